What follows belongs to an exercise in optimizing a design on an open flow for a short achievable clock period and few clock cycles per item; a production flow would make more cautious choices. At most, simulation tests tie the RTL to the original design; equivalence was not proved. The runs stand in the order in which they began. Some may have run side by side, so a run need not build on the results above it, and the first need not be the original design. Some runs may be left out. An edit can pass the tests and still lose a function that they never use. No functional check of the RTL was part of runs 1 to 3, 8 to 11 and 15. In runs 13 to 18 the design's own scripts or RTL, not TritonCTS, make the clock network. The flow treats the clock pin as an ideal source. Dropping or thinning the clock tree relies on that and would not hold on a real chip. Power and IR drop assume default switching activity.

==> flow/design.v <==
`timescale 1ns/100ps
package dll_tx_pkg;
  typedef logic [31:0] dword_t;
  typedef logic [3:0]  keep_t;
  typedef logic [11:0] seq_num_t;
  typedef logic [7:0]  hdr_credit_t;
  typedef logic [11:0] data_credit_t;
  typedef logic [9:0]  tlp_len_t;
  typedef logic [31:0] crc_t;
  typedef enum logic [2:0] {
    CC_NONE,
    CC_P_HDR,
    CC_P_DATA,
    CC_NP_HDR,
    CC_NP_DATA,
    CC_CPL_HDR,
    CC_CPL_DATA
  } credit_class_e;
  localparam logic [7:0] TK_MRD    = 8'h00;
  localparam logic [7:0] TK_MWR    = 8'h40;
  localparam logic [7:0] TK_IORD   = 8'h02;
  localparam logic [7:0] TK_IOWR   = 8'h42;
  localparam logic [7:0] TK_CFGRD0 = 8'h04;
  localparam logic [7:0] TK_CFGWR0 = 8'h44;
  localparam logic [7:0] TK_MSG    = 8'h30;
  localparam logic [7:0] TK_MSGD   = 8'h70;
  localparam logic [7:0] TK_CPL    = 8'h0A;
  localparam logic [7:0] TK_CPLD   = 8'h4A;
  localparam int DW_PER_DATA_CREDIT = 4;
  localparam crc_t CRC_POLY = 32'hEDB88320;
endpackage
`timescale 1ns/100ps
module stream_skid_buffer
#(
  parameter int W = 33
) (
  input  logic         clk_i,
  input  logic         rst_i,
  input  logic [W-1:0] up_data,
  input  logic         up_valid,
  output logic         up_ready,
  output logic [W-1:0] dn_data,
  output logic         dn_valid,
  input  logic         dn_ready
);
  logic [W-1:0] main_data_q, skid_data_q;
  logic         main_valid_q, skid_valid_q;
  logic         ready_q;
  logic         up_fire;
  logic         dn_free;
  logic         skid_valid_d;
  assign up_fire = up_valid && ready_q;
  assign dn_free = !main_valid_q || dn_ready;
  assign skid_valid_d = dn_free ? 1'b0 : (skid_valid_q || up_fire);
  always_ff @(posedge clk_i) begin
    if (rst_i) begin
      main_valid_q <= 1'b0;
      skid_valid_q <= 1'b0;
      ready_q      <= 1'b0;
    end else begin
      if (dn_free) begin
        main_valid_q <= skid_valid_q || up_fire;
      end
      skid_valid_q <= skid_valid_d;
      ready_q      <= !skid_valid_d;
    end
  end
  always_ff @(posedge clk_i) begin
    if (dn_free) begin
      main_data_q <= skid_valid_q ? skid_data_q : up_data;
    end
    if (!skid_valid_q) begin
      skid_data_q <= up_data;
    end
  end
  assign up_ready = ready_q;
  assign dn_data  = main_data_q;
  assign dn_valid = main_valid_q;
endmodule
`timescale 1ns/100ps
module fc_credit_gate
(
  input  logic         clk_i,
  input  logic         rst_i,
  input  logic         update_fc_i,
  input  dll_tx_pkg::hdr_credit_t  fc_ph_i,
  input  dll_tx_pkg::hdr_credit_t  fc_nph_i,
  input  dll_tx_pkg::hdr_credit_t  fc_cplh_i,
  input  dll_tx_pkg::data_credit_t fc_pd_i,
  input  dll_tx_pkg::data_credit_t fc_npd_i,
  input  dll_tx_pkg::data_credit_t fc_cpld_i,
  input  dll_tx_pkg::dword_t       hdr_dw0_i,   
  input  logic         take_i,      
  output logic         room_o       
);
  dll_tx_pkg::hdr_credit_t  hlim_q [3];
  dll_tx_pkg::hdr_credit_t  hused_q[3];
  dll_tx_pkg::data_credit_t dlim_q [3];
  dll_tx_pkg::data_credit_t dused_q[3];
  dll_tx_pkg::data_credit_t dav_q  [3];
  logic                     room_q;
  logic [2:0]               hneed_q, dneed_q;    
  logic [7:0]               dreq_q;
  logic [7:0]               kind;
  logic [7:0]               len_credits;
  logic [2:0]               hneed, dneed;
  logic [7:0]               dreq;
  logic [5:0]               ok;
  assign kind        = hdr_dw0_i[7:0];
  assign len_credits = {hdr_dw0_i[17:16], hdr_dw0_i[31:26]};
  always_comb begin
    hneed = 3'b000;
    dneed = 3'b000;
    unique case (kind)
      dll_tx_pkg::TK_MRD, dll_tx_pkg::TK_IORD, dll_tx_pkg::TK_CFGRD0: hneed = 3'b010;
      dll_tx_pkg::TK_IOWR, dll_tx_pkg::TK_CFGWR0: begin hneed = 3'b010; dneed = 3'b010; end
      dll_tx_pkg::TK_MWR, dll_tx_pkg::TK_MSGD:    begin hneed = 3'b001; dneed = 3'b001; end
      dll_tx_pkg::TK_MSG:                         hneed = 3'b001;
      dll_tx_pkg::TK_CPL:                         hneed = 3'b100;
      dll_tx_pkg::TK_CPLD:                        begin hneed = 3'b100; dneed = 3'b100; end
      default: ;
    endcase
    dreq = (dneed[1] || len_credits == '0) ? 8'd1 : len_credits;
  end
  always_comb begin
    for (int c = 0; c < 3; c++) begin
      ok[c]     = !hneed_q[c] || (hlim_q[c] != hused_q[c]);
      ok[3 + c] = !dneed_q[c] || (dav_q[c][11:8] != '0) || (dav_q[c][7:0] >= dreq_q);
    end
  end
  always_ff @(posedge clk_i) begin
    hneed_q <= hneed;
    dneed_q <= dneed;
    dreq_q  <= dreq;
  end
  always_ff @(posedge clk_i) begin
    if (rst_i) begin
      for (int c = 0; c < 3; c++) begin
        hlim_q[c]  <= '0;
        hused_q[c] <= '0;
        dlim_q[c]  <= '0;
        dused_q[c] <= '0;
        dav_q[c]   <= '0;
      end
      room_q <= 1'b0;
    end else begin
      if (update_fc_i) begin
        hlim_q[0] <= fc_ph_i;
        hlim_q[1] <= fc_nph_i;
        hlim_q[2] <= fc_cplh_i;
        dlim_q[0] <= fc_pd_i;
        dlim_q[1] <= fc_npd_i;
        dlim_q[2] <= fc_cpld_i;
      end
      for (int c = 0; c < 3; c++) begin
        if (take_i && hneed_q[c]) hused_q[c] <= hused_q[c] + dll_tx_pkg::hdr_credit_t'(1);
        if (take_i && dneed_q[c]) dused_q[c] <= dused_q[c] + dll_tx_pkg::data_credit_t'(dreq_q);
        dav_q[c] <= dlim_q[c] - dused_q[c];
      end
      room_q <= &ok;
    end
  end
  assign room_o = room_q;
endmodule
`timescale 1ns/100ps
module lcrc_dword_term
(
  input  dll_tx_pkg::dword_t d_i,
  output dll_tx_pkg::crc_t   p_o,
  output dll_tx_pkg::crc_t   q_o
);
  assign p_o[0] = d_i[1] ^ d_i[4] ^ d_i[11] ^ d_i[12] ^ d_i[13] ^ d_i[15];
  assign p_o[1] = d_i[0] ^ d_i[2] ^ d_i[3] ^ d_i[4] ^ d_i[5] ^ d_i[9] ^ d_i[10] ^ d_i[11] ^ d_i[15];
  assign p_o[2] = d_i[2] ^ d_i[5] ^ d_i[8] ^ d_i[11] ^ d_i[12] ^ d_i[13];
  assign p_o[3] = d_i[4] ^ d_i[5] ^ d_i[7] ^ d_i[9] ^ d_i[11] ^ d_i[12] ^ d_i[14] ^ d_i[15];
  assign p_o[4] = d_i[0] ^ d_i[1] ^ d_i[3] ^ d_i[4] ^ d_i[6] ^ d_i[7] ^ d_i[11] ^ d_i[12] ^ d_i[14] ^ d_i[15];
  assign p_o[5] = d_i[0] ^ d_i[1] ^ d_i[3] ^ d_i[4] ^ d_i[5] ^ d_i[7] ^ d_i[9] ^ d_i[11];
  assign p_o[6] = d_i[0] ^ d_i[2] ^ d_i[3] ^ d_i[4] ^ d_i[5] ^ d_i[6] ^ d_i[7] ^ d_i[11] ^ d_i[12] ^ d_i[13];
  assign p_o[7] = d_i[1] ^ d_i[7] ^ d_i[8] ^ d_i[12] ^ d_i[13] ^ d_i[15];
  assign p_o[8] = d_i[1] ^ d_i[3] ^ d_i[4] ^ d_i[13] ^ d_i[14];
  assign p_o[9] = d_i[3] ^ d_i[5] ^ d_i[6] ^ d_i[7] ^ d_i[8] ^ d_i[9] ^ d_i[15];
  assign p_o[10] = d_i[0] ^ d_i[1] ^ d_i[3] ^ d_i[4] ^ d_i[12] ^ d_i[13] ^ d_i[14];
  assign p_o[11] = d_i[0] ^ d_i[9] ^ d_i[13];
  assign p_o[12] = d_i[0] ^ d_i[1] ^ d_i[3] ^ d_i[8] ^ d_i[13] ^ d_i[14] ^ d_i[15];
  assign p_o[13] = d_i[0] ^ d_i[2] ^ d_i[6] ^ d_i[8] ^ d_i[15];
  assign p_o[14] = d_i[1] ^ d_i[3] ^ d_i[6] ^ d_i[7] ^ d_i[9] ^ d_i[11] ^ d_i[15];
  assign p_o[15] = d_i[0] ^ d_i[1] ^ d_i[2] ^ d_i[3] ^ d_i[4] ^ d_i[5] ^ d_i[8] ^ d_i[13] ^ d_i[14] ^ d_i[15];
  assign p_o[16] = d_i[0] ^ d_i[1] ^ d_i[2] ^ d_i[3] ^ d_i[5] ^ d_i[6] ^ d_i[7] ^ d_i[11] ^ d_i[13] ^ d_i[14];
  assign p_o[17] = d_i[2] ^ d_i[8] ^ d_i[12] ^ d_i[13];
  assign p_o[18] = d_i[0] ^ d_i[3] ^ d_i[7] ^ d_i[9] ^ d_i[14];
  assign p_o[19] = d_i[1] ^ d_i[2] ^ d_i[3] ^ d_i[4] ^ d_i[6] ^ d_i[9] ^ d_i[12] ^ d_i[13] ^ d_i[14] ^ d_i[15];
  assign p_o[20] = d_i[3] ^ d_i[6] ^ d_i[7] ^ d_i[8] ^ d_i[9] ^ d_i[12] ^ d_i[13] ^ d_i[15];
  assign p_o[21] = d_i[0] ^ d_i[1] ^ d_i[3] ^ d_i[4] ^ d_i[12] ^ d_i[13] ^ d_i[15];
  assign p_o[22] = d_i[0] ^ d_i[1] ^ d_i[2] ^ d_i[4] ^ d_i[7] ^ d_i[8] ^ d_i[11] ^ d_i[13] ^ d_i[15];
  assign p_o[23] = d_i[2] ^ d_i[3] ^ d_i[4] ^ d_i[5] ^ d_i[7] ^ d_i[8] ^ d_i[9] ^ d_i[12] ^ d_i[14] ^ d_i[15];
  assign p_o[24] = d_i[1] ^ d_i[3] ^ d_i[4] ^ d_i[7] ^ d_i[13] ^ d_i[14] ^ d_i[15];
  assign p_o[25] = d_i[2] ^ d_i[3] ^ d_i[5] ^ d_i[8] ^ d_i[9] ^ d_i[11] ^ d_i[13];
  assign p_o[26] = d_i[0] ^ d_i[2] ^ d_i[3] ^ d_i[5] ^ d_i[7] ^ d_i[9] ^ d_i[11] ^ d_i[14] ^ d_i[15];
  assign p_o[27] = d_i[0] ^ d_i[1] ^ d_i[3] ^ d_i[5] ^ d_i[6] ^ d_i[11] ^ d_i[15];
  assign p_o[28] = d_i[2] ^ d_i[3] ^ d_i[4] ^ d_i[5] ^ d_i[7] ^ d_i[8] ^ d_i[13] ^ d_i[14] ^ d_i[15];
  assign p_o[29] = d_i[1] ^ d_i[3] ^ d_i[4] ^ d_i[5] ^ d_i[6] ^ d_i[7] ^ d_i[8] ^ d_i[11] ^ d_i[12] ^ d_i[13];
  assign p_o[30] = d_i[8] ^ d_i[12] ^ d_i[13] ^ d_i[14] ^ d_i[15];
  assign p_o[31] = d_i[1] ^ d_i[4] ^ d_i[5] ^ d_i[6] ^ d_i[8] ^ d_i[11] ^ d_i[12] ^ d_i[13];
  assign q_o[0] = d_i[24] ^ d_i[26] ^ d_i[28] ^ d_i[30];
  assign q_o[1] = d_i[16] ^ d_i[20] ^ d_i[21] ^ d_i[24] ^ d_i[26] ^ d_i[31];
  assign q_o[2] = d_i[18] ^ d_i[19] ^ d_i[20] ^ d_i[21] ^ d_i[22] ^ d_i[25] ^ d_i[27] ^ d_i[28] ^ d_i[29];
  assign q_o[3] = d_i[16] ^ d_i[17] ^ d_i[19] ^ d_i[21] ^ d_i[24] ^ d_i[25] ^ d_i[27] ^ d_i[30];
  assign q_o[4] = d_i[16] ^ d_i[18] ^ d_i[23] ^ d_i[24] ^ d_i[31];
  assign q_o[5] = d_i[17] ^ d_i[18] ^ d_i[19] ^ d_i[26] ^ d_i[30];
  assign q_o[6] = d_i[16] ^ d_i[18] ^ d_i[20] ^ d_i[23] ^ d_i[24] ^ d_i[25] ^ d_i[27] ^ d_i[30];
  assign q_o[7] = d_i[16] ^ d_i[18] ^ d_i[19] ^ d_i[20] ^ d_i[22] ^ d_i[23] ^ d_i[24] ^ d_i[27] ^ d_i[28] ^ d_i[29];
  assign q_o[8] = d_i[21] ^ d_i[22] ^ d_i[23] ^ d_i[26] ^ d_i[27] ^ d_i[28];
  assign q_o[9] = d_i[16] ^ d_i[17] ^ d_i[18] ^ d_i[23] ^ d_i[26] ^ d_i[27] ^ d_i[28] ^ d_i[29] ^ d_i[30] ^ d_i[31];
  assign q_o[10] = d_i[17] ^ d_i[19] ^ d_i[20] ^ d_i[25] ^ d_i[26] ^ d_i[27] ^ d_i[30];
  assign q_o[11] = d_i[17] ^ d_i[18] ^ d_i[21] ^ d_i[22] ^ d_i[25] ^ d_i[27] ^ d_i[31];
  assign q_o[12] = d_i[17] ^ d_i[19] ^ d_i[21] ^ d_i[23] ^ d_i[24] ^ d_i[25] ^ d_i[30];
  assign q_o[13] = d_i[16] ^ d_i[17] ^ d_i[19] ^ d_i[20] ^ d_i[22] ^ d_i[24] ^ d_i[29];
  assign q_o[14] = d_i[19] ^ d_i[20] ^ d_i[22] ^ d_i[23] ^ d_i[25] ^ d_i[26] ^ d_i[27] ^ d_i[28] ^ d_i[29] ^ d_i[30] ^ d_i[31];
  assign q_o[15] = d_i[16] ^ d_i[18] ^ d_i[19] ^ d_i[20] ^ d_i[21] ^ d_i[22] ^ d_i[23] ^ d_i[24] ^ d_i[28] ^ d_i[29] ^ d_i[30] ^ d_i[31];
  assign q_o[16] = d_i[16] ^ d_i[17] ^ d_i[18] ^ d_i[21] ^ d_i[22] ^ d_i[24] ^ d_i[27] ^ d_i[30];
  assign q_o[17] = d_i[27] ^ d_i[28] ^ d_i[29] ^ d_i[31];
  assign q_o[18] = d_i[16] ^ d_i[18] ^ d_i[19] ^ d_i[20] ^ d_i[21] ^ d_i[22] ^ d_i[24] ^ d_i[26] ^ d_i[28] ^ d_i[29] ^ d_i[30] ^ d_i[31];
  assign q_o[19] = d_i[16] ^ d_i[21] ^ d_i[23] ^ d_i[24] ^ d_i[27] ^ d_i[28] ^ d_i[30];
  assign q_o[20] = d_i[18] ^ d_i[20] ^ d_i[26] ^ d_i[29] ^ d_i[30] ^ d_i[31];
  assign q_o[21] = d_i[16] ^ d_i[18] ^ d_i[19] ^ d_i[20] ^ d_i[23] ^ d_i[25] ^ d_i[26] ^ d_i[27] ^ d_i[28] ^ d_i[30];
  assign q_o[22] = d_i[17] ^ d_i[18] ^ d_i[21] ^ d_i[27] ^ d_i[29] ^ d_i[31];
  assign q_o[23] = d_i[16] ^ d_i[18] ^ d_i[21] ^ d_i[22] ^ d_i[23] ^ d_i[24] ^ d_i[25] ^ d_i[27] ^ d_i[28] ^ d_i[29];
  assign q_o[24] = d_i[18] ^ d_i[20] ^ d_i[21] ^ d_i[22] ^ d_i[23] ^ d_i[24] ^ d_i[27] ^ d_i[28];
  assign q_o[25] = d_i[16] ^ d_i[18] ^ d_i[21] ^ d_i[22] ^ d_i[23] ^ d_i[24];
  assign q_o[26] = d_i[17] ^ d_i[18] ^ d_i[19] ^ d_i[21] ^ d_i[22] ^ d_i[25] ^ d_i[26] ^ d_i[27] ^ d_i[28] ^ d_i[29] ^ d_i[30] ^ d_i[31];
  assign q_o[27] = d_i[17] ^ d_i[21] ^ d_i[22] ^ d_i[23] ^ d_i[24] ^ d_i[26] ^ d_i[27] ^ d_i[28] ^ d_i[29] ^ d_i[31];
  assign q_o[28] = d_i[16] ^ d_i[17] ^ d_i[20] ^ d_i[21] ^ d_i[23] ^ d_i[24] ^ d_i[25] ^ d_i[26] ^ d_i[31];
  assign q_o[29] = d_i[16] ^ d_i[18] ^ d_i[19] ^ d_i[20] ^ d_i[23] ^ d_i[24] ^ d_i[26] ^ d_i[27] ^ d_i[31];
  assign q_o[30] = d_i[19] ^ d_i[20] ^ d_i[22] ^ d_i[25] ^ d_i[31];
  assign q_o[31] = d_i[17] ^ d_i[18] ^ d_i[19] ^ d_i[20] ^ d_i[21] ^ d_i[22] ^ d_i[25] ^ d_i[27] ^ d_i[29];
endmodule
module lcrc_seq_term
(
  input  dll_tx_pkg::seq_num_t seq_i,
  output dll_tx_pkg::crc_t     y0_o
);
  assign y0_o[0] = 1'b1 ^ seq_i[1] ^ seq_i[3] ^ seq_i[5] ^ seq_i[9] ^ seq_i[10] ^ seq_i[11];
  assign y0_o[1] = seq_i[0] ^ seq_i[1] ^ seq_i[2] ^ seq_i[3] ^ seq_i[4] ^ seq_i[5] ^ seq_i[6] ^ seq_i[9] ^ seq_i[10] ^ seq_i[11];
  assign y0_o[2] = 1'b1 ^ seq_i[0] ^ seq_i[1] ^ seq_i[2] ^ seq_i[3] ^ seq_i[5] ^ seq_i[7] ^ seq_i[8] ^ seq_i[9] ^ seq_i[10] ^ seq_i[11];
  assign y0_o[3] = 1'b1 ^ seq_i[1] ^ seq_i[3] ^ seq_i[4] ^ seq_i[5] ^ seq_i[10] ^ seq_i[11];
  assign y0_o[4] = 1'b1 ^ seq_i[0] ^ seq_i[5] ^ seq_i[6] ^ seq_i[8] ^ seq_i[10];
  assign y0_o[5] = seq_i[0] ^ seq_i[1] ^ seq_i[3] ^ seq_i[5] ^ seq_i[7] ^ seq_i[8] ^ seq_i[9] ^ seq_i[11];
  assign y0_o[6] = 1'b1 ^ seq_i[2] ^ seq_i[6] ^ seq_i[9] ^ seq_i[10] ^ seq_i[11];
  assign y0_o[7] = 1'b1 ^ seq_i[0] ^ seq_i[5] ^ seq_i[6] ^ seq_i[8] ^ seq_i[9] ^ seq_i[11];
  assign y0_o[8] = seq_i[0] ^ seq_i[1] ^ seq_i[4] ^ seq_i[8] ^ seq_i[9];
  assign y0_o[9] = 1'b1 ^ seq_i[2] ^ seq_i[3] ^ seq_i[4];
  assign y0_o[10] = seq_i[1] ^ seq_i[2] ^ seq_i[4] ^ seq_i[6] ^ seq_i[7] ^ seq_i[8] ^ seq_i[11];
  assign y0_o[11] = 1'b1 ^ seq_i[2] ^ seq_i[5] ^ seq_i[6] ^ seq_i[10];
  assign y0_o[12] = 1'b1 ^ seq_i[5] ^ seq_i[7] ^ seq_i[11];
  assign y0_o[13] = seq_i[0] ^ seq_i[1] ^ seq_i[6] ^ seq_i[9] ^ seq_i[11];
  assign y0_o[14] = seq_i[0] ^ seq_i[5] ^ seq_i[8] ^ seq_i[9] ^ seq_i[11];
  assign y0_o[15] = 1'b1 ^ seq_i[1] ^ seq_i[2] ^ seq_i[3] ^ seq_i[4] ^ seq_i[5] ^ seq_i[6] ^ seq_i[7] ^ seq_i[11];
  assign y0_o[16] = 1'b1 ^ seq_i[0] ^ seq_i[1] ^ seq_i[3] ^ seq_i[4] ^ seq_i[6] ^ seq_i[7] ^ seq_i[8] ^ seq_i[9];
  assign y0_o[17] = seq_i[0] ^ seq_i[3] ^ seq_i[6] ^ seq_i[8] ^ seq_i[9] ^ seq_i[10];
  assign y0_o[18] = 1'b1 ^ seq_i[3] ^ seq_i[4] ^ seq_i[5] ^ seq_i[7];
  assign y0_o[19] = seq_i[0] ^ seq_i[2] ^ seq_i[4] ^ seq_i[5] ^ seq_i[6] ^ seq_i[7] ^ seq_i[8] ^ seq_i[10] ^ seq_i[11];
  assign y0_o[20] = 1'b1 ^ seq_i[0] ^ seq_i[3] ^ seq_i[4] ^ seq_i[6] ^ seq_i[8];
  assign y0_o[21] = 1'b1 ^ seq_i[2] ^ seq_i[5] ^ seq_i[6] ^ seq_i[7] ^ seq_i[10];
  assign y0_o[22] = seq_i[2] ^ seq_i[4] ^ seq_i[5] ^ seq_i[6] ^ seq_i[8] ^ seq_i[9];
  assign y0_o[23] = 1'b1 ^ seq_i[1] ^ seq_i[7] ^ seq_i[11];
  assign y0_o[24] = 1'b1 ^ seq_i[0] ^ seq_i[1] ^ seq_i[3] ^ seq_i[4] ^ seq_i[5] ^ seq_i[8] ^ seq_i[10];
  assign y0_o[25] = 1'b1 ^ seq_i[0] ^ seq_i[3] ^ seq_i[4] ^ seq_i[10];
  assign y0_o[26] = seq_i[0] ^ seq_i[1] ^ seq_i[3] ^ seq_i[5] ^ seq_i[8] ^ seq_i[9] ^ seq_i[11];
  assign y0_o[27] = 1'b1 ^ seq_i[1] ^ seq_i[2] ^ seq_i[3] ^ seq_i[4] ^ seq_i[5] ^ seq_i[6] ^ seq_i[7] ^ seq_i[9] ^ seq_i[10] ^ seq_i[11];
  assign y0_o[28] = 1'b1 ^ seq_i[0] ^ seq_i[2] ^ seq_i[3] ^ seq_i[4] ^ seq_i[5] ^ seq_i[7] ^ seq_i[9];
  assign y0_o[29] = 1'b1 ^ seq_i[0] ^ seq_i[1] ^ seq_i[2] ^ seq_i[7] ^ seq_i[8] ^ seq_i[9];
  assign y0_o[30] = seq_i[0] ^ seq_i[2] ^ seq_i[3] ^ seq_i[7] ^ seq_i[8] ^ seq_i[10] ^ seq_i[11];
  assign y0_o[31] = 1'b1 ^ seq_i[1] ^ seq_i[7] ^ seq_i[11];
endmodule
module lcrc_step
(
  input  dll_tx_pkg::crc_t y_i,
  output dll_tx_pkg::crc_t cy_o
);
  assign cy_o[0] = y_i[31];
  assign cy_o[1] = y_i[0] ^ y_i[31];
  assign cy_o[2] = y_i[1] ^ y_i[31];
  assign cy_o[3] = y_i[2];
  assign cy_o[4] = y_i[3] ^ y_i[31];
  assign cy_o[5] = y_i[4] ^ y_i[31];
  assign cy_o[6] = y_i[5];
  assign cy_o[7] = y_i[6] ^ y_i[31];
  assign cy_o[8] = y_i[7] ^ y_i[31];
  assign cy_o[9] = y_i[8];
  assign cy_o[10] = y_i[9] ^ y_i[31];
  assign cy_o[11] = y_i[10] ^ y_i[31];
  assign cy_o[12] = y_i[11] ^ y_i[31];
  assign cy_o[13] = y_i[12];
  assign cy_o[14] = y_i[13];
  assign cy_o[15] = y_i[14];
  assign cy_o[16] = y_i[15] ^ y_i[31];
  assign cy_o[17] = y_i[16];
  assign cy_o[18] = y_i[17];
  assign cy_o[19] = y_i[18];
  assign cy_o[20] = y_i[19];
  assign cy_o[21] = y_i[20];
  assign cy_o[22] = y_i[21] ^ y_i[31];
  assign cy_o[23] = y_i[22] ^ y_i[31];
  assign cy_o[24] = y_i[23];
  assign cy_o[25] = y_i[24];
  assign cy_o[26] = y_i[25] ^ y_i[31];
  assign cy_o[27] = y_i[26];
  assign cy_o[28] = y_i[27];
  assign cy_o[29] = y_i[28];
  assign cy_o[30] = y_i[29];
  assign cy_o[31] = y_i[30];
endmodule
module lcrc_out
(
  input  dll_tx_pkg::crc_t y_i,
  output dll_tx_pkg::crc_t lcrc_o
);
  assign lcrc_o[0] = ~(y_i[2] ^ y_i[4] ^ y_i[6] ^ y_i[7] ^ y_i[10] ^ y_i[11] ^ y_i[12] ^ y_i[15] ^ y_i[16] ^ y_i[17] ^ y_i[20] ^ y_i[22] ^ y_i[24] ^ y_i[27] ^ y_i[28] ^ y_i[29] ^ y_i[30] ^ y_i[31]);
  assign lcrc_o[1] = ~(y_i[2] ^ y_i[3] ^ y_i[4] ^ y_i[5] ^ y_i[6] ^ y_i[9] ^ y_i[13] ^ y_i[17] ^ y_i[18] ^ y_i[19] ^ y_i[22] ^ y_i[23] ^ y_i[25] ^ y_i[28] ^ y_i[31]);
  assign lcrc_o[2] = ~(y_i[1] ^ y_i[7] ^ y_i[8] ^ y_i[10] ^ y_i[11] ^ y_i[12] ^ y_i[13] ^ y_i[15] ^ y_i[19] ^ y_i[20] ^ y_i[26] ^ y_i[29] ^ y_i[31]);
  assign lcrc_o[3] = ~(y_i[1] ^ y_i[11] ^ y_i[13] ^ y_i[21] ^ y_i[23] ^ y_i[25] ^ y_i[26] ^ y_i[27] ^ y_i[28] ^ y_i[30] ^ y_i[31]);
  assign lcrc_o[4] = ~(y_i[1] ^ y_i[2] ^ y_i[6] ^ y_i[12] ^ y_i[16] ^ y_i[19] ^ y_i[21] ^ y_i[22] ^ y_i[24] ^ y_i[28] ^ y_i[30]);
  assign lcrc_o[5] = ~(y_i[4] ^ y_i[5] ^ y_i[9] ^ y_i[10] ^ y_i[11] ^ y_i[16] ^ y_i[17] ^ y_i[18] ^ y_i[19] ^ y_i[21] ^ y_i[23] ^ y_i[24] ^ y_i[26] ^ y_i[27] ^ y_i[28] ^ y_i[30]);
  assign lcrc_o[6] = ~(y_i[1] ^ y_i[4] ^ y_i[5] ^ y_i[7] ^ y_i[8] ^ y_i[10] ^ y_i[12] ^ y_i[13] ^ y_i[14] ^ y_i[19] ^ y_i[21] ^ y_i[23] ^ y_i[24] ^ y_i[28] ^ y_i[29] ^ y_i[30] ^ y_i[31]);
  assign lcrc_o[7] = ~(y_i[1] ^ y_i[3] ^ y_i[5] ^ y_i[6] ^ y_i[9] ^ y_i[10] ^ y_i[11] ^ y_i[12] ^ y_i[13] ^ y_i[15] ^ y_i[17] ^ y_i[19] ^ y_i[21] ^ y_i[23] ^ y_i[24] ^ y_i[25] ^ y_i[27] ^ y_i[31]);
  assign lcrc_o[8] = ~(y_i[3] ^ y_i[4] ^ y_i[5] ^ y_i[6] ^ y_i[7] ^ y_i[8] ^ y_i[9] ^ y_i[11] ^ y_i[12] ^ y_i[15] ^ y_i[16] ^ y_i[17] ^ y_i[18] ^ y_i[20] ^ y_i[21] ^ y_i[22] ^ y_i[25] ^ y_i[26] ^ y_i[29] ^ y_i[30]);
  assign lcrc_o[9] = ~(y_i[3] ^ y_i[7] ^ y_i[8] ^ y_i[9] ^ y_i[12] ^ y_i[13] ^ y_i[17] ^ y_i[18] ^ y_i[19] ^ y_i[20] ^ y_i[21] ^ y_i[22] ^ y_i[23] ^ y_i[25] ^ y_i[26] ^ y_i[27] ^ y_i[29] ^ y_i[30]);
  assign lcrc_o[10] = ~(y_i[0] ^ y_i[2] ^ y_i[4] ^ y_i[5] ^ y_i[11] ^ y_i[14] ^ y_i[16] ^ y_i[18] ^ y_i[26] ^ y_i[27] ^ y_i[29] ^ y_i[30] ^ y_i[31]);
  assign lcrc_o[11] = ~(y_i[1] ^ y_i[5] ^ y_i[7] ^ y_i[10] ^ y_i[11] ^ y_i[12] ^ y_i[14] ^ y_i[16] ^ y_i[17] ^ y_i[20] ^ y_i[22] ^ y_i[25] ^ y_i[27] ^ y_i[28] ^ y_i[29] ^ y_i[30]);
  assign lcrc_o[12] = ~(y_i[3] ^ y_i[9] ^ y_i[11] ^ y_i[15] ^ y_i[17] ^ y_i[18] ^ y_i[19] ^ y_i[20] ^ y_i[21] ^ y_i[22] ^ y_i[26] ^ y_i[29] ^ y_i[30] ^ y_i[31]);
  assign lcrc_o[13] = ~(y_i[1] ^ y_i[2] ^ y_i[3] ^ y_i[4] ^ y_i[6] ^ y_i[7] ^ y_i[8] ^ y_i[10] ^ y_i[12] ^ y_i[16] ^ y_i[18] ^ y_i[22] ^ y_i[23] ^ y_i[27] ^ y_i[29] ^ y_i[31]);
  assign lcrc_o[14] = ~(y_i[3] ^ y_i[4] ^ y_i[7] ^ y_i[9] ^ y_i[11] ^ y_i[13] ^ y_i[14] ^ y_i[18] ^ y_i[20] ^ y_i[21] ^ y_i[22] ^ y_i[26] ^ y_i[28] ^ y_i[30]);
  assign lcrc_o[15] = ~(y_i[1] ^ y_i[6] ^ y_i[8] ^ y_i[11] ^ y_i[13] ^ y_i[14] ^ y_i[16] ^ y_i[17] ^ y_i[20] ^ y_i[22] ^ y_i[23] ^ y_i[29]);
  assign lcrc_o[16] = ~(y_i[1] ^ y_i[2] ^ y_i[3] ^ y_i[7] ^ y_i[8] ^ y_i[10] ^ y_i[12] ^ y_i[13] ^ y_i[15] ^ y_i[18] ^ y_i[19] ^ y_i[21] ^ y_i[22] ^ y_i[23] ^ y_i[24] ^ y_i[26] ^ y_i[27] ^ y_i[31]);
  assign lcrc_o[17] = ~(y_i[2] ^ y_i[8] ^ y_i[9] ^ y_i[11] ^ y_i[14] ^ y_i[21] ^ y_i[22] ^ y_i[23] ^ y_i[25] ^ y_i[26] ^ y_i[29] ^ y_i[31]);
  assign lcrc_o[18] = ~(y_i[2] ^ y_i[4] ^ y_i[6] ^ y_i[8] ^ y_i[10] ^ y_i[11] ^ y_i[12] ^ y_i[14] ^ y_i[16] ^ y_i[17] ^ y_i[18] ^ y_i[20] ^ y_i[21] ^ y_i[22] ^ y_i[23] ^ y_i[25] ^ y_i[26] ^ y_i[27] ^ y_i[29]);
  assign lcrc_o[19] = ~(y_i[1] ^ y_i[2] ^ y_i[3] ^ y_i[4] ^ y_i[5] ^ y_i[6] ^ y_i[8] ^ y_i[9] ^ y_i[11] ^ y_i[13] ^ y_i[14] ^ y_i[16] ^ y_i[19] ^ y_i[21] ^ y_i[24] ^ y_i[26] ^ y_i[28] ^ y_i[29] ^ y_i[30]);
  assign lcrc_o[20] = ~(y_i[3] ^ y_i[4] ^ y_i[6] ^ y_i[8] ^ y_i[9] ^ y_i[10] ^ y_i[11] ^ y_i[12] ^ y_i[13] ^ y_i[16] ^ y_i[17] ^ y_i[19] ^ y_i[20] ^ y_i[21] ^ y_i[24] ^ y_i[25] ^ y_i[27] ^ y_i[30] ^ y_i[31]);
  assign lcrc_o[21] = ~(y_i[4] ^ y_i[5] ^ y_i[11] ^ y_i[16] ^ y_i[21] ^ y_i[22] ^ y_i[24] ^ y_i[25] ^ y_i[26] ^ y_i[28] ^ y_i[29] ^ y_i[30] ^ y_i[31]);
  assign lcrc_o[22] = ~(y_i[2] ^ y_i[3] ^ y_i[4] ^ y_i[5] ^ y_i[6] ^ y_i[7] ^ y_i[10] ^ y_i[15] ^ y_i[21] ^ y_i[22] ^ y_i[24] ^ y_i[25] ^ y_i[26] ^ y_i[28] ^ y_i[30]);
  assign lcrc_o[23] = ~(y_i[3] ^ y_i[8] ^ y_i[9] ^ y_i[12] ^ y_i[16] ^ y_i[17] ^ y_i[19] ^ y_i[20] ^ y_i[21] ^ y_i[23] ^ y_i[24]);
  assign lcrc_o[24] = ~(y_i[1] ^ y_i[5] ^ y_i[7] ^ y_i[8] ^ y_i[10] ^ y_i[11] ^ y_i[16] ^ y_i[19] ^ y_i[21] ^ y_i[23] ^ y_i[25] ^ y_i[26] ^ y_i[27] ^ y_i[28] ^ y_i[29] ^ y_i[30] ^ y_i[31]);
  assign lcrc_o[25] = ~(y_i[1] ^ y_i[4] ^ y_i[8] ^ y_i[11] ^ y_i[12] ^ y_i[13] ^ y_i[15] ^ y_i[18] ^ y_i[19] ^ y_i[22] ^ y_i[23] ^ y_i[24] ^ y_i[25] ^ y_i[26] ^ y_i[27] ^ y_i[28] ^ y_i[29]);
  assign lcrc_o[26] = ~(y_i[1] ^ y_i[2] ^ y_i[11] ^ y_i[12] ^ y_i[13] ^ y_i[15] ^ y_i[18] ^ y_i[19] ^ y_i[20] ^ y_i[23] ^ y_i[28] ^ y_i[29]);
  assign lcrc_o[27] = ~(y_i[4] ^ y_i[5] ^ y_i[8] ^ y_i[9] ^ y_i[12] ^ y_i[13] ^ y_i[14] ^ y_i[15] ^ y_i[16] ^ y_i[17] ^ y_i[18] ^ y_i[21] ^ y_i[22]);
  assign lcrc_o[28] = ~(y_i[2] ^ y_i[3] ^ y_i[8] ^ y_i[12] ^ y_i[13] ^ y_i[15] ^ y_i[16] ^ y_i[17] ^ y_i[18] ^ y_i[20] ^ y_i[21] ^ y_i[22] ^ y_i[23] ^ y_i[28] ^ y_i[29] ^ y_i[30] ^ y_i[31]);
  assign lcrc_o[29] = ~(y_i[2] ^ y_i[3] ^ y_i[5] ^ y_i[7] ^ y_i[8] ^ y_i[10] ^ y_i[12] ^ y_i[15] ^ y_i[20] ^ y_i[23] ^ y_i[25] ^ y_i[26] ^ y_i[28] ^ y_i[30] ^ y_i[31]);
  assign lcrc_o[30] = ~(y_i[2] ^ y_i[5] ^ y_i[7] ^ y_i[10] ^ y_i[11] ^ y_i[12] ^ y_i[15] ^ y_i[17] ^ y_i[18] ^ y_i[19] ^ y_i[20] ^ y_i[22] ^ y_i[24] ^ y_i[25] ^ y_i[27] ^ y_i[29] ^ y_i[30]);
  assign lcrc_o[31] = ~(y_i[2] ^ y_i[3] ^ y_i[4] ^ y_i[5] ^ y_i[9] ^ y_i[10] ^ y_i[11] ^ y_i[13] ^ y_i[14] ^ y_i[16] ^ y_i[18] ^ y_i[20] ^ y_i[22] ^ y_i[23] ^ y_i[27] ^ y_i[29] ^ y_i[31]);
endmodule
`timescale 1ns/100ps
module tlp_framer
#(
  parameter dll_tx_pkg::seq_num_t SEQ_INIT = '0
) (
  input  logic      clk_i,
  input  logic      rst_i,
  input  dll_tx_pkg::dword_t    in_data,
  input  logic      in_valid,
  input  logic      in_last,
  output logic      in_ready,
  output dll_tx_pkg::dword_t    out_data,
  output logic      out_valid,
  output logic      out_last,
  input  logic      out_ready,
  output dll_tx_pkg::dword_t    hdr_dw0_o,
  output logic      take_o,
  input  logic      room_i
);
  logic               adv, consume, take, emit, hdr_go;
  logic               st_lo_q, st_hi_q;      
  logic               first_q;               
  logic               fresh_q, fresh2_q;     
  dll_tx_pkg::seq_num_t seq_q;
  logic [15:0]        carry_q;
  dll_tx_pkg::dword_t word;
  dll_tx_pkg::dword_t p1_data_q, p2_data_q;
  logic               p1_valid_q, p1_lo_q, p1_hi_q;
  logic               p2_valid_q, p2_lo_q, p2_hi_q;
  dll_tx_pkg::crc_t   p_d, q_d, p_q, q_q;
  logic               pq_valid_q, pq_first_q;
  dll_tx_pkg::crc_t   y_q, cy, y0_d, y0_q, lcrc_d, lcrc_q;
  assign adv      = out_ready;
  assign hdr_go   = room_i && !fresh_q && !fresh2_q;
  assign consume  = adv && !st_lo_q && !st_hi_q && in_valid && (!first_q || hdr_go);
  assign take     = consume && first_q;
  assign emit     = consume || st_lo_q || st_hi_q;
  assign in_ready = consume;
  assign take_o   = take;
  always_comb begin
    if (st_lo_q) begin
      word = {16'h0, carry_q};
    end else if (st_hi_q) begin
      word = '0;
    end else if (first_q) begin
      word = {in_data[15:0], seq_q[7:0], 4'h0, seq_q[11:8]};
    end else begin
      word = {in_data[15:0], carry_q};
    end
  end
  always_ff @(posedge clk_i) begin
    if (rst_i) begin
      st_lo_q    <= 1'b0;
      st_hi_q    <= 1'b0;
      first_q    <= 1'b1;
      fresh_q    <= 1'b1;
      fresh2_q   <= 1'b1;
      seq_q      <= SEQ_INIT;
      p1_valid_q <= 1'b0;
      p2_valid_q <= 1'b0;
      pq_valid_q <= 1'b0;
    end else begin
      fresh_q  <= consume || !in_valid;
      fresh2_q <= fresh_q;
      if (consume) begin
        first_q <= in_last;
      end
      if (adv) begin
        st_lo_q    <= consume && in_last;
        st_hi_q    <= st_lo_q;
        p1_valid_q <= emit;
        p2_valid_q <= p1_valid_q;
        pq_valid_q <= consume;
        if (pq_valid_q && pq_first_q) begin
          seq_q <= seq_q + dll_tx_pkg::seq_num_t'(1);
        end
      end
    end
  end
  lcrc_dword_term lcrc_dword_term_i (
    .d_i (in_data),
    .p_o (p_d),
    .q_o (q_d)
  );
  lcrc_seq_term lcrc_seq_term_i (
    .seq_i (seq_q),
    .y0_o  (y0_d)
  );
  lcrc_step lcrc_step_i (
    .y_i  (y_q),
    .cy_o (cy)
  );
  lcrc_out lcrc_out_i (
    .y_i    (y_q),
    .lcrc_o (lcrc_d)
  );
  always_ff @(posedge clk_i) begin
    y0_q <= y0_d;
    if (consume) begin
      carry_q <= in_data[31:16];
    end
    if (adv) begin
      p1_data_q  <= word;
      p1_lo_q    <= st_lo_q;
      p1_hi_q    <= st_hi_q;
      p2_data_q  <= p1_data_q;
      p2_lo_q    <= p1_lo_q;
      p2_hi_q    <= p1_hi_q;
      p_q        <= p_d;
      q_q        <= q_d;
      pq_first_q <= first_q;
      lcrc_q     <= lcrc_d;
      if (pq_valid_q) begin
        y_q <= (pq_first_q ? y0_q : cy) ^ p_q ^ q_q;
      end
    end
  end
  assign out_valid = p2_valid_q;
  assign out_last  = p2_hi_q;
  assign out_data  = p2_lo_q ? {lcrc_q[15:0], p2_data_q[15:0]} :
                     p2_hi_q ? {16'h0, lcrc_q[31:16]} : p2_data_q;
  assign hdr_dw0_o = in_data;
endmodule
`timescale 1ns/100ps
module dll_tx_top
#(
  parameter dll_tx_pkg::seq_num_t SEQ_INIT = '0
) (
  input  logic         clk_i,
  input  logic         rst_i,
  input  dll_tx_pkg::dword_t       s_tdata_i,
  input  logic         s_tvalid_i,
  input  logic         s_tlast_i,
  output logic         s_tready_o,
  output dll_tx_pkg::dword_t       m_tdata_o,
  output dll_tx_pkg::keep_t        m_tkeep_o,
  output logic         m_tvalid_o,
  output logic         m_tlast_o,
  input  logic         m_tready_i,
  output dll_tx_pkg::seq_num_t     seq_num_o,
  input  logic         update_fc_i,
  input  dll_tx_pkg::hdr_credit_t  fc_ph_i,
  input  dll_tx_pkg::hdr_credit_t  fc_nph_i,
  input  dll_tx_pkg::hdr_credit_t  fc_cplh_i,
  input  dll_tx_pkg::data_credit_t fc_pd_i,
  input  dll_tx_pkg::data_credit_t fc_npd_i,
  input  dll_tx_pkg::data_credit_t fc_cpld_i
);
  dll_tx_pkg::dword_t in_data,  out_data;
  logic   in_valid, out_valid;
  logic   in_last,  out_last;
  logic   in_ready, out_ready;
  logic   m_khi;
  dll_tx_pkg::dword_t hdr_dw0;
  logic   take, room;
  dll_tx_pkg::seq_num_t oseq_q;
  stream_skid_buffer #(.W(33)) in_buf_i (
    .clk_i    (clk_i),
    .rst_i    (rst_i),
    .up_data  ({s_tlast_i, s_tdata_i}),
    .up_valid (s_tvalid_i),
    .up_ready (s_tready_o),
    .dn_data  ({in_last, in_data}),
    .dn_valid (in_valid),
    .dn_ready (in_ready)
  );
  tlp_framer #(.SEQ_INIT(SEQ_INIT)) tlp_framer_i (
    .clk_i     (clk_i),
    .rst_i     (rst_i),
    .in_data   (in_data),
    .in_valid  (in_valid),
    .in_last   (in_last),
    .in_ready  (in_ready),
    .out_data  (out_data),
    .out_valid (out_valid),
    .out_last  (out_last),
    .out_ready (out_ready),
    .hdr_dw0_o (hdr_dw0),
    .take_o    (take),
    .room_i    (room)
  );
  fc_credit_gate fc_credit_gate_i (
    .clk_i       (clk_i),
    .rst_i       (rst_i),
    .update_fc_i (update_fc_i),
    .fc_ph_i     (fc_ph_i),
    .fc_nph_i    (fc_nph_i),
    .fc_cplh_i   (fc_cplh_i),
    .fc_pd_i     (fc_pd_i),
    .fc_npd_i    (fc_npd_i),
    .fc_cpld_i   (fc_cpld_i),
    .hdr_dw0_i   (hdr_dw0),
    .take_i      (take),
    .room_o      (room)
  );
  stream_skid_buffer #(.W(34)) out_buf_i (
    .clk_i    (clk_i),
    .rst_i    (rst_i),
    .up_data  ({!out_last, out_last, out_data}),
    .up_valid (out_valid),
    .up_ready (out_ready),
    .dn_data  ({m_khi, m_tlast_o, m_tdata_o}),
    .dn_valid (m_tvalid_o),
    .dn_ready (m_tready_i)
  );
  assign m_tkeep_o = {m_khi, m_khi, 2'b11};
  always_ff @(posedge clk_i) begin
    if (rst_i) begin
      oseq_q <= SEQ_INIT;
    end else if (out_valid && out_ready && out_last) begin
      oseq_q <= oseq_q + dll_tx_pkg::seq_num_t'(1);
    end
  end
  assign seq_num_o = oseq_q;
endmodule
==> flow/run.sh <==
#!/bin/bash
# synth_recipe.tcl (not shown) runs the flow's synth.tcl, then flattens the netlist and writes it again
# the make line also repeats each setting of config.mk as NAME=value (left out here)
make -C /OpenROAD-flow-scripts/flow DESIGN_CONFIG=/design/flow/config.mk WORK_HOME=/design/flow/orfs CLKGATE_MAP_FILE= SYNTH_SCRIPT=/design/flow/synth_recipe.tcl finish
==> flow/config.mk <==
export PLATFORM = sky130hd
export DESIGN_NAME = dll_tx_top
export DESIGN_NICKNAME = dll_tx_top
export VERILOG_FILES = /design/flow/design.v
export SDC_FILE = /design/flow/constraint.sdc
export NUM_CORES = 4
export LEC_CHECK = 0
export CAP_MARGIN = 20
export CORE_MARGIN = 2
export CORE_UTILIZATION = 40
export PLACE_DENSITY = 0.6
export SETUP_SLACK_MARGIN = 3.5
export SLEW_MARGIN = 20
==> flow/constraint.sdc <==
create_clock -name core_clock -period 5.5 [get_ports {clk_i}]
set_input_delay 1.1000 -clock core_clock [delete_from_list [all_inputs] [get_ports {clk_i}]]
set_output_delay 1.1000 -clock core_clock [all_outputs]
set_load 0.01 [all_outputs]
==> results of run 1 <==
-- where the power goes --
part / internal [mW] / switching [mW]
Clock: 2.61 / 1.72
Combinational: 0.978 / 1.03
Sequential: 5.12 / 0.273
Total: 8.71 / 3.02
-- cells in the mapped netlist (6+ instances only) --
| cell | number | share of area (%) |
|---|---|---|
| a211oi_1 | 15 | 0.39 |
| a21o_1 | 8 | 0.21 |
| a21oi_1 | 71 | 1.2 |
| a22oi_1 | 27 | 0.70 |
| and2_1 | 24 | 0.52 |
| and3_1 | 13 | 0.28 |
| buf_1 | 9 | 0.12 |
| buf_2 | 52 | 0.90 |
| buf_4 | 14 | 0.36 |
| clkbuf_1 | 64 | 0.83 |
| dfxtp_1 | 307 | 21 |
| edfxtp_1 | 280 | 29 |
| fa_1 | 6 | 0.42 |
| ha_1 | 97 | 4.2 |
| inv_1 | 70 | 0.91 |
| mux2_2 | 35 | 1.4 |
| mux2i_1 | 106 | 3.7 |
| nand2_1 | 122 | 1.6 |
| nand2b_1 | 13 | 0.28 |
| nand3_1 | 23 | 0.40 |
| nand3b_1 | 7 | 0.18 |
| nand4_1 | 27 | 0.59 |
| nor2_1 | 177 | 2.3 |
| nor2b_1 | 30 | 0.65 |
| nor3_1 | 43 | 0.75 |
| nor4_1 | 16 | 0.35 |
| nor4b_1 | 7 | 0.21 |
| o21a_1 | 29 | 0.76 |
| o21ai_0 | 99 | 1.7 |
| o31a_1 | 7 | 0.21 |
| or3_1 | 15 | 0.33 |
| xnor2_1 | 459 | 14 |
| xnor2_2 | 13 | 0.73 |
| xor2_1 | 190 | 5.8 |
| xor2_2 | 6 | 0.34 |
-- state kept, by name (all words and copies together) (netlist names), 33 cells and up --
name and count:
out_buf_i.main_data_q 34, fc_credit_gate_i.dused_q 36, in_buf_i.skid_data_q 33, fc_credit_gate_i.dlim_q 36, in_buf_i.main_data_q 33, out_buf_i.skid_data_q 34, fc_credit_gate_i.dav_q 36
-- per-layer routing --
layer  GRT usage (%)  up-vias  part of all wire, %
li1                -     9211                    -
met1            25.8     9060                   46
met2            30.5      396                   46
met3            3.00      126                  4.7
met4            6.55        2                  3.4
met5               0        -                0.018
-- final timing paths --
| path | from | to | slack (ns) | cells after the start |
|---|---|---|---|---|
| worst min register to register | tlp_framer_i.p1_data_q[26] | tlp_framer_i.p2_data_q[26] | 0.41 | 0 |
| worst min-delay path | tlp_framer_i.p1_data_q[26] | tlp_framer_i.p2_data_q[26] | 0.41 | 0 |
| worst max-delay path | out_buf_i.main_data_q[24] | m_tdata_o[24] | 3.25 | 1 |
| worst max register to register | fc_credit_gate_i.dreq_q[0] | fc_credit_gate_i.dused_q[0][8] | 3.29 | 10 |
-- worst register-to-register path, stage by stage, from the launching register on --
cell and delay [ns]:
dfxtp_4 0.38, buf_12 0.11, ha_4 0.13, inv_2 0.04
fa_2 0.41, nor2b_4 0.15, o21a_1 0.19, o21ai_4 0.09
a21oi_4 0.20, nor4_1 0.07, a311o_1 0.33
-- what timing repair did --
item,in CTS,in global routing
pin swaps,52,69
resized for setup,411,121
hold endpoints to repair,0,0
setup endpoints to repair,357,223
setup buffers,132,51
-- metrics by stage --
| step | std cells | util, % | instance area, sq um | hold slack, ns | total power, mW |
|---|---|---|---|---|---|
| floorplan | 2551 | - | 29100 | 0.400 | 6.75 |
| global placement | 3514 | 43.5 | 31000 | 0.404 | 7.28 |
| detailed placement | 3514 | 43.5 | 31000 | 0.405 | 7.33 |
| CTS | 3757 | 48.8 | 34800 | 0.408 | 11.8 |
| global route | 3808 | 50.3 | 35900 | 0.424 | 12.2 |
| finish | 3808 | 50.3 | 35900 | 0.409 | 11.7 |
-- cell families after synthesis --
logic type / after synthesis
xor+xnor: 671
flops: 587
simple gates: 535
compound gates: 298
buf+inv: 214
mux: 141
fa+ha+maj: 103
other cells: 1
-- layout make-up --
type | instances | share of cell area [%]
Clock inverter | 30 | 1.07
Clock buffer | 81 | 4.81
Sequential cell | 587 | 40.8
Inverter | 71 | 0.781
Multi-Input combinational cell | 1750 | 41.0
Tap cell | 950 | 3.31
Timing Repair Buffer | 339 | 8.22
==> reports/metrics.csv, run 1 <==
metric,value,unit
critPathMaxFanout,1,
grt_pass1_vias,18869,
maxCapViolCount,0,
multi_input_area,14700,sq um
nets,3011,
rsz0062_at_grt,true,
holdBufCountCts,0,
yosysWarnings,10,
clk_latency,0.62,ns
synth-edff-count,280,
crit_chain,buf_2,
num_rows,98,
synth_comb_area_leader,XOR/XNOR gates,
drive_above_1_share,22.4,%
cp_data_required_time,4.40,ns
clk_pin_slew,0.06,ns
layout_common_cells,"416 x xnor2_1, 280 x edfxtp_1, 263 x dfxtp_1",
slew_headroom,33.3,%
htree_levels,2,
grt_overflow,0,
io_pins,149,
drc,0,
n_fill_cell,6282,
synth-simple-area-share,9.00,%
syn_area,28800,sq um
dp_hpwl,49700,microns
dr_total_vias,18795,
leakage,13.6,nW
antenna_cells,0,
via_per_inst,4.94,
setup_tns,0,ns
antenna_found_initial,1,
post_drt_wl_per_cell,18.8,microns
seq_area_frac_synth,50.5,%
ys.flop_type,dfxtp_1,
final_common_cell,xnor2_1,
fp.dieW,272,microns
worstMarginPinSlew,1.00,ns
dieArea,74200,sq um
critPathLaunchType,flop,
synth_cell_types,69,
grt_max_degree,92,
status,finished clean,
hold_viol,0,
crit_arrival,1.15,ns
hold_path.class,flop to flop,
dp_slack,2.14,ns
synth-compound-area-share,6.39,%
slowest_stage,edfxtp_1,
drt-initial-drc-count,1144,
syn_avg_cell_area,11.3,sq um
synthXorXnorAreaFrac,21.1,%
max_freq,445,MHz
drv_slew,0,
finalSetupViolCount,0,
cts_tree,built,
fin_crit_sh,40.8,%
grt_pass1_wl,109000,microns
cellPowerDensity,327,nW/um^2
cts_buffers,61,
critPathCaptureType,output port,
path_class,flop to output port,
fin_ws,3.25,ns
portBuffers,146,
fin_crit,2.25,ns
muxShareOfSynthArea,5.05,%
async_flop_share,0,%
ir_worst_vdd,0.000250,V
die_y,272,microns
routabilityCongestion,0.941,
finClkSkew,0.0185,ns
drt-total-wl,71500,microns
clockBufferDepth,3,
clkSinkCount,587,
critPathMaxStageDelay,0.37,ns
syn_inst,2550,
cp_num_buf_inv,1,
area_delta_synth_final,24.6,%
start_util,40.4,%
ant_nets,0,
crit_family,flip-flops,
core,71400,sq um
regArea,14600,sq um
drt_first_pass_iters,5,
clockRootBuffer,clkbuf_16,
grt_use_total,18.9,%
synthAdderAreaFrac,4.63,%
ys_seq_elements,587,
==> run 2, diff against run 1 <==
--- a/flow/config.mk
+++ b/flow/config.mk
@@ -10,2 +10,4 @@
 export CORE_UTILIZATION = 40
+export CTS_CLUSTER_DIAMETER = 60
+export CTS_CLUSTER_SIZE = 40
 export PLACE_DENSITY = 0.6
==> run 2 against run 1 <==
Against the previous run:
- global-route usage down 0.19 points
- cell count down 0.63%
- via count down 0.80%
- worst hold slack worse by 0.0055 ns
- critical path type unchanged
- largest cell class unchanged
- highest routed layer unchanged
==> reports/metrics.csv, run 2 <==
metric,value,unit,change
clockRootBuffer,clkbuf_16,,unchanged
seqPwrFrac,49.3,%,was 45.9%
clk_pin_slew,0.10,ns,was 0.06 ns
slowest_stage,edfxtp_1,,unchanged
crit_chain,buf_2,,unchanged
syn_inst,2550,,unchanged
cp_data_required_time,4.40,ns,about the same
p_sw,3.14,mW,was 3.02 mW
drive_above_1_share,21.8,%,was 22.4%
critPathLaunchType,flop,,unchanged
synthXorXnorAreaFrac,21.1,%,unchanged
reg.largest.list,"fc_credit_gate_i.dav_q: 36 flops, fc_credit_gate_i.dlim_q: 36 flops, fc_credit_gate_i.dused_q: 36 flops",,unchanged
post-route-util,49.5,%,was 50.3%
htree_levels,2,,unchanged
drt-initial-drc-count,1239,,was 1144
yosysWarnings,10,,unchanged
cellPowerDensity,308,nW/um^2,was 327 nW/um^2
crit_arrival,1.15,ns,about the same
synthTopCellsByArea,"edfxtp_1 29%, dfxtp_1 21%, xnor2_1 14%, xor2_1 5.8%, ha_1 4.2%",,unchanged
intPower,7.76,mW,was 8.71 mW
routabilityCongestion,0.941,,unchanged
grt_pass1_vias,18703,,was 18869
pwr-share-clk,32.3,%,was 37.0%
synth_top_area_share,29.2,%,unchanged
drt_first_pass_iters,5,,unchanged
yosysMostFrequentCell,xnor2_1,,unchanged
cts_buffers,43,,was 61
path_class,flop to output port,,unchanged
critPathCaptureType,output port,,unchanged
synth-simple-area-share,9.00,%,unchanged
finalSetupViolCount,0,,unchanged
drc,0,,unchanged
clockBufferDepth,3,,unchanged
clk_latency,0.61,ns,was 0.62 ns
antenna_cells,0,,unchanged
portBuffers,146,,unchanged
hold_viol,0,,unchanged
antenna_found_initial,2,,was 1
dp_hpwl,49700,microns,unchanged
synth-edff-count,280,,unchanged
num_rows,98,,unchanged
nets,3000,,was 3011
grt_use_total,18.7,%,was 18.9%
dieArea,74200,sq um,unchanged
hold_path.class,flop to flop,,unchanged
start_util,40.4,%,unchanged
post_drt_wl_per_cell,18.8,microns,about the same
synth_comb_area_leader,XOR/XNOR gates,,unchanged
p_comb_share,18.5,%,was 17.1%
core,71400,sq um,unchanged
cp_num_buf_inv,1,,unchanged
die_y,272,microns,unchanged
final_common_cell,xnor2_1,,unchanged
switching_share,28.8,%,was 25.7%
ys.flop_type,dfxtp_1,,unchanged
async_flop_share,0,%,unchanged
critPathMaxFanout,1,,unchanged
setup_tns,0,ns,unchanged
muxShareOfSynthArea,5.05,%,unchanged
holdBufCountCts,0,,unchanged
cts_tree,built,,unchanged
max_freq,444,MHz,was 445 MHz
rsz0062_at_grt,true,,unchanged
dr_total_vias,18644,,was 18795
synthAdderAreaFrac,4.63,%,unchanged
io_pins,149,,unchanged
stdcell_area,35400,sq um,was 35900 sq um
maxCapViolCount,0,,unchanged
synth_cell_types,69,,unchanged
ys_seq_elements,587,,unchanged
status,finished clean,,unchanged
synth-compound-area-share,6.39,%,unchanged
seq_area_frac_synth,50.5,%,unchanged
ant_nets,0,,unchanged
fin_crit,2.25,ns,about the same
syn_avg_cell_area,11.3,sq um,unchanged
crit_family,flip-flops,,unchanged
n_fill_cell,6349,,was 6282
critPathMaxStageDelay,0.39,ns,was 0.37 ns
leakage,13.3,nW,was 13.6 nW
place_area,31000,sq um,unchanged
slew_headroom,33.2,%,was 33.3%
netlist_top_cells_count,"459 x xnor2_1, 307 x dfxtp_1, 280 x edfxtp_1",,unchanged
ir_worst_vdd,0.000179,V,was 0.000250 V
yosysTopAreaCell,edfxtp_1,,unchanged
worstMarginPinSlew,1.00,ns,about the same
clkSinkCount,587,,unchanged
grt_overflow,0,,unchanged
grt_max_degree,92,,unchanged
grt_pass1_wl,108000,microns,was 109000 microns
fin_crit_sh,40.9,%,was 40.8%
syn_area,28800,sq um,unchanged
area_delta_synth_final,22.7,%,was 24.6%
power.total,10.9,mW,was 11.7 mW
layout_common_cells,"416 x xnor2_1, 280 x edfxtp_1, 264 x dfxtp_1",,"was 416 x xnor2_1, 280 x edfxtp_1, 263 x dfxtp_1"
finClkSkew,0.0391,ns,was 0.0185 ns
via_per_inst,4.93,,was 4.94
fp.dieW,272,microns,unchanged
drv_slew,0,,unchanged
drt-total-wl,71000,microns,was 71500 microns
[run 2: cell types whose count changed in the layout (fill, tap and decap cells not counted), moves of 5 or more]
cell,change
clkbuf_8,-5
clkinv_8,+12
clkbuf_16,-20
a21oi_1,+5
clkinv_2,-11
inv_8,+7
clkbuf_1,-8
buf_4,+13
bufinv_16,-8
buf_6,-8
[run 2: final cells by class]
type / instances / area [sq um] / area share, %
clock inverters: 33 / 478 / 1.35
inverters: 71 / 280 / 0.793
flip-flops and latches: 587 / 14600 / 41.4
clock buffers: 47 / 1110 / 3.15
multi-input cells: 1750 / 14700 / 41.5
repair buffers: 346 / 2990 / 8.46
well taps: 950 / 1190 / 3.36
[run 2: worst paths after layout]
kind / start / end / slack (ns) / cells after the start
max: out_buf_i.main_data_q[24] / m_tdata_o[24] / 3.25 / 1
min: tlp_framer_i.p1_data_q[26] / tlp_framer_i.p2_data_q[26] / 0.40 / 0
max reg2reg: fc_credit_gate_i.dreq_q[0] / fc_credit_gate_i.dused_q[2][10] / 3.32 / 10
min reg2reg: tlp_framer_i.p1_data_q[26] / tlp_framer_i.p2_data_q[26] / 0.40 / 0
[run 2: through the flow]
step	worst slack (ns)	std cells	hold slack [ns]
after floorplan	2.65	2551	0.400
after global placement	2.23	3514	0.404
after detailed placement	2.14	3514	0.405
after CTS	3.22	3715	0.408
after global routing	3.19	3784	0.416
final	3.25	3784	0.403
[run 2: power groups by stage]
| stage | Combinational [mW] | Sequential [mW] | Clock (mW) |
|---|---|---|---|
| floorplan | 1.39 | 5.36 | 0 |
| global placement | 1.78 | 5.50 | 0 |
| detailed placement | 1.82 | 5.50 | 0 |
| CTS | 1.92 | 5.39 | 3.62 |
| global route | 2.19 | 5.41 | 3.78 |
| finish | 2.01 | 5.37 | 3.52 |
[run 2: cell families after synthesis]
group / after synthesis
AO/OA/AOI/OAI: 298
multiplexers: 141
flip-flops: 587
other: 1
XOR/XNOR: 671
adder cells (fa/ha/maj): 103
AND/OR/NAND/NOR: 535
buffers and inverters: 214
[run 2: metal layers]
| layer | track usage, % | up-vias | wire (microns) |
|---|---|---|---|
| li1 | - | 9188 | - |
| met1 | 25.6 | 8993 | 32900 |
| met2 | 30.0 | 346 | 32800 |
| met3 | 2.85 | 113 | 2810 |
| met4 | 6.90 | 4 | 2520 |
| met5 | 0 | - | 27 |
[run 2: worst register-to-register path, stage by stage (launching register included)]
cell	delay [ns]
dfxtp_4	0.41
buf_6	0.12
ha_4	0.12
inv_2	0.03
fa_2	0.36
nor2b_2	0.15
o21a_1	0.22
o21ai_4	0.11
a21oi_4	0.23
mux2i_1	0.22
o21ai_1	0.09
[run 2: what timing repair did]
item                       CTS  global route
resized for setup          406           105
setup buffers              121            69
setup endpoints to repair  364           246
pin swaps                   44            66
==> run 3, diff against run 2 <==
--- a/flow/design.v
+++ b/flow/design.v
@@ -79,2 +79,50 @@
 endmodule
+module stream_out_buffer
+#(
+  parameter int W = 34
+) (
+  input  logic         clk_i,
+  input  logic         rst_i,
+  input  logic [W-1:0] up_data,
+  input  logic         up_valid,
+  output logic         up_ready,
+  output logic [W-1:0] dn_data,
+  output logic         dn_valid,
+  input  logic         dn_ready
+);
+  logic [W-1:0] main_data_q, hold_data_q, skid_data_q, next_data;
+  logic         main_valid_q, hold_valid_q, skid_valid_q, next_valid;
+  logic         ready_q;
+  logic         up_fire;
+  logic         dn_free;
+  logic         skid_valid_d;
+  assign up_fire = up_valid && ready_q;
+  assign dn_free = !main_valid_q || dn_ready;
+  assign skid_valid_d = dn_free ? 1'b0 : (skid_valid_q || up_fire);
+  assign next_data  = skid_valid_q ? skid_data_q : up_data;
+  assign next_valid = skid_valid_q || up_fire;
+  always_ff @(posedge clk_i) begin
+    if (rst_i) begin
+      main_valid_q <= 1'b0;
+      hold_valid_q <= 1'b0;
+      skid_valid_q <= 1'b0;
+      ready_q      <= 1'b0;
+    end else begin
+      main_valid_q <= dn_free ? next_valid : hold_valid_q;
+      hold_valid_q <= dn_free ? next_valid : main_valid_q;
+      skid_valid_q <= skid_valid_d;
+      ready_q      <= !skid_valid_d;
+    end
+  end
+  always_ff @(posedge clk_i) begin
+    main_data_q <= dn_free ? next_data : hold_data_q;
+    hold_data_q <= dn_free ? next_data : main_data_q;
+    if (!skid_valid_q) begin
+      skid_data_q <= up_data;
+    end
+  end
+  assign up_ready = ready_q;
+  assign dn_data  = main_data_q;
+  assign dn_valid = main_valid_q;
+endmodule
 `timescale 1ns/100ps
@@ -108,2 +156,25 @@
   logic [5:0]               ok;
+  logic                     rst_q;
+  function automatic dll_tx_pkg::data_credit_t add12(dll_tx_pkg::data_credit_t a,
+                                                    dll_tx_pkg::data_credit_t b, logic cin);
+    logic [11:0] g, p, gn, pn;
+    logic [12:0] c;
+    g = a & b;
+    p = a ^ b;
+    for (int d = 1; d < 12; d = d * 2) begin
+      gn = g;
+      pn = p;
+      for (int i = d; i < 12; i++) begin
+        gn[i] = g[i] | (p[i] & g[i - d]);
+        pn[i] = p[i] & p[i - d];
+      end
+      g = gn;
+      p = pn;
+    end
+    c[0] = cin;
+    for (int i = 0; i < 12; i++) begin
+      c[i + 1] = g[i] | (p[i] & cin);
+    end
+    add12 = a ^ b ^ c[11:0];
+  endfunction
   assign kind        = hdr_dw0_i[7:0];
@@ -136,27 +207,29 @@
   always_ff @(posedge clk_i) begin
-    if (rst_i) begin
+    rst_q <= rst_i;
+  end
+  always_ff @(posedge clk_i) begin
+    if (update_fc_i) begin
+      hlim_q[0] <= fc_ph_i;
+      hlim_q[1] <= fc_nph_i;
+      hlim_q[2] <= fc_cplh_i;
+      dlim_q[0] <= fc_pd_i;
+      dlim_q[1] <= fc_npd_i;
+      dlim_q[2] <= fc_cpld_i;
+    end else if (rst_q) begin
       for (int c = 0; c < 3; c++) begin
-        hlim_q[c]  <= '0;
+        hlim_q[c] <= '0;
+        dlim_q[c] <= '0;
+      end
+    end
+    for (int c = 0; c < 3; c++) begin
+      if (rst_q) begin
         hused_q[c] <= '0;
-        dlim_q[c]  <= '0;
         dused_q[c] <= '0;
-        dav_q[c]   <= '0;
-      end
-      room_q <= 1'b0;
-    end else begin
-      if (update_fc_i) begin
-        hlim_q[0] <= fc_ph_i;
-        hlim_q[1] <= fc_nph_i;
-        hlim_q[2] <= fc_cplh_i;
-        dlim_q[0] <= fc_pd_i;
-        dlim_q[1] <= fc_npd_i;
-        dlim_q[2] <= fc_cpld_i;
-      end
-      for (int c = 0; c < 3; c++) begin
+      end else begin
         if (take_i && hneed_q[c]) hused_q[c] <= hused_q[c] + dll_tx_pkg::hdr_credit_t'(1);
-        if (take_i && dneed_q[c]) dused_q[c] <= dused_q[c] + dll_tx_pkg::data_credit_t'(dreq_q);
-        dav_q[c] <= dlim_q[c] - dused_q[c];
+        if (take_i && dneed_q[c]) dused_q[c] <= add12(dused_q[c], {4'h0, dreq_q}, 1'b0);
       end
-      room_q <= &ok;
+      dav_q[c] <= add12(dlim_q[c], ~dused_q[c], 1'b1);
     end
+    room_q <= &ok;
   end
@@ -505,3 +578,4 @@
   logic   take, room;
-  dll_tx_pkg::seq_num_t oseq_q;
+  dll_tx_pkg::seq_num_t oseq_q, oseq_hold_q;
+  logic   oseq_inc;
   stream_skid_buffer #(.W(33)) in_buf_i (
@@ -545,3 +619,3 @@
   );
-  stream_skid_buffer #(.W(34)) out_buf_i (
+  stream_out_buffer #(.W(34)) out_buf_i (
     .clk_i    (clk_i),
@@ -556,7 +630,10 @@
   assign m_tkeep_o = {m_khi, m_khi, 2'b11};
+  assign oseq_inc = out_valid && out_ready && out_last;
   always_ff @(posedge clk_i) begin
     if (rst_i) begin
-      oseq_q <= SEQ_INIT;
-    end else if (out_valid && out_ready && out_last) begin
-      oseq_q <= oseq_q + dll_tx_pkg::seq_num_t'(1);
+      oseq_q      <= SEQ_INIT;
+      oseq_hold_q <= SEQ_INIT;
+    end else begin
+      oseq_q      <= oseq_inc ? oseq_hold_q + dll_tx_pkg::seq_num_t'(1) : oseq_hold_q;
+      oseq_hold_q <= oseq_inc ? oseq_q + dll_tx_pkg::seq_num_t'(1) : oseq_q;
     end
--- a/flow/config.mk
+++ b/flow/config.mk
@@ -10,6 +10,4 @@
 export CORE_UTILIZATION = 40
-export CTS_CLUSTER_DIAMETER = 60
-export CTS_CLUSTER_SIZE = 40
 export PLACE_DENSITY = 0.6
-export SETUP_SLACK_MARGIN = 3.5
+export SETUP_SLACK_MARGIN = 3.6
 export SLEW_MARGIN = 20
==> run 3 against run 2 <==
Against the previous run:
- maximum frequency is 1.4% higher
- clock-buffer cell count is 55 higher
- clock power is 39% higher
- critical endpoint is now fc_credit_gate_i.dused_q[1][10]
==> reports/metrics.csv, run 3 <==
metric,value,unit,change
clockBufferDepth,3,,unchanged
dp_slack,2.34,ns,was 2.14 ns
finalSetupViolCount,0,,unchanged
grt_pass1_wl,116000,microns,was 108000 microns
ys.flop_type,dfxtp_1,,unchanged
drt-total-wl,78800,microns,was 71000 microns
setup_tns,0,ns,unchanged
grt_use_total,19.5,%,was 18.7%
whs,0.414,ns,was 0.403 ns
antenna_cells,0,,unchanged
via_per_inst,4.98,,was 4.93
fp.dieW,277,microns,was 272 microns
clk_latency,0.61,ns,about the same
drv_slew,0,,unchanged
htree_levels,3,,was 2
fin_ws,3.28,ns,was 3.25 ns
antenna_found_initial,0,,was 2
cp_data_required_time,5.99,ns,was 4.40 ns
layout_common_cells,"391 x xnor2_1, 306 x edfxtp_1, 255 x dfxtp_1",,"was 416 x xnor2_1, 280 x edfxtp_1, 264 x dfxtp_1"
core,74100,sq um,was 71400 sq um
grt_overflow,0,,unchanged
leakage,15.4,nW,was 13.3 nW
top_layer,met4,,was met5
yosysMostFrequentCell,xnor2_1,,unchanged
place_area,32200,sq um,was 31000 sq um
critPathMaxFanout,2,,was 1
drive_above_1_share,28.6,%,was 21.8%
num_rows,100,,was 98
synth_comb_area_leader,XOR/XNOR gates,,unchanged
synthAdderAreaFrac,4.44,%,was 4.63%
dp_cells,3626,,was 3514
holdBufCountCts,0,,unchanged
seq_area_frac_synth,52.9,%,was 50.5%
ir_worst_vdd,0.000190,V,was 0.000179 V
routabilityCongestion,0.885,,was 0.941
dr_total_vias,20107,,was 18644
synth_cell_types,65,,was 69
status,finished clean,,unchanged
crit_arrival,2.71,ns,was 1.15 ns
finClkSkew,0.0253,ns,was 0.0391 ns
fin_cells,4040,,was 3784
ant_nets,0,,unchanged
n_fill_cell,6191,,was 6349
drt-initial-drc-count,1023,,was 1239
synthTopCellsByArea,"edfxtp_1 31%, dfxtp_1 22%, xnor2_1 15%, xor2_1 4.9%, ha_1 4.2%",,"was edfxtp_1 29%, dfxtp_1 21%, xnor2_1 14%, xor2_1 5.8%, ha_1 4.2%"
drt_first_pass_iters,5,,unchanged
synthXorXnorAreaFrac,20.3,%,was 21.1%
wl_met3,3100,microns,was 2810 microns
die_y,277,microns,was 272 microns
hold_path.class,flop to flop,,unchanged
cellPowerDensity,318,nW/um^2,was 308 nW/um^2
critPathCaptureType,flop,,was output port
slew_headroom,39.6,%,was 33.2%
dp_hpwl,50800,microns,was 49700 microns
power.total,12.6,mW,was 10.9 mW
drt-met1-wl,31500,microns,was 32900 microns
worstMarginPinSlew,0.905,ns,was 1.00 ns
fin_crit_sh,40.4,%,was 40.9%
async_flop_share,0,%,unchanged
ys_seq_elements,635,,was 587
io_pins,149,,unchanged
syn_avg_cell_area,11.3,sq um,about the same
syn_area,29800,sq um,was 28800 sq um
area_delta_synth_final,33.3,%,was 22.7%
fin_crit,2.22,ns,was 2.25 ns
syn_inst,2634,,was 2550
critPathLaunchType,flop,,unchanged
yosysTopAreaCell,edfxtp_1,,unchanged
synth-simple-area-share,9.87,%,was 9.00%
synth_top_area_share,30.8,%,was 29.2%
start_util,40.3,%,was 40.4%
portBuffers,146,,unchanged
grt_pass1_vias,20536,,was 18703
path_class,flop to flop,,was flop to output port
dieArea,76800,sq um,was 74200 sq um
max_freq,450,MHz,was 444 MHz
nets,3216,,was 3000
synth-compound-area-share,6.50,%,was 6.39%
reg.largest.list,"fc_credit_gate_i.dav_q: 36 flops, fc_credit_gate_i.dlim_q: 36 flops, fc_credit_gate_i.dused_q: 36 flops",,unchanged
grt_max_degree,69,,was 92
netlist_top_cells_count,"511 x xnor2_1, 329 x dfxtp_1, 306 x edfxtp_1",,"was 459 x xnor2_1, 307 x dfxtp_1, 280 x edfxtp_1"
clkSinkCount,635,,was 587
maxCapViolCount,0,,unchanged
post_drt_wl_per_cell,19.5,microns,was 18.8 microns
synth-edff-count,306,,was 280
clockRootBuffer,clkbuf_16,,unchanged
drc,0,,unchanged
stdcell_area,39800,sq um,was 35400 sq um
clk_pin_slew,0.06,ns,was 0.10 ns
final_common_cell,xnor2_1,,unchanged
yosysWarnings,10,,unchanged
wl_met2,40700,microns,was 32800 microns
cts_tree,built,,unchanged
muxShareOfSynthArea,2.97,%,was 5.05%
post-route-util,53.7,%,was 49.5%
hold_viol,0,,unchanged
rsz0062_at_grt,true,,unchanged
cts_buffers,70,,was 43
==> run 3: cell types whose count changed after synthesis, sizes merged, moves of 13 or more <==
cell	delta
xor2	-28
buf	-21
xnor2	+41
nor2	-57
and2	+70
mux2i	-64
a21o	+43
nand2	+74
dfxtp	+22
clkbuf	+13
edfxtp	+26
==> run 3: layer usage <==
metal  vias up  track usage, %
met5         -               0
met4         0            8.33
met3       190            2.56
met2       517            35.1
met1      9734            23.2
li1       9666               -
==> run 3: repair_timing <==
item	in CTS	in global routing
cloned	11	4
resized for setup	545	199
setup buffers	182	88
pin swaps	88	104
endpoints found under the setup margin	578	304
==> run 3: where the power goes <==
| group | leakage [nW] | total (mW) | switching [mW] | internal, mW |
|---|---|---|---|---|
| Combinational | 8.44 | 1.93 | 0.947 | 0.981 |
| Sequential | 5.79 | 5.80 | 0.270 | 5.53 |
| Clock | 1.21 | 4.90 | 1.90 | 2.99 |
| Total | 15.4 | 12.6 | 3.12 | 9.50 |
==> run 3: final timing paths <==
kind | cells after the start | endpoint | slack [ns] | start
setup / recovery | 9 | fc_credit_gate_i.dused_q[1][10] | 3.28 | fc_credit_gate_i.dused_q[1][0]
setup reg to reg | 9 | fc_credit_gate_i.dused_q[1][10] | 3.28 | fc_credit_gate_i.dused_q[1][0]
hold / removal | 0 | tlp_framer_i.p2_data_q[15] | 0.41 | tlp_framer_i.p1_data_q[15]
hold reg to reg | 0 | tlp_framer_i.p2_data_q[15] | 0.41 | tlp_framer_i.p1_data_q[15]
==> run 3: cell type report <==
type | count | area [sq um] | share of cell area [%]
clock buffer | 102 | 2180 | 5.47
clock inverter | 27 | 277 | 0.695
inverter | 79 | 309 | 0.777
tap | 969 | 1210 | 3.05
multi-input combinational | 1796 | 15800 | 39.7
timing repair buffer | 432 | 4110 | 10.3
sequential | 635 | 15900 | 40.0
==> run 3: cell families after synthesis <==
group | Yosys count
flip-flops | 635
adder cells (fa/ha/maj) | 104
other | 1
XOR/XNOR | 685
AND/OR/NAND/NOR | 602
buffers and inverters | 214
AO/OA/AOI/OAI | 310
multiplexers | 83
==> run 3: critical path: stages (launching register included) <==
cell and delay [ns]:
dfxtp_2 0.36, ha_4 0.14, inv_2 0.04, fa_2 0.38, nor2b_4 0.14, o21ai_2 0.08, a21boi_2 0.18, o221ai_2 0.14
a2111oi_4 0.32, mux2_4 0.33
==> run 4, diff against run 3 <==
--- a/flow/design.v
+++ b/flow/design.v
@@ -99,3 +99,3 @@
   assign up_fire = up_valid && ready_q;
-  assign dn_free = !main_valid_q || dn_ready;
+  assign dn_free = !hold_valid_q || dn_ready;
   assign skid_valid_d = dn_free ? 1'b0 : (skid_valid_q || up_fire);
@@ -147,6 +147,11 @@
   dll_tx_pkg::data_credit_t dused_q[3];
+  dll_tx_pkg::data_credit_t dsum_q [3];
   dll_tx_pkg::data_credit_t dav_q  [3];
-  logic                     room_q;
+  logic                     room_q, rst_q;
+  logic [1:0]               gap_q;
+  logic                     gap_ok;
   logic [2:0]               hneed_q, dneed_q;    
+  logic                     one_q;               
   logic [7:0]               dreq_q;
+  logic [2:0]               hok_q, cmp_q, nz_q;
   logic [7:0]               kind;
@@ -154,5 +159,4 @@
   logic [2:0]               hneed, dneed;
-  logic [7:0]               dreq;
+  logic                     one;
   logic [5:0]               ok;
-  logic                     rst_q;
   function automatic dll_tx_pkg::data_credit_t add12(dll_tx_pkg::data_credit_t a,
@@ -193,3 +197,14 @@
     endcase
-    dreq = (dneed[1] || len_credits == '0) ? 8'd1 : len_credits;
+    one = dneed[1] || len_credits == '0;
+  end
+  always_ff @(posedge clk_i) begin
+    hneed_q <= hneed;
+    dneed_q <= dneed;
+    one_q   <= one;
+    dreq_q  <= one ? 8'd1 : len_credits;
+    for (int c = 0; c < 3; c++) begin
+      hok_q[c] <= hlim_q[c] != hused_q[c];
+      cmp_q[c] <= (dav_q[c][11:8] != '0) || (dav_q[c][7:0] >= len_credits);
+      nz_q[c]  <= dav_q[c] != '0;
+    end
   end
@@ -197,13 +212,19 @@
     for (int c = 0; c < 3; c++) begin
-      ok[c]     = !hneed_q[c] || (hlim_q[c] != hused_q[c]);
-      ok[3 + c] = !dneed_q[c] || (dav_q[c][11:8] != '0) || (dav_q[c][7:0] >= dreq_q);
+      ok[c]     = !hneed_q[c] || hok_q[c];
+      ok[3 + c] = !dneed_q[c] || (one_q ? nz_q[c] : cmp_q[c]);
     end
   end
+  assign gap_ok = gap_q == 2'd3;
   always_ff @(posedge clk_i) begin
-    hneed_q <= hneed;
-    dneed_q <= dneed;
-    dreq_q  <= dreq;
+    rst_q  <= rst_i;
+    room_q <= (&ok) && gap_ok && !take_i;
   end
   always_ff @(posedge clk_i) begin
-    rst_q <= rst_i;
+    if (rst_i) begin
+      gap_q <= 2'd0;
+    end else if (take_i) begin
+      gap_q <= 2'd0;
+    end else if (!gap_ok) begin
+      gap_q <= gap_q + 2'd1;
+    end
   end
@@ -229,7 +250,7 @@
         if (take_i && hneed_q[c]) hused_q[c] <= hused_q[c] + dll_tx_pkg::hdr_credit_t'(1);
-        if (take_i && dneed_q[c]) dused_q[c] <= add12(dused_q[c], {4'h0, dreq_q}, 1'b0);
+        if (take_i && dneed_q[c]) dused_q[c] <= dsum_q[c];
       end
-      dav_q[c] <= add12(dlim_q[c], ~dused_q[c], 1'b1);
+      dsum_q[c] <= add12(dused_q[c], {4'h0, dreq_q}, 1'b0);
+      dav_q[c]  <= add12(dlim_q[c], ~dused_q[c], 1'b1);
     end
-    room_q <= &ok;
   end
@@ -637,3 +658,3 @@
       oseq_q      <= oseq_inc ? oseq_hold_q + dll_tx_pkg::seq_num_t'(1) : oseq_hold_q;
-      oseq_hold_q <= oseq_inc ? oseq_q + dll_tx_pkg::seq_num_t'(1) : oseq_q;
+      oseq_hold_q <= oseq_inc ? oseq_hold_q + dll_tx_pkg::seq_num_t'(1) : oseq_q;
     end
==> run 4 against run 3 <==
Against the previous run:
- maximum frequency is 2.7% higher
- power is 4.6% higher
- synthesized cell count is 4.5% higher
- synthesized area is 4.4% higher
- cell count is 4.3% higher
- still clean
- largest power group unchanged
==> reports/metrics.csv, run 4 <==
metric,value,unit,change
status,finished clean,,unchanged
routabilityCongestion,0.908,,was 0.885
leakage,15.7,nW,was 15.4 nW
drv_slew,0,,unchanged
critPathMaxFanout,3,,was 2
cellPowerDensity,318,nW/um^2,about the same
drt_first_pass_iters,5,,unchanged
worstHoldEndpoint,out_buf_i.main_data_q[14],,was tlp_framer_i.p2_data_q[15]
seqPwrFrac,46.6,%,was 45.9%
crit_arrival,1.06,ns,was 2.71 ns
cp_num_buf_inv,1,,unchanged
dr_total_vias,20636,,was 20107
ys_seq_elements,683,,was 635
cp_data_required_time,4.40,ns,was 5.99 ns
synth_cell_types,54,,was 65
portBuffers,146,,unchanged
grt_pass1_vias,20911,,was 20536
grt_use_total,19.1,%,was 19.5%
grt_pass1_wl,120000,microns,was 116000 microns
muxShareOfSynthArea,2.93,%,was 2.97%
die_y,283,microns,was 277 microns
power.total,13.2,mW,was 12.6 mW
maxCapViolCount,0,,unchanged
ys.flop_type,dfxtp_1,,unchanged
clk_latency,0.61,ns,about the same
critPathMaxStageDelay,0.35,ns,was 0.38 ns
synth_top_area_share,29.5,%,was 30.8%
clockBufferDepth,3,,unchanged
rr_worst_depth,7,,was 9
synthTopCellsByArea,"edfxtp_1 30%, dfxtp_1 24%, xnor2_1 14%, xor2_1 5.5%, ha_1 4.1%",,"was edfxtp_1 31%, dfxtp_1 22%, xnor2_1 15%, xor2_1 4.9%, ha_1 4.2%"
fin_crit_sh,39.3,%,was 40.4%
rsz0062_at_grt,true,,unchanged
drive_above_1_share,30.0,%,was 28.6%
fp.dieW,283,microns,was 277 microns
finalSetupViolCount,0,,unchanged
yosysWarnings,11,,was 10
syn_inst,2752,,was 2634
ant_nets,0,,unchanged
htree_levels,3,,unchanged
worstMarginPinSlew,1.23,ns,was 0.905 ns
min_path_cells,1,,was 0
cts_tree,built,,unchanged
syn_avg_cell_area,11.3,sq um,about the same
p_comb_share,15.9,%,was 15.3%
post_drt_wl_per_cell,19.1,microns,was 19.5 microns
drt-initial-drc-count,1059,,was 1023
r2r-end,fc_credit_gate_i.dav_q[2][11],,was fc_credit_gate_i.dused_q[1][10]
synth-compound-area-share,6.24,%,was 6.50%
switching_share,25.3,%,was 24.7%
critPathCaptureType,output port,,was flop
nets,3319,,was 3216
max_freq,463,MHz,was 450 MHz
drt-total-wl,80500,microns,was 78800 microns
hold_viol,0,,unchanged
via_per_inst,4.90,,was 4.98
yosysMostFrequentCell,xnor2_1,,unchanged
grt_max_degree,69,,unchanged
netlist_top_cells_count,"507 x xnor2_1, 377 x dfxtp_1, 306 x edfxtp_1",,"was 511 x xnor2_1, 329 x dfxtp_1, 306 x edfxtp_1"
p_sw,3.34,mW,was 3.12 mW
area_delta_synth_final,33.6,%,was 33.3%
critPathLaunchType,flop,,unchanged
slowest_stage,dfxtp_2,,was fa_2
crit_family,flip-flops,,was compound AO/OA/AOI/OAI gates
pwr-share-clk,37.5,%,was 38.8%
drc,0,,unchanged
antenna_found_initial,1,,was 0
synth_comb_area_leader,XOR/XNOR gates,,unchanged
final_common_cell,xnor2_1,,unchanged
hp-start,out_buf_i.hold_data_q[14],,was tlp_framer_i.p1_data_q[15]
io_pins,149,,unchanged
grt_overflow,0,,unchanged
antenna_cells,0,,unchanged
hold_path.class,flop to flop,,unchanged
async_flop_share,0,%,unchanged
core,77200,sq um,was 74100 sq um
path_class,flop to output port,,was flop to flop
clockRootBuffer,clkbuf_16,,unchanged
synthXorXnorAreaFrac,20.1,%,was 20.3%
dp_hpwl,51100,microns,was 50800 microns
intPower,9.87,mW,was 9.50 mW
ir_worst_vdd,0.000247,V,was 0.000190 V
r2r_slack,3.44,ns,was 3.28 ns
dieArea,80100,sq um,was 76800 sq um
synth-edff-count,306,,unchanged
layout_common_cells,"396 x xnor2_1, 306 x edfxtp_1, 296 x dfxtp_1",,"was 391 x xnor2_1, 306 x edfxtp_1, 255 x dfxtp_1"
clkSinkCount,683,,was 635
slew_headroom,17.9,%,was 39.6%
worstReg2RegStart,fc_credit_gate_i.dlim_q[2][0],,was fc_credit_gate_i.dused_q[1][0]
num_rows,102,,was 100
synth-simple-area-share,9.67,%,was 9.87%
crit_chain,buf_6,,"was ha_4, inv_2, fa_2, nor2b_4, o21ai_2, a21boi_2, o221ai_2, a2111oi_4, mux2_4"
start_util,40.3,%,about the same
synthAdderAreaFrac,4.25,%,was 4.44%
yosysTopAreaCell,edfxtp_1,,unchanged
finClkSkew,0.0345,ns,was 0.0253 ns
syn_area,31100,sq um,was 29800 sq um
fin_crit,2.16,ns,was 2.22 ns
clk_pin_slew,0.06,ns,about the same
seq_area_frac_synth,53.8,%,was 52.9%
cts_buffers,74,,was 70
setup_tns,0,ns,unchanged
run 4: cell count changes in the layout (fill, tap and decap cells not counted), moves of 12 or more:
cell / delta
dfxtp_2: +13
nand2_1: -14
nand3_2: +25
nand3_1: -13
a21oi_2: +26
dfxtp_1: +41
nand2_4: +27
buf_4: -12
xor2_1: +24
run 4: per-stage QoR:
step                utilization (%)  hold WS, ns  setup WS (ns)  cells  instance area [sq um]
global placement               43.4        0.403           2.42   3803                  33500
floorplan                         -        0.399           2.61   2753                  31400
finish                         53.8        0.407           3.34   4214                  41600
detailed placement             43.4        0.406           2.35   3803                  33500
global route                   53.8        0.437           3.29   4214                  41600
CTS                            51.1        0.412           3.30   4118                  39500
run 4: worst max path at each step:
stage / from / to / slack [ns] / cells past startpoint
finish: out_buf_i.main_data_q[33] / m_tkeep_o[2] / 3.34 / 1
floorplan: out_buf_i.ready_q / fc_credit_gate_i.hused_q[2][3] / 2.61 / 7
global route: out_buf_i.main_data_q[33] / m_tkeep_o[2] / 3.29 / 1
global placement: update_fc_i / fc_credit_gate_i.hlim_q[1][0] / 2.42 / 3
CTS: oseq_q[9] / seq_num_o[9] / 3.30 / 1
detailed placement: update_fc_i / fc_credit_gate_i.hlim_q[1][1] / 2.35 / 3
run 4: kinds of logic (layout without fill, tap and decap cells):
group | Yosys count | in the layout
xor+xnor | 708 | 708
flops | 683 | 683
simple gates | 626 | 634
compound gates | 317 | 317
buf+inv | 226 | 639
fa+ha+maj | 104 | 104
mux | 87 | 87
other cells | 1 | 2
run 4: layout make-up:
cell class	instances	area, sq um
clock buffer	98	2060
clock inverter	35	357
fill	6299	35600
inverter	75	294
multi-input combinational	1852	16400
sequential	683	16900
tap	1040	1300
timing repair buffer	431	4330
run 4: per-layer routing:
layer | global-route usage [%] | share of wire, % | up-vias
met2 | 33.9 | 50 | 461
met1 | 23.9 | 42 | 10002
li1 | - | - | 10004
met4 | 6.60 | 3.8 | 0
met5 | 0 | 0 | -
met3 | 2.42 | 3.5 | 169
run 4: power groups by stage:
stage	Combinational, mW	Clock (mW)	Sequential [mW]
finish	2.10	4.94	6.16
CTS	1.96	5.07	6.17
floorplan	1.29	0	6.15
global placement	1.72	0	6.29
detailed placement	1.76	0	6.29
global route	2.26	5.28	6.19
run 4: what timing repair did:
| action | CTS | global route |
|---|---|---|
| hold buffers | 0 | 0 |
| setup endpoints to repair | 618 | 386 |
| cloned | 15 | 4 |
| pin swaps | 137 | 143 |
| setup buffers | 167 | 92 |
| gates resized for setup | 592 | 257 |
Testbench counts for the RTL of run 4, summed over its fixed seeds: cycles 21,868, items 2,400.
==> run 5, diff against run 4 <==
--- a/flow/config.mk
+++ b/flow/config.mk
@@ -9,4 +9,4 @@
 export CORE_MARGIN = 2
-export CORE_UTILIZATION = 40
-export PLACE_DENSITY = 0.6
+export CORE_UTILIZATION = 75
+export PLACE_DENSITY = 0.85
 export SETUP_SLACK_MARGIN = 3.6
==> run 5 against run 4 <==
Against the previous run:
- the flow now stops in 5_1_grt
- synthesized area stayed put
- synthesized cell count stayed put
==> reports/metrics.csv, run 5 <==
metric,value,unit,change
routabilityCongestion,0.935,,was 0.908
dp_cells,3293,,was 3803
netlist_top_cells_count,"507 x xnor2_1, 377 x dfxtp_1, 306 x edfxtp_1",,unchanged
synth-edff-count,306,,unchanged
dp_slack,2.46,ns,was 2.35 ns
ys_seq_elements,683,,unchanged
first-error,"[ERROR DPL-0038] Utilization greater than 100%, impossible to legalize",,
die_y,208,microns,was 283 microns
holdBufCountCts,0,,unchanged
htree_levels,3,,unchanged
yosysMostFrequentCell,xnor2_1,,unchanged
portBuffers,146,,unchanged
start_util,76.1,%,was 40.3%
synth_top_area_share,29.5,%,unchanged
grt_max_degree,85,,
status,did not finish,,was finished clean
stop_stage,5_1_grt,,
syn_inst,2752,,unchanged
syn_area,31100,sq um,unchanged
cts_buffers,69,,was 74
yosysTopAreaCell,edfxtp_1,,unchanged
clkSinkCount,683,,unchanged
synth_cell_types,54,,unchanged
num_rows,74,,was 102
seq_area_frac_synth,53.8,%,unchanged
grt_repair_worst_endpoint,fc_credit_gate_i.dav_q[0][11]$_DFF_P_/D,,
fp.dieW,208,microns,was 283 microns
yosysWarnings,11,,unchanged
synthTopCellsByArea,"edfxtp_1 30%, dfxtp_1 24%, xnor2_1 14%, xor2_1 5.5%, ha_1 4.1%",,unchanged
dp_hpwl,50300,microns,was 51100 microns
clockBufferDepth,3,,unchanged
worst_endpoint_kind,register input,,
syn_avg_cell_area,11.3,sq um,unchanged
io_pins,149,,unchanged
clockRootBuffer,clkbuf_16,,unchanged
place_area,32900,sq um,was 33500 sq um
ys.flop_type,dfxtp_1,,unchanged
async_flop_share,0,%,unchanged
==> run 5: cell counts after synthesis <==
No cell type changed its count.
==> run 5: how the worst max path moves through the flow <==
stage                                             start                              to  cells past startpoint
after floorplan                       out_buf_i.ready_q  fc_credit_gate_i.hused_q[2][3]                      7
after global placement                out_buf_i.ready_q  fc_credit_gate_i.dused_q[2][0]                      6
after detailed placement              out_buf_i.ready_q  fc_credit_gate_i.dused_q[2][9]                      6
after CTS                 fc_credit_gate_i.dlim_q[0][0]   fc_credit_gate_i.dav_q[0][11]                      7
==> run 5: metrics by stage <==
stage | power [mW] | utilization [%]
4_1_cts | 13.0 | 94.2
3_5_place_dp | 7.98 | 80.4
3_3_place_gp | 7.88 | 80.4
2_1_floorplan | 7.44 | -
==> run 5: power groups by stage <==
stage               sequential, mW  combinational, mW  clock, mW
floorplan                     6.15               1.29          0
CTS                           6.17               1.96       4.83
global placement              6.27               1.61          0
detailed placement            6.29               1.69          0
==> run 5: timing repair <==
action                                  4_1_cts
gates cloned                                  7
pin swaps                                    88
endpoints found under the setup margin      584
setup buffers                               186
gates resized for setup                     568
==> run 5: kinds of logic after synthesis <==
group | share of synthesized area (%)
AO/OA/AOI/OAI | 6.24
XOR/XNOR | 20.1
adder cells (fa/ha/maj) | 4.25
buffers and inverters | 3.03
flip-flops | 53.8
multiplexers | 2.93
other | 0.0120
AND/OR/NAND/NOR | 9.67
==> run 6, diff against run 5 <==
--- a/flow/config.mk
+++ b/flow/config.mk
@@ -9,4 +9,4 @@
 export CORE_MARGIN = 2
-export CORE_UTILIZATION = 75
-export PLACE_DENSITY = 0.85
+export CORE_UTILIZATION = 55
+export PLACE_DENSITY = 0.7
 export SETUP_SLACK_MARGIN = 3.6
==> run 6 against run 5 <==
Against the previous run:
- now clean on timing, DRC and antenna
- synthesized cell count did not move
- synthesized area did not move
==> reports/metrics.csv, run 6 <==
metric,value,unit,change
status,finished clean,,was did not finish
rsz0062_at_grt,true,,
hold_path.class,flop to flop,,
num_rows,87,,was 74
drt_first_pass_iters,5,,
post-route-util,73.6,%,
ys_seq_elements,683,,unchanged
synthTopCellsByArea,"edfxtp_1 30%, dfxtp_1 24%, xnor2_1 14%, xor2_1 5.5%, ha_1 4.1%",,unchanged
antenna_found_initial,0,,
syn_area,31100,sq um,unchanged
critPathCaptureType,output port,,
cellPowerDensity,318,nW/um^2,
ys.flop_type,dfxtp_1,,unchanged
fin_crit_sh,39.6,%,
antenna_cells,0,,
fp.dieW,242,microns,was 208 microns
grt_max_degree,78,,
synth-simple-area-share,9.67,%,unchanged
synthXorXnorAreaFrac,20.1,%,unchanged
cp_num_buf_inv,1,,
ir_worst_vdd,0.000237,V,
netlist_top_cells_count,"507 x xnor2_1, 377 x dfxtp_1, 306 x edfxtp_1",,unchanged
area_delta_synth_final,32.8,%,
yosysWarnings,11,,unchanged
clk_pin_slew,0.06,ns,
leakage,15.8,nW,
min_path_cells,0,,
maxCapViolCount,0,,
slew_headroom,7.57,%,
post_drt_wl_per_cell,21.0,microns,
dp_cells,3517,,was 3293
cp_data_required_time,4.40,ns,
cts_buffers,73,,was 69
nets,3308,,
crit_chain,buf_6,,
layout_common_cells,"379 x xnor2_1, 306 x edfxtp_1, 303 x dfxtp_1",,
cts_tree,built,,
drt-total-wl,82400,microns,
hp-start,tlp_framer_i.p1_data_q[7],,
final_common_cell,xnor2_1,,
drt-initial-drc-count,1477,,
htree_levels,3,,unchanged
core,56200,sq um,
seq_area_frac_synth,53.8,%,unchanged
dr_total_vias,21088,,
grt_use_total,26.1,%,
clockBufferDepth,3,,unchanged
worstReg2RegStart,tlp_framer_i.fresh_q,,
dieArea,58500,sq um,
synthAdderAreaFrac,4.25,%,unchanged
drive_above_1_share,29.2,%,
portBuffers,146,,unchanged
start_util,55.4,%,was 76.1%
path_class,flop to output port,,
rr_worst_depth,7,,
fin_cells,3920,,
hold_viol,0,,
power.total,13.2,mW,
synth-edff-count,306,,unchanged
muxShareOfSynthArea,2.93,%,unchanged
r2r-end,fc_credit_gate_i.hused_q[2][7],,
fin_crit,2.18,ns,
critPathMaxFanout,3,,
critPathLaunchType,flop,,
worstMarginPinSlew,1.38,ns,
slowest_stage,dfxtp_4,,
place_area,33200,sq um,was 32900 sq um
finalSetupViolCount,0,,
critPathMaxStageDelay,0.36,ns,
synth_top_area_share,29.5,%,unchanged
setup_tns,0,ns,
crit_arrival,1.08,ns,
synth-compound-area-share,6.24,%,unchanged
grt_pass1_vias,20972,,
max_freq,459,MHz,
via_per_inst,5.38,,
r2r_slack,3.39,ns,
synth_cell_types,54,,unchanged
n_fill_cell,3613,,
syn_inst,2752,,unchanged
clkSinkCount,683,,unchanged
worstHoldEndpoint,tlp_framer_i.p2_data_q[7],,
io_pins,149,,unchanged
drc,0,,
yosysTopAreaCell,edfxtp_1,,unchanged
finClkSkew,0.0311,ns,
grt_pass1_wl,119000,microns,
routabilityCongestion,0.920,,was 0.935
clockRootBuffer,clkbuf_16,,unchanged
holdBufCountCts,0,,unchanged
clk_latency,0.63,ns,
async_flop_share,0,%,unchanged
die_y,242,microns,was 208 microns
dp_hpwl,49300,microns,was 50300 microns
grt_overflow,0,,
stdcell_area,41300,sq um,
ant_nets,0,,
crit_family,flip-flops,,
yosysMostFrequentCell,xnor2_1,,unchanged
synth_comb_area_leader,XOR/XNOR gates,,unchanged
drv_slew,0,,
syn_avg_cell_area,11.3,sq um,unchanged
## run 6: cell counts after synthesis
Identical to the previous run, type by type.
## run 6: kinds of logic (layout without fill, tap and decap cells)
group,after synthesis,in the layout
xor gates and xnor gates,708,708
DFF,683,683
and+or+nand+nor,626,632
AOI/OAI and AO/OA,317,317
buffers and inverters,226,631
adders and majority gates,104,104
muxes,87,87
other,1,2
## run 6: worst max path at each step
stage	start	to	slack, ns	depth (start not counted)
after floorplan	out_buf_i.ready_q	fc_credit_gate_i.hused_q[2][3]	2.61	7
after global placement	update_fc_i	fc_credit_gate_i.dlim_q[1][0]	1.84	2
after detailed placement	out_buf_i.ready_q	fc_credit_gate_i.hused_q[1][6]	2.58	7
after CTS	out_buf_i.main_data_q[33]	m_tkeep_o[3]	3.30	1
after global routing	out_buf_i.main_data_q[33]	m_tkeep_o[3]	3.28	1
final	out_buf_i.main_data_q[33]	m_tkeep_o[3]	3.32	1
## run 6: layer usage
layer  up-vias  GRT usage, %  wire (microns)
met1     10238          31.7           32000
met2       641          46.3           42100
met5         -             0               0
met4         0          10.9            4500
met3       239          4.08            3830
li1       9970             -               -
## run 6: repair_timing
action / in CTS / in global routing
setup buffers: 163 / 92
setup endpoints to repair: 561 / 311
resized for setup: 598 / 254
pin swaps: 145 / 137
cloned: 12 / 3
hold endpoints to repair: 0 / 0
## run 6: metrics by stage
stage / setup slack, ns / hold slack [ns]
2_1_floorplan: 2.61 / 0.399
3_3_place_gp: 1.84 / 0.402
3_5_place_dp: 2.58 / 0.405
4_1_cts: 3.30 / 0.417
5_1_grt: 3.28 / 0.423
6_report: 3.32 / 0.416
## run 6: final cells by class
cell class	instances	area, sq um	share of cell area (%)
clock buffer	109	2180	5.27
clock inverter	24	255	0.618
inverter	75	294	0.712
multi-input combinational	1850	16400	39.8
sequential	683	16800	40.8
tap	756	946	2.29
timing repair buffer	423	4370	10.6
## run 6: power by group
group | switching, mW | internal, mW | total [mW] | leakage [nW]
Combinational | 1.00 | 1.01 | 2.01 | 8.40
Clock | 1.99 | 2.98 | 4.97 | 1.19
Sequential | 0.279 | 5.90 | 6.18 | 6.19
==> run 7, diff against run 6 <==
--- a/flow/config.mk
+++ b/flow/config.mk
@@ -9,5 +9,5 @@
 export CORE_MARGIN = 2
-export CORE_UTILIZATION = 55
-export PLACE_DENSITY = 0.7
-export SETUP_SLACK_MARGIN = 3.6
+export CORE_UTILIZATION = 40
+export PLACE_DENSITY = 0.6
+export SETUP_SLACK_MARGIN = 3.45
 export SLEW_MARGIN = 20
==> run 7 against run 6 <==
Against the previous run:
- worst setup slack improved by 0.019 ns
- sequential power barely moved
- wire length shrank 8.9%
- sequential share of layout area is 3.0 points higher
- power up 0.40%
- combinational power is 5% lower
- flip-flop and latch count unchanged
- clock-buffer cell count stayed put
- clock skew down 0.0063 ns
- core utilization is 24 points lower
- die area rose by 37%
==> reports/metrics.csv, run 7 <==
metric,value,unit,change
fp.dieW,283,microns,was 242 microns
max_freq,463,MHz,was 459 MHz
grt_use_total,18.4,%,was 26.1%
yosysTopAreaCell,edfxtp_1,,unchanged
fin_crit,2.16,ns,was 2.18 ns
core,77200,sq um,was 56200 sq um
layout_common_cells,"456 x xnor2_1, 314 x dfxtp_1, 306 x edfxtp_1",,"was 379 x xnor2_1, 306 x edfxtp_1, 303 x dfxtp_1"
htree_levels,3,,unchanged
clkSinkCount,683,,unchanged
drt-met1-wl,32300,microns,was 32000 microns
drt-initial-drc-count,1084,,was 1477
ys.flop_type,dfxtp_1,,unchanged
dp_hpwl,51600,microns,was 49300 microns
synth_top_area_share,29.5,%,unchanged
cellPowerDensity,344,nW/um^2,was 318 nW/um^2
cts_tree,built,,unchanged
yosysWarnings,11,,unchanged
via_per_inst,4.87,,was 5.38
syn_area,31100,sq um,unchanged
crit_chain,buf_6,,unchanged
antenna_found_initial,0,,unchanged
top_layer,met4,,unchanged
start_util,40.3,%,was 55.4%
syn_inst,2752,,unchanged
drv_slew,0,,unchanged
clk_pin_slew,0.06,ns,about the same
crit_family,flip-flops,,unchanged
ant_nets,0,,unchanged
fin_ws,3.34,ns,was 3.32 ns
yosysMostFrequentCell,xnor2_1,,unchanged
antenna_cells,0,,unchanged
fin_crit_sh,39.3,%,was 39.6%
ys_seq_elements,683,,unchanged
pwr-share-clk,38.8,%,was 37.8%
crit_arrival,1.06,ns,was 1.08 ns
path_class,flop to output port,,unchanged
cts_buffers,75,,was 73
io_pins,149,,unchanged
finClkSkew,0.0248,ns,was 0.0311 ns
hold_viol,0,,unchanged
synthTopCellsByArea,"edfxtp_1 30%, dfxtp_1 24%, xnor2_1 14%, xor2_1 5.5%, ha_1 4.1%",,unchanged
hold_path.class,flop to flop,,unchanged
seq_area_frac_synth,53.8,%,unchanged
num_rows,102,,was 87
p_sw,3.30,mW,was 3.27 mW
post_drt_wl_per_cell,18.4,microns,was 21.0 microns
intPower,9.91,mW,was 9.89 mW
drt_first_pass_iters,7,,was 5
wl_met2,38300,microns,was 42100 microns
async_flop_share,0,%,unchanged
wl_met3,2240,microns,was 3830 microns
area_delta_synth_final,23.5,%,was 32.8%
dr_total_vias,19846,,was 21088
critPathMaxFanout,2,,was 3
portBuffers,146,,unchanged
status,finished clean,,unchanged
grt_overflow,0,,unchanged
critPathCaptureType,output port,,unchanged
worstMarginPinSlew,1.04,ns,was 1.38 ns
clockRootBuffer,clkbuf_16,,unchanged
slew_headroom,30.5,%,was 7.57%
setup_tns,0,ns,unchanged
p_comb_share,14.5,%,was 15.3%
drt-total-wl,75100,microns,was 82400 microns
power.total,13.2,mW,about the same
synth_cell_types,54,,unchanged
cp_data_required_time,4.40,ns,about the same
dieArea,80100,sq um,was 58500 sq um
drive_above_1_share,19.3,%,was 29.2%
drc,0,,unchanged
die_y,283,microns,was 242 microns
switching_share,25.0,%,was 24.9%
final_common_cell,xnor2_1,,unchanged
finalSetupViolCount,0,,unchanged
grt_pass1_vias,20200,,was 20972
routabilityCongestion,0.909,,was 0.920
synth-edff-count,306,,unchanged
nets,3180,,was 3308
clockBufferDepth,3,,unchanged
seqPwrFrac,46.7,%,was 46.9%
grt_pass1_wl,116000,microns,was 119000 microns
netlist_top_cells_count,"507 x xnor2_1, 377 x dfxtp_1, 306 x edfxtp_1",,unchanged
slowest_stage,dfxtp_2,,was dfxtp_4
dp_slack,2.26,ns,was 2.58 ns
grt_max_degree,87,,was 78
cp_num_buf_inv,1,,unchanged
rsz0062_at_grt,true,,unchanged
clk_latency,0.61,ns,was 0.63 ns
ir_worst_vdd,0.000224,V,was 0.000237 V
leakage,14.5,nW,was 15.8 nW
maxCapViolCount,0,,unchanged
critPathMaxStageDelay,0.36,ns,about the same
critPathLaunchType,flop,,unchanged
syn_avg_cell_area,11.3,sq um,unchanged
-- run 7: per-layer routing --
| layer | up-vias | GRT usage [%] |
|---|---|---|
| met3 | 144 | 2.37 |
| met5 | - | 0 |
| met2 | 369 | 32.6 |
| met1 | 9610 | 23.0 |
| li1 | 9723 | - |
| met4 | 0 | 6.42 |
-- run 7: cell type report --
type / count / area (sq um)
clock buffer: 109 / 2290
fill: 6746 / 38800
inverter: 75 / 293
clock inverter: 28 / 274
sequential: 683 / 16800
tap: 1040 / 1300
multi-input combinational: 1849 / 14700
timing repair buffer: 294 / 2770
-- run 7: power groups by stage --
stage | registers [mW] | clock network (mW) | logic [mW]
finish | 6.17 | 5.13 | 1.91
global route | 6.21 | 5.45 | 2.09
CTS | 6.19 | 5.24 | 1.84
detailed placement | 6.30 | 0 | 1.73
global placement | 6.29 | 0 | 1.69
floorplan | 6.15 | 0 | 1.28
-- run 7: path summary, 6_finish.rpt --
kind | from | endpoint | slack [ns] | cells after the start
worst max-delay path | out_buf_i.main_data_q[0] | m_tdata_o[0] | 3.34 | 1
worst min-delay path | out_buf_i.hold_data_q[14] | out_buf_i.main_data_q[14] | 0.41 | 1
worst max register to register | fc_credit_gate_i.dlim_q[2][0] | fc_credit_gate_i.dav_q[2][11] | 3.41 | 7
worst min register to register | out_buf_i.hold_data_q[14] | out_buf_i.main_data_q[14] | 0.41 | 1
-- run 7: stage by stage --
stage,instances,util [%],hold slack [ns],cell area (sq um)
floorplan,2753,-,0.399,31300
global placement,3801,43.4,0.405,33500
detailed placement,3801,43.4,0.405,33500
CTS,4019,48.5,0.417,37500
global route,4078,49.8,0.426,38500
finish,4078,49.8,0.414,38500
-- run 7: worst reg2reg max path: stages, from the launching register on --
cell and delay [ns]:
edfxtp_1 0.48, ha_4 0.27, o211ai_1 0.25, a21boi_2 0.14, a2111oi_4 0.34, o21bai_2 0.14, o31ai_2 0.26, xnor2_1 0.10
-- run 7: cell families after synthesis --
kind of cell	share of synthesized area (%)
compound gates	6.24
xor+xnor	20.1
other cells	0.0120
buf+inv	3.03
fa+ha+maj	4.25
mux	2.93
flops	53.8
simple gates	9.67
-- run 7: repair_timing --
| item | 4_1_cts | 5_1_grt |
|---|---|---|
| cloned | 5 | 0 |
| gates resized for setup | 415 | 82 |
| setup buffers | 76 | 58 |
| pin swaps | 24 | 36 |
| setup endpoints to repair | 415 | 227 |
| hold buffers | 0 | 0 |
==> run 8, diff against run 7 <==
--- a/flow/design.v
+++ b/flow/design.v
@@ -47,3 +47,3 @@
   logic         main_valid_q, skid_valid_q;
-  logic         ready_q;
+  logic         ready_q, ready_port_q;
   logic         up_fire;
@@ -59,2 +59,3 @@
       ready_q      <= 1'b0;
+      ready_port_q <= 1'b0;
     end else begin
@@ -65,2 +66,3 @@
       ready_q      <= !skid_valid_d;
+      ready_port_q <= dn_free || !(skid_valid_q || up_fire);
     end
@@ -75,3 +77,3 @@
   end
-  assign up_ready = ready_q;
+  assign up_ready = ready_port_q;
   assign dn_data  = main_data_q;
@@ -596,3 +598,3 @@
   logic   in_ready, out_ready;
-  logic   m_khi;
+  logic   m_khi2, m_khi3;
   dll_tx_pkg::dword_t hdr_dw0;
@@ -640,9 +642,9 @@
   );
-  stream_out_buffer #(.W(34)) out_buf_i (
+  stream_out_buffer #(.W(35)) out_buf_i (
     .clk_i    (clk_i),
     .rst_i    (rst_i),
-    .up_data  ({!out_last, out_last, out_data}),
+    .up_data  ({!out_last, !out_last, out_last, out_data}),
     .up_valid (out_valid),
     .up_ready (out_ready),
-    .dn_data  ({m_khi, m_tlast_o, m_tdata_o}),
+    .dn_data  ({m_khi3, m_khi2, m_tlast_o, m_tdata_o}),
     .dn_valid (m_tvalid_o),
@@ -650,3 +652,3 @@
   );
-  assign m_tkeep_o = {m_khi, m_khi, 2'b11};
+  assign m_tkeep_o = {m_khi3, m_khi2, 2'b11};
   assign oseq_inc = out_valid && out_ready && out_last;
--- a/flow/config.mk
+++ b/flow/config.mk
@@ -11,3 +11,3 @@
 export PLACE_DENSITY = 0.6
-export SETUP_SLACK_MARGIN = 3.45
+export SETUP_SLACK_MARGIN = 3.6
 export SLEW_MARGIN = 20
==> run 8 against run 7 <==
Against the previous run:
- power is 2.5% higher
- design area is 9.3% higher
- sequential share of layout area is 3.5 points lower
- highest routed layer unchanged
==> reports/metrics.csv, run 8 <==
metric,value,unit,change
synth-simple-area-share,9.74,%,was 9.67%
synth_top_area_share,29.6,%,was 29.5%
nets,3352,,was 3180
clkSinkCount,686,,was 683
clk_pin_slew,0.06,ns,about the same
fin_crit_sh,39.8,%,was 39.3%
maxCapViolCount,0,,unchanged
path_class,flop to output port,,unchanged
dp_hpwl,51000,microns,was 51600 microns
power.total,13.5,mW,was 13.2 mW
grt_pass1_wl,120000,microns,was 116000 microns
critPathMaxStageDelay,0.35,ns,was 0.36 ns
yosysWarnings,11,,unchanged
ir_worst_vdd,0.000205,V,was 0.000224 V
synth_comb_area_leader,XOR/XNOR gates,,unchanged
max_freq,457,MHz,was 463 MHz
cts_tree,built,,unchanged
drt-total-wl,82400,microns,was 75100 microns
synth-edff-count,306,,unchanged
final_common_cell,xnor2_1,,unchanged
dr_total_vias,20832,,was 19846
syn_inst,2751,,was 2752
status,finished clean,,unchanged
muxShareOfSynthArea,2.75,%,was 2.93%
portBuffers,146,,unchanged
critPathCaptureType,output port,,unchanged
crit_arrival,1.09,ns,was 1.06 ns
dieArea,79900,sq um,was 80100 sq um
area_delta_synth_final,35.2,%,was 23.5%
yosysMostFrequentCell,xnor2_1,,unchanged
cp_data_required_time,4.40,ns,about the same
setup_tns,0,ns,unchanged
async_flop_share,0,%,unchanged
crit_family,flip-flops,,unchanged
via_per_inst,4.90,,was 4.87
synthXorXnorAreaFrac,20.1,%,about the same
cp_num_buf_inv,1,,unchanged
grt_overflow,0,,unchanged
holdBufCountCts,0,,unchanged
antenna_found_initial,0,,unchanged
routabilityCongestion,0.914,,was 0.909
synthAdderAreaFrac,4.26,%,was 4.25%
fin_cells,4251,,was 4078
critPathLaunchType,flop,,unchanged
worstMarginPinSlew,1.32,ns,was 1.04 ns
finClkSkew,0.0310,ns,was 0.0248 ns
grt_pass1_vias,21023,,was 20200
slew_headroom,12.0,%,was 30.5%
post_drt_wl_per_cell,19.4,microns,was 18.4 microns
antenna_cells,0,,unchanged
syn_avg_cell_area,11.3,sq um,about the same
ys.flop_type,dfxtp_1,,unchanged
finalSetupViolCount,0,,unchanged
fp.dieW,283,microns,about the same
synth_cell_types,53,,was 54
drc,0,,unchanged
post-route-util,54.4,%,was 49.8%
synth-compound-area-share,6.17,%,was 6.24%
seq_area_frac_synth,54.1,%,was 53.8%
htree_levels,3,,unchanged
drt_first_pass_iters,5,,was 7
slowest_stage,dfxtp_2,,unchanged
ys_seq_elements,686,,was 683
ant_nets,0,,unchanged
leakage,16.0,nW,was 14.5 nW
stdcell_area,42000,sq um,was 38500 sq um
die_y,283,microns,about the same
rsz0062_at_grt,true,,unchanged
drive_above_1_share,30.3,%,was 19.3%
hold_path.class,flop to flop,,unchanged
clockRootBuffer,clkbuf_16,,unchanged
place_area,33500,sq um,about the same
syn_area,31100,sq um,about the same
synthTopCellsByArea,"edfxtp_1 30%, dfxtp_1 24%, xnor2_1 14%, xor2_1 5.7%, ha_1 4.1%",,"was edfxtp_1 30%, dfxtp_1 24%, xnor2_1 14%, xor2_1 5.5%, ha_1 4.1%"
cellPowerDensity,322,nW/um^2,was 344 nW/um^2
yosysTopAreaCell,edfxtp_1,,unchanged
clockBufferDepth,3,,unchanged
fin_crit,2.19,ns,was 2.16 ns
critPathMaxFanout,2,,unchanged
core,77200,sq um,unchanged
drv_slew,0,,unchanged
cts_buffers,76,,was 75
drt-initial-drc-count,1069,,was 1084
start_util,40.2,%,was 40.3%
clk_latency,0.64,ns,was 0.61 ns
hold_viol,0,,unchanged
grt_use_total,19.5,%,was 18.4%
layout_common_cells,"384 x xnor2_1, 308 x dfxtp_1, 306 x edfxtp_1",,"was 456 x xnor2_1, 314 x dfxtp_1, 306 x edfxtp_1"
crit_chain,buf_6,,unchanged
io_pins,149,,unchanged
netlist_top_cells_count,"500 x xnor2_1, 380 x dfxtp_1, 306 x edfxtp_1",,"was 507 x xnor2_1, 377 x dfxtp_1, 306 x edfxtp_1"
dp_cells,3801,,unchanged
num_rows,102,,unchanged
grt_max_degree,87,,unchanged
-- run 8: cell count changes after synthesis, moves of 7 or more --
cell / previous run / this run
buf_2: 49 / 37
xnor2_1: 507 / 500
nor3_1: 32 / 18
a21oi_1: 89 / 96
nand3_1: 51 / 60
xor2_1: 194 / 201
nand2b_1: 17 / 27
clkbuf_1: 84 / 99
o21ai_0: 88 / 100
nand2_1: 213 / 221
-- run 8: metal layers --
metal  part of all wire [%]  wire, microns  vias to the layer above  track usage [%]
met1                     42          34700                    10202             24.5
li1                       -              -                    10035                -
met4                    3.7           3070                        0             6.92
met5                      0              0                        -                0
met3                    3.5           2870                      159             2.43
met2                     51          41800                      436             34.7
-- run 8: cell type report --
type	instances	area, sq um
fill	6328	35200
clock inverter	38	510
tap	1040	1300
multi-input combinational	1852	16400
inverter	76	302
clock buffer	101	2080
sequential	686	16900
timing repair buffer	458	4480
-- run 8: final timing paths --
kind,to,start,cells past startpoint,slack [ns]
worst max register to register,fc_credit_gate_i.dav_q[2][11],fc_credit_gate_i.dlim_q[2][0],7,3.32
worst max-delay path,m_tdata_o[21],out_buf_i.main_data_q[21],1,3.31
worst min-delay path,tlp_framer_i.p2_data_q[1],tlp_framer_i.p1_data_q[1],0,0.42
worst min register to register,tlp_framer_i.p2_data_q[1],tlp_framer_i.p1_data_q[1],0,0.42
-- run 8: logic make-up (layout without fill, tap and decap cells) --
logic type / Yosys count / after routing
buf+inv: 225 / 673
fa+ha+maj: 104 / 104
other cells: 1 / 2
compound gates: 317 / 317
simple gates: 630 / 641
xor+xnor: 707 / 707
flops: 686 / 686
mux: 81 / 81
-- run 8: timing repair --
| item | CTS | global route |
|---|---|---|
| gates resized for setup | 599 | 267 |
| setup endpoints to repair | 551 | 404 |
| cloned | 15 | 5 |
| setup buffers | 190 | 101 |
| pin swaps | 156 | 157 |
-- run 8: through the flow --
stage / worst slack, ns / hold WS (ns)
floorplan: 2.59 / 0.399
global placement: 2.38 / 0.403
detailed placement: 2.32 / 0.407
CTS: 3.29 / 0.419
global route: 3.24 / 0.424
finish: 3.31 / 0.419
-- run 8: report_power, final --
group | total (mW) | switching (mW) | internal, mW
combinational | 2.09 | 1.04 | 1.05
clock | 5.25 | 2.11 | 3.15
sequential | 6.19 | 0.270 | 5.92
total | 13.5 | 3.42 | 10.1
==> run 9, diff against run 8 <==
--- a/flow/design.v
+++ b/flow/design.v
@@ -47,3 +47,3 @@
   logic         main_valid_q, skid_valid_q;
-  logic         ready_q, ready_port_q;
+  logic         ready_q;
   logic         up_fire;
@@ -59,3 +59,2 @@
       ready_q      <= 1'b0;
-      ready_port_q <= 1'b0;
     end else begin
@@ -66,3 +65,2 @@
       ready_q      <= !skid_valid_d;
-      ready_port_q <= dn_free || !(skid_valid_q || up_fire);
     end
@@ -77,3 +75,3 @@
   end
-  assign up_ready = ready_port_q;
+  assign up_ready = ready_q;
   assign dn_data  = main_data_q;
@@ -150,3 +148,5 @@
   dll_tx_pkg::data_credit_t dsum_q [3];
-  dll_tx_pkg::data_credit_t dav_q  [3];
+  logic [6:0]               dlo_q  [3];         
+  logic [5:0]               dhi0_q [3], dhi1_q[3];  
+  dll_tx_pkg::data_credit_t dav    [3];
   logic                     room_q, rst_q;
@@ -201,2 +201,7 @@
   end
+  always_comb begin
+    for (int c = 0; c < 3; c++) begin
+      dav[c] = {dlo_q[c][6] ? dhi1_q[c] : dhi0_q[c], dlo_q[c][5:0]};
+    end
+  end
   always_ff @(posedge clk_i) begin
@@ -208,4 +213,4 @@
       hok_q[c] <= hlim_q[c] != hused_q[c];
-      cmp_q[c] <= (dav_q[c][11:8] != '0) || (dav_q[c][7:0] >= len_credits);
-      nz_q[c]  <= dav_q[c] != '0;
+      cmp_q[c] <= (dav[c][11:8] != '0) || (dav[c][7:0] >= len_credits);
+      nz_q[c]  <= dav[c] != '0;
     end
@@ -255,3 +260,5 @@
       dsum_q[c] <= add12(dused_q[c], {4'h0, dreq_q}, 1'b0);
-      dav_q[c]  <= add12(dlim_q[c], ~dused_q[c], 1'b1);
+      dlo_q[c]  <= {1'b0, dlim_q[c][5:0]} + {1'b0, ~dused_q[c][5:0]} + 7'd1;
+      dhi0_q[c] <= dlim_q[c][11:6] + ~dused_q[c][11:6];
+      dhi1_q[c] <= dlim_q[c][11:6] + ~dused_q[c][11:6] + 6'd1;
     end
@@ -598,3 +605,3 @@
   logic   in_ready, out_ready;
-  logic   m_khi2, m_khi3;
+  logic   m_khi;
   dll_tx_pkg::dword_t hdr_dw0;
@@ -642,9 +649,9 @@
   );
-  stream_out_buffer #(.W(35)) out_buf_i (
+  stream_out_buffer #(.W(34)) out_buf_i (
     .clk_i    (clk_i),
     .rst_i    (rst_i),
-    .up_data  ({!out_last, !out_last, out_last, out_data}),
+    .up_data  ({!out_last, out_last, out_data}),
     .up_valid (out_valid),
     .up_ready (out_ready),
-    .dn_data  ({m_khi3, m_khi2, m_tlast_o, m_tdata_o}),
+    .dn_data  ({m_khi, m_tlast_o, m_tdata_o}),
     .dn_valid (m_tvalid_o),
@@ -652,3 +659,3 @@
   );
-  assign m_tkeep_o = {m_khi3, m_khi2, 2'b11};
+  assign m_tkeep_o = {m_khi, m_khi, 2'b11};
   assign oseq_inc = out_valid && out_ready && out_last;
==> run 9 against run 8 <==
Against the previous run:
- sequential power up 2%
- largest power group unchanged
- non-clock buffer count shrank 36
- register-to-register slack is essentially flat
- power is 0.96% higher
- clock power is essentially flat
- maximum frequency about the same
- critical path type unchanged
- synthesized area up 2.0%
==> reports/metrics.csv, run 9 <==
metric,value,unit,change
ys_seq_elements,704,,was 686
fin_cells,4236,,was 4251
netlist_top_cells_count,"504 x xnor2_1, 398 x dfxtp_1, 306 x edfxtp_1",,"was 500 x xnor2_1, 380 x dfxtp_1, 306 x edfxtp_1"
status,finished clean,,unchanged
r2r_slack,3.32,ns,about the same
clkSinkCount,704,,was 686
io_pins,149,,unchanged
dp_cells,3818,,was 3801
slew_headroom,11.5,%,was 12.0%
synth_top_area_share,29.0,%,was 29.6%
cts_tree,built,,unchanged
yosysWarnings,14,,was 11
maxCapViolCount,0,,unchanged
antenna_found_initial,0,,unchanged
nets,3330,,was 3352
syn_inst,2757,,was 2751
setup_tns,0,ns,unchanged
ys.flop_type,dfxtp_1,,unchanged
hold_viol,0,,unchanged
cp_num_buf_inv,1,,unchanged
yosysMostFrequentCell,xnor2_1,,unchanged
synthTopCellsByArea,"edfxtp_1 29%, dfxtp_1 25%, xnor2_1 14%, xor2_1 5.7%, ha_1 4.0%",,"was edfxtp_1 30%, dfxtp_1 24%, xnor2_1 14%, xor2_1 5.7%, ha_1 4.1%"
ant_nets,0,,unchanged
clockRootBuffer,clkbuf_16,,unchanged
critPathMaxFanout,3,,was 2
die_y,286,microns,was 283 microns
layout_common_cells,"385 x xnor2_1, 316 x dfxtp_1, 306 x edfxtp_1",,"was 384 x xnor2_1, 308 x dfxtp_1, 306 x edfxtp_1"
crit_arrival,1.09,ns,about the same
critPathMaxStageDelay,0.33,ns,was 0.35 ns
finClkSkew,0.0354,ns,was 0.0310 ns
dr_total_vias,20412,,was 20832
via_per_inst,4.82,,was 4.90
core,78700,sq um,was 77200 sq um
post_drt_wl_per_cell,18.9,microns,was 19.4 microns
grt_pass1_wl,119000,microns,was 120000 microns
grt_max_degree,76,,was 87
grt_overflow,0,,unchanged
synth_cell_types,56,,was 53
finalSetupViolCount,0,,unchanged
drt-initial-drc-count,1094,,was 1069
start_util,40.3,%,was 40.2%
ir_worst_vdd,0.000213,V,was 0.000205 V
drt-total-wl,80200,microns,was 82400 microns
fin_crit_sh,39.8,%,about the same
drc,0,,unchanged
n_fill_cell,6480,,was 6328
drv_slew,0,,unchanged
fin_crit,2.19,ns,about the same
holdBufCountCts,0,,unchanged
critPathLaunchType,flop,,unchanged
syn_avg_cell_area,11.5,sq um,was 11.3 sq um
leakage,16.4,nW,was 16.0 nW
antenna_cells,0,,unchanged
reg.largest.list,"fc_credit_gate_i.dlim_q: 36 flops, fc_credit_gate_i.dsum_q: 36 flops, fc_credit_gate_i.dused_q: 36 flops",,
drt_first_pass_iters,5,,unchanged
drive_above_1_share,29.7,%,was 30.3%
yosysTopAreaCell,edfxtp_1,,unchanged
critPathCaptureType,output port,,unchanged
dieArea,81500,sq um,was 79900 sq um
path_class,flop to output port,,unchanged
clk_pin_slew,0.06,ns,about the same
grt_pass1_vias,20851,,was 21023
fp.dieW,286,microns,was 283 microns
clockBufferDepth,3,,unchanged
dp_hpwl,52700,microns,was 51000 microns
area_delta_synth_final,32.4,%,was 35.2%
cp_data_required_time,4.40,ns,about the same
final_common_cell,xnor2_1,,unchanged
htree_levels,3,,unchanged
clk_latency,0.64,ns,about the same
async_flop_share,0,%,unchanged
syn_area,31700,sq um,was 31100 sq um
cellPowerDensity,326,nW/um^2,was 322 nW/um^2
portBuffers,146,,unchanged
num_rows,103,,was 102
slowest_stage,dfxtp_2,,unchanged
grt_use_total,18.9,%,was 19.5%
routabilityCongestion,0.903,,was 0.914
seq_area_frac_synth,54.1,%,about the same
hold_path.class,flop to flop,,unchanged
worstMarginPinSlew,1.33,ns,was 1.32 ns
crit_family,flip-flops,,unchanged
cts_buffers,76,,unchanged
crit_chain,buf_2,,was buf_6
max_freq,457,MHz,about the same
synth-edff-count,306,,unchanged
rsz0062_at_grt,true,,unchanged
run 9: cell types whose count changed in the layout (fill, tap and decap cells not counted), sizes merged, moves of 15 or more:
| cell | before | now |
|---|---|---|
| inv | 73 | 111 |
| nor2 | 115 | 97 |
| nand2b | 29 | 14 |
| buf | 360 | 321 |
| o21ai | 100 | 73 |
| a21o | 42 | 60 |
| nand2 | 224 | 206 |
| dfxtp | 380 | 398 |
run 9: per-stage QoR:
stage	hold slack (ns)	area [sq um]	utilization [%]	power [mW]	setup WS (ns)
finish	0.409	42000	53.3	13.7	3.31
global route	0.430	42000	53.3	14.2	3.26
CTS	0.416	39700	50.4	13.7	3.27
detailed placement	0.405	34100	43.4	8.27	2.06
global placement	0.404	34100	43.4	8.22	2.19
floorplan	0.399	32000	-	7.65	2.60
run 9: final timing paths:
kind                                   from                              to  cells past startpoint
hold reg to reg   out_buf_i.hold_data_q[11]       out_buf_i.main_data_q[11]                      1
setup / recovery  out_buf_i.main_data_q[33]                    m_tkeep_o[3]                      1
setup reg to reg    fc_credit_gate_i.room_q  fc_credit_gate_i.hused_q[2][5]                      7
hold / removal    out_buf_i.hold_data_q[11]       out_buf_i.main_data_q[11]                      1
run 9: cell type report:
| type | count | area (sq um) | share of cell area, % |
|---|---|---|---|
| clock inverters | 34 | 378 | 0.901 |
| clock buffers | 108 | 2240 | 5.33 |
| well taps | 1050 | 1310 | 3.13 |
| inverters | 105 | 407 | 0.969 |
| flip-flops and latches | 704 | 17300 | 41.2 |
| repair buffers | 422 | 4050 | 9.66 |
| multi-input cells | 1813 | 16300 | 38.8 |
run 9: kinds of logic after synthesis:
logic type | Yosys count | share of synthesized area [%]
xor+xnor | 720 | 20.2
flops | 704 | 54.1
simple gates | 574 | 8.77
compound gates | 305 | 6.02
buf+inv | 252 | 3.25
fa+ha+maj | 110 | 4.55
mux | 91 | 3.03
other cells | 1 | 0.0118
run 9: where the power goes:
| group | switching (mW) | total (mW) | internal [mW] |
|---|---|---|---|
| logic | 1.03 | 2.07 | 1.04 |
| clock network | 2.14 | 5.26 | 3.11 |
| registers | 0.269 | 6.34 | 6.08 |
run 9: metal layers:
layer	part of all wire (%)	vias up	GRT usage (%)
met2	50	400	32.6
met3	3.1	148	2.51
met1	44	9925	24.2
met5	0	-	0
li1	-	9939	-
met4	3.4	0	6.79
run 9: repair_timing:
action,4_1_cts,5_1_grt
pin swaps,58,141
setup buffers,181,76
resized for setup,507,287
endpoints found under the hold margin,0,0
cloned,11,8
setup endpoints to repair,492,281
==> run 10, diff against run 9 <==
--- a/flow/design.v
+++ b/flow/design.v
@@ -151,3 +151,3 @@
   dll_tx_pkg::data_credit_t dav    [3];
-  logic                     room_q, rst_q;
+  logic                     room_q, rst_q, take_q;
   logic [1:0]               gap_q;
@@ -226,2 +226,3 @@
     rst_q  <= rst_i;
+    take_q <= take_i;
     room_q <= (&ok) && gap_ok && !take_i;
@@ -256,4 +257,4 @@
       end else begin
-        if (take_i && hneed_q[c]) hused_q[c] <= hused_q[c] + dll_tx_pkg::hdr_credit_t'(1);
-        if (take_i && dneed_q[c]) dused_q[c] <= dsum_q[c];
+        if (take_q && hneed_q[c]) hused_q[c] <= hused_q[c] + dll_tx_pkg::hdr_credit_t'(1);
+        if (take_q && dneed_q[c]) dused_q[c] <= dsum_q[c];
       end
@@ -551,2 +552,3 @@
     y0_q <= y0_d;
+    lcrc_q <= lcrc_d;
     if (consume) begin
@@ -564,3 +566,2 @@
       pq_first_q <= first_q;
-      lcrc_q     <= lcrc_d;
       if (pq_valid_q) begin
==> run 10 against run 9 <==
Against the previous run:
- sequential power is 0.8% lower
- register-to-register slack better by 0.28 ns
- via count is 3.2% lower
- critical endpoint is now m_tdata_o[8]
- worst hold slack worse by 0.010 ns
- power is 0.45% lower
- non-clock buffer count is 101 lower
- clock skew hardly changed
- clock power hardly changed
- synthesized area is 1.2% lower
- first-iteration DRC count is 16% higher
- largest power group unchanged
- global-route usage is 0.17 points lower
==> reports/metrics.csv, run 10 <==
metric,value,unit,change
status,finished clean,,unchanged
p_sw,3.46,mW,was 3.44 mW
crit_family,flip-flops,,unchanged
grt_max_degree,77,,was 76
grt_pass1_vias,20113,,was 20851
fin_ws,3.30,ns,was 3.31 ns
crit_chain,buf_6,,was buf_2
slowest_stage,dfxtp_4,,was dfxtp_2
leakage,15.2,nW,was 16.4 nW
num_rows,102,,was 103
pwr-share-clk,38.7,%,was 38.4%
intPower,10.1,mW,was 10.2 mW
syn_inst,2771,,was 2757
fin_crit_sh,40.0,%,was 39.8%
dp_cells,3822,,was 3818
synth_cell_types,51,,was 56
reg.largest.list,"fc_credit_gate_i.dlim_q: 36 flops, fc_credit_gate_i.dsum_q: 36 flops, fc_credit_gate_i.dused_q: 36 flops",,unchanged
drv_slew,0,,unchanged
drt-initial-drc-count,1265,,was 1094
slew_headroom,30.4,%,was 11.5%
finalSetupViolCount,0,,unchanged
io_pins,149,,unchanged
synth-edff-count,274,,was 306
via_per_inst,4.78,,was 4.82
power.total,13.6,mW,was 13.7 mW
drt-total-wl,76900,microns,was 80200 microns
seq_area_frac_synth,53.8,%,was 54.1%
rsz0062_at_grt,true,,unchanged
yosysWarnings,14,,unchanged
nets,3239,,was 3330
critPathCaptureType,output port,,unchanged
syn_avg_cell_area,11.3,sq um,was 11.5 sq um
area_delta_synth_final,24.1,%,was 32.4%
cts_buffers,77,,was 76
seqPwrFrac,46.2,%,was 46.4%
grt_use_total,18.7,%,was 18.9%
clockRootBuffer,clkbuf_16,,unchanged
critPathMaxStageDelay,0.36,ns,was 0.33 ns
dp_slack,2.86,ns,was 2.06 ns
clk_latency,0.64,ns,about the same
cp_data_required_time,4.40,ns,about the same
fin_cells,4135,,was 4236
r2r_slack,3.60,ns,was 3.32 ns
fp.dieW,284,microns,was 286 microns
finClkSkew,0.0356,ns,was 0.0354 ns
dieArea,80500,sq um,was 81500 sq um
netlist_top_cells_count,"520 x xnor2_1, 431 x dfxtp_1, 274 x edfxtp_1",,"was 504 x xnor2_1, 398 x dfxtp_1, 306 x edfxtp_1"
start_util,40.4,%,was 40.3%
max_freq,454,MHz,was 457 MHz
yosysMostFrequentCell,xnor2_1,,unchanged
die_y,284,microns,was 286 microns
grt_pass1_wl,117000,microns,was 119000 microns
clk_pin_slew,0.06,ns,about the same
synthTopCellsByArea,"dfxtp_1 28%, edfxtp_1 26%, xnor2_1 15%, xor2_1 5.5%, ha_1 4.0%",,"was edfxtp_1 29%, dfxtp_1 25%, xnor2_1 14%, xor2_1 5.7%, ha_1 4.0%"
ant_nets,0,,unchanged
critPathLaunchType,flop,,unchanged
drt_first_pass_iters,5,,unchanged
ys.flop_type,dfxtp_1,,unchanged
routabilityCongestion,0.881,,was 0.903
drive_above_1_share,20.8,%,was 29.7%
p_comb_share,15.1,%,about the same
holdBufCountCts,0,,unchanged
antenna_cells,0,,unchanged
switching_share,25.4,%,was 25.2%
critPathMaxFanout,2,,was 3
clockBufferDepth,3,,unchanged
antenna_found_initial,0,,unchanged
grt_overflow,0,,unchanged
cp_num_buf_inv,1,,unchanged
async_flop_share,0,%,unchanged
crit_arrival,1.10,ns,was 1.09 ns
dp_hpwl,53000,microns,was 52700 microns
layout_common_cells,"452 x xnor2_1, 355 x dfxtp_1, 274 x edfxtp_1",,"was 385 x xnor2_1, 316 x dfxtp_1, 306 x edfxtp_1"
maxCapViolCount,0,,unchanged
n_fill_cell,6772,,was 6480
cts_tree,built,,unchanged
syn_area,31300,sq um,was 31700 sq um
ys_seq_elements,705,,was 704
setup_tns,0,ns,unchanged
cellPowerDensity,350,nW/um^2,was 326 nW/um^2
portBuffers,146,,unchanged
hold_viol,0,,unchanged
hold_path.class,flop to flop,,unchanged
post_drt_wl_per_cell,18.6,microns,was 18.9 microns
final_common_cell,xnor2_1,,unchanged
fin_crit,2.20,ns,was 2.19 ns
yosysTopAreaCell,dfxtp_1,,was edfxtp_1
synth_top_area_share,27.6,%,was 29.0%
htree_levels,3,,unchanged
worstMarginPinSlew,1.04,ns,was 1.33 ns
core,77500,sq um,was 78700 sq um
ir_worst_vdd,0.000225,V,was 0.000213 V
dr_total_vias,19756,,was 20412
path_class,flop to output port,,unchanged
clkSinkCount,705,,was 704
drc,0,,unchanged
==> run 10: changes by cell type after synthesis, moves of 9 or more <==
cell	change
nor2_1	+9
edfxtp_1	-32
xnor2_1	+16
xor2_1	-9
nand3_1	-40
dfxtp_1	+33
nand2_1	+48
o21ai_0	+9
==> run 10: metrics by stage <==
stage / cell area (sq um) / utilization (%) / hold WS (ns)
after floorplan: 31400 / - / 0.399
after global placement: 33500 / 43.3 / 0.407
after detailed placement: 33500 / 43.3 / 0.406
after global routing: 38900 / 50.2 / 0.416
after CTS: 37700 / 48.7 / 0.404
final: 38900 / 50.2 / 0.399
==> run 10: logic make-up after synthesis <==
| kind of cell | after synthesis | share of synthesized area, % |
|---|---|---|
| buffers and inverters | 253 | 3.35 |
| and+or+nand+nor | 588 | 8.83 |
| muxes | 86 | 2.91 |
| adders and majority gates | 110 | 4.61 |
| other | 1 | 0.0120 |
| AOI/OAI and AO/OA | 304 | 5.98 |
| xor gates and xnor gates | 724 | 20.5 |
| DFF | 705 | 53.8 |
==> run 10: worst paths after layout <==
check                                                from                   endpoint  cells after the start
worst min-delay path            out_buf_i.hold_data_q[18]  out_buf_i.main_data_q[18]                      2
worst max-delay path             out_buf_i.main_data_q[8]               m_tdata_o[8]                      1
worst max register to register        tlp_framer_i.y_q[3]     tlp_framer_i.lcrc_q[7]                      7
worst min register to register  out_buf_i.hold_data_q[18]  out_buf_i.main_data_q[18]                      2
==> run 10: area by class of cell <==
type                    count  area [sq um]  area share, %
repair buffers            321          2950           7.59
multi-input cells        1818         14600           37.6
flip-flops and latches    705         17000           43.7
well taps                1040          1300           3.35
clock inverters            28           359          0.924
inverters                 108           412           1.06
clock buffers             115          2250           5.80
==> run 10: power groups by stage <==
stage               Combinational [mW]  Clock (mW)  Sequential, mW
finish                            2.06        5.26            6.29
global route                      2.22        5.60            6.33
CTS                               1.98        5.37            6.30
detailed placement                1.81           0            6.44
global placement                  1.78           0            6.43
floorplan                         1.32           0            6.29
==> run 10: what timing repair did <==
action / in CTS / in global routing
resized for setup: 408 / 115
hold endpoints to repair: 0 / 0
pin swaps: 24 / 45
setup buffers: 103 / 63
cloned: 2 / 2
endpoints found under the setup margin: 451 / 269
==> run 10: per-layer routing <==
layer	GRT usage [%]	vias up	part of all wire, %	wire length, microns
li1	-	9693	-	-
met1	24.5	9527	44	33800
met2	31.6	410	49	37500
met3	2.75	126	3.9	2980
met4	6.61	0	3.3	2530
met5	0	-	0	0
==> run 11, diff against run 10 <==
--- a/flow/design.v
+++ b/flow/design.v
@@ -47,3 +47,3 @@
   logic         main_valid_q, skid_valid_q;
-  logic         ready_q;
+  logic         ready_q, ready_port_q;
   logic         up_fire;
@@ -59,2 +59,3 @@
       ready_q      <= 1'b0;
+      ready_port_q <= 1'b0;
     end else begin
@@ -65,2 +66,3 @@
       ready_q      <= !skid_valid_d;
+      ready_port_q <= dn_free || !(skid_valid_q || up_fire);
     end
@@ -75,3 +77,3 @@
   end
-  assign up_ready = ready_q;
+  assign up_ready = ready_port_q;
   assign dn_data  = main_data_q;
@@ -111,3 +113,3 @@
       main_valid_q <= dn_free ? next_valid : hold_valid_q;
-      hold_valid_q <= dn_free ? next_valid : main_valid_q;
+      hold_valid_q <= (dn_free && next_valid) || (!dn_free && hold_valid_q);
       skid_valid_q <= skid_valid_d;
@@ -118,3 +120,3 @@
     main_data_q <= dn_free ? next_data : hold_data_q;
-    hold_data_q <= dn_free ? next_data : main_data_q;
+    hold_data_q <= (dn_free && !skid_valid_q) ? up_data : (dn_free ? skid_data_q : hold_data_q);
     if (!skid_valid_q) begin
@@ -606,3 +608,3 @@
   logic   in_ready, out_ready;
-  logic   m_khi;
+  logic   m_khi2, m_khi3;
   dll_tx_pkg::dword_t hdr_dw0;
@@ -650,9 +652,9 @@
   );
-  stream_out_buffer #(.W(34)) out_buf_i (
+  stream_out_buffer #(.W(35)) out_buf_i (
     .clk_i    (clk_i),
     .rst_i    (rst_i),
-    .up_data  ({!out_last, out_last, out_data}),
+    .up_data  ({!out_last, !out_last, out_last, out_data}),
     .up_valid (out_valid),
     .up_ready (out_ready),
-    .dn_data  ({m_khi, m_tlast_o, m_tdata_o}),
+    .dn_data  ({m_khi3, m_khi2, m_tlast_o, m_tdata_o}),
     .dn_valid (m_tvalid_o),
@@ -660,3 +662,3 @@
   );
-  assign m_tkeep_o = {m_khi, m_khi, 2'b11};
+  assign m_tkeep_o = {m_khi3, m_khi2, 2'b11};
   assign oseq_inc = out_valid && out_ready && out_last;
@@ -668,3 +670,3 @@
       oseq_q      <= oseq_inc ? oseq_hold_q + dll_tx_pkg::seq_num_t'(1) : oseq_hold_q;
-      oseq_hold_q <= oseq_inc ? oseq_hold_q + dll_tx_pkg::seq_num_t'(1) : oseq_q;
+      oseq_hold_q <= oseq_hold_q + dll_tx_pkg::seq_num_t'(oseq_inc);
     end
==> run 11 against run 10 <==
Against the previous run:
- worst hold slack gained 0.018 ns
- largest cell class unchanged
- clock skew shrank 0.013 ns
- combinational power about the same
- largest power group unchanged
- worst setup slack improved by 0.024 ns
- highest routed layer unchanged
- core utilization grew 0.89 points
==> reports/metrics.csv, run 11 <==
metric,value,unit,change
dieArea,82300,sq um,was 80500 sq um
critPathLaunchType,flop,,unchanged
drt_first_pass_iters,5,,unchanged
core,79100,sq um,was 77500 sq um
htree_levels,3,,unchanged
yosysMostFrequentCell,xnor2_1,,unchanged
finalSetupViolCount,0,,unchanged
start_util,40.4,%,about the same
crit_arrival,1.08,ns,was 1.10 ns
grt_use_total,18.7,%,about the same
dp_slack,2.17,ns,was 2.86 ns
yosysWarnings,14,,unchanged
cts_tree,built,,unchanged
grt_pass1_vias,20199,,was 20113
ant_nets,0,,unchanged
num_rows,103,,was 102
final_common_cell,xnor2_1,,unchanged
synth-edff-count,309,,was 274
muxShareOfSynthArea,6.33,%,was 2.91%
antenna_found_initial,0,,unchanged
worstReg2RegStart,fc_credit_gate_i.dreq_q[1],,was tlp_framer_i.y_q[3]
critPathMaxStageDelay,0.35,ns,was 0.36 ns
synth_comb_area_leader,XOR/XNOR gates,,unchanged
grt_overflow,0,,unchanged
drive_above_1_share,26.7,%,was 20.8%
routabilityCongestion,0.881,,about the same
crit_chain,buf_6,,unchanged
fp.dieW,287,microns,was 284 microns
cellPowerDensity,334,nW/um^2,was 350 nW/um^2
clockBufferDepth,3,,unchanged
clockRootBuffer,clkbuf_16,,unchanged
ir_worst_vdd,0.000250,V,was 0.000225 V
ys_seq_elements,706,,was 705
crit_family,flip-flops,,unchanged
cp_num_buf_inv,1,,unchanged
netlist_top_cells_count,"503 x xnor2_1, 397 x dfxtp_1, 309 x edfxtp_1",,"was 520 x xnor2_1, 431 x dfxtp_1, 274 x edfxtp_1"
clk_latency,0.63,ns,was 0.64 ns
synth_top_area_share,29.0,%,was 27.6%
status,finished clean,,unchanged
via_per_inst,4.78,,about the same
startpoint,oseq_q[0],,was out_buf_i.main_data_q[8]
die_y,287,microns,was 284 microns
cp_data_required_time,4.40,ns,about the same
rr_worst_depth,8,,was 7
nets,3159,,was 3239
yosysTopAreaCell,edfxtp_1,,was dfxtp_1
n_fill_cell,6825,,was 6772
io_pins,149,,unchanged
setup_tns,0,ns,unchanged
holdBufCountCts,0,,unchanged
slew_headroom,32.3,%,was 30.4%
synth_cell_types,62,,was 51
grt_pass1_wl,118000,microns,was 117000 microns
clk_pin_slew,0.06,ns,about the same
syn_inst,2647,,was 2771
drt-total-wl,78300,microns,was 76900 microns
antenna_cells,0,,unchanged
ys.flop_type,dfxtp_1,,unchanged
critPathMaxFanout,2,,unchanged
portBuffers,146,,unchanged
path_class,flop to output port,,unchanged
syn_area,32000,sq um,was 31300 sq um
post_drt_wl_per_cell,19.3,microns,was 18.6 microns
dr_total_vias,19437,,was 19756
grt_max_degree,76,,was 77
drv_slew,0,,unchanged
r2r-end,fc_credit_gate_i.dsum_q[0][10],,was tlp_framer_i.lcrc_q[7]
syn_avg_cell_area,12.1,sq um,was 11.3 sq um
synthXorXnorAreaFrac,20.4,%,was 20.5%
fin_crit,2.18,ns,was 2.20 ns
endpoint,seq_num_o[0],,was m_tdata_o[8]
cp.depth,1,,unchanged
clkSinkCount,706,,was 705
worstMarginPinSlew,1.02,ns,was 1.04 ns
drt-initial-drc-count,915,,was 1265
area_delta_synth_final,26.3,%,was 24.1%
dp_hpwl,51700,microns,was 53000 microns
fin_crit_sh,39.6,%,was 40.0%
synth-compound-area-share,4.54,%,was 5.98%
drc,0,,unchanged
hold_path.class,flop to flop,,unchanged
max_freq,459,MHz,was 454 MHz
synth-simple-area-share,7.00,%,was 8.83%
cts_buffers,78,,was 77
rsz0062_at_grt,true,,unchanged
synthAdderAreaFrac,4.59,%,was 4.61%
hold_viol,0,,unchanged
slowest_stage,dfxtp_4,,unchanged
async_flop_share,0,%,unchanged
min_path_cells,0,,was 2
layout_common_cells,"435 x xnor2_1, 346 x dfxtp_1, 309 x edfxtp_1",,"was 452 x xnor2_1, 355 x dfxtp_1, 274 x edfxtp_1"
leakage,15.7,nW,was 15.2 nW
r2r_slack,3.52,ns,was 3.60 ns
seq_area_frac_synth,53.8,%,about the same
critPathCaptureType,output port,,unchanged
synthTopCellsByArea,"edfxtp_1 29%, dfxtp_1 25%, xnor2_1 14%, mux2_2 5.4%, xor2_1 5.4%",,"was dfxtp_1 28%, edfxtp_1 26%, xnor2_1 15%, xor2_1 5.5%, ha_1 4.0%"
finClkSkew,0.0230,ns,was 0.0356 ns
fin_ws,3.32,ns,was 3.30 ns
reg.largest.list,"fc_credit_gate_i.dlim_q: 36 flops, fc_credit_gate_i.dsum_q: 36 flops, fc_credit_gate_i.dused_q: 36 flops",,unchanged
maxCapViolCount,0,,unchanged
==> run 11: changes by cell type after synthesis, moves of 17 or more <==
cell / delta
nand2_1: -115
mux2_2: +114
edfxtp_1: +35
dfxtp_1: -34
o21ai_0: -31
a21o_1: -30
clkbuf_1: -19
and2_1: -18
mux2i_1: -17
xnor2_1: -17
==> run 11: metrics by stage <==
stage / instances / instance area [sq um] / hold slack (ns) / utilization [%] / total power [mW]
finish: 4064 / 40400 / 0.417 / 51.1 / 13.5
global route: 4064 / 40400 / 0.427 / 51.1 / 14.1
CTS: 4001 / 39200 / 0.418 / 49.5 / 13.5
detailed placement: 3721 / 34600 / 0.405 / 43.7 / 8.26
global placement: 3721 / 34600 / 0.407 / 43.7 / 8.21
floorplan: 2648 / 32600 / 0.400 / - / 7.69
==> run 11: area by class of cell <==
| cell class | count | area, sq um | area share, % |
|---|---|---|---|
| flip-flops and latches | 706 | 17300 | 42.8 |
| clock inverters | 37 | 318 | 0.787 |
| inverters | 105 | 407 | 1.01 |
| repair buffers | 346 | 3320 | 8.22 |
| clock buffers | 108 | 2200 | 5.44 |
| multi-input cells | 1712 | 15500 | 38.5 |
| well taps | 1050 | 1310 | 3.25 |
==> run 11: per-layer routing <==
metal	track usage (%)	share of wire (%)	up-vias
met5	0	0	-
met4	5.73	3.0	0
met3	2.69	3.2	131
met2	34.1	52	335
met1	22.8	42	9478
li1	-	-	9493
==> run 11: worst min path at each step <==
stage,from,end,slack (ns)
floorplan,tlp_framer_i.p1_data_q[0],tlp_framer_i.p2_data_q[0],0.40
global placement,tlp_framer_i.p1_data_q[5],tlp_framer_i.p2_data_q[5],0.41
detailed placement,tlp_framer_i.p1_data_q[15],tlp_framer_i.p2_data_q[15],0.40
CTS,tlp_framer_i.p1_data_q[5],tlp_framer_i.p2_data_q[5],0.42
global route,tlp_framer_i.p1_data_q[5],tlp_framer_i.p2_data_q[5],0.43
finish,tlp_framer_i.p1_data_q[15],tlp_framer_i.p2_data_q[15],0.42
==> run 11: logic make-up after synthesis <==
kind of cell / count (synthesis)
compound gates: 236
xor+xnor: 720
fa+ha+maj: 112
buf+inv: 238
flops: 706
mux: 183
other cells: 1
simple gates: 451
==> run 11: what timing repair did <==
action	CTS	global route
setup buffers	124	60
pin swaps	35	56
gates resized for setup	414	135
cloned	11	3
setup endpoints to repair	552	250
==> run 11: report_power, final <==
group          switching, mW  internal (mW)  total (mW)  leakage (nW)
clock network           2.12           2.96        5.08          1.24
logic                  0.970           1.07        2.04          8.01
registers              0.289           6.09        6.38          6.42
total                   3.38           10.1        13.5          15.7
==> run 12, diff against run 11 <==
--- a/flow/design.v
+++ b/flow/design.v
@@ -47,3 +47,3 @@
   logic         main_valid_q, skid_valid_q;
-  logic         ready_q, ready_port_q;
+  logic         ready_q, busy_q;
   logic         up_fire;
@@ -51,3 +51,3 @@
   logic         skid_valid_d;
-  assign up_fire = up_valid && ready_q;
+  assign up_fire = up_valid && !busy_q;
   assign dn_free = !main_valid_q || dn_ready;
@@ -59,3 +59,3 @@
       ready_q      <= 1'b0;
-      ready_port_q <= 1'b0;
+      busy_q       <= 1'b1;
     end else begin
@@ -66,3 +66,3 @@
       ready_q      <= !skid_valid_d;
-      ready_port_q <= dn_free || !(skid_valid_q || up_fire);
+      busy_q       <= skid_valid_d;
     end
@@ -77,3 +77,3 @@
   end
-  assign up_ready = ready_port_q;
+  assign up_ready = ready_q;
   assign dn_data  = main_data_q;
@@ -95,4 +95,4 @@
   logic [W-1:0] main_data_q, hold_data_q, skid_data_q, next_data;
-  logic         main_valid_q, hold_valid_q, skid_valid_q, next_valid;
-  logic         ready_q;
+  logic         main_valid_q, hold_empty_q, skid_valid_q, next_valid;
+  logic         ready_q, busy_q;
   logic         up_fire;
@@ -100,4 +100,4 @@
   logic         skid_valid_d;
-  assign up_fire = up_valid && ready_q;
-  assign dn_free = !hold_valid_q || dn_ready;
+  assign up_fire = up_valid && !busy_q;
+  assign dn_free = hold_empty_q || dn_ready;
   assign skid_valid_d = dn_free ? 1'b0 : (skid_valid_q || up_fire);
@@ -108,10 +108,12 @@
       main_valid_q <= 1'b0;
-      hold_valid_q <= 1'b0;
+      hold_empty_q <= 1'b1;
       skid_valid_q <= 1'b0;
       ready_q      <= 1'b0;
+      busy_q       <= 1'b1;
     end else begin
-      main_valid_q <= dn_free ? next_valid : hold_valid_q;
-      hold_valid_q <= (dn_free && next_valid) || (!dn_free && hold_valid_q);
+      main_valid_q <= dn_free ? next_valid : !hold_empty_q;
+      hold_empty_q <= dn_free ? !next_valid : hold_empty_q;
       skid_valid_q <= skid_valid_d;
       ready_q      <= !skid_valid_d;
+      busy_q       <= skid_valid_d;
     end
@@ -611,3 +613,3 @@
   logic   take, room;
-  dll_tx_pkg::seq_num_t oseq_q, oseq_hold_q;
+  dll_tx_pkg::seq_num_t oseq_q, oseq_hold_n_q;
   logic   oseq_inc;
@@ -666,7 +668,7 @@
     if (rst_i) begin
-      oseq_q      <= SEQ_INIT;
-      oseq_hold_q <= SEQ_INIT;
+      oseq_q        <= SEQ_INIT;
+      oseq_hold_n_q <= ~SEQ_INIT;
     end else begin
-      oseq_q      <= oseq_inc ? oseq_hold_q + dll_tx_pkg::seq_num_t'(1) : oseq_hold_q;
-      oseq_hold_q <= oseq_hold_q + dll_tx_pkg::seq_num_t'(oseq_inc);
+      oseq_q        <= ~oseq_hold_n_q + dll_tx_pkg::seq_num_t'(oseq_inc);
+      oseq_hold_n_q <= oseq_hold_n_q - dll_tx_pkg::seq_num_t'(oseq_inc);
     end
==> run 12 against run 11 <==
Against the previous run:
- sequential power hardly changed
- synthesized cell count rose by 0.45%
- die area grew 1.8%
- core utilization is 0.64 points lower
- critical endpoint is now m_tdata_o[11]
- combinational power rose by 8%
- register-to-register slack got worse by 0.08 ns
- critical path depth unchanged
- non-clock buffer count grew 1
- global-route usage is 0.54 points lower
- clock skew is 0.0011 ns lower
==> reports/metrics.csv, run 12 <==
metric,value,unit,change
status,finished clean,,unchanged
crit_family,flip-flops,,unchanged
grt_use_total,18.2,%,was 18.7%
finClkSkew,0.0220,ns,was 0.0230 ns
cp_data_required_time,4.40,ns,about the same
yosysMostFrequentCell,xnor2_1,,unchanged
portBuffers,146,,unchanged
reg.largest.list,"fc_credit_gate_i.dlim_q: 36 flops, fc_credit_gate_i.dsum_q: 36 flops, fc_credit_gate_i.dused_q: 36 flops",,unchanged
nets,3166,,was 3159
critPathLaunchType,flop,,unchanged
final_common_cell,xnor2_1,,unchanged
synth_top_area_share,28.5,%,was 29.0%
core,80500,sq um,was 79100 sq um
start_util,40.5,%,was 40.4%
async_flop_share,0,%,unchanged
drt-initial-drc-count,797,,was 915
synth-edff-count,309,,unchanged
maxCapViolCount,0,,unchanged
cts_buffers,77,,was 78
drive_above_1_share,27.4,%,was 26.7%
dr_total_vias,19400,,was 19437
setup_tns,0,ns,unchanged
leakage,15.9,nW,was 15.7 nW
routabilityCongestion,0.856,,was 0.881
via_per_inst,4.75,,was 4.78
fin_crit_sh,39.5,%,was 39.6%
netlist_top_cells_count,"487 x xnor2_1, 401 x dfxtp_1, 309 x edfxtp_1",,"was 503 x xnor2_1, 397 x dfxtp_1, 309 x edfxtp_1"
layout_common_cells,"416 x xnor2_1, 343 x dfxtp_1, 309 x edfxtp_1",,"was 435 x xnor2_1, 346 x dfxtp_1, 309 x edfxtp_1"
io_pins,149,,unchanged
cp_num_buf_inv,1,,unchanged
ys.flop_type,dfxtp_1,,unchanged
crit_chain,buf_6,,unchanged
ant_nets,0,,unchanged
drc,0,,unchanged
fin_crit,2.17,ns,was 2.18 ns
grt_overflow,0,,unchanged
post-route-util,50.4,%,was 51.1%
clk_pin_slew,0.06,ns,about the same
grt_pass1_vias,19913,,was 20199
critPathMaxStageDelay,0.33,ns,was 0.35 ns
fp.dieW,289,microns,was 287 microns
max_freq,460,MHz,was 459 MHz
place_area,35000,sq um,was 34600 sq um
clkSinkCount,710,,was 706
finalSetupViolCount,0,,unchanged
clk_latency,0.63,ns,about the same
die_y,289,microns,was 287 microns
dp_hpwl,53000,microns,was 51700 microns
critPathMaxFanout,1,,was 2
whs,0.403,ns,was 0.417 ns
hold_path.class,flop to flop,,unchanged
dieArea,83800,sq um,was 82300 sq um
path_class,flop to output port,,unchanged
ir_worst_vdd,0.000225,V,was 0.000250 V
drt_first_pass_iters,5,,unchanged
drt-total-wl,76700,microns,was 78300 microns
cellPowerDensity,337,nW/um^2,was 334 nW/um^2
power.total,13.7,mW,was 13.5 mW
syn_area,32600,sq um,was 32000 sq um
stdcell_area,40600,sq um,was 40400 sq um
synth_cell_types,55,,was 62
syn_avg_cell_area,12.3,sq um,was 12.1 sq um
drv_slew,0,,unchanged
rsz0062_at_grt,true,,unchanged
antenna_found_initial,4,,was 0
post_drt_wl_per_cell,18.8,microns,was 19.3 microns
num_rows,104,,was 103
grt_pass1_wl,116000,microns,was 118000 microns
yosysTopAreaCell,edfxtp_1,,unchanged
clockRootBuffer,clkbuf_16,,unchanged
htree_levels,3,,unchanged
hold_viol,0,,unchanged
cts_tree,built,,unchanged
slew_headroom,53.5,%,was 32.3%
clockBufferDepth,3,,unchanged
ys_seq_elements,710,,was 706
yosysWarnings,14,,unchanged
synthTopCellsByArea,"edfxtp_1 28%, dfxtp_1 25%, xnor2_1 13%, xor2_1 4.7%, mux2_2 4.4%",,"was edfxtp_1 29%, dfxtp_1 25%, xnor2_1 14%, mux2_2 5.4%, xor2_1 5.4%"
seq_area_frac_synth,53.1,%,was 53.8%
syn_inst,2659,,was 2647
grt_max_degree,74,,was 76
slowest_stage,dfxtp_2,,was dfxtp_4
worstMarginPinSlew,0.697,ns,was 1.02 ns
area_delta_synth_final,24.6,%,was 26.3%
crit_arrival,1.07,ns,was 1.08 ns
critPathCaptureType,output port,,unchanged
antenna_cells,0,,unchanged
run 12: layout make-up:
class / count / area (sq um)
flip-flops and latches: 710 / 17400
multi-input cells: 1701 / 15600
well taps: 1060 / 1330
fillers: 6902 / 39900
repair buffers: 347 / 3310
inverters: 120 / 463
clock inverters: 26 / 251
clock buffers: 116 / 2300
run 12: layer usage:
layer	GRT usage (%)	part of all wire (%)	vias to the layer above	routed length (microns)
met3	3.22	4.1	156	3140
met1	22.4	42	9362	32400
li1	-	-	9490	-
met5	0	0.068	-	52
met2	31.5	50	384	38100
met4	7.02	3.8	8	2920
run 12: per-stage QoR:
step,std cells,worst slack [ns]
5_1_grt,4080,3.29
6_report,4080,3.33
4_1_cts,4020,3.29
3_5_place_dp,3741,2.46
3_3_place_gp,3741,2.50
2_1_floorplan,2660,3.00
run 12: worst paths after layout:
path / end / slack [ns] / depth (start not counted) / startpoint
worst max-delay path: m_tdata_o[11] / 3.33 / 1 / out_buf_i.main_data_q[11]
worst max register to register: fc_credit_gate_i.dsum_q[1][10] / 3.44 / 9 / fc_credit_gate_i.dreq_q[0]
worst min register to register: tlp_framer_i.p2_data_q[11] / 0.40 / 0 / tlp_framer_i.p1_data_q[11]
worst min-delay path: tlp_framer_i.p2_data_q[11] / 0.40 / 0 / tlp_framer_i.p1_data_q[11]
run 12: timing repair:
item,CTS,global route
setup endpoints to repair,469,208
hold buffers,0,0
gates cloned,7,1
setup buffers,130,59
pin swaps,38,51
resized for setup,373,120
run 12: power by group:
part	leakage [nW]	internal, mW	total [mW]	switching (mW)
registers	6.46	6.11	6.36	0.242
clock network	1.26	2.98	5.12	2.15
logic	8.14	1.11	2.20	1.09
total	15.9	10.2	13.7	3.47
run 12: logic make-up after synthesis:
| family | after synthesis | synth area share, % |
|---|---|---|
| XOR/XNOR | 711 | 20.8 |
| flip-flops | 710 | 53.1 |
| AND/OR/NAND/NOR | 465 | 7.04 |
| buffers and inverters | 254 | 3.61 |
| AO/OA/AOI/OAI | 222 | 4.30 |
| multiplexers | 185 | 6.63 |
| adder cells (fa/ha/maj) | 111 | 4.47 |
| other | 1 | 0.0115 |
run 12: worst reg2reg max path: cells and delay by family (launching register included):
family                   cells  cell delay, ns
buffers and inverters        1            0.03
adder cells (fa/ha/maj)      2            0.54
XOR/XNOR                     1            0.16
AO/OA/AOI/OAI                3            0.58
AND/OR/NAND/NOR              2            0.29
flip-flops                   1            0.41
Testbench counts for the RTL of run 12, summed over its fixed seeds: cycles 21,868, items 2,400.
==> run 13, diff against run 12 <==
==> flow/flow/run.sh (new file) <==
#!/bin/bash
# Standard ORFS layout (standard.sh), with the clock tree rebuilt
# right after CTS by clock_tree.tcl (hooked in as POST_CTS_TCL): the clock
# port drives four root buffers, each root drives eight leaf buffers, and
# each leaf drives an equal, compact group of flip-flops. Everything else,
# synthesis included, is the standard flow.
set -euo pipefail
work=$(pwd)
export POST_CTS_TCL="$work/flow/clock_tree.tcl"
bash standard.sh > "$work/standard_flow.log" 2>&1
==> flow/flow/clock_tree.tcl (new file) <==

set clk_roots 4
set clk_leaves 8

proc ct_tree_sinks_and_cells {net} {
  set sinks {}; set cells {}; set nets {}
  set todo [list $net]
  while {[llength $todo]} {
    set n [lindex $todo 0]; set todo [lrange $todo 1 end]
    foreach it [$n getITerms] {
      if {[$it getIoType] ne "INPUT"} continue
      set inst [$it getInst]
      set m [[$inst getMaster] getName]
      if {[regexp {^sky130_fd_sc_hd__(clkbuf|clkinv|inv|bufinv|buf_|clkdlybuf)} $m]} {
        lappend cells $inst
        foreach ot [$inst getITerms] {
          if {[$ot getIoType] eq "OUTPUT" && [$ot getNet] ne "NULL"} {
            lappend nets [$ot getNet]
            lappend todo [$ot getNet]
          }
        }
      } else {
        lappend sinks $it
      }
    }
  }
  return [list $sinks $cells $nets]
}

# items: list of {x y payload}; returns K groups (K a power of 2)
proc ct_bisect {items K} {
  if {$K <= 1} { return [list $items] }
  set xs [lsort -integer -index 0 $items]
  set ys [lsort -integer -index 1 $items]
  set dx [expr {[lindex $xs end 0] - [lindex $xs 0 0]}]
  set dy [expr {[lindex $ys end 1] - [lindex $ys 0 1]}]
  set s [expr {$dx >= $dy ? $xs : $ys}]
  set h [expr {[llength $s] / 2}]
  set k [expr {$K / 2}]
  return [concat [ct_bisect [lrange $s 0 [expr {$h - 1}]] $k] [ct_bisect [lrange $s $h end] $k]]
}

proc ct_centroid {items} {
  set x 0.0; set y 0.0
  foreach i $items { set x [expr {$x + [lindex $i 0]}]; set y [expr {$y + [lindex $i 1]}] }
  set n [llength $items]
  return [list [expr {int($x / $n)}] [expr {int($y / $n)}]]
}

proc ct_buffer {name x y in out} {
  set block [ord::get_db_block]
  set bm [[ord::get_db] findMaster sky130_fd_sc_hd__clkbuf_16]
  set b [odb::dbInst_create $block $bm $name]
  $b setLocation $x $y
  $b setPlacementStatus PLACED
  [$b findITerm A] connect $in
  [$b findITerm X] connect $out
  return $b
}

proc ct_net {name} {
  set n [odb::dbNet_create [ord::get_db_block] $name]
  $n setSigType CLOCK
  return $n
}

proc ct_build {M L} {
  set block [ord::get_db_block]
  set clk [[$block findBTerm clk_i] getNet]
  lassign [ct_tree_sinks_and_cells $clk] sinks cells nets
  foreach it $sinks { $it disconnect }
  foreach c $cells {
    foreach it [$c getITerms] { if {[$it getNet] ne "NULL"} { $it disconnect } }
    odb::dbInst_destroy $c
  }
  foreach n $nets { odb::dbNet_destroy $n }
  set items {}
  foreach it $sinks {
    set b [[$it getInst] getBBox]
    lappend items [list [expr {([$b xMin] + [$b xMax]) / 2}] [expr {([$b yMin] + [$b yMax]) / 2}] $it]
  }
  set sizes {}
  set m 0
  foreach grp [ct_bisect $items $M] {
    set leaves [ct_bisect $grp $L]
    set pts {}
    foreach lf $leaves { lappend pts [ct_centroid $lf] }
    lassign [ct_centroid $pts] mx my
    set rnet [ct_net clknet_root_$m]
    ct_buffer clkbuf_root_$m $mx $my $clk $rnet
    set l 0
    foreach lf $leaves {
      lassign [ct_centroid $lf] cx cy
      set lnet [ct_net clknet_leaf_${m}_$l]
      ct_buffer clkbuf_leaf_${m}_$l $cx $cy $rnet $lnet
      foreach i $lf { [lindex $i 2] connect $lnet }
      lappend sizes [llength $lf]
      incr l
    }
    incr m
  }
  puts "clock_tree.tcl: $M roots x $L leaves, [llength $sinks] sinks, leaf sizes [lsort -integer -unique $sizes], replaced [llength $cells] tree cells"
}

ct_build $clk_roots $clk_leaves
detailed_placement
estimate_parasitics -placement
report_clock_latency
repair_timing_helper
detailed_placement
check_placement -verbose
estimate_parasitics -placement
report_clock_latency
report_worst_slack -max
report_worst_slack -min
==> flow/standard.sh (new file) <==
#!/bin/bash
# synth_recipe.tcl (not shown) runs the flow's synth.tcl, then flattens the netlist and writes it again
# the make line also repeats each setting of config.mk as NAME=value (left out here)
make -C /OpenROAD-flow-scripts/flow DESIGN_CONFIG=/design/flow/config.mk WORK_HOME=/design/flow/orfs CLKGATE_MAP_FILE= SYNTH_SCRIPT=/design/flow/synth_recipe.tcl "${@:-finish}"
removed: flow/run.sh
==> run 13 against run 12 <==
Against the previous run:
- largest power group unchanged
- via count shrank 1.2%
- design area shrank 2.5%
- still clean
- combinational power about the same
- power down 18%
- global-route usage down 0.14 points
- sequential share of layout area rose by 1.1 points
- flip-flop and latch count unchanged
- register-to-register slack improved by 0.04 ns
- clock power is 47% lower
- sequential power about the same
- worst setup slack better by 0.15 ns
==> reports/metrics.csv, run 13 <==
metric,value,unit,change
status,finished clean,,unchanged
cellPowerDensity,284,nW/um^2,was 337 nW/um^2
drive_above_1_share,26.7,%,was 27.4%
core,80500,sq um,unchanged
crit_chain,"ha_4, inv_4, fa_2, nor2b_2, o21ai_1, nand2b_1, a311oi_4, a221oi_2, xnor2_1",,was buf_6
grt_overflow,0,,unchanged
dr_total_vias,19170,,was 19400
start_util,40.5,%,unchanged
hold_path.class,flop to flop,,unchanged
setup_tns,0,ns,unchanged
leakage,15.4,nW,was 15.9 nW
io_pins,149,,unchanged
ys.flop_type,dfxtp_1,,unchanged
syn_inst,2659,,unchanged
yosysMostFrequentCell,xnor2_1,,unchanged
grt_use_total,18.0,%,was 18.2%
grt_pass1_vias,19599,,was 19913
area_delta_synth_final,21.4,%,was 24.6%
final_common_cell,xnor2_1,,unchanged
reg.largest.list,"fc_credit_gate_i.dlim_q: 36 flops, fc_credit_gate_i.dsum_q: 36 flops, fc_credit_gate_i.dused_q: 36 flops",,unchanged
dp_hpwl,53000,microns,unchanged
clk_pin_slew,0.09,ns,was 0.06 ns
drc,0,,unchanged
clk_latency,0.40,ns,was 0.63 ns
drt-total-wl,77200,microns,was 76700 microns
critPathCaptureType,flop,,was output port
synth-edff-count,309,,unchanged
r2r_slack,3.48,ns,was 3.44 ns
yosysTopAreaCell,edfxtp_1,,unchanged
post_drt_wl_per_cell,19.2,microns,was 18.8 microns
slew_headroom,55.0,%,was 53.5%
drv_slew,0,,unchanged
wl_met3,3120,microns,was 3140 microns
path_class,flop to flop,,was flop to output port
dp_cells,3741,,unchanged
ir_worst_vdd,0.000166,V,was 0.000225 V
max_freq,494,MHz,was 460 MHz
dieArea,83800,sq um,unchanged
die_y,289,microns,unchanged
clkSinkCount,710,,unchanged
drt-initial-drc-count,873,,was 797
async_flop_share,0,%,unchanged
stdcell_area,39600,sq um,was 40600 sq um
antenna_found_initial,4,,unchanged
wl_met2,38700,microns,was 38100 microns
seq_area_frac_synth,53.1,%,unchanged
routabilityCongestion,0.856,,unchanged
nets,3160,,was 3166
top_layer,met5,,unchanged
critPathLaunchType,flop,,unchanged
slowest_stage,dfxtp_4,,was dfxtp_2
antenna_cells,0,,unchanged
ant_nets,0,,unchanged
grt_pass1_wl,115000,microns,was 116000 microns
via_per_inst,4.78,,was 4.75
synthTopCellsByArea,"edfxtp_1 28%, dfxtp_1 25%, xnor2_1 13%, xor2_1 4.7%, mux2_2 4.4%",,unchanged
synth_top_area_share,28.5,%,unchanged
num_rows,104,,unchanged
cp_data_required_time,5.77,ns,was 4.40 ns
crit_arrival,2.30,ns,was 1.07 ns
yosysWarnings,14,,unchanged
fin_crit,2.02,ns,was 2.17 ns
fin_cells,4009,,was 4080
critPathMaxFanout,3,,was 1
place_area,35000,sq um,unchanged
fin_crit_sh,36.8,%,was 39.5%
ys_seq_elements,710,,unchanged
layout_common_cells,"410 x xnor2_1, 342 x dfxtp_1, 309 x edfxtp_1",,"was 416 x xnor2_1, 343 x dfxtp_1, 309 x edfxtp_1"
worstMarginPinSlew,0.674,ns,was 0.697 ns
rsz0062_at_grt,true,,unchanged
synth_cell_types,55,,unchanged
netlist_top_cells_count,"487 x xnor2_1, 401 x dfxtp_1, 309 x edfxtp_1",,unchanged
drt_first_pass_iters,5,,unchanged
maxCapViolCount,0,,unchanged
syn_area,32600,sq um,unchanged
hold_viol,0,,unchanged
drt-met1-wl,32500,microns,was 32400 microns
grt_max_degree,74,,unchanged
finClkSkew,0.0438,ns,was 0.0220 ns
n_fill_cell,6968,,was 6902
syn_avg_cell_area,12.3,sq um,unchanged
fp.dieW,289,microns,unchanged
finalSetupViolCount,0,,unchanged
critPathMaxStageDelay,0.41,ns,was 0.33 ns
portBuffers,146,,unchanged
## run 13: cell counts after synthesis
Identical to the previous run, type by type.
## run 13: final cells by class
class                      instances  area (sq um)  area share, %
sequential                       710         17400           43.9
multi-input combinational       1703         15800           39.9
timing repair buffer             380          3710           9.36
tap                             1060          1330           3.35
buffer                            36           901           2.28
inverter                         120           463           1.17
## run 13: metrics by stage
| stage | power (mW) | hold slack, ns | setup WS [ns] | utilization [%] |
|---|---|---|---|---|
| final | 11.3 | 0.419 | 3.48 | 49.1 |
| after global routing | 11.7 | 0.433 | 3.34 | 49.1 |
| after detailed placement | 8.39 | 0.405 | 2.46 | 43.5 |
| after global placement | 8.35 | 0.404 | 2.50 | 43.5 |
| after floorplan | 7.76 | 0.400 | 3.00 | - |
## run 13: power breakdown
part	leakage [nW]	total (mW)	internal (mW)	switching (mW)
Combinational	8.48	2.19	1.11	1.08
Sequential	6.46	6.35	6.10	0.242
Clock	0.444	2.72	1.18	1.55
## run 13: logic make-up (layout without fill, tap and decap cells)
group | count (synthesis) | count (layout) | share of synthesized area, %
AOI/OAI and AO/OA | 222 | 222 | 4.30
muxes | 185 | 185 | 6.63
DFF | 710 | 710 | 53.1
adders and majority gates | 111 | 111 | 4.47
xor gates and xnor gates | 711 | 711 | 20.8
other | 1 | 2 | 0.0115
buffers and inverters | 254 | 536 | 3.61
and+or+nand+nor | 465 | 472 | 7.04
## run 13: worst paths after layout
check,from,endpoint,cells after the start
max,fc_credit_gate_i.dreq_q[0],fc_credit_gate_i.dsum_q[1][10],9
min,fc_credit_gate_i.dsum_q[2][5],fc_credit_gate_i.dused_q[2][5],2
max reg2reg,fc_credit_gate_i.dreq_q[0],fc_credit_gate_i.dsum_q[1][10],9
min reg2reg,fc_credit_gate_i.dsum_q[2][5],fc_credit_gate_i.dused_q[2][5],2
## run 13: metal layers
layer / vias up / track usage (%)
li1: 9406 / -
met1: 9257 / 22.5
met2: 375 / 31.7
met3: 124 / 2.70
met4: 8 / 6.20
met5: - / 0
## run 13: critical path, delay by kind of cell (launching register included)
kind                       cells  cell delay, ns
AOI/OAI and AO/OA              3            0.54
adders and majority gates      2            0.53
xor gates and xnor gates       1            0.12
and+or+nand+nor                2            0.29
DFF                            1            0.41
buffers and inverters          1            0.03
==> run 14, diff against run 13 <==
--- a/flow/design.v
+++ b/flow/design.v
@@ -94,3 +94,3 @@
 );
-  logic [W-1:0] main_data_q, hold_data_q, skid_data_q, next_data;
+  logic [W-1:0] main_data_q, hold_data_q, skid_data_q, next_data, next_data_alt;
   logic         main_valid_q, hold_empty_q, skid_valid_q, next_valid;
@@ -105,2 +105,3 @@
   assign next_valid = skid_valid_q || up_fire;
+  assign next_data_alt = ({W{skid_valid_q}} & skid_data_q) | ({W{!skid_valid_q}} & up_data);
   always_ff @(posedge clk_i) begin
@@ -122,3 +123,5 @@
     main_data_q <= dn_free ? next_data : hold_data_q;
-    hold_data_q <= (dn_free && !skid_valid_q) ? up_data : (dn_free ? skid_data_q : hold_data_q);
+    if (dn_free) begin
+      hold_data_q <= next_data_alt;
+    end
     if (!skid_valid_q) begin
@@ -151,3 +154,4 @@
   dll_tx_pkg::data_credit_t dused_q[3];
-  dll_tx_pkg::data_credit_t dsum_q [3];
+  logic [6:0]               slo_q  [3];         
+  logic [5:0]               shi0_q [3], shi1_q[3];  
   logic [6:0]               dlo_q  [3];         
@@ -167,24 +171,2 @@
   logic [5:0]               ok;
-  function automatic dll_tx_pkg::data_credit_t add12(dll_tx_pkg::data_credit_t a,
-                                                    dll_tx_pkg::data_credit_t b, logic cin);
-    logic [11:0] g, p, gn, pn;
-    logic [12:0] c;
-    g = a & b;
-    p = a ^ b;
-    for (int d = 1; d < 12; d = d * 2) begin
-      gn = g;
-      pn = p;
-      for (int i = d; i < 12; i++) begin
-        gn[i] = g[i] | (p[i] & g[i - d]);
-        pn[i] = p[i] & p[i - d];
-      end
-      g = gn;
-      p = pn;
-    end
-    c[0] = cin;
-    for (int i = 0; i < 12; i++) begin
-      c[i + 1] = g[i] | (p[i] & cin);
-    end
-    add12 = a ^ b ^ c[11:0];
-  endfunction
   assign kind        = hdr_dw0_i[7:0];
@@ -262,5 +244,7 @@
         if (take_q && hneed_q[c]) hused_q[c] <= hused_q[c] + dll_tx_pkg::hdr_credit_t'(1);
-        if (take_q && dneed_q[c]) dused_q[c] <= dsum_q[c];
+        if (take_q && dneed_q[c]) dused_q[c] <= {slo_q[c][6] ? shi1_q[c] : shi0_q[c], slo_q[c][5:0]};
       end
-      dsum_q[c] <= add12(dused_q[c], {4'h0, dreq_q}, 1'b0);
+      slo_q[c]  <= {1'b0, dused_q[c][5:0]} + {1'b0, dreq_q[5:0]};
+      shi0_q[c] <= dused_q[c][11:6] + {4'h0, dreq_q[7:6]};
+      shi1_q[c] <= dused_q[c][11:6] + {4'h0, dreq_q[7:6]} + 6'd1;
       dlo_q[c]  <= {1'b0, dlim_q[c][5:0]} + {1'b0, ~dused_q[c][5:0]} + 7'd1;
==> run 14 against run 13 <==
Against the previous run:
- global-route usage down 0.27 points
- synthesized area down 1.7%
- worst hold slack about the same
- critical path depth down 8
- synthesized cell count down 0.64%
- sequential power up 3%
- clock skew down 0.018 ns
- still clean
- largest cell class unchanged
- flip-flop and latch count up 21
==> reports/metrics.csv, run 14 <==
metric,value,unit,change
fin_ws,3.54,ns,was 3.48 ns
start_util,40.5,%,about the same
ant_nets,0,,unchanged
use_met1,23.0,%,was 22.5%
portBuffers,146,,unchanged
finalSetupViolCount,0,,unchanged
drt-initial-drc-count,1025,,was 873
nets,3084,,was 3160
status,finished clean,,unchanged
drc,0,,unchanged
seq_area_frac_synth,55.3,%,was 53.1%
cp_num_buf_inv,1,,unchanged
max_freq,509,MHz,was 494 MHz
worstMarginPinSlew,0.884,ns,was 0.674 ns
use_met3,2.48,%,was 2.70%
grt_max_degree,89,,was 74
synth-edff-count,309,,unchanged
ys.flop_type,dfxtp_1,,unchanged
layout_common_cells,"428 x xnor2_1, 380 x dfxtp_1, 309 x edfxtp_1",,"was 410 x xnor2_1, 342 x dfxtp_1, 309 x edfxtp_1"
hold_viol,0,,unchanged
antenna_cells,0,,unchanged
drive_above_1_share,19.7,%,was 26.7%
path_class,flop to output port,,was flop to flop
dp_hpwl,50300,microns,was 53000 microns
area_delta_synth_final,18.0,%,was 21.4%
critPathMaxFanout,1,,was 3
dp_slack,2.30,ns,was 2.46 ns
place_area,34400,sq um,was 35000 sq um
antenna_found_initial,3,,was 4
synthTopCellsByArea,"edfxtp_1 29%, dfxtp_1 26%, xnor2_1 13%, xor2_1 6.1%, ha_1 4.2%",,"was edfxtp_1 28%, dfxtp_1 25%, xnor2_1 13%, xor2_1 4.7%, mux2_2 4.4%"
clkSinkCount,731,,was 710
grt_use_total,17.8,%,was 18.0%
critPathLaunchType,flop,,unchanged
clk_latency,0.40,ns,about the same
grt_pass1_vias,19357,,was 19599
stdcell_area,37800,sq um,was 39600 sq um
critPathCaptureType,output port,,was flop
drt-total-wl,73300,microns,was 77200 microns
fin_crit,1.96,ns,was 2.02 ns
final_common_cell,xnor2_1,,unchanged
ir_worst_vdd,0.000174,V,was 0.000166 V
power.total,11.3,mW,about the same
slowest_stage,dfxtp_2,,was dfxtp_4
busiest_layer,met2,,unchanged
drv_slew,0,,unchanged
syn_avg_cell_area,12.1,sq um,was 12.3 sq um
crit_chain,buf_6,,"was ha_4, inv_4, fa_2, nor2b_2, o21ai_1, nand2b_1, a311oi_4, a221oi_2, xnor2_1"
dieArea,82400,sq um,was 83800 sq um
leakage,14.6,nW,was 15.4 nW
reg.largest.list,"fc_credit_gate_i.dlim_q: 36 flops, fc_credit_gate_i.dused_q: 36 flops",,"was fc_credit_gate_i.dlim_q: 36 flops, fc_credit_gate_i.dsum_q: 36 flops, fc_credit_gate_i.dused_q: 36 flops"
syn_inst,2642,,was 2659
n_fill_cell,7005,,was 6968
grt_pass1_wl,113000,microns,was 115000 microns
cellPowerDensity,298,nW/um^2,was 284 nW/um^2
netlist_top_cells_count,"484 x xnor2_1, 422 x dfxtp_1, 309 x edfxtp_1",,"was 487 x xnor2_1, 401 x dfxtp_1, 309 x edfxtp_1"
dr_total_vias,18595,,was 19170
clk_pin_slew,0.10,ns,was 0.09 ns
async_flop_share,0,%,unchanged
whs,0.419,ns,about the same
finClkSkew,0.0254,ns,was 0.0438 ns
syn_area,32000,sq um,was 32600 sq um
yosysMostFrequentCell,xnor2_1,,unchanged
routabilityCongestion,0.851,,was 0.856
core,79100,sq um,was 80500 sq um
regArea,17800,sq um,was 17400 sq um
multi_input_area,14600,sq um,was 15800 sq um
yosysTopAreaCell,edfxtp_1,,unchanged
die_y,287,microns,was 289 microns
ys_seq_elements,731,,was 710
hold_path.class,flop to flop,,unchanged
num_rows,103,,was 104
crit_family,flip-flops,,was compound AO/OA/AOI/OAI gates
synth_cell_types,59,,was 55
fp.dieW,287,microns,was 289 microns
crit_arrival,0.86,ns,was 2.30 ns
rsz0062_at_grt,true,,unchanged
io_pins,149,,unchanged
maxCapViolCount,0,,unchanged
fin_crit_sh,35.7,%,was 36.8%
slew_headroom,41.1,%,was 55.0%
via_per_inst,4.75,,was 4.78
post_drt_wl_per_cell,18.7,microns,was 19.2 microns
use_met2,31.2,%,was 31.7%
yosysWarnings,16,,was 14
cp_data_required_time,4.40,ns,was 5.77 ns
setup_tns,0,ns,unchanged
synth_top_area_share,29.0,%,was 28.5%
grt_overflow,0,,unchanged
drt_first_pass_iters,7,,was 5
critPathMaxStageDelay,0.37,ns,was 0.41 ns
[run 14: changes by cell type in the layout (fill, tap and decap cells not counted), sizes merged, moves of 17 or more]
cell,change
xor2,+29
mux2i,+38
a21oi,-18
nand2,-25
a211oi,+20
nand3,-17
mux2,-81
xnor2,-18
buf,-65
dfxtp,+21
[run 14: final cells by class]
class | count | area share, %
buffer | 36 | 2.38
inverter | 113 | 1.16
sequential | 731 | 47.0
timing repair buffer | 312 | 7.31
tap | 1050 | 3.47
multi-input combinational | 1673 | 38.6
[run 14: power breakdown]
part           total (mW)  switching (mW)  internal (mW)
logic                1.99            1.01          0.983
registers            6.52           0.254           6.26
clock network        2.76            1.58           1.18
total                11.3            2.85           8.42
[run 14: worst paths after layout]
kind | slack (ns) | start | cells past startpoint | endpoint
worst max-delay path | 3.54 | in_buf_i.ready_q | 1 | s_tready_o
worst min register to register | 0.42 | tlp_framer_i.p1_data_q[29] | 0 | tlp_framer_i.p2_data_q[29]
worst min-delay path | 0.42 | tlp_framer_i.p1_data_q[29] | 0 | tlp_framer_i.p2_data_q[29]
worst max register to register | 3.59 | in_buf_i.main_data_q[26] | 7 | fc_credit_gate_i.cmp_q[1]
[run 14: logic make-up after synthesis]
family,Yosys count,synth area share (%)
AOI/OAI and AO/OA,240,4.67
DFF,731,55.3
adders and majority gates,119,4.93
and+or+nand+nor,437,6.81
xor gates and xnor gates,723,20.3
muxes,142,4.73
other,1,0.0117
buffers and inverters,249,3.23
[run 14: per-layer routing]
layer  vias up  share of wire, %
met5         -             0.053
met4         6               2.5
met3        84               3.2
met2       272                50
met1      9041                44
li1       9192                 -
[run 14: worst register-to-register path: stages, from the launching register on]
cell,delay (ns)
edfxtp_1,0.51
ha_1,0.31
nand2b_1,0.13
a21o_1,0.17
a21o_1,0.16
a211oi_2,0.18
o31ai_1,0.09
a211o_1,0.26
[run 14: through the flow]
| stage | instances | utilization, % |
|---|---|---|
| final | 3915 | 47.8 |
| after global routing | 3915 | 47.8 |
| after detailed placement | 3709 | 43.5 |
| after global placement | 3709 | 43.5 |
| after floorplan | 2643 | - |
Testbench counts for the RTL of run 14, summed over its fixed seeds: cycles 21,868, items 2,400.
==> run 15, diff against run 14 <==
--- a/flow/design.v
+++ b/flow/design.v
@@ -45,3 +45,3 @@
 );
-  logic [W-1:0] main_data_q, skid_data_q;
+  logic [W-1:0] main_data_q, hold_data_q, skid_data_q, next_data_alt;
   logic         main_valid_q, skid_valid_q;
@@ -54,2 +54,3 @@
   assign skid_valid_d = dn_free ? 1'b0 : (skid_valid_q || up_fire);
+  assign next_data_alt = ({W{skid_valid_q}} & skid_data_q) | ({W{!skid_valid_q}} & up_data);
   always_ff @(posedge clk_i) begin
@@ -70,4 +71,5 @@
   always_ff @(posedge clk_i) begin
+    main_data_q <= dn_free ? (skid_valid_q ? skid_data_q : up_data) : hold_data_q;
     if (dn_free) begin
-      main_data_q <= skid_valid_q ? skid_data_q : up_data;
+      hold_data_q <= next_data_alt;
     end
@@ -597,3 +599,3 @@
   logic   take, room;
-  dll_tx_pkg::seq_num_t oseq_q, oseq_hold_n_q;
+  dll_tx_pkg::seq_num_t oseq_q, oseq_hold_n_q, oseq_inc_q;
   logic   oseq_inc;
@@ -655,6 +657,9 @@
     end else begin
-      oseq_q        <= ~oseq_hold_n_q + dll_tx_pkg::seq_num_t'(oseq_inc);
-      oseq_hold_n_q <= oseq_hold_n_q - dll_tx_pkg::seq_num_t'(oseq_inc);
+      oseq_q        <= oseq_inc ? oseq_inc_q : ~oseq_hold_n_q;
+      oseq_hold_n_q <= oseq_inc ? ~oseq_inc_q : oseq_hold_n_q;
     end
   end
+  always_ff @(posedge clk_i) begin
+    oseq_inc_q <= ~oseq_hold_n_q + dll_tx_pkg::seq_num_t'(1);
+  end
   assign seq_num_o = oseq_q;
==> run 15 against run 14 <==
Against the previous run:
- critical endpoint is now tlp_framer_i.lcrc_q[29]
- die area increased by 5.1%
- sequential power increased by 7.5%
- largest cell class unchanged
- core utilization decreased by 0.97 points
- still clean
- worst setup slack got worse by 0.0081 ns
- sequential share of layout area increased by 0.92 points
- design area increased by 3.5%
- synthesized area increased by 5.2%
- power increased by 6.7%
- clock skew increased by 0.0048 ns
- critical path depth increased by 2
- worst hold slack got worse by 0.0010 ns
- cell count increased by 2.7%
==> reports/metrics.csv, run 15 <==
metric,value,unit,change
layout_common_cells,"461 x xnor2_1, 390 x dfxtp_1, 309 x edfxtp_1",,"was 428 x xnor2_1, 380 x dfxtp_1, 309 x edfxtp_1"
path_class,flop to flop,,was flop to output port
ys_seq_elements,776,,was 731
core,83600,sq um,was 79100 sq um
leakage,15.1,nW,was 14.6 nW
drc,0,,unchanged
synth_top_area_share,27.7,%,was 29.0%
fin_crit_sh,35.8,%,was 35.7%
yosysWarnings,16,,unchanged
syn_area,33700,sq um,was 32000 sq um
worstReg2RegStart,tlp_framer_i.y_q[15],,was in_buf_i.main_data_q[26]
yosysMostFrequentCell,xnor2_1,,unchanged
fin_crit,1.97,ns,was 1.96 ns
post_drt_wl_per_cell,19.5,microns,was 18.7 microns
ys.flop_type,dfxtp_1,,unchanged
grt_overflow,0,,unchanged
start_util,40.3,%,was 40.5%
cp_data_required_time,5.76,ns,was 4.40 ns
hold_path.class,flop to flop,,unchanged
finalSetupViolCount,0,,unchanged
hp-start,oseq_hold_n_q[0],,was tlp_framer_i.p1_data_q[29]
status,finished clean,,unchanged
setup_tns,0,ns,unchanged
crit_chain,"xnor2_2, xnor2_1, xnor3_1",,was buf_6
syn_inst,2741,,was 2642
synth-edff-count,309,,unchanged
grt_pass1_vias,20149,,was 19357
synthTopCellsByArea,"dfxtp_1 28%, edfxtp_1 28%, xnor2_1 13%, xor2_1 4.8%, ha_1 3.9%",,"was edfxtp_1 29%, dfxtp_1 26%, xnor2_1 13%, xor2_1 6.1%, ha_1 4.2%"
cellPowerDensity,307,nW/um^2,was 298 nW/um^2
fp.dieW,294,microns,was 287 microns
maxCapViolCount,0,,unchanged
dieArea,86600,sq um,was 82400 sq um
r2r_slack,3.53,ns,was 3.59 ns
grt_use_total,18.0,%,was 17.8%
area_delta_synth_final,16.1,%,was 18.0%
critPathMaxFanout,6,,was 1
crit_family,XOR/XNOR gates,,was flip-flops
worstMarginPinSlew,0.855,ns,was 0.884 ns
ant_nets,0,,unchanged
drt_first_pass_iters,5,,was 7
rsz0062_at_grt,true,,unchanged
via_per_inst,4.80,,was 4.75
syn_avg_cell_area,12.3,sq um,was 12.1 sq um
yosysTopAreaCell,dfxtp_1,,was edfxtp_1
regArea,18800,sq um,was 17800 sq um
slowest_stage,edfxtp_1,,was dfxtp_2
reg.largest.list,"fc_credit_gate_i.dlim_q: 36 flops, fc_credit_gate_i.dused_q: 36 flops",,unchanged
finClkSkew,0.0302,ns,was 0.0254 ns
critPathLaunchType,flop,,unchanged
multi_input_area,14800,sq um,was 14600 sq um
die_y,294,microns,was 287 microns
num_rows,106,,was 103
slew_headroom,43.0,%,was 41.1%
critPathMaxStageDelay,0.64,ns,was 0.37 ns
max_freq,507,MHz,was 509 MHz
whs,0.418,ns,was 0.419 ns
grt_pass1_wl,119000,microns,was 113000 microns
clkSinkCount,776,,was 731
crit_arrival,2.23,ns,was 0.86 ns
cp_num_buf_inv,0,,was 1
routabilityCongestion,0.864,,was 0.851
startpoint,tlp_framer_i.y_q[15],,was in_buf_i.ready_q
synth_cell_types,54,,was 59
ir_worst_vdd,0.000223,V,was 0.000174 V
drive_above_1_share,19.9,%,was 19.7%
drt-initial-drc-count,1143,,was 1025
final_common_cell,xnor2_1,,unchanged
hold_viol,0,,unchanged
clk_pin_slew,0.10,ns,about the same
seq_area_frac_synth,55.3,%,about the same
drt-total-wl,78300,microns,was 73300 microns
io_pins,149,,unchanged
grt_max_degree,85,,was 89
clk_latency,0.40,ns,about the same
drv_slew,0,,unchanged
dp_hpwl,53500,microns,was 50300 microns
antenna_found_initial,0,,was 3
netlist_top_cells_count,"516 x xnor2_1, 467 x dfxtp_1, 309 x edfxtp_1",,"was 484 x xnor2_1, 422 x dfxtp_1, 309 x edfxtp_1"
dr_total_vias,19291,,was 18595
dp_cells,3839,,was 3709
fin_cells,4022,,was 3915
n_fill_cell,7452,,was 7005
critPathCaptureType,flop,,was output port
nets,3157,,was 3084
portBuffers,146,,unchanged
async_flop_share,0,%,unchanged
==> run 15: changes by cell type in the layout (fill, tap and decap cells not counted), sizes merged, moves of 9 or more <==
cell	change
nand2b	-9
xor2	-29
a211o	+11
inv	+20
nand3	+13
dfxtp	+45
buf	-24
xnor2	+39
and3	-10
mux2	+33
==> run 15: worst register-to-register path, delay by kind of cell (launching register included) <==
kind	cells	cell delay (ns)
flops	1	0.64
xor+xnor	3	1.19
==> run 15: logic make-up (layout without fill, tap and decap cells) <==
logic type	Yosys count	after routing	share of synthesized area, %
xor+xnor	734	734	20.2
mux	170	170	5.45
buf+inv	270	456	3.76
flops	776	776	55.3
compound gates	252	252	4.71
simple gates	422	435	6.07
other cells	1	3	0.0111
fa+ha+maj	116	116	4.57
==> run 15: report_power, final <==
part / internal (mW) / leakage (nW) / switching, mW
clock network: 1.18 / 0.444 / 1.66
registers: 6.69 / 7.01 / 0.323
logic: 1.08 / 7.60 / 1.09
==> run 15: cell type report <==
| cell class | instances | share of cell area, % |
|---|---|---|
| plain buffers | 36 | 2.30 |
| multi-input cells | 1709 | 37.9 |
| flip-flops and latches | 776 | 48.0 |
| inverters | 132 | 1.29 |
| well taps | 1080 | 3.45 |
| diodes | 1 | 0.00639 |
| repair buffers | 288 | 7.09 |
==> run 15: worst paths after layout <==
kind                                                 to  depth (start not counted)
worst max-delay path            tlp_framer_i.lcrc_q[29]                          3
worst min-delay path                      oseq_inc_q[0]                          0
worst max register to register  tlp_framer_i.lcrc_q[29]                          3
worst min register to register            oseq_inc_q[0]                          0
==> run 15: metrics by stage <==
stage	cell area, sq um	power, mW	util (%)	worst slack [ns]
2_1_floorplan	33900	8.53	-	2.83
3_3_place_gp	35900	9.14	43.0	2.37
3_5_place_dp	35900	9.20	43.0	2.31
5_1_grt	39100	12.6	46.8	3.50
6_report	39100	12.0	46.8	3.53
==> run 15: layer usage <==
layer | track usage (%) | vias to the layer above | part of all wire (%)
met1 | 22.9 | 9473 | 43
met4 | 4.37 | 0 | 2.3
met2 | 32.8 | 294 | 52
met3 | 1.64 | 71 | 2.9
met5 | 0 | - | 0
li1 | - | 9453 | -
==> run 16, diff against run 15 <==
--- a/flow/design.v
+++ b/flow/design.v
@@ -409,36 +409,69 @@
   input  dll_tx_pkg::crc_t y_i,
-  output dll_tx_pkg::crc_t lcrc_o
+  output dll_tx_pkg::crc_t lo_o,
+  output dll_tx_pkg::crc_t hi_o
 );
-  assign lcrc_o[0] = ~(y_i[2] ^ y_i[4] ^ y_i[6] ^ y_i[7] ^ y_i[10] ^ y_i[11] ^ y_i[12] ^ y_i[15] ^ y_i[16] ^ y_i[17] ^ y_i[20] ^ y_i[22] ^ y_i[24] ^ y_i[27] ^ y_i[28] ^ y_i[29] ^ y_i[30] ^ y_i[31]);
-  assign lcrc_o[1] = ~(y_i[2] ^ y_i[3] ^ y_i[4] ^ y_i[5] ^ y_i[6] ^ y_i[9] ^ y_i[13] ^ y_i[17] ^ y_i[18] ^ y_i[19] ^ y_i[22] ^ y_i[23] ^ y_i[25] ^ y_i[28] ^ y_i[31]);
-  assign lcrc_o[2] = ~(y_i[1] ^ y_i[7] ^ y_i[8] ^ y_i[10] ^ y_i[11] ^ y_i[12] ^ y_i[13] ^ y_i[15] ^ y_i[19] ^ y_i[20] ^ y_i[26] ^ y_i[29] ^ y_i[31]);
-  assign lcrc_o[3] = ~(y_i[1] ^ y_i[11] ^ y_i[13] ^ y_i[21] ^ y_i[23] ^ y_i[25] ^ y_i[26] ^ y_i[27] ^ y_i[28] ^ y_i[30] ^ y_i[31]);
-  assign lcrc_o[4] = ~(y_i[1] ^ y_i[2] ^ y_i[6] ^ y_i[12] ^ y_i[16] ^ y_i[19] ^ y_i[21] ^ y_i[22] ^ y_i[24] ^ y_i[28] ^ y_i[30]);
-  assign lcrc_o[5] = ~(y_i[4] ^ y_i[5] ^ y_i[9] ^ y_i[10] ^ y_i[11] ^ y_i[16] ^ y_i[17] ^ y_i[18] ^ y_i[19] ^ y_i[21] ^ y_i[23] ^ y_i[24] ^ y_i[26] ^ y_i[27] ^ y_i[28] ^ y_i[30]);
-  assign lcrc_o[6] = ~(y_i[1] ^ y_i[4] ^ y_i[5] ^ y_i[7] ^ y_i[8] ^ y_i[10] ^ y_i[12] ^ y_i[13] ^ y_i[14] ^ y_i[19] ^ y_i[21] ^ y_i[23] ^ y_i[24] ^ y_i[28] ^ y_i[29] ^ y_i[30] ^ y_i[31]);
-  assign lcrc_o[7] = ~(y_i[1] ^ y_i[3] ^ y_i[5] ^ y_i[6] ^ y_i[9] ^ y_i[10] ^ y_i[11] ^ y_i[12] ^ y_i[13] ^ y_i[15] ^ y_i[17] ^ y_i[19] ^ y_i[21] ^ y_i[23] ^ y_i[24] ^ y_i[25] ^ y_i[27] ^ y_i[31]);
-  assign lcrc_o[8] = ~(y_i[3] ^ y_i[4] ^ y_i[5] ^ y_i[6] ^ y_i[7] ^ y_i[8] ^ y_i[9] ^ y_i[11] ^ y_i[12] ^ y_i[15] ^ y_i[16] ^ y_i[17] ^ y_i[18] ^ y_i[20] ^ y_i[21] ^ y_i[22] ^ y_i[25] ^ y_i[26] ^ y_i[29] ^ y_i[30]);
-  assign lcrc_o[9] = ~(y_i[3] ^ y_i[7] ^ y_i[8] ^ y_i[9] ^ y_i[12] ^ y_i[13] ^ y_i[17] ^ y_i[18] ^ y_i[19] ^ y_i[20] ^ y_i[21] ^ y_i[22] ^ y_i[23] ^ y_i[25] ^ y_i[26] ^ y_i[27] ^ y_i[29] ^ y_i[30]);
-  assign lcrc_o[10] = ~(y_i[0] ^ y_i[2] ^ y_i[4] ^ y_i[5] ^ y_i[11] ^ y_i[14] ^ y_i[16] ^ y_i[18] ^ y_i[26] ^ y_i[27] ^ y_i[29] ^ y_i[30] ^ y_i[31]);
-  assign lcrc_o[11] = ~(y_i[1] ^ y_i[5] ^ y_i[7] ^ y_i[10] ^ y_i[11] ^ y_i[12] ^ y_i[14] ^ y_i[16] ^ y_i[17] ^ y_i[20] ^ y_i[22] ^ y_i[25] ^ y_i[27] ^ y_i[28] ^ y_i[29] ^ y_i[30]);
-  assign lcrc_o[12] = ~(y_i[3] ^ y_i[9] ^ y_i[11] ^ y_i[15] ^ y_i[17] ^ y_i[18] ^ y_i[19] ^ y_i[20] ^ y_i[21] ^ y_i[22] ^ y_i[26] ^ y_i[29] ^ y_i[30] ^ y_i[31]);
-  assign lcrc_o[13] = ~(y_i[1] ^ y_i[2] ^ y_i[3] ^ y_i[4] ^ y_i[6] ^ y_i[7] ^ y_i[8] ^ y_i[10] ^ y_i[12] ^ y_i[16] ^ y_i[18] ^ y_i[22] ^ y_i[23] ^ y_i[27] ^ y_i[29] ^ y_i[31]);
-  assign lcrc_o[14] = ~(y_i[3] ^ y_i[4] ^ y_i[7] ^ y_i[9] ^ y_i[11] ^ y_i[13] ^ y_i[14] ^ y_i[18] ^ y_i[20] ^ y_i[21] ^ y_i[22] ^ y_i[26] ^ y_i[28] ^ y_i[30]);
-  assign lcrc_o[15] = ~(y_i[1] ^ y_i[6] ^ y_i[8] ^ y_i[11] ^ y_i[13] ^ y_i[14] ^ y_i[16] ^ y_i[17] ^ y_i[20] ^ y_i[22] ^ y_i[23] ^ y_i[29]);
-  assign lcrc_o[16] = ~(y_i[1] ^ y_i[2] ^ y_i[3] ^ y_i[7] ^ y_i[8] ^ y_i[10] ^ y_i[12] ^ y_i[13] ^ y_i[15] ^ y_i[18] ^ y_i[19] ^ y_i[21] ^ y_i[22] ^ y_i[23] ^ y_i[24] ^ y_i[26] ^ y_i[27] ^ y_i[31]);
-  assign lcrc_o[17] = ~(y_i[2] ^ y_i[8] ^ y_i[9] ^ y_i[11] ^ y_i[14] ^ y_i[21] ^ y_i[22] ^ y_i[23] ^ y_i[25] ^ y_i[26] ^ y_i[29] ^ y_i[31]);
-  assign lcrc_o[18] = ~(y_i[2] ^ y_i[4] ^ y_i[6] ^ y_i[8] ^ y_i[10] ^ y_i[11] ^ y_i[12] ^ y_i[14] ^ y_i[16] ^ y_i[17] ^ y_i[18] ^ y_i[20] ^ y_i[21] ^ y_i[22] ^ y_i[23] ^ y_i[25] ^ y_i[26] ^ y_i[27] ^ y_i[29]);
-  assign lcrc_o[19] = ~(y_i[1] ^ y_i[2] ^ y_i[3] ^ y_i[4] ^ y_i[5] ^ y_i[6] ^ y_i[8] ^ y_i[9] ^ y_i[11] ^ y_i[13] ^ y_i[14] ^ y_i[16] ^ y_i[19] ^ y_i[21] ^ y_i[24] ^ y_i[26] ^ y_i[28] ^ y_i[29] ^ y_i[30]);
-  assign lcrc_o[20] = ~(y_i[3] ^ y_i[4] ^ y_i[6] ^ y_i[8] ^ y_i[9] ^ y_i[10] ^ y_i[11] ^ y_i[12] ^ y_i[13] ^ y_i[16] ^ y_i[17] ^ y_i[19] ^ y_i[20] ^ y_i[21] ^ y_i[24] ^ y_i[25] ^ y_i[27] ^ y_i[30] ^ y_i[31]);
-  assign lcrc_o[21] = ~(y_i[4] ^ y_i[5] ^ y_i[11] ^ y_i[16] ^ y_i[21] ^ y_i[22] ^ y_i[24] ^ y_i[25] ^ y_i[26] ^ y_i[28] ^ y_i[29] ^ y_i[30] ^ y_i[31]);
-  assign lcrc_o[22] = ~(y_i[2] ^ y_i[3] ^ y_i[4] ^ y_i[5] ^ y_i[6] ^ y_i[7] ^ y_i[10] ^ y_i[15] ^ y_i[21] ^ y_i[22] ^ y_i[24] ^ y_i[25] ^ y_i[26] ^ y_i[28] ^ y_i[30]);
-  assign lcrc_o[23] = ~(y_i[3] ^ y_i[8] ^ y_i[9] ^ y_i[12] ^ y_i[16] ^ y_i[17] ^ y_i[19] ^ y_i[20] ^ y_i[21] ^ y_i[23] ^ y_i[24]);
-  assign lcrc_o[24] = ~(y_i[1] ^ y_i[5] ^ y_i[7] ^ y_i[8] ^ y_i[10] ^ y_i[11] ^ y_i[16] ^ y_i[19] ^ y_i[21] ^ y_i[23] ^ y_i[25] ^ y_i[26] ^ y_i[27] ^ y_i[28] ^ y_i[29] ^ y_i[30] ^ y_i[31]);
-  assign lcrc_o[25] = ~(y_i[1] ^ y_i[4] ^ y_i[8] ^ y_i[11] ^ y_i[12] ^ y_i[13] ^ y_i[15] ^ y_i[18] ^ y_i[19] ^ y_i[22] ^ y_i[23] ^ y_i[24] ^ y_i[25] ^ y_i[26] ^ y_i[27] ^ y_i[28] ^ y_i[29]);
-  assign lcrc_o[26] = ~(y_i[1] ^ y_i[2] ^ y_i[11] ^ y_i[12] ^ y_i[13] ^ y_i[15] ^ y_i[18] ^ y_i[19] ^ y_i[20] ^ y_i[23] ^ y_i[28] ^ y_i[29]);
-  assign lcrc_o[27] = ~(y_i[4] ^ y_i[5] ^ y_i[8] ^ y_i[9] ^ y_i[12] ^ y_i[13] ^ y_i[14] ^ y_i[15] ^ y_i[16] ^ y_i[17] ^ y_i[18] ^ y_i[21] ^ y_i[22]);
-  assign lcrc_o[28] = ~(y_i[2] ^ y_i[3] ^ y_i[8] ^ y_i[12] ^ y_i[13] ^ y_i[15] ^ y_i[16] ^ y_i[17] ^ y_i[18] ^ y_i[20] ^ y_i[21] ^ y_i[22] ^ y_i[23] ^ y_i[28] ^ y_i[29] ^ y_i[30] ^ y_i[31]);
-  assign lcrc_o[29] = ~(y_i[2] ^ y_i[3] ^ y_i[5] ^ y_i[7] ^ y_i[8] ^ y_i[10] ^ y_i[12] ^ y_i[15] ^ y_i[20] ^ y_i[23] ^ y_i[25] ^ y_i[26] ^ y_i[28] ^ y_i[30] ^ y_i[31]);
-  assign lcrc_o[30] = ~(y_i[2] ^ y_i[5] ^ y_i[7] ^ y_i[10] ^ y_i[11] ^ y_i[12] ^ y_i[15] ^ y_i[17] ^ y_i[18] ^ y_i[19] ^ y_i[20] ^ y_i[22] ^ y_i[24] ^ y_i[25] ^ y_i[27] ^ y_i[29] ^ y_i[30]);
-  assign lcrc_o[31] = ~(y_i[2] ^ y_i[3] ^ y_i[4] ^ y_i[5] ^ y_i[9] ^ y_i[10] ^ y_i[11] ^ y_i[13] ^ y_i[14] ^ y_i[16] ^ y_i[18] ^ y_i[20] ^ y_i[22] ^ y_i[23] ^ y_i[27] ^ y_i[29] ^ y_i[31]);
+  assign lo_o[0] = ~(y_i[2] ^ y_i[4] ^ y_i[6] ^ y_i[7] ^ y_i[10] ^ y_i[11] ^ y_i[12] ^ y_i[15]);
+  assign lo_o[1] = ~(y_i[2] ^ y_i[3] ^ y_i[4] ^ y_i[5] ^ y_i[6] ^ y_i[9] ^ y_i[13]);
+  assign lo_o[2] = ~(y_i[1] ^ y_i[7] ^ y_i[8] ^ y_i[10] ^ y_i[11] ^ y_i[12] ^ y_i[13] ^ y_i[15]);
+  assign lo_o[3] = ~(y_i[1] ^ y_i[11] ^ y_i[13]);
+  assign lo_o[4] = ~(y_i[1] ^ y_i[2] ^ y_i[6] ^ y_i[12]);
+  assign lo_o[5] = ~(y_i[4] ^ y_i[5] ^ y_i[9] ^ y_i[10] ^ y_i[11]);
+  assign lo_o[6] = ~(y_i[1] ^ y_i[4] ^ y_i[5] ^ y_i[7] ^ y_i[8] ^ y_i[10] ^ y_i[12] ^ y_i[13] ^ y_i[14]);
+  assign lo_o[7] = ~(y_i[1] ^ y_i[3] ^ y_i[5] ^ y_i[6] ^ y_i[9] ^ y_i[10] ^ y_i[11] ^ y_i[12] ^ y_i[13] ^ y_i[15]);
+  assign lo_o[8] = ~(y_i[3] ^ y_i[4] ^ y_i[5] ^ y_i[6] ^ y_i[7] ^ y_i[8] ^ y_i[9] ^ y_i[11] ^ y_i[12] ^ y_i[15]);
+  assign lo_o[9] = ~(y_i[3] ^ y_i[7] ^ y_i[8] ^ y_i[9] ^ y_i[12] ^ y_i[13]);
+  assign lo_o[10] = ~(y_i[0] ^ y_i[2] ^ y_i[4] ^ y_i[5] ^ y_i[11] ^ y_i[14]);
+  assign lo_o[11] = ~(y_i[1] ^ y_i[5] ^ y_i[7] ^ y_i[10] ^ y_i[11] ^ y_i[12] ^ y_i[14]);
+  assign lo_o[12] = ~(y_i[3] ^ y_i[9] ^ y_i[11] ^ y_i[15]);
+  assign lo_o[13] = ~(y_i[1] ^ y_i[2] ^ y_i[3] ^ y_i[4] ^ y_i[6] ^ y_i[7] ^ y_i[8] ^ y_i[10] ^ y_i[12]);
+  assign lo_o[14] = ~(y_i[3] ^ y_i[4] ^ y_i[7] ^ y_i[9] ^ y_i[11] ^ y_i[13] ^ y_i[14]);
+  assign lo_o[15] = ~(y_i[1] ^ y_i[6] ^ y_i[8] ^ y_i[11] ^ y_i[13] ^ y_i[14]);
+  assign lo_o[16] = ~(y_i[1] ^ y_i[2] ^ y_i[3] ^ y_i[7] ^ y_i[8] ^ y_i[10] ^ y_i[12] ^ y_i[13] ^ y_i[15]);
+  assign lo_o[17] = ~(y_i[2] ^ y_i[8] ^ y_i[9] ^ y_i[11] ^ y_i[14]);
+  assign lo_o[18] = ~(y_i[2] ^ y_i[4] ^ y_i[6] ^ y_i[8] ^ y_i[10] ^ y_i[11] ^ y_i[12] ^ y_i[14]);
+  assign lo_o[19] = ~(y_i[1] ^ y_i[2] ^ y_i[3] ^ y_i[4] ^ y_i[5] ^ y_i[6] ^ y_i[8] ^ y_i[9] ^ y_i[11] ^ y_i[13] ^ y_i[14]);
+  assign lo_o[20] = ~(y_i[3] ^ y_i[4] ^ y_i[6] ^ y_i[8] ^ y_i[9] ^ y_i[10] ^ y_i[11] ^ y_i[12] ^ y_i[13]);
+  assign lo_o[21] = ~(y_i[4] ^ y_i[5] ^ y_i[11]);
+  assign lo_o[22] = ~(y_i[2] ^ y_i[3] ^ y_i[4] ^ y_i[5] ^ y_i[6] ^ y_i[7] ^ y_i[10] ^ y_i[15]);
+  assign lo_o[23] = ~(y_i[3] ^ y_i[8] ^ y_i[9] ^ y_i[12]);
+  assign lo_o[24] = ~(y_i[1] ^ y_i[5] ^ y_i[7] ^ y_i[8] ^ y_i[10] ^ y_i[11]);
+  assign lo_o[25] = ~(y_i[1] ^ y_i[4] ^ y_i[8] ^ y_i[11] ^ y_i[12] ^ y_i[13] ^ y_i[15]);
+  assign lo_o[26] = ~(y_i[1] ^ y_i[2] ^ y_i[11] ^ y_i[12] ^ y_i[13] ^ y_i[15]);
+  assign lo_o[27] = ~(y_i[4] ^ y_i[5] ^ y_i[8] ^ y_i[9] ^ y_i[12] ^ y_i[13] ^ y_i[14] ^ y_i[15]);
+  assign lo_o[28] = ~(y_i[2] ^ y_i[3] ^ y_i[8] ^ y_i[12] ^ y_i[13] ^ y_i[15]);
+  assign lo_o[29] = ~(y_i[2] ^ y_i[3] ^ y_i[5] ^ y_i[7] ^ y_i[8] ^ y_i[10] ^ y_i[12] ^ y_i[15]);
+  assign lo_o[30] = ~(y_i[2] ^ y_i[5] ^ y_i[7] ^ y_i[10] ^ y_i[11] ^ y_i[12] ^ y_i[15]);
+  assign lo_o[31] = ~(y_i[2] ^ y_i[3] ^ y_i[4] ^ y_i[5] ^ y_i[9] ^ y_i[10] ^ y_i[11] ^ y_i[13] ^ y_i[14]);
+  assign hi_o[0] = y_i[16] ^ y_i[17] ^ y_i[20] ^ y_i[22] ^ y_i[24] ^ y_i[27] ^ y_i[28] ^ y_i[29] ^ y_i[30] ^ y_i[31];
+  assign hi_o[1] = y_i[17] ^ y_i[18] ^ y_i[19] ^ y_i[22] ^ y_i[23] ^ y_i[25] ^ y_i[28] ^ y_i[31];
+  assign hi_o[2] = y_i[19] ^ y_i[20] ^ y_i[26] ^ y_i[29] ^ y_i[31];
+  assign hi_o[3] = y_i[21] ^ y_i[23] ^ y_i[25] ^ y_i[26] ^ y_i[27] ^ y_i[28] ^ y_i[30] ^ y_i[31];
+  assign hi_o[4] = y_i[16] ^ y_i[19] ^ y_i[21] ^ y_i[22] ^ y_i[24] ^ y_i[28] ^ y_i[30];
+  assign hi_o[5] = y_i[16] ^ y_i[17] ^ y_i[18] ^ y_i[19] ^ y_i[21] ^ y_i[23] ^ y_i[24] ^ y_i[26] ^ y_i[27] ^ y_i[28] ^ y_i[30];
+  assign hi_o[6] = y_i[19] ^ y_i[21] ^ y_i[23] ^ y_i[24] ^ y_i[28] ^ y_i[29] ^ y_i[30] ^ y_i[31];
+  assign hi_o[7] = y_i[17] ^ y_i[19] ^ y_i[21] ^ y_i[23] ^ y_i[24] ^ y_i[25] ^ y_i[27] ^ y_i[31];
+  assign hi_o[8] = y_i[16] ^ y_i[17] ^ y_i[18] ^ y_i[20] ^ y_i[21] ^ y_i[22] ^ y_i[25] ^ y_i[26] ^ y_i[29] ^ y_i[30];
+  assign hi_o[9] = y_i[17] ^ y_i[18] ^ y_i[19] ^ y_i[20] ^ y_i[21] ^ y_i[22] ^ y_i[23] ^ y_i[25] ^ y_i[26] ^ y_i[27] ^ y_i[29] ^ y_i[30];
+  assign hi_o[10] = y_i[16] ^ y_i[18] ^ y_i[26] ^ y_i[27] ^ y_i[29] ^ y_i[30] ^ y_i[31];
+  assign hi_o[11] = y_i[16] ^ y_i[17] ^ y_i[20] ^ y_i[22] ^ y_i[25] ^ y_i[27] ^ y_i[28] ^ y_i[29] ^ y_i[30];
+  assign hi_o[12] = y_i[17] ^ y_i[18] ^ y_i[19] ^ y_i[20] ^ y_i[21] ^ y_i[22] ^ y_i[26] ^ y_i[29] ^ y_i[30] ^ y_i[31];
+  assign hi_o[13] = y_i[16] ^ y_i[18] ^ y_i[22] ^ y_i[23] ^ y_i[27] ^ y_i[29] ^ y_i[31];
+  assign hi_o[14] = y_i[18] ^ y_i[20] ^ y_i[21] ^ y_i[22] ^ y_i[26] ^ y_i[28] ^ y_i[30];
+  assign hi_o[15] = y_i[16] ^ y_i[17] ^ y_i[20] ^ y_i[22] ^ y_i[23] ^ y_i[29];
+  assign hi_o[16] = y_i[18] ^ y_i[19] ^ y_i[21] ^ y_i[22] ^ y_i[23] ^ y_i[24] ^ y_i[26] ^ y_i[27] ^ y_i[31];
+  assign hi_o[17] = y_i[21] ^ y_i[22] ^ y_i[23] ^ y_i[25] ^ y_i[26] ^ y_i[29] ^ y_i[31];
+  assign hi_o[18] = y_i[16] ^ y_i[17] ^ y_i[18] ^ y_i[20] ^ y_i[21] ^ y_i[22] ^ y_i[23] ^ y_i[25] ^ y_i[26] ^ y_i[27] ^ y_i[29];
+  assign hi_o[19] = y_i[16] ^ y_i[19] ^ y_i[21] ^ y_i[24] ^ y_i[26] ^ y_i[28] ^ y_i[29] ^ y_i[30];
+  assign hi_o[20] = y_i[16] ^ y_i[17] ^ y_i[19] ^ y_i[20] ^ y_i[21] ^ y_i[24] ^ y_i[25] ^ y_i[27] ^ y_i[30] ^ y_i[31];
+  assign hi_o[21] = y_i[16] ^ y_i[21] ^ y_i[22] ^ y_i[24] ^ y_i[25] ^ y_i[26] ^ y_i[28] ^ y_i[29] ^ y_i[30] ^ y_i[31];
+  assign hi_o[22] = y_i[21] ^ y_i[22] ^ y_i[24] ^ y_i[25] ^ y_i[26] ^ y_i[28] ^ y_i[30];
+  assign hi_o[23] = y_i[16] ^ y_i[17] ^ y_i[19] ^ y_i[20] ^ y_i[21] ^ y_i[23] ^ y_i[24];
+  assign hi_o[24] = y_i[16] ^ y_i[19] ^ y_i[21] ^ y_i[23] ^ y_i[25] ^ y_i[26] ^ y_i[27] ^ y_i[28] ^ y_i[29] ^ y_i[30] ^ y_i[31];
+  assign hi_o[25] = y_i[18] ^ y_i[19] ^ y_i[22] ^ y_i[23] ^ y_i[24] ^ y_i[25] ^ y_i[26] ^ y_i[27] ^ y_i[28] ^ y_i[29];
+  assign hi_o[26] = y_i[18] ^ y_i[19] ^ y_i[20] ^ y_i[23] ^ y_i[28] ^ y_i[29];
+  assign hi_o[27] = y_i[16] ^ y_i[17] ^ y_i[18] ^ y_i[21] ^ y_i[22];
+  assign hi_o[28] = y_i[16] ^ y_i[17] ^ y_i[18] ^ y_i[20] ^ y_i[21] ^ y_i[22] ^ y_i[23] ^ y_i[28] ^ y_i[29] ^ y_i[30] ^ y_i[31];
+  assign hi_o[29] = y_i[20] ^ y_i[23] ^ y_i[25] ^ y_i[26] ^ y_i[28] ^ y_i[30] ^ y_i[31];
+  assign hi_o[30] = y_i[17] ^ y_i[18] ^ y_i[19] ^ y_i[20] ^ y_i[22] ^ y_i[24] ^ y_i[25] ^ y_i[27] ^ y_i[29] ^ y_i[30];
+  assign hi_o[31] = y_i[16] ^ y_i[18] ^ y_i[20] ^ y_i[22] ^ y_i[23] ^ y_i[27] ^ y_i[29] ^ y_i[31];
 endmodule
@@ -475,3 +508,3 @@
   logic               pq_valid_q, pq_first_q;
-  dll_tx_pkg::crc_t   y_q, cy, y0_d, y0_q, lcrc_d, lcrc_q;
+  dll_tx_pkg::crc_t   y_q, cy, y0_d, y0_q, lcrc_lo_d, lcrc_hi_d, lcrc_lo_q, lcrc_hi_q, lcrc;
   assign adv      = out_ready;
@@ -537,4 +570,5 @@
   lcrc_out lcrc_out_i (
-    .y_i    (y_q),
-    .lcrc_o (lcrc_d)
+    .y_i  (y_q),
+    .lo_o (lcrc_lo_d),
+    .hi_o (lcrc_hi_d)
   );
@@ -542,3 +576,4 @@
     y0_q <= y0_d;
-    lcrc_q <= lcrc_d;
+    lcrc_lo_q <= lcrc_lo_d;
+    lcrc_hi_q <= lcrc_hi_d;
     if (consume) begin
@@ -563,4 +598,5 @@
   assign out_last  = p2_hi_q;
-  assign out_data  = p2_lo_q ? {lcrc_q[15:0], p2_data_q[15:0]} :
-                     p2_hi_q ? {16'h0, lcrc_q[31:16]} : p2_data_q;
+  assign lcrc      = lcrc_lo_q ^ lcrc_hi_q;
+  assign out_data  = p2_lo_q ? {lcrc[15:0], p2_data_q[15:0]} :
+                     p2_hi_q ? {16'h0, lcrc[31:16]} : p2_data_q;
   assign hdr_dw0_o = in_data;
==> run 16 against run 15 <==
Against the previous run:
- still clean
- clock skew is 0.0017 ns higher
- synthesized area rose by 1.4%
- core utilization is 1.1 points lower
- global-route usage shrank 1.2 points
- maximum frequency is 1.9% higher
- critical path type is now flop to output port
- largest cell class unchanged
==> reports/metrics.csv, run 16 <==
metric,value,unit,change
antenna_found_initial,0,,unchanged
finClkSkew,0.0319,ns,was 0.0302 ns
muxShareOfSynthArea,4.95,%,was 5.45%
drv_slew,0,,unchanged
synth_comb_area_leader,XOR/XNOR gates,,unchanged
crit_family,flip-flops,,was XOR/XNOR gates
cellPowerDensity,320,nW/um^2,was 307 nW/um^2
dp_hpwl,53300,microns,was 53500 microns
synth-edff-count,309,,unchanged
fin_crit,1.93,ns,was 1.97 ns
intPower,9.21,mW,was 8.94 mW
grt_pass1_wl,114000,microns,was 119000 microns
dieArea,87800,sq um,was 86600 sq um
power.total,12.4,mW,was 12.0 mW
rr_worst_depth,5,,was 3
drc,0,,unchanged
cp_num_buf_inv,1,,was 0
synth_top_area_share,29.2,%,was 27.7%
drt_first_pass_iters,5,,unchanged
worstReg2RegStart,in_buf_i.main_data_q[3],,was tlp_framer_i.y_q[15]
clkSinkCount,808,,was 776
startpoint,out_buf_i.main_data_q[6],,was tlp_framer_i.y_q[15]
ys.flop_type,dfxtp_1,,unchanged
rsz0062_at_grt,true,,unchanged
synthXorXnorAreaFrac,19.3,%,was 20.2%
fin_crit_sh,35.2,%,was 35.8%
via_per_inst,4.76,,was 4.80
leakage,14.9,nW,was 15.1 nW
synth-compound-area-share,4.98,%,was 4.71%
path_class,flop to output port,,was flop to flop
ir_worst_vdd,0.000224,V,was 0.000223 V
final_common_cell,xnor2_1,,unchanged
io_pins,149,,unchanged
n_fill_cell,7670,,was 7452
drt-initial-drc-count,982,,was 1143
pwr-share-clk,23.1,%,was 23.7%
stdcell_area,38800,sq um,was 39100 sq um
status,finished clean,,unchanged
place_area,36500,sq um,was 35900 sq um
post_drt_wl_per_cell,18.4,microns,was 19.5 microns
core,84900,sq um,was 83600 sq um
grt_overflow,0,,unchanged
seqPwrFrac,58.2,%,was 58.3%
finalSetupViolCount,0,,unchanged
crit_chain,buf_6,,"was xnor2_2, xnor2_1, xnor3_1"
drt-total-wl,75100,microns,was 78300 microns
maxCapViolCount,0,,unchanged
critPathLaunchType,flop,,unchanged
ant_nets,0,,unchanged
synth-simple-area-share,6.41,%,was 6.07%
slew_headroom,35.6,%,was 43.0%
clk_latency,0.40,ns,about the same
fp.dieW,296,microns,was 294 microns
crit_arrival,0.83,ns,was 2.23 ns
grt_max_degree,73,,was 85
grt_use_total,16.8,%,was 18.0%
syn_inst,2800,,was 2741
yosysMostFrequentCell,dfxtp_1,,was xnor2_1
max_freq,517,MHz,was 507 MHz
hold_path.class,flop to flop,,unchanged
r2r_slack,3.62,ns,was 3.53 ns
critPathMaxStageDelay,0.33,ns,was 0.64 ns
switching_share,26.0,%,was 25.6%
antenna_cells,0,,was 1
drive_above_1_share,16.5,%,was 19.9%
hp-start,oseq_hold_n_q[0],,unchanged
die_y,296,microns,was 294 microns
critPathCaptureType,output port,,was flop
fin_cells,4078,,was 4022
async_flop_share,0,%,unchanged
yosysWarnings,16,,unchanged
dr_total_vias,19399,,was 19291
critPathMaxFanout,1,,was 6
grt_pass1_vias,19881,,was 20149
synthAdderAreaFrac,4.51,%,was 4.57%
nets,3150,,was 3157
area_delta_synth_final,13.6,%,was 16.1%
syn_avg_cell_area,12.2,sq um,was 12.3 sq um
dp_cells,3951,,was 3839
reg.largest.list,"fc_credit_gate_i.dlim_q: 36 flops, fc_credit_gate_i.dused_q: 36 flops",,unchanged
p_comb_share,18.7,%,was 18.0%
hold_viol,0,,unchanged
synth_cell_types,60,,was 54
synthTopCellsByArea,"dfxtp_1 29%, edfxtp_1 27%, xnor2_1 12%, xor2_1 5.4%, ha_1 3.8%",,"was dfxtp_1 28%, edfxtp_1 28%, xnor2_1 13%, xor2_1 4.8%, ha_1 3.9%"
yosysTopAreaCell,dfxtp_1,,unchanged
clk_pin_slew,0.10,ns,about the same
min_path_cells,0,,unchanged
whs,0.421,ns,was 0.418 ns
worstMarginPinSlew,0.966,ns,was 0.855 ns
num_rows,107,,was 106
start_util,40.3,%,about the same
slowest_stage,dfxtp_2,,was edfxtp_1
cp_data_required_time,4.40,ns,was 5.76 ns
ys_seq_elements,808,,was 776
cp.depth,1,,was 3
seq_area_frac_synth,56.4,%,was 55.3%
syn_area,34200,sq um,was 33700 sq um
setup_tns,0,ns,unchanged
p_sw,3.23,mW,was 3.08 mW
netlist_top_cells_count,"499 x dfxtp_1, 485 x xnor2_1, 309 x edfxtp_1",,"was 516 x xnor2_1, 467 x dfxtp_1, 309 x edfxtp_1"
layout_common_cells,"455 x xnor2_1, 428 x dfxtp_1, 309 x edfxtp_1",,"was 461 x xnor2_1, 390 x dfxtp_1, 309 x edfxtp_1"
routabilityCongestion,0.861,,was 0.864
portBuffers,146,,unchanged
run 16: cell type report:
cell class              count  area [sq um]  area share (%)
plain buffers              36           901            2.32
well taps                1144          1430            3.69
repair buffers            230          2130            5.48
multi-input cells        1724         14500            37.3
flip-flops and latches    808         19400            49.9
inverters                 136           517            1.33
run 16: final timing paths:
path | end
worst max-delay path | m_tdata_o[6]
worst min-delay path | oseq_inc_q[0]
worst max register to register | tlp_framer_i.p_q[20]
worst min register to register | oseq_inc_q[0]
run 16: per-layer routing:
layer	wire length [microns]	track usage (%)	vias up
li1	-	-	9533
met1	33500	22.1	9455
met2	37300	29.5	335
met3	2280	1.54	76
met4	2070	5.01	0
met5	0	0	-
run 16: power groups by stage:
stage	combinational, mW	clock, mW	sequential (mW)
floorplan	1.56	0	7.21
global placement	2.12	0	7.36
detailed placement	2.16	0	7.38
global route	2.50	3.16	7.30
finish	2.32	2.88	7.24
run 16: cells by family after synthesis:
kind of cell,after synthesis
xor gates and xnor gates,722
muxes,154
and+or+nand+nor,446
adders and majority gates,116
AOI/OAI and AO/OA,272
buffers and inverters,281
DFF,808
other,1
run 16: worst reg2reg max path, cell delays in order, from the launching register on:
cell,delay (ns)
dfxtp_4,0.37
buf_4,0.16
xnor2_2,0.34
xor2_1,0.15
xnor2_1,0.35
xor2_1,0.31
run 16: through the flow:
stage	worst slack [ns]	utilization (%)
global placement	2.62	43.0
global route	3.52	45.8
finish	3.57	45.8
detailed placement	2.54	43.0
floorplan	2.72	-
Testbench counts for the RTL of run 16, summed over its fixed seeds: cycles 21,868, items 2,400.
==> run 17, diff against run 16 <==
--- a/flow/config.mk
+++ b/flow/config.mk
@@ -9,4 +9,4 @@
 export CORE_MARGIN = 2
-export CORE_UTILIZATION = 40
-export PLACE_DENSITY = 0.6
+export CORE_UTILIZATION = 55
+export PLACE_DENSITY = 0.7
 export SETUP_SLACK_MARGIN = 3.6
==> run 17 against run 16 <==
Against the previous run:
- still clean on timing, DRC and antenna
- first-iteration DRC count rose by 4.3%
- die area fell by 27%
- maximum frequency down 0.60%
- largest cell class unchanged
==> reports/metrics.csv, run 17 <==
metric,value,unit,change
maxCapViolCount,0,,unchanged
fin_cells,3754,,was 4078
yosysTopAreaCell,dfxtp_1,,unchanged
drv_slew,0,,unchanged
cp_data_required_time,4.40,ns,about the same
final_common_cell,xnor2_1,,unchanged
slowest_stage,dfxtp_1,,was dfxtp_2
use_met1,28.1,%,was 22.1%
switching_share,25.7,%,was 26.0%
p_sw,3.18,mW,was 3.23 mW
io_pins,149,,unchanged
synth_top_area_share,29.2,%,unchanged
dp_hpwl,51200,microns,was 53300 microns
crit_arrival,0.85,ns,was 0.83 ns
clk_pin_slew,0.10,ns,about the same
fin_crit_sh,35.4,%,was 35.2%
crit_chain,buf_2,,was buf_6
busiest_layer,met2,,unchanged
grt_pass1_wl,111000,microns,was 114000 microns
path_class,flop to output port,,unchanged
antenna_found_initial,0,,unchanged
synth_cell_types,60,,unchanged
dieArea,64200,sq um,was 87800 sq um
seqPwrFrac,58.6,%,was 58.2%
layout_common_cells,"462 x xnor2_1, 435 x dfxtp_1, 309 x edfxtp_1",,"was 455 x xnor2_1, 428 x dfxtp_1, 309 x edfxtp_1"
slew_headroom,47.7,%,was 35.6%
synthTopCellsByArea,"dfxtp_1 29%, edfxtp_1 27%, xnor2_1 12%, xor2_1 5.4%, ha_1 3.8%",,unchanged
portBuffers,146,,unchanged
area_delta_synth_final,11.7,%,was 13.6%
antenna_cells,0,,unchanged
worstMarginPinSlew,0.784,ns,was 0.966 ns
seq_area_frac_synth,56.4,%,unchanged
syn_area,34200,sq um,unchanged
use_met3,2.17,%,was 1.54%
hold_viol,0,,unchanged
drt_first_pass_iters,5,,unchanged
grt_use_total,22.6,%,was 16.8%
num_rows,91,,was 107
setup_tns,0,ns,unchanged
multi_input_area,14400,sq um,was 14500 sq um
clk_latency,0.40,ns,about the same
die_y,253,microns,was 296 microns
finClkSkew,0.0296,ns,was 0.0319 ns
crit_family,flip-flops,,unchanged
critPathMaxStageDelay,0.33,ns,about the same
dr_total_vias,19378,,was 19399
grt_overflow,0,,unchanged
fp.dieW,253,microns,was 296 microns
status,finished clean,,unchanged
cp_num_buf_inv,1,,unchanged
pwr-share-clk,23.3,%,was 23.1%
regArea,19400,sq um,about the same
reg.largest.list,"fc_credit_gate_i.dlim_q: 36 flops, fc_credit_gate_i.dused_q: 36 flops",,unchanged
grt_pass1_vias,19618,,was 19881
max_freq,514,MHz,was 517 MHz
yosysWarnings,16,,unchanged
critPathMaxFanout,1,,unchanged
critPathLaunchType,flop,,unchanged
leakage,14.7,nW,was 14.9 nW
dp_cells,3647,,was 3951
n_fill_cell,4755,,was 7670
yosysMostFrequentCell,dfxtp_1,,unchanged
nets,3133,,was 3150
intPower,9.18,mW,was 9.21 mW
core,61600,sq um,was 84900 sq um
ant_nets,0,,unchanged
drt-initial-drc-count,1024,,was 982
ir_worst_vdd,0.000233,V,was 0.000224 V
syn_inst,2800,,unchanged
drt-total-wl,73000,microns,was 75100 microns
start_util,55.5,%,was 40.3%
ys_seq_elements,808,,unchanged
drive_above_1_share,15.3,%,was 16.5%
grt_max_degree,76,,was 73
fin_crit,1.95,ns,was 1.93 ns
drc,0,,unchanged
clkSinkCount,808,,unchanged
netlist_top_cells_count,"499 x dfxtp_1, 485 x xnor2_1, 309 x edfxtp_1",,unchanged
via_per_inst,5.16,,was 4.76
syn_avg_cell_area,12.2,sq um,unchanged
routabilityCongestion,0.885,,was 0.861
post_drt_wl_per_cell,19.4,microns,was 18.4 microns
cellPowerDensity,324,nW/um^2,was 320 nW/um^2
critPathCaptureType,output port,,unchanged
synth-edff-count,309,,unchanged
use_met2,41.5,%,was 29.5%
async_flop_share,0,%,unchanged
p_comb_share,18.1,%,was 18.7%
ys.flop_type,dfxtp_1,,unchanged
finalSetupViolCount,0,,unchanged
rsz0062_at_grt,true,,unchanged
hold_path.class,flop to flop,,unchanged
-- run 17: changes by cell type in the layout (fill, tap and decap cells not counted), sizes merged --
| cell | previous run | this run |
|---|---|---|
| bufbuf | 1 | 0 |
| dlygate4sd2 | 2 | 1 |
| nand2b | 13 | 14 |
| buf | 133 | 115 |
| clkdlybuf4s15 | 0 | 1 |
| clkdlybuf4s50 | 94 | 95 |
-- run 17: layer usage --
layer / share of wire, % / up-vias / routed length [microns]
met5: 0 / - / 0
met4: 2.8 / 0 / 2050
met3: 3.0 / 88 / 2200
met2: 52 / 344 / 38200
met1: 42 / 9446 / 30600
li1: - / 9500 / -
-- run 17: area by class of cell --
| cell class | count | share of cell area [%] |
|---|---|---|
| well taps | 837 | 2.74 |
| repair buffers | 212 | 5.14 |
| flip-flops and latches | 808 | 50.7 |
| multi-input cells | 1725 | 37.7 |
| inverters | 136 | 1.35 |
| plain buffers | 36 | 2.36 |
-- run 17: final timing paths --
path / start / to / slack, ns / cells past startpoint
worst max register to register: tlp_framer_i.p2_lo_q / out_buf_i.main_data_q[1] / 3.60 / 5
worst max-delay path: oseq_q[4] / seq_num_o[4] / 3.55 / 1
worst min-delay path: tlp_framer_i.p1_data_q[13] / tlp_framer_i.p2_data_q[13] / 0.42 / 0
worst min register to register: tlp_framer_i.p1_data_q[13] / tlp_framer_i.p2_data_q[13] / 0.42 / 0
-- run 17: power groups by stage --
stage	clock, mW	sequential (mW)	combinational [mW]
after floorplan	0	7.21	1.56
after global placement	0	7.37	2.06
after detailed placement	0	7.39	2.11
after global routing	3.16	7.29	2.41
final	2.88	7.25	2.24
-- run 17: kinds of logic after synthesis --
logic type / after synthesis / share of synthesized area, %
flip-flops: 808 / 56.4
XOR/XNOR: 722 / 19.3
AND/OR/NAND/NOR: 446 / 6.41
buffers and inverters: 281 / 3.51
AO/OA/AOI/OAI: 272 / 4.98
multiplexers: 154 / 4.95
adder cells (fa/ha/maj): 116 / 4.51
other: 1 / 0.0110
-- run 17: worst reg2reg max path, cell delays in order, from the launching register on --
cell	delay [ns]
edfxtp_1	0.47
buf_4	0.24
nand2b_2	0.38
a21oi_1	0.24
o21ai_0	0.15
mux2_2	0.32
-- run 17: through the flow --
step           power, mW  setup WS [ns]  instance area, sq um  util (%)  hold slack, ns
2_1_floorplan       8.78           2.72                 34300         -           0.377
3_3_place_gp        9.43           2.63                 36100      58.6           0.399
3_5_place_dp        9.49           2.58                 36100      58.6           0.405
5_1_grt             12.9           3.50                 38200      62.0           0.432
6_report            12.4           3.55                 38200      62.0           0.415
==> run 18, diff against run 17 <==
--- a/flow/config.mk
+++ b/flow/config.mk
@@ -9,5 +9,5 @@
 export CORE_MARGIN = 2
-export CORE_UTILIZATION = 55
-export PLACE_DENSITY = 0.7
-export SETUP_SLACK_MARGIN = 3.6
+export CORE_UTILIZATION = 40
+export PLACE_DENSITY = 0.6
+export SETUP_SLACK_MARGIN = 4.0
 export SLEW_MARGIN = 20
==> run 18 against run 17 <==
Against the previous run:
- still clean on timing, DRC and antenna
- synthesized cell count stayed put
- wire length is 29% higher
- register-to-register slack hardly changed
- largest power group unchanged
- flip-flop and latch count stayed put
- power is 9.8% higher
- combinational power is about 50% higher
- worst setup slack worse by 0.0014 ns
- sequential share of layout area is 9.7 points lower
- first-iteration DRC count is 16% higher
- core utilization is 5.8 points lower
- die area is 37% higher
- via count is 12% higher
- critical path type unchanged
==> reports/metrics.csv, run 18 <==
metric,value,unit,change
cellPowerDensity,285,nW/um^2,was 324 nW/um^2
fin_crit,1.95,ns,about the same
syn_area,34200,sq um,unchanged
clk_pin_slew,0.10,ns,about the same
start_util,40.3,%,was 55.5%
grt_overflow,0,,unchanged
whs,0.418,ns,was 0.415 ns
dp_hpwl,54000,microns,was 51200 microns
netlist_top_cells_count,"499 x dfxtp_1, 485 x xnor2_1, 309 x edfxtp_1",,unchanged
dp_cells,3954,,was 3647
slowest_stage,dfxtp_2,,was dfxtp_1
portBuffers,146,,unchanged
dieArea,87800,sq um,was 64200 sq um
syn_avg_cell_area,12.2,sq um,unchanged
wl_met3,2810,microns,was 2200 microns
crit_family,flip-flops,,unchanged
finalSetupViolCount,0,,unchanged
drive_above_1_share,41.7,%,was 15.3%
cp_data_required_time,4.40,ns,about the same
num_rows,107,,was 91
hold_path.class,flop to flop,,unchanged
grt_max_degree,81,,was 76
place_area,37300,sq um,was 36100 sq um
yosysMostFrequentCell,dfxtp_1,,unchanged
cp_num_buf_inv,1,,unchanged
async_flop_share,0,%,unchanged
grt_pass1_wl,136000,microns,was 111000 microns
clkSinkCount,808,,unchanged
grt_use_total,20.6,%,was 22.6%
max_freq,513,MHz,was 514 MHz
synth_cell_types,60,,unchanged
post_drt_wl_per_cell,21.2,microns,was 19.4 microns
drt-total-wl,94200,microns,was 73000 microns
synthTopCellsByArea,"dfxtp_1 29%, edfxtp_1 27%, xnor2_1 12%, xor2_1 5.4%, ha_1 3.8%",,unchanged
layout_common_cells,"388 x dfxtp_1, 309 x edfxtp_1, 300 x xnor2_1",,"was 462 x xnor2_1, 435 x dfxtp_1, 309 x edfxtp_1"
ir_worst_vdd,0.000194,V,was 0.000233 V
drt-met1-wl,36900,microns,was 30600 microns
rr_worst_depth,8,,was 5
finClkSkew,0.0158,ns,was 0.0296 ns
top_layer,met5,,was met4
maxCapViolCount,0,,unchanged
drc,0,,unchanged
leakage,18.9,nW,was 14.7 nW
path_class,flop to output port,,unchanged
via_per_inst,4.87,,was 5.16
yosysWarnings,16,,unchanged
synth-edff-count,309,,unchanged
synth_top_area_share,29.2,%,unchanged
syn_inst,2800,,unchanged
grt_pass1_vias,22450,,was 19618
ys.flop_type,dfxtp_1,,unchanged
fin_crit_sh,35.4,%,about the same
stdcell_area,47700,sq um,was 38200 sq um
worstHoldEndpoint,oseq_inc_q[0],,was tlp_framer_i.p2_data_q[13]
status,finished clean,,unchanged
critPathCaptureType,output port,,unchanged
ys_seq_elements,808,,unchanged
fin_cells,4444,,was 3754
wl_met2,49900,microns,was 38200 microns
r2r-end,in_buf_i.main_data_q[32],,was out_buf_i.main_data_q[1]
n_fill_cell,6674,,was 4755
critPathMaxStageDelay,0.34,ns,was 0.33 ns
slew_headroom,53.5,%,was 47.7%
critPathMaxFanout,1,,unchanged
ant_nets,0,,unchanged
clk_latency,0.40,ns,about the same
final_common_cell,dfxtp_1,,was xnor2_1
setup_tns,0,ns,unchanged
rsz0062_at_grt,true,,unchanged
drt_first_pass_iters,5,,unchanged
dr_total_vias,21664,,was 19378
worstMarginPinSlew,0.697,ns,was 0.784 ns
crit_arrival,0.85,ns,about the same
area_delta_synth_final,39.5,%,was 11.7%
yosysTopAreaCell,dfxtp_1,,unchanged
reg.largest.list,"fc_credit_gate_i.dlim_q: 36 flops, fc_credit_gate_i.dused_q: 36 flops",,unchanged
core,84900,sq um,was 61600 sq um
seq_area_frac_synth,56.4,%,unchanged
min_path_cells,0,,unchanged
die_y,296,microns,was 253 microns
crit_chain,buf_6,,was buf_2
drt-initial-drc-count,1192,,was 1024
fp.dieW,296,microns,was 253 microns
critPathLaunchType,flop,,unchanged
antenna_found_initial,2,,was 0
worstReg2RegStart,tlp_framer_i.fresh2_q,,was tlp_framer_i.p2_lo_q
hold_viol,0,,unchanged
r2r_slack,3.60,ns,about the same
nets,3515,,was 3133
drv_slew,0,,unchanged
hp-start,oseq_hold_n_q[0],,was tlp_framer_i.p1_data_q[13]
io_pins,149,,unchanged
routabilityCongestion,0.850,,was 0.885
run 18: area by class of cell:
cell class | instances | area (sq um) | area share, %
inverters | 136 | 557 | 1.17
well taps | 1144 | 1430 | 3.00
diodes | 1 | 2.50 | 0.00525
plain buffers | 36 | 901 | 1.89
multi-input cells | 1735 | 19000 | 39.8
flip-flops and latches | 808 | 19600 | 41.0
repair buffers | 584 | 6260 | 13.1
run 18: power breakdown:
group | switching (mW) | leakage, nW | total, mW | internal (mW)
combinational | 1.55 | 11.2 | 3.37 | 1.82
clock | 1.75 | 0.444 | 2.93 | 1.18
sequential | 0.359 | 7.30 | 7.27 | 6.91
run 18: how the worst max path moves through the flow:
stage | cells after the start | startpoint | slack [ns] | endpoint
2_1_floorplan | 7 | out_buf_i.ready_q | 2.72 | in_buf_i.main_data_q[28]
3_3_place_gp | 3 | update_fc_i | 2.32 | fc_credit_gate_i.dlim_q[1][7]
5_1_grt | 1 | oseq_q[7] | 3.51 | seq_num_o[7]
6_report | 1 | out_buf_i.main_data_q[1] | 3.55 | m_tdata_o[1]
3_5_place_dp | 4 | tlp_framer_i.st_lo_q | 2.23 | in_buf_i.main_data_q[5]
run 18: per-stage QoR:
| stage | total power, mW | setup WS, ns | utilization, % |
|---|---|---|---|
| detailed placement | 9.59 | 2.23 | 43.9 |
| global placement | 9.54 | 2.32 | 43.9 |
| floorplan | 8.92 | 2.72 | - |
| global route | 14.1 | 3.51 | 56.2 |
| finish | 13.6 | 3.55 | 56.2 |
run 18: kinds of logic (layout without fill, tap and decap cells):
family	after synthesis	count (layout)	share of synthesized area, %
compound gates	272	272	4.98
xor+xnor	722	722	19.3
fa+ha+maj	116	116	4.51
buf+inv	281	756	3.51
flops	808	808	56.4
mux	154	154	4.95
other cells	1	3	0.0110
simple gates	446	469	6.41
run 18: layer usage:
| metal | GRT usage, % | vias to the layer above |
|---|---|---|
| li1 | - | 10299 |
| met1 | 23.8 | 10747 |
| met2 | 38.1 | 439 |
| met3 | 2.23 | 177 |
| met4 | 9.12 | 2 |
| met5 | 0 | - |

## port drivers added, routing unchanged
No port has a modelled driver above. Below, the same layouts with a new extraction and two added sets of constraints.
Step 1 (the two cells are an assumption about what drives the block):
set clk [get_ports {clk_i}]
set_driving_cell -lib_cell sky130_fd_sc_hd__clkbuf_16 $clk
set_driving_cell -lib_cell sky130_fd_sc_hd__buf_2 [delete_from_list [all_inputs] $clk]
Step 2 also shifts input and output timing later by t, the mid clock arrival at the registers, as if the neighbouring blocks saw the same clock.
a / b / c = ideal / step 1 / step 2; a / b = the first two.
| run | shift t [ns] | slack for setup (ns) | latest minus earliest clock arrival (ns) |
|---|---|---|---|
| run 1 | 0.675 | 3.255 / 3.197 / 2.912 | 0.023 / 0.022 |
| run 2 | 0.659 | 3.250 / 3.186 / 2.912 | 0.041 / 0.041 |
| run 3 | 0.665 | 3.280 / 3.269 / 3.105 | 0.028 / 0.027 |
| run 4 | 0.661 | 3.339 / 3.274 / 3.018 | 0.035 / 0.035 |
| run 6 | 0.671 | 3.320 / 3.257 / 2.997 | 0.033 / 0.034 |
| run 7 | 0.667 | 3.339 / 3.277 / 2.881 | 0.033 / 0.032 |
| run 8 | 0.683 | 3.313 / 3.252 / 2.933 | 0.034 / 0.034 |
| run 9 | 0.690 | 3.311 / 3.248 / 3.013 | 0.038 / 0.037 |
| run 10 | 0.683 | 3.299 / 3.231 / 3.023 | 0.041 / 0.040 |
| run 11 | 0.681 | 3.323 / 3.261 / 3.009 | 0.025 / 0.025 |
| run 12 | 0.681 | 3.327 / 3.262 / 2.939 | 0.025 / 0.026 |
| run 13 | 0.507 | 3.477 / 3.430 / 3.079 | 0.043 / 0.044 |
| run 14 | 0.522 | 3.536 / 3.400 / 3.236 | 0.028 / 0.029 |
| run 15 | 0.522 | 3.528 / 3.425 / 3.216 | 0.030 / 0.031 |
| run 16 | 0.509 | 3.565 / 3.437 / 3.216 | 0.033 / 0.032 |
| run 17 | 0.511 | 3.554 / 3.426 / 3.208 | 0.032 / 0.032 |
| run 18 | 0.526 | 3.552 / 3.416 / 3.316 | 0.018 / 0.018 |
After both steps setup and hold are still met in every run listed. For run 7, which loses most, drivers alone change the setup slack by -0.062 ns; drivers and shift together by -0.458 ns.
